What follows belongs to an exercise in optimizing a design on an open flow for small area and a short achievable clock period; a production flow would make more cautious choices. Only simulation tests tie the RTL to the original design; equivalence was not proved. Runs are listed by start time; runs that overlapped did not see each other's results, and the first one shown may already differ from the original design. Not every run is shown, and edits may drop behaviour that the tests do not exercise. Power figures rest on the tool's default switching activity, not on a simulated workload.

### flow/run.sh
#!/bin/bash
# synth_recipe.tcl (not shown) runs the flow's synth.tcl, then flattens the netlist and writes it again
# the make line also repeats each setting of config.mk as NAME=value (left out here)
make -C /OpenROAD-flow-scripts/flow DESIGN_CONFIG=/design/flow/config.mk WORK_HOME=/design/flow/orfs CLKGATE_MAP_FILE= SYNTH_SCRIPT=/design/flow/synth_recipe.tcl finish
### flow/design.v
`timescale 1ns/10ps
package rv32Pkg;
    typedef logic [31:0] wordT;
    typedef logic [4:0]  regAddrT;
    typedef enum logic [6:0] {
        opReg    = 7'b0110011,
        opImm    = 7'b0010011,
        opLoad   = 7'b0000011,
        opStore  = 7'b0100011,
        opBranch = 7'b1100011,
        opLui    = 7'b0110111,
        opAuipc  = 7'b0010111,
        opJal    = 7'b1101111,
        opJalr   = 7'b1100111
    } opcodeE;
    typedef enum logic [3:0] {
        aluAdd  = 4'd1,
        aluAnd  = 4'd2,
        aluSub  = 4'd3,
        aluSlt  = 4'd4,
        aluSll  = 4'd5,
        aluSrl  = 4'd6,
        aluSra  = 4'd7,
        aluZero = 4'd15      
    } aluOpE;
    typedef enum logic [2:0] {immNone, immI, immS, immB, immU, immJ} immTypeE;
    typedef enum logic [2:0] {brNone, brBeq, brBlt, brJal, brJalr} branchE;
    typedef enum logic [2:0] {wbAlu, wbMem, wbPcPlus4, wbImm, wbPcImm} wbSelE;
    localparam logic [2:0] f3AddSub = 3'b000;
    localparam logic [2:0] f3Sll    = 3'b001;
    localparam logic [2:0] f3Slt    = 3'b010;
    localparam logic [2:0] f3Shr    = 3'b101;    
    localparam logic [2:0] f3And    = 3'b111;
    localparam logic [2:0] f3Word   = 3'b010;    
    localparam logic [2:0] f3Beq    = 3'b000;
    localparam logic [2:0] f3Blt    = 3'b100;
    localparam logic [2:0] f3Jalr   = 3'b000;
    localparam logic [6:0] f7Base   = 7'b0000000;
    localparam logic [6:0] f7Alt    = 7'b0100000;    
endpackage
`timescale 1ns/10ps
import rv32Pkg::*;
module alu (
    input  rv32Pkg::wordT  srcA,
    input  rv32Pkg::wordT  srcB,
    input  rv32Pkg::aluOpE aluOp,
    output rv32Pkg::wordT  result,
    output logic  zero
);
    logic [4:0] shamt;
    assign shamt = srcB[4:0];    
    always_comb
    begin
        case (aluOp)
            aluAdd:
                result = srcA + srcB;
            aluAnd:
                result = srcA & srcB;
            aluSub:
                result = srcA - srcB;
            aluSlt:
                result = {31'b0, $signed(srcA) < $signed(srcB)};
            aluSll:
                result = srcA << shamt;
            aluSrl:
                result = srcA >> shamt;
            aluSra:
                result = rv32Pkg::wordT'($signed(srcA) >>> shamt);
            default:
                result = '0;             
        endcase
    end
    assign zero = (result == '0);
endmodule
`timescale 1ns/10ps
import rv32Pkg::*;
module immGen (
    input  rv32Pkg::wordT    instruction,
    input  rv32Pkg::immTypeE immType,
    output rv32Pkg::wordT    imm
);
    logic sign;
    assign sign = instruction[31];
    always_comb
    begin
        case (immType)
            immI:
                imm = {{20{sign}}, instruction[31:20]};
            immS:
                imm = {{20{sign}}, instruction[31:25], instruction[11:7]};
            immB:    
                imm = {{19{sign}}, sign, instruction[7], instruction[30:25],
                       instruction[11:8], 1'b0};
            immU:
                imm = {instruction[31:12], 12'b0};
            immJ:
                imm = {{11{sign}}, sign, instruction[19:12], instruction[20],
                       instruction[30:21], 1'b0};
            default:
                imm = '0;                    
        endcase
    end
endmodule
`timescale 1ns/10ps
import rv32Pkg::*;
module regFile (
    input  logic    clk,
    input  rv32Pkg::regAddrT rs1Addr,
    input  rv32Pkg::regAddrT rs2Addr,
    input  rv32Pkg::regAddrT rdAddr,
    input  logic    writeEnable,
    input  rv32Pkg::wordT    writeData,
    output rv32Pkg::wordT    rs1Data,
    output rv32Pkg::wordT    rs2Data
);
    rv32Pkg::wordT regs [32];
    assign rs1Data = (rs1Addr == 5'd0) ? '0 : regs[rs1Addr];
    assign rs2Data = (rs2Addr == 5'd0) ? '0 : regs[rs2Addr];
    always_ff @(posedge clk)
    begin
        if (writeEnable && (rdAddr != 5'd0))
        begin
            regs[rdAddr] <= writeData;       
        end
    end
endmodule
`timescale 1ns/10ps
import rv32Pkg::*;
module instrDecoder (
    input  logic    reset,
    input  rv32Pkg::wordT    instruction,
    output logic    regWrite,
    output logic    memWrite,
    output logic    aluSrcImm,
    output rv32Pkg::aluOpE   aluOp,
    output rv32Pkg::immTypeE immType,
    output rv32Pkg::wbSelE   wbSel,
    output rv32Pkg::branchE  branchKind
);
    rv32Pkg::opcodeE     opcode;
    logic [2:0] funct3;
    logic [6:0] funct7;
    assign opcode = rv32Pkg::opcodeE'(instruction[6:0]);
    assign funct3 = instruction[14:12];
    assign funct7 = instruction[31:25];
    always_comb
    begin
        regWrite   = 1'b0;
        memWrite   = 1'b0;
        aluSrcImm  = 1'b0;
        aluOp      = aluZero;
        immType    = immNone;
        wbSel      = wbAlu;
        branchKind = brNone;
        case (opcode)
            opReg:
            begin
                case ({funct7, funct3})
                    {f7Base, f3AddSub}: aluOp = aluAdd;
                    {f7Alt,  f3AddSub}: aluOp = aluSub;
                    {f7Base, f3And}:    aluOp = aluAnd;
                    {f7Base, f3Slt}:    aluOp = aluSlt;
                    {f7Base, f3Sll}:    aluOp = aluSll;
                    {f7Base, f3Shr}:    aluOp = aluSrl;
                    {f7Alt,  f3Shr}:    aluOp = aluSra;
                    default:            aluOp = aluZero;
                endcase
                regWrite = (aluOp != aluZero);       
            end
            opImm:
            begin
                if (funct3 == f3AddSub)              
                begin
                    regWrite  = 1'b1;
                    aluSrcImm = 1'b1;
                    aluOp     = aluAdd;
                    immType   = immI;
                end
            end
            opLoad:
            begin
                if (funct3 == f3Word)
                begin
                    regWrite  = 1'b1;
                    aluSrcImm = 1'b1;
                    aluOp     = aluAdd;              
                    immType   = immI;
                    wbSel     = wbMem;
                end
            end
            opStore:
            begin
                if (funct3 == f3Word)
                begin
                    memWrite  = 1'b1;
                    aluSrcImm = 1'b1;
                    aluOp     = aluAdd;
                    immType   = immS;
                end
            end
            opBranch:
            begin
                if (funct3 == f3Beq)
                begin
                    aluOp      = aluSub;             
                    immType    = immB;
                    branchKind = brBeq;
                end
                else if (funct3 == f3Blt)
                begin
                    aluOp      = aluSlt;             
                    immType    = immB;
                    branchKind = brBlt;
                end
            end
            opLui:
            begin
                regWrite = 1'b1;
                immType  = immU;
                wbSel    = wbImm;
            end
            opAuipc:
            begin
                regWrite = 1'b1;
                immType  = immU;
                wbSel    = wbPcImm;
            end
            opJal:
            begin
                regWrite   = 1'b1;
                immType    = immJ;
                wbSel      = wbPcPlus4;              
                branchKind = brJal;
            end
            opJalr:
            begin
                if (funct3 == f3Jalr)
                begin
                    regWrite   = 1'b1;
                    aluSrcImm  = 1'b1;
                    aluOp      = aluAdd;             
                    immType    = immI;
                    wbSel      = wbPcPlus4;
                    branchKind = brJalr;
                end
            end
            default:
            begin
                regWrite = 1'b0;                     
            end
        endcase
        if (reset)
        begin
            regWrite = 1'b0;
            memWrite = 1'b0;
        end
    end
endmodule
`timescale 1ns/10ps
import rv32Pkg::*;
module executeStage (
    input  rv32Pkg::wordT   pc,
    input  rv32Pkg::wordT   pcPlus4,
    input  rv32Pkg::wordT   rs1Data,
    input  rv32Pkg::wordT   rs2Data,
    input  rv32Pkg::wordT   imm,
    input  logic   aluSrcImm,
    input  rv32Pkg::aluOpE  aluOp,
    input  rv32Pkg::wbSelE  wbSel,
    input  rv32Pkg::branchE branchKind,
    input  rv32Pkg::wordT   dataFromMem,
    output logic   takeBranch,
    output rv32Pkg::wordT   branchTarget,
    output rv32Pkg::wordT   addressToMem,
    output rv32Pkg::wordT   dataToMem,
    output rv32Pkg::wordT   writeData
);
    rv32Pkg::wordT srcB;
    rv32Pkg::wordT aluResult;
    logic aluZeroFlag;
    rv32Pkg::wordT pcImm;
    assign srcB = aluSrcImm ? imm : rs2Data;
    alu alu0 (
        .srcA   (rs1Data),
        .srcB   (srcB),
        .aluOp  (aluOp),
        .result (aluResult),
        .zero   (aluZeroFlag)
    );
    assign pcImm = pc + imm;     
    always_comb
    begin
        case (branchKind)
            brBeq:   takeBranch = aluZeroFlag;
            brBlt:   takeBranch = aluResult[0];      
            brJal,
            brJalr:  takeBranch = 1'b1;
            default: takeBranch = 1'b0;
        endcase
    end
    assign branchTarget = (branchKind == brJalr) ? {aluResult[31:1], 1'b0} : pcImm;
    assign addressToMem = aluResult;
    assign dataToMem    = rs2Data;
    always_comb
    begin
        case (wbSel)
            wbMem:     writeData = dataFromMem;
            wbPcPlus4: writeData = pcPlus4;          
            wbImm:     writeData = imm;              
            wbPcImm:   writeData = pcImm;            
            default:   writeData = aluResult;
        endcase
    end
endmodule
`timescale 1ns/10ps
import rv32Pkg::*;
module fetchUnit #(
    parameter rv32Pkg::wordT resetVector = '0
) (
    input  logic clk,
    input  logic reset,
    input  logic takeBranch,
    input  rv32Pkg::wordT branchTarget,
    output rv32Pkg::wordT pc,
    output rv32Pkg::wordT pcPlus4
);
    rv32Pkg::wordT nextPc;
    assign pcPlus4 = pc + 32'd4;
    assign nextPc  = takeBranch ? branchTarget : pcPlus4;    
    always_ff @(posedge clk)
    begin
        if (reset)
        begin
            pc <= resetVector;
        end
        else
        begin
            pc <= nextPc;
        end
    end
endmodule
`timescale 1ns/10ps
import rv32Pkg::*;
module rv32Core #(
    parameter rv32Pkg::wordT resetVector = '0
) (
    input  logic clk,
    input  logic reset,
    output rv32Pkg::wordT pc,
    input  rv32Pkg::wordT instruction,
    output logic we,
    output rv32Pkg::wordT addressToMem,
    output rv32Pkg::wordT dataToMem,
    input  rv32Pkg::wordT dataFromMem
);
    rv32Pkg::wordT    pcPlus4;
    rv32Pkg::wordT    branchTarget;
    logic    takeBranch;
    logic    regWrite;
    logic    aluSrcImm;
    rv32Pkg::aluOpE   aluOp;
    rv32Pkg::immTypeE immType;
    rv32Pkg::wbSelE   wbSel;
    rv32Pkg::branchE  branchKind;
    rv32Pkg::wordT    imm;
    rv32Pkg::wordT    rs1Data;
    rv32Pkg::wordT    rs2Data;
    rv32Pkg::wordT    writeData;
    fetchUnit #(.resetVector(resetVector)) fetch0 (
        .clk          (clk),
        .reset        (reset),
        .takeBranch   (takeBranch),
        .branchTarget (branchTarget),
        .pc           (pc),
        .pcPlus4      (pcPlus4)
    );
    instrDecoder decode0 (
        .reset       (reset),
        .instruction (instruction),
        .regWrite    (regWrite),
        .memWrite    (we),           
        .aluSrcImm   (aluSrcImm),
        .aluOp       (aluOp),
        .immType     (immType),
        .wbSel       (wbSel),
        .branchKind  (branchKind)
    );
    immGen imm0 (
        .instruction (instruction),
        .immType     (immType),
        .imm         (imm)
    );
    regFile regs0 (
        .clk         (clk),
        .rs1Addr     (instruction[19:15]),
        .rs2Addr     (instruction[24:20]),
        .rdAddr      (instruction[11:7]),
        .writeEnable (regWrite),
        .writeData   (writeData),
        .rs1Data     (rs1Data),
        .rs2Data     (rs2Data)
    );
    executeStage exec0 (
        .pc           (pc),
        .pcPlus4      (pcPlus4),
        .rs1Data      (rs1Data),
        .rs2Data      (rs2Data),
        .imm          (imm),
        .aluSrcImm    (aluSrcImm),
        .aluOp        (aluOp),
        .wbSel        (wbSel),
        .branchKind   (branchKind),
        .dataFromMem  (dataFromMem),
        .takeBranch   (takeBranch),
        .branchTarget (branchTarget),
        .addressToMem (addressToMem),
        .dataToMem    (dataToMem),
        .writeData    (writeData)
    );
endmodule
### flow/config.mk
export PLATFORM = sky130hd
export DESIGN_NAME = rv32Core
export DESIGN_NICKNAME = rv32Core
export VERILOG_FILES = /design/flow/design.v
export SDC_FILE = /design/flow/constraint.sdc
export NUM_CORES = 4
export LEC_CHECK = 0
export CAP_MARGIN = 20
export CORE_MARGIN = 2
export CORE_UTILIZATION = 40
export SLEW_MARGIN = 20
### flow/constraint.sdc
create_clock -name core_clock -period 11.0 [get_ports {clk}]
set_input_delay 2.2000 -clock core_clock [delete_from_list [all_inputs] [get_ports {clk}]]
set_output_delay 2.2000 -clock core_clock [all_outputs]
set_load 0.01 [all_outputs]
==> results.toml, run 1 <==
[job]
drv_cap = 0

[timing]
whs_ns = 0.7551
relSlewSlack_pct = 15.64
setup_viol = 0
worstMarginPinSlew_ns = 1.252
maxSlewViolCount = 0
period_share_pct = 98.51
rsz0062_at_grt = "no"
finalHoldViolations = 0
fmax_ghz = 0.09228
skew_ns = 0.1066
period_minus_slack_ns = 10.84
tns_ns = 0

[power_and_ir_drop]
p_total_mw = 10.48
ir_worst_vdd_uv = 145.7
powerDensity_nw_per_um2 = 141.6
leakage_nw = 26.52

[final_layout]
seq_area_um2 = 31390
multi_input_area_um2 = 30000
drive_gt1_share_pct = 25.62
nFillCells = 13797
fin_nets = 5422
area_growth_syn_to_layout_pct = 17.75
final_core_util_pct = 47.41
final_common_cell = "edfxtp_1"
mostFrequentLayoutCells = "edfxtp_1, buf_4, mux4_2, mux2i_1, nand2_1"

[route]
avgViaCountPerCell = 6.705
postRouteAntennaNets = 0
drt_iter0_drc = 6713
wirelength_um = 269600
vias = 49681
wl_per_cell_um = 36.38
drc = 0
firstDrtPassIters = 7

[clocking]
clockBufferDepth = 3
numCtsBuffers = 112
clk_latency_ns = 0.78
h-tree-depth = 3
clk_pin_slew_ns = 0.07
cts_root_buffer = "clkbuf_16"
cts_num_sinks = 1056
cts_tree = "built"
cts_hold_buf = 0

[synthesis]
synth-main-ff-cell = "edfxtp_1"
avgSynthCellArea_um2 = 13.21
async_reset_ff_share_pct = 0
yosysWarnings = 6
yosysSeqAreaShare_pct = 49.91
synth.distinct_cells = 103
ys_seq_elements = 1056
synthCells = 4761
synth_edf_count = 1024
syn_area_um2 = 62900

[worst_setup_path]
worstPathRequired_ns = 8.80
critPathMaxFanout = 40
crit_type = "primary input to output port"
cp.arrival_ns = 8.64
startpoint_type = "primary input"
end_kind = "output port"
ff2ff_setup_slack_ns = 3.40

[place]
gp_congestion = 1.031
port_buffers = 162
hpwl_um = 186200

[grt]
grt_max_degree = 75
grt_first_pass_wirelength_um = 371900
antenna_found_initial = 13
grt_pass1_vias = 47985
gr-total-overflow = 0
grt_util_all_layers_pct = 32.72

[floorplan]
dieArea_um2 = 160400
dieWidth_um = 400.5
core_um2 = 156200
rows = 145
io_pins = 163
fp.dieH_um = 400.5
start_util_pct = 40.27

[status]
status = "finished clean"

[hold_path]
hp-class = "flop to flop"
## per-stage QoR
step / worst slack [ns] / std cells / cell area [um2]
2_1_floorplan: 0.0001918 / 4792 / 63010
3_3_place_gp: -0.2530 / 7197 / 70400
3_5_place_dp: -0.4166 / 7198 / 70420
4_1_cts: 0.007552 / 7403 / 73980
5_1_grt: 0.01033 / 7405 / 74050
6_report: 0.1640 / 7410 / 74060
## final cells by class
class / instances / share of cell area, %
Clock inverter: 67 / 0.8498
Tap cell: 2058 / 3.477
Multi-Input combinational cell: 3273 / 40.51
Timing Repair Buffer: 702 / 8.283
Inverter: 111 / 0.5659
Sequential cell: 1056 / 42.38
Clock buffer: 138 / 3.916
Antenna cell: 5 / 0.01689
## worst max-delay path, stage by stage
cell	delay [ns]
buf_8	0.37
mux4_2	0.59
mux4_2	0.48
nand2_1	0.08
o21ai_1	0.30
buf_4	0.29
ha_1	0.24
fa_1	0.45
nand2b_1	0.09
a21oi_1	0.11
o21a_1	0.22
o21a_1	0.30
o311ai_0	0.38
buf_4	0.18
o21ai_0	0.18
a2111oi_0	0.64
nor4_1	0.12
o21ai_2	0.38
buf_4	0.19
o2111ai_1	0.11
buf_4	0.20
clkdlybuf4s50_1	0.47
## metal layers
metal  routed length, um  global-route usage, %
met1              101500                  42.65
met2              123300                  51.70
met3               26510                  5.766
met4               18120                  18.61
met5                  69                      0
## logic make-up after synthesis
group,after synthesis,synth area share (%)
buf+inv,463,3.298
compound gates,1016,11.23
fa+ha+maj,100,2.025
mux,867,23.32
simple gates,1173,9.035
other cells,1,0.005962
flops,1056,49.91
xor+xnor,85,1.184
## path summary, 6_finish.rpt
check | startpoint | endpoint | cells after the start
min | fetch0.pc[0] | fetch0.pc[0] | 3
max | instruction[15] | addressToMem[18] | 22
min reg2reg | fetch0.pc[0] | fetch0.pc[0] | 3
max reg2reg | regs0.regs[2][0] | fetch0.pc[8] | 30
## report_power, final
part / switching (mW) / internal (mW) / leakage [nW]
clock: 1.65 / 2.04 / 1.70
sequential: 0.00852 / 4.44 / 9.85
combinational: 1.47 / 0.880 / 15.0
total: 3.13 / 7.36 / 26.5
## synthesized netlist by cell type (57+ instances only)
| library cell | count | share of area, % |
|---|---|---|
| a21o_1 | 64 | 0.76 |
| nor3_1 | 148 | 1.2 |
| nand3_1 | 102 | 0.81 |
| a22oi_1 | 67 | 0.80 |
| xnor2_1 | 57 | 0.79 |
| mux2_2 | 60 | 1.1 |
| nor2_1 | 312 | 1.9 |
| edfxtp_1 | 1024 | 49 |
| mux4_2 | 471 | 17 |
| o211ai_1 | 60 | 0.72 |
| buf_2 | 68 | 0.54 |
| mux2i_1 | 330 | 5.3 |
| o21ai_0 | 139 | 1.1 |
| inv_1 | 104 | 0.62 |
| ha_1 | 97 | 1.9 |
| a21oi_1 | 199 | 1.6 |
| clkbuf_1 | 188 | 1.1 |
| nand2_1 | 291 | 1.7 |
## registers in the layout, indices dropped and copies added (netlist names)
| name | flops |
|---|---|
| fetch0.pc | 32 |
| regs0.regs | 1024 |
## timing repair
item	in CTS	in global routing
endpoints found under the setup margin	6	10
pin swaps	1	5
gates resized for setup	5	20
cloned	0	0
setup buffers	0	1
==> run 2: changes to the inputs <==
==> flow/design.v (replaced) <==
`timescale 1ns/10ps
package rv32Pkg;
    typedef logic [31:0] wordT;
    typedef logic [4:0]  regAddrT;
endpackage
`timescale 1ns/10ps
module addSub (
    input  logic [31:0] a,
    input  logic [31:0] b,
    input  logic        sub,
    output logic [31:0] sum,
    output logic        lt
);
    logic [32:0] s;
    assign s   = {1'b0, a} + {1'b0, b ^ {32{sub}}} + {32'b0, sub};
    assign sum = s[31:0];
    assign lt  = (a[31] ^ b[31]) ? a[31] : s[31];
endmodule
module mx2i (
    input  logic a,
    input  logic b,
    input  logic s,
    output logic y
);
    assign y = ~(s ? b : a);
endmodule
module shifter (
    input  logic [31:0] an,
    input  logic [4:0]  sh,
    input  logic        left,
    input  logic        arith,
    output logic [31:0] rn
);
    logic [31:0] st [0:5];       
    logic        f, fn;
    assign f  = arith & ~an[31];
    assign fn = ~f;
    genvar k, i;
    generate
        for (i = 0; i < 32; i++) begin : g_rev
            mx2i m (.a(an[i]), .b(an[31-i]), .s(left), .y(st[0][i]));
        end
        for (k = 0; k < 5; k++) begin : g_stage
            for (i = 0; i < 32; i++) begin : g_bit
                logic hi;
                if (i + (1 << k) < 32) begin : g_in
                    assign hi = st[k][i + (1 << k)];
                end else begin : g_fill
                    assign hi = (k % 2 == 0) ? f : fn;
                end
                mx2i m (.a(st[k][i]), .b(hi), .s(sh[k]), .y(st[k+1][i]));
            end
        end
    endgenerate
    assign rn = st[5];
endmodule
`timescale 1ns/10ps
`timescale 1ns/10ps
module rsAoi (
    input  logic [2:0] d,
    input  logic [2:0] s,
    output logic       y
);
    assign y = ~|(d & s);
endmodule
module rsAnd11 (
    input  logic [10:0] a,
    output logic        y
);
    assign y = &a;
endmodule
module rsPort (
    input  logic [31:1] sel,
    input  logic [31:1] d,
    output logic        yn
);
    logic [10:0] t;
    genvar j;
    generate
        for (j = 0; j < 10; j++) begin : g_aoi
            rsAoi aoi (.d(d[3*j+3:3*j+1]), .s(sel[3*j+3:3*j+1]), .y(t[j]));
        end
    endgenerate
    assign t[10] = ~(d[31] & sel[31]);
    rsAnd11 nd (.a(t), .y(yn));
endmodule
`timescale 1ns/10ps
`timescale 1ns/10ps
module lNand2 (input logic a, input logic b, output logic y); assign y = ~(a & b); endmodule
module lNor2  (input logic a, input logic b, output logic y); assign y = ~(a | b); endmodule
module lInv   (input logic a, output logic y); assign y = ~a; endmodule
module lXor2  (input logic a, input logic b, output logic y); assign y = a ^ b; endmodule
module lXnor2 (input logic a, input logic b, output logic y); assign y = ~(a ^ b); endmodule
module lAoi21 (input logic a1, input logic a2, input logic b, output logic y); assign y = ~((a1 & a2) | b); endmodule
module lOai21 (input logic a1, input logic a2, input logic b, output logic y); assign y = ~((a1 | a2) & b); endmodule
module lMux2  (input logic a, input logic b, input logic s, output logic y); assign y = s ? b : a; endmodule
module addrAdd (
    input  logic [31:0] a,
    input  logic [31:0] an,
    input  logic [11:0] imm,
    output logic [31:0] s
);
    logic [11:0] t, immn;
    logic [11:0] g0, p0;
    logic [11:0] g1, p1;
    logic [11:0] g2, p2;
    logic [11:0] g3, p3;
    logic [11:0] g4, p4;
    lInv u1 (.a(imm[0]), .y(immn[0]));
    lNor2 u2 (.a(an[0]), .b(immn[0]), .y(g0[0]));
    lNand2 u3 (.a(an[0]), .b(immn[0]), .y(p0[0]));
    lXnor2 u4 (.a(an[0]), .b(imm[0]), .y(t[0]));
    lInv u5 (.a(imm[1]), .y(immn[1]));
    lNor2 u6 (.a(an[1]), .b(immn[1]), .y(g0[1]));
    lNand2 u7 (.a(an[1]), .b(immn[1]), .y(p0[1]));
    lXnor2 u8 (.a(an[1]), .b(imm[1]), .y(t[1]));
    lInv u9 (.a(imm[2]), .y(immn[2]));
    lNor2 u10 (.a(an[2]), .b(immn[2]), .y(g0[2]));
    lNand2 u11 (.a(an[2]), .b(immn[2]), .y(p0[2]));
    lXnor2 u12 (.a(an[2]), .b(imm[2]), .y(t[2]));
    lInv u13 (.a(imm[3]), .y(immn[3]));
    lNor2 u14 (.a(an[3]), .b(immn[3]), .y(g0[3]));
    lNand2 u15 (.a(an[3]), .b(immn[3]), .y(p0[3]));
    lXnor2 u16 (.a(an[3]), .b(imm[3]), .y(t[3]));
    lInv u17 (.a(imm[4]), .y(immn[4]));
    lNor2 u18 (.a(an[4]), .b(immn[4]), .y(g0[4]));
    lNand2 u19 (.a(an[4]), .b(immn[4]), .y(p0[4]));
    lXnor2 u20 (.a(an[4]), .b(imm[4]), .y(t[4]));
    lInv u21 (.a(imm[5]), .y(immn[5]));
    lNor2 u22 (.a(an[5]), .b(immn[5]), .y(g0[5]));
    lNand2 u23 (.a(an[5]), .b(immn[5]), .y(p0[5]));
    lXnor2 u24 (.a(an[5]), .b(imm[5]), .y(t[5]));
    lInv u25 (.a(imm[6]), .y(immn[6]));
    lNor2 u26 (.a(an[6]), .b(immn[6]), .y(g0[6]));
    lNand2 u27 (.a(an[6]), .b(immn[6]), .y(p0[6]));
    lXnor2 u28 (.a(an[6]), .b(imm[6]), .y(t[6]));
    lInv u29 (.a(imm[7]), .y(immn[7]));
    lNor2 u30 (.a(an[7]), .b(immn[7]), .y(g0[7]));
    lNand2 u31 (.a(an[7]), .b(immn[7]), .y(p0[7]));
    lXnor2 u32 (.a(an[7]), .b(imm[7]), .y(t[7]));
    lInv u33 (.a(imm[8]), .y(immn[8]));
    lNor2 u34 (.a(an[8]), .b(immn[8]), .y(g0[8]));
    lNand2 u35 (.a(an[8]), .b(immn[8]), .y(p0[8]));
    lXnor2 u36 (.a(an[8]), .b(imm[8]), .y(t[8]));
    lInv u37 (.a(imm[9]), .y(immn[9]));
    lNor2 u38 (.a(an[9]), .b(immn[9]), .y(g0[9]));
    lNand2 u39 (.a(an[9]), .b(immn[9]), .y(p0[9]));
    lXnor2 u40 (.a(an[9]), .b(imm[9]), .y(t[9]));
    lInv u41 (.a(imm[10]), .y(immn[10]));
    lNor2 u42 (.a(an[10]), .b(immn[10]), .y(g0[10]));
    lNand2 u43 (.a(an[10]), .b(immn[10]), .y(p0[10]));
    lXnor2 u44 (.a(an[10]), .b(imm[10]), .y(t[10]));
    lInv u45 (.a(imm[11]), .y(immn[11]));
    lNor2 u46 (.a(an[11]), .b(immn[11]), .y(g0[11]));
    lNand2 u47 (.a(an[11]), .b(immn[11]), .y(p0[11]));
    lXnor2 u48 (.a(an[11]), .b(imm[11]), .y(t[11]));
    lInv u49 (.a(g0[0]), .y(g1[0]));
    lAoi21 u50 (.a1(p0[1]), .a2(g0[0]), .b(g0[1]), .y(g1[1]));
    lAoi21 u51 (.a1(p0[2]), .a2(g0[1]), .b(g0[2]), .y(g1[2]));
    lNand2 u52 (.a(p0[2]), .b(p0[1]), .y(p1[2]));
    lAoi21 u53 (.a1(p0[3]), .a2(g0[2]), .b(g0[3]), .y(g1[3]));
    lNand2 u54 (.a(p0[3]), .b(p0[2]), .y(p1[3]));
    lAoi21 u55 (.a1(p0[4]), .a2(g0[3]), .b(g0[4]), .y(g1[4]));
    lNand2 u56 (.a(p0[4]), .b(p0[3]), .y(p1[4]));
    lAoi21 u57 (.a1(p0[5]), .a2(g0[4]), .b(g0[5]), .y(g1[5]));
    lNand2 u58 (.a(p0[5]), .b(p0[4]), .y(p1[5]));
    lAoi21 u59 (.a1(p0[6]), .a2(g0[5]), .b(g0[6]), .y(g1[6]));
    lNand2 u60 (.a(p0[6]), .b(p0[5]), .y(p1[6]));
    lAoi21 u61 (.a1(p0[7]), .a2(g0[6]), .b(g0[7]), .y(g1[7]));
    lNand2 u62 (.a(p0[7]), .b(p0[6]), .y(p1[7]));
    lAoi21 u63 (.a1(p0[8]), .a2(g0[7]), .b(g0[8]), .y(g1[8]));
    lNand2 u64 (.a(p0[8]), .b(p0[7]), .y(p1[8]));
    lAoi21 u65 (.a1(p0[9]), .a2(g0[8]), .b(g0[9]), .y(g1[9]));
    lNand2 u66 (.a(p0[9]), .b(p0[8]), .y(p1[9]));
    lAoi21 u67 (.a1(p0[10]), .a2(g0[9]), .b(g0[10]), .y(g1[10]));
    lNand2 u68 (.a(p0[10]), .b(p0[9]), .y(p1[10]));
    lAoi21 u69 (.a1(p0[11]), .a2(g0[10]), .b(g0[11]), .y(g1[11]));
    lNand2 u70 (.a(p0[11]), .b(p0[10]), .y(p1[11]));
    lInv u71 (.a(g1[0]), .y(g2[0]));
    lInv u72 (.a(g1[1]), .y(g2[1]));
    lOai21 u73 (.a1(p1[2]), .a2(g1[0]), .b(g1[2]), .y(g2[2]));
    lOai21 u74 (.a1(p1[3]), .a2(g1[1]), .b(g1[3]), .y(g2[3]));
    lOai21 u75 (.a1(p1[4]), .a2(g1[2]), .b(g1[4]), .y(g2[4]));
    lNor2 u76 (.a(p1[4]), .b(p1[2]), .y(p2[4]));
    lOai21 u77 (.a1(p1[5]), .a2(g1[3]), .b(g1[5]), .y(g2[5]));
    lNor2 u78 (.a(p1[5]), .b(p1[3]), .y(p2[5]));
    lOai21 u79 (.a1(p1[6]), .a2(g1[4]), .b(g1[6]), .y(g2[6]));
    lNor2 u80 (.a(p1[6]), .b(p1[4]), .y(p2[6]));
    lOai21 u81 (.a1(p1[7]), .a2(g1[5]), .b(g1[7]), .y(g2[7]));
    lNor2 u82 (.a(p1[7]), .b(p1[5]), .y(p2[7]));
    lOai21 u83 (.a1(p1[8]), .a2(g1[6]), .b(g1[8]), .y(g2[8]));
    lNor2 u84 (.a(p1[8]), .b(p1[6]), .y(p2[8]));
    lOai21 u85 (.a1(p1[9]), .a2(g1[7]), .b(g1[9]), .y(g2[9]));
    lNor2 u86 (.a(p1[9]), .b(p1[7]), .y(p2[9]));
    lOai21 u87 (.a1(p1[10]), .a2(g1[8]), .b(g1[10]), .y(g2[10]));
    lNor2 u88 (.a(p1[10]), .b(p1[8]), .y(p2[10]));
    lOai21 u89 (.a1(p1[11]), .a2(g1[9]), .b(g1[11]), .y(g2[11]));
    lNor2 u90 (.a(p1[11]), .b(p1[9]), .y(p2[11]));
    lInv u91 (.a(g2[0]), .y(g3[0]));
    lInv u92 (.a(g2[1]), .y(g3[1]));
    lInv u93 (.a(g2[2]), .y(g3[2]));
    lInv u94 (.a(g2[3]), .y(g3[3]));
    lAoi21 u95 (.a1(p2[4]), .a2(g2[0]), .b(g2[4]), .y(g3[4]));
    lAoi21 u96 (.a1(p2[5]), .a2(g2[1]), .b(g2[5]), .y(g3[5]));
    lAoi21 u97 (.a1(p2[6]), .a2(g2[2]), .b(g2[6]), .y(g3[6]));
    lAoi21 u98 (.a1(p2[7]), .a2(g2[3]), .b(g2[7]), .y(g3[7]));
    lAoi21 u99 (.a1(p2[8]), .a2(g2[4]), .b(g2[8]), .y(g3[8]));
    lNand2 u100 (.a(p2[8]), .b(p2[4]), .y(p3[8]));
    lAoi21 u101 (.a1(p2[9]), .a2(g2[5]), .b(g2[9]), .y(g3[9]));
    lNand2 u102 (.a(p2[9]), .b(p2[5]), .y(p3[9]));
    lAoi21 u103 (.a1(p2[10]), .a2(g2[6]), .b(g2[10]), .y(g3[10]));
    lNand2 u104 (.a(p2[10]), .b(p2[6]), .y(p3[10]));
    lAoi21 u105 (.a1(p2[11]), .a2(g2[7]), .b(g2[11]), .y(g3[11]));
    lNand2 u106 (.a(p2[11]), .b(p2[7]), .y(p3[11]));
    lInv u107 (.a(g3[0]), .y(g4[0]));
    lInv u108 (.a(g3[1]), .y(g4[1]));
    lInv u109 (.a(g3[2]), .y(g4[2]));
    lInv u110 (.a(g3[3]), .y(g4[3]));
    lInv u111 (.a(g3[4]), .y(g4[4]));
    lInv u112 (.a(g3[5]), .y(g4[5]));
    lInv u113 (.a(g3[6]), .y(g4[6]));
    lInv u114 (.a(g3[7]), .y(g4[7]));
    lOai21 u115 (.a1(p3[8]), .a2(g3[0]), .b(g3[8]), .y(g4[8]));
    lOai21 u116 (.a1(p3[9]), .a2(g3[1]), .b(g3[9]), .y(g4[9]));
    lOai21 u117 (.a1(p3[10]), .a2(g3[2]), .b(g3[10]), .y(g4[10]));
    lOai21 u118 (.a1(p3[11]), .a2(g3[3]), .b(g3[11]), .y(g4[11]));
    assign s[0] = t[0];
    lXor2 u119 (.a(t[1]), .b(g4[0]), .y(s[1]));
    lXor2 u120 (.a(t[2]), .b(g4[1]), .y(s[2]));
    lXor2 u121 (.a(t[3]), .b(g4[2]), .y(s[3]));
    lXor2 u122 (.a(t[4]), .b(g4[3]), .y(s[4]));
    lXor2 u123 (.a(t[5]), .b(g4[4]), .y(s[5]));
    lXor2 u124 (.a(t[6]), .b(g4[5]), .y(s[6]));
    lXor2 u125 (.a(t[7]), .b(g4[6]), .y(s[7]));
    lXor2 u126 (.a(t[8]), .b(g4[7]), .y(s[8]));
    lXor2 u127 (.a(t[9]), .b(g4[8]), .y(s[9]));
    lXor2 u128 (.a(t[10]), .b(g4[9]), .y(s[10]));
    lXor2 u129 (.a(t[11]), .b(g4[10]), .y(s[11]));
    logic [19:0] ha0, ho0;
    logic [19:0] ha1, ho1;
    logic [19:0] ha2, ho2;
    logic [19:0] ha3, ho3;
    logic [19:0] ha4, ho4;
    logic [19:0] ha5, ho5;
    assign ha0 = an[31:12];
    assign ho0 = an[31:12];
    lInv u130 (.a(ha0[0]), .y(ha1[0]));
    lInv u131 (.a(ho0[0]), .y(ho1[0]));
    lNor2 u132 (.a(ha0[1]), .b(ha0[0]), .y(ha1[1]));
    lNand2 u133 (.a(ho0[1]), .b(ho0[0]), .y(ho1[1]));
    lNor2 u134 (.a(ha0[2]), .b(ha0[1]), .y(ha1[2]));
    lNand2 u135 (.a(ho0[2]), .b(ho0[1]), .y(ho1[2]));
    lNor2 u136 (.a(ha0[3]), .b(ha0[2]), .y(ha1[3]));
    lNand2 u137 (.a(ho0[3]), .b(ho0[2]), .y(ho1[3]));
    lNor2 u138 (.a(ha0[4]), .b(ha0[3]), .y(ha1[4]));
    lNand2 u139 (.a(ho0[4]), .b(ho0[3]), .y(ho1[4]));
    lNor2 u140 (.a(ha0[5]), .b(ha0[4]), .y(ha1[5]));
    lNand2 u141 (.a(ho0[5]), .b(ho0[4]), .y(ho1[5]));
    lNor2 u142 (.a(ha0[6]), .b(ha0[5]), .y(ha1[6]));
    lNand2 u143 (.a(ho0[6]), .b(ho0[5]), .y(ho1[6]));
    lNor2 u144 (.a(ha0[7]), .b(ha0[6]), .y(ha1[7]));
    lNand2 u145 (.a(ho0[7]), .b(ho0[6]), .y(ho1[7]));
    lNor2 u146 (.a(ha0[8]), .b(ha0[7]), .y(ha1[8]));
    lNand2 u147 (.a(ho0[8]), .b(ho0[7]), .y(ho1[8]));
    lNor2 u148 (.a(ha0[9]), .b(ha0[8]), .y(ha1[9]));
    lNand2 u149 (.a(ho0[9]), .b(ho0[8]), .y(ho1[9]));
    lNor2 u150 (.a(ha0[10]), .b(ha0[9]), .y(ha1[10]));
    lNand2 u151 (.a(ho0[10]), .b(ho0[9]), .y(ho1[10]));
    lNor2 u152 (.a(ha0[11]), .b(ha0[10]), .y(ha1[11]));
    lNand2 u153 (.a(ho0[11]), .b(ho0[10]), .y(ho1[11]));
    lNor2 u154 (.a(ha0[12]), .b(ha0[11]), .y(ha1[12]));
    lNand2 u155 (.a(ho0[12]), .b(ho0[11]), .y(ho1[12]));
    lNor2 u156 (.a(ha0[13]), .b(ha0[12]), .y(ha1[13]));
    lNand2 u157 (.a(ho0[13]), .b(ho0[12]), .y(ho1[13]));
    lNor2 u158 (.a(ha0[14]), .b(ha0[13]), .y(ha1[14]));
    lNand2 u159 (.a(ho0[14]), .b(ho0[13]), .y(ho1[14]));
    lNor2 u160 (.a(ha0[15]), .b(ha0[14]), .y(ha1[15]));
    lNand2 u161 (.a(ho0[15]), .b(ho0[14]), .y(ho1[15]));
    lNor2 u162 (.a(ha0[16]), .b(ha0[15]), .y(ha1[16]));
    lNand2 u163 (.a(ho0[16]), .b(ho0[15]), .y(ho1[16]));
    lNor2 u164 (.a(ha0[17]), .b(ha0[16]), .y(ha1[17]));
    lNand2 u165 (.a(ho0[17]), .b(ho0[16]), .y(ho1[17]));
    lNor2 u166 (.a(ha0[18]), .b(ha0[17]), .y(ha1[18]));
    lNand2 u167 (.a(ho0[18]), .b(ho0[17]), .y(ho1[18]));
    lNor2 u168 (.a(ha0[19]), .b(ha0[18]), .y(ha1[19]));
    lNand2 u169 (.a(ho0[19]), .b(ho0[18]), .y(ho1[19]));
    lInv u170 (.a(ha1[0]), .y(ha2[0]));
    lInv u171 (.a(ho1[0]), .y(ho2[0]));
    lInv u172 (.a(ha1[1]), .y(ha2[1]));
    lInv u173 (.a(ho1[1]), .y(ho2[1]));
    lNand2 u174 (.a(ha1[2]), .b(ha1[0]), .y(ha2[2]));
    lNor2 u175 (.a(ho1[2]), .b(ho1[0]), .y(ho2[2]));
    lNand2 u176 (.a(ha1[3]), .b(ha1[1]), .y(ha2[3]));
    lNor2 u177 (.a(ho1[3]), .b(ho1[1]), .y(ho2[3]));
    lNand2 u178 (.a(ha1[4]), .b(ha1[2]), .y(ha2[4]));
    lNor2 u179 (.a(ho1[4]), .b(ho1[2]), .y(ho2[4]));
    lNand2 u180 (.a(ha1[5]), .b(ha1[3]), .y(ha2[5]));
    lNor2 u181 (.a(ho1[5]), .b(ho1[3]), .y(ho2[5]));
    lNand2 u182 (.a(ha1[6]), .b(ha1[4]), .y(ha2[6]));
    lNor2 u183 (.a(ho1[6]), .b(ho1[4]), .y(ho2[6]));
    lNand2 u184 (.a(ha1[7]), .b(ha1[5]), .y(ha2[7]));
    lNor2 u185 (.a(ho1[7]), .b(ho1[5]), .y(ho2[7]));
    lNand2 u186 (.a(ha1[8]), .b(ha1[6]), .y(ha2[8]));
    lNor2 u187 (.a(ho1[8]), .b(ho1[6]), .y(ho2[8]));
    lNand2 u188 (.a(ha1[9]), .b(ha1[7]), .y(ha2[9]));
    lNor2 u189 (.a(ho1[9]), .b(ho1[7]), .y(ho2[9]));
    lNand2 u190 (.a(ha1[10]), .b(ha1[8]), .y(ha2[10]));
    lNor2 u191 (.a(ho1[10]), .b(ho1[8]), .y(ho2[10]));
    lNand2 u192 (.a(ha1[11]), .b(ha1[9]), .y(ha2[11]));
    lNor2 u193 (.a(ho1[11]), .b(ho1[9]), .y(ho2[11]));
    lNand2 u194 (.a(ha1[12]), .b(ha1[10]), .y(ha2[12]));
    lNor2 u195 (.a(ho1[12]), .b(ho1[10]), .y(ho2[12]));
    lNand2 u196 (.a(ha1[13]), .b(ha1[11]), .y(ha2[13]));
    lNor2 u197 (.a(ho1[13]), .b(ho1[11]), .y(ho2[13]));
    lNand2 u198 (.a(ha1[14]), .b(ha1[12]), .y(ha2[14]));
    lNor2 u199 (.a(ho1[14]), .b(ho1[12]), .y(ho2[14]));
    lNand2 u200 (.a(ha1[15]), .b(ha1[13]), .y(ha2[15]));
    lNor2 u201 (.a(ho1[15]), .b(ho1[13]), .y(ho2[15]));
    lNand2 u202 (.a(ha1[16]), .b(ha1[14]), .y(ha2[16]));
    lNor2 u203 (.a(ho1[16]), .b(ho1[14]), .y(ho2[16]));
    lNand2 u204 (.a(ha1[17]), .b(ha1[15]), .y(ha2[17]));
    lNor2 u205 (.a(ho1[17]), .b(ho1[15]), .y(ho2[17]));
    lNand2 u206 (.a(ha1[18]), .b(ha1[16]), .y(ha2[18]));
    lNor2 u207 (.a(ho1[18]), .b(ho1[16]), .y(ho2[18]));
    lNand2 u208 (.a(ha1[19]), .b(ha1[17]), .y(ha2[19]));
    lNor2 u209 (.a(ho1[19]), .b(ho1[17]), .y(ho2[19]));
    lInv u210 (.a(ha2[0]), .y(ha3[0]));
    lInv u211 (.a(ho2[0]), .y(ho3[0]));
    lInv u212 (.a(ha2[1]), .y(ha3[1]));
    lInv u213 (.a(ho2[1]), .y(ho3[1]));
    lInv u214 (.a(ha2[2]), .y(ha3[2]));
    lInv u215 (.a(ho2[2]), .y(ho3[2]));
    lInv u216 (.a(ha2[3]), .y(ha3[3]));
    lInv u217 (.a(ho2[3]), .y(ho3[3]));
    lNor2 u218 (.a(ha2[4]), .b(ha2[0]), .y(ha3[4]));
    lNand2 u219 (.a(ho2[4]), .b(ho2[0]), .y(ho3[4]));
    lNor2 u220 (.a(ha2[5]), .b(ha2[1]), .y(ha3[5]));
    lNand2 u221 (.a(ho2[5]), .b(ho2[1]), .y(ho3[5]));
    lNor2 u222 (.a(ha2[6]), .b(ha2[2]), .y(ha3[6]));
    lNand2 u223 (.a(ho2[6]), .b(ho2[2]), .y(ho3[6]));
    lNor2 u224 (.a(ha2[7]), .b(ha2[3]), .y(ha3[7]));
    lNand2 u225 (.a(ho2[7]), .b(ho2[3]), .y(ho3[7]));
    lNor2 u226 (.a(ha2[8]), .b(ha2[4]), .y(ha3[8]));
    lNand2 u227 (.a(ho2[8]), .b(ho2[4]), .y(ho3[8]));
    lNor2 u228 (.a(ha2[9]), .b(ha2[5]), .y(ha3[9]));
    lNand2 u229 (.a(ho2[9]), .b(ho2[5]), .y(ho3[9]));
    lNor2 u230 (.a(ha2[10]), .b(ha2[6]), .y(ha3[10]));
    lNand2 u231 (.a(ho2[10]), .b(ho2[6]), .y(ho3[10]));
    lNor2 u232 (.a(ha2[11]), .b(ha2[7]), .y(ha3[11]));
    lNand2 u233 (.a(ho2[11]), .b(ho2[7]), .y(ho3[11]));
    lNor2 u234 (.a(ha2[12]), .b(ha2[8]), .y(ha3[12]));
    lNand2 u235 (.a(ho2[12]), .b(ho2[8]), .y(ho3[12]));
    lNor2 u236 (.a(ha2[13]), .b(ha2[9]), .y(ha3[13]));
    lNand2 u237 (.a(ho2[13]), .b(ho2[9]), .y(ho3[13]));
    lNor2 u238 (.a(ha2[14]), .b(ha2[10]), .y(ha3[14]));
    lNand2 u239 (.a(ho2[14]), .b(ho2[10]), .y(ho3[14]));
    lNor2 u240 (.a(ha2[15]), .b(ha2[11]), .y(ha3[15]));
    lNand2 u241 (.a(ho2[15]), .b(ho2[11]), .y(ho3[15]));
    lNor2 u242 (.a(ha2[16]), .b(ha2[12]), .y(ha3[16]));
    lNand2 u243 (.a(ho2[16]), .b(ho2[12]), .y(ho3[16]));
    lNor2 u244 (.a(ha2[17]), .b(ha2[13]), .y(ha3[17]));
    lNand2 u245 (.a(ho2[17]), .b(ho2[13]), .y(ho3[17]));
    lNor2 u246 (.a(ha2[18]), .b(ha2[14]), .y(ha3[18]));
    lNand2 u247 (.a(ho2[18]), .b(ho2[14]), .y(ho3[18]));
    lNor2 u248 (.a(ha2[19]), .b(ha2[15]), .y(ha3[19]));
    lNand2 u249 (.a(ho2[19]), .b(ho2[15]), .y(ho3[19]));
    lInv u250 (.a(ha3[0]), .y(ha4[0]));
    lInv u251 (.a(ho3[0]), .y(ho4[0]));
    lInv u252 (.a(ha3[1]), .y(ha4[1]));
    lInv u253 (.a(ho3[1]), .y(ho4[1]));
    lInv u254 (.a(ha3[2]), .y(ha4[2]));
    lInv u255 (.a(ho3[2]), .y(ho4[2]));
    lInv u256 (.a(ha3[3]), .y(ha4[3]));
    lInv u257 (.a(ho3[3]), .y(ho4[3]));
    lInv u258 (.a(ha3[4]), .y(ha4[4]));
    lInv u259 (.a(ho3[4]), .y(ho4[4]));
    lInv u260 (.a(ha3[5]), .y(ha4[5]));
    lInv u261 (.a(ho3[5]), .y(ho4[5]));
    lInv u262 (.a(ha3[6]), .y(ha4[6]));
    lInv u263 (.a(ho3[6]), .y(ho4[6]));
    lInv u264 (.a(ha3[7]), .y(ha4[7]));
    lInv u265 (.a(ho3[7]), .y(ho4[7]));
    lNand2 u266 (.a(ha3[8]), .b(ha3[0]), .y(ha4[8]));
    lNor2 u267 (.a(ho3[8]), .b(ho3[0]), .y(ho4[8]));
    lNand2 u268 (.a(ha3[9]), .b(ha3[1]), .y(ha4[9]));
    lNor2 u269 (.a(ho3[9]), .b(ho3[1]), .y(ho4[9]));
    lNand2 u270 (.a(ha3[10]), .b(ha3[2]), .y(ha4[10]));
    lNor2 u271 (.a(ho3[10]), .b(ho3[2]), .y(ho4[10]));
    lNand2 u272 (.a(ha3[11]), .b(ha3[3]), .y(ha4[11]));
    lNor2 u273 (.a(ho3[11]), .b(ho3[3]), .y(ho4[11]));
    lNand2 u274 (.a(ha3[12]), .b(ha3[4]), .y(ha4[12]));
    lNor2 u275 (.a(ho3[12]), .b(ho3[4]), .y(ho4[12]));
    lNand2 u276 (.a(ha3[13]), .b(ha3[5]), .y(ha4[13]));
    lNor2 u277 (.a(ho3[13]), .b(ho3[5]), .y(ho4[13]));
    lNand2 u278 (.a(ha3[14]), .b(ha3[6]), .y(ha4[14]));
    lNor2 u279 (.a(ho3[14]), .b(ho3[6]), .y(ho4[14]));
    lNand2 u280 (.a(ha3[15]), .b(ha3[7]), .y(ha4[15]));
    lNor2 u281 (.a(ho3[15]), .b(ho3[7]), .y(ho4[15]));
    lNand2 u282 (.a(ha3[16]), .b(ha3[8]), .y(ha4[16]));
    lNor2 u283 (.a(ho3[16]), .b(ho3[8]), .y(ho4[16]));
    lNand2 u284 (.a(ha3[17]), .b(ha3[9]), .y(ha4[17]));
    lNor2 u285 (.a(ho3[17]), .b(ho3[9]), .y(ho4[17]));
    lNand2 u286 (.a(ha3[18]), .b(ha3[10]), .y(ha4[18]));
    lNor2 u287 (.a(ho3[18]), .b(ho3[10]), .y(ho4[18]));
    lNand2 u288 (.a(ha3[19]), .b(ha3[11]), .y(ha4[19]));
    lNor2 u289 (.a(ho3[19]), .b(ho3[11]), .y(ho4[19]));
    lInv u290 (.a(ha4[0]), .y(ha5[0]));
    lInv u291 (.a(ho4[0]), .y(ho5[0]));
    lInv u292 (.a(ha4[1]), .y(ha5[1]));
    lInv u293 (.a(ho4[1]), .y(ho5[1]));
    lInv u294 (.a(ha4[2]), .y(ha5[2]));
    lInv u295 (.a(ho4[2]), .y(ho5[2]));
    lInv u296 (.a(ha4[3]), .y(ha5[3]));
    lInv u297 (.a(ho4[3]), .y(ho5[3]));
    lInv u298 (.a(ha4[4]), .y(ha5[4]));
    lInv u299 (.a(ho4[4]), .y(ho5[4]));
    lInv u300 (.a(ha4[5]), .y(ha5[5]));
    lInv u301 (.a(ho4[5]), .y(ho5[5]));
    lInv u302 (.a(ha4[6]), .y(ha5[6]));
    lInv u303 (.a(ho4[6]), .y(ho5[6]));
    lInv u304 (.a(ha4[7]), .y(ha5[7]));
    lInv u305 (.a(ho4[7]), .y(ho5[7]));
    lInv u306 (.a(ha4[8]), .y(ha5[8]));
    lInv u307 (.a(ho4[8]), .y(ho5[8]));
    lInv u308 (.a(ha4[9]), .y(ha5[9]));
    lInv u309 (.a(ho4[9]), .y(ho5[9]));
    lInv u310 (.a(ha4[10]), .y(ha5[10]));
    lInv u311 (.a(ho4[10]), .y(ho5[10]));
    lInv u312 (.a(ha4[11]), .y(ha5[11]));
    lInv u313 (.a(ho4[11]), .y(ho5[11]));
    lInv u314 (.a(ha4[12]), .y(ha5[12]));
    lInv u315 (.a(ho4[12]), .y(ho5[12]));
    lInv u316 (.a(ha4[13]), .y(ha5[13]));
    lInv u317 (.a(ho4[13]), .y(ho5[13]));
    lInv u318 (.a(ha4[14]), .y(ha5[14]));
    lInv u319 (.a(ho4[14]), .y(ho5[14]));
    lInv u320 (.a(ha4[15]), .y(ha5[15]));
    lInv u321 (.a(ho4[15]), .y(ho5[15]));
    lNor2 u322 (.a(ha4[16]), .b(ha4[0]), .y(ha5[16]));
    lNand2 u323 (.a(ho4[16]), .b(ho4[0]), .y(ho5[16]));
    lNor2 u324 (.a(ha4[17]), .b(ha4[1]), .y(ha5[17]));
    lNand2 u325 (.a(ho4[17]), .b(ho4[1]), .y(ho5[17]));
    lNor2 u326 (.a(ha4[18]), .b(ha4[2]), .y(ha5[18]));
    lNand2 u327 (.a(ho4[18]), .b(ho4[2]), .y(ho5[18]));
    lNor2 u328 (.a(ha4[19]), .b(ha4[3]), .y(ha5[19]));
    lNand2 u329 (.a(ho4[19]), .b(ho4[3]), .y(ho5[19]));
    logic [19:0] inc, dec, hp, hn;
    assign inc[0] = an[12];
    assign dec[0] = an[12];
    lXnor2 u330 (.a(an[13]), .b(ha5[0]), .y(inc[1]));
    lXor2 u331 (.a(an[13]), .b(ho5[0]), .y(dec[1]));
    lXnor2 u332 (.a(an[14]), .b(ha5[1]), .y(inc[2]));
    lXor2 u333 (.a(an[14]), .b(ho5[1]), .y(dec[2]));
    lXnor2 u334 (.a(an[15]), .b(ha5[2]), .y(inc[3]));
    lXor2 u335 (.a(an[15]), .b(ho5[2]), .y(dec[3]));
    lXnor2 u336 (.a(an[16]), .b(ha5[3]), .y(inc[4]));
    lXor2 u337 (.a(an[16]), .b(ho5[3]), .y(dec[4]));
    lXnor2 u338 (.a(an[17]), .b(ha5[4]), .y(inc[5]));
    lXor2 u339 (.a(an[17]), .b(ho5[4]), .y(dec[5]));
    lXnor2 u340 (.a(an[18]), .b(ha5[5]), .y(inc[6]));
    lXor2 u341 (.a(an[18]), .b(ho5[5]), .y(dec[6]));
    lXnor2 u342 (.a(an[19]), .b(ha5[6]), .y(inc[7]));
    lXor2 u343 (.a(an[19]), .b(ho5[6]), .y(dec[7]));
    lXnor2 u344 (.a(an[20]), .b(ha5[7]), .y(inc[8]));
    lXor2 u345 (.a(an[20]), .b(ho5[7]), .y(dec[8]));
    lXnor2 u346 (.a(an[21]), .b(ha5[8]), .y(inc[9]));
    lXor2 u347 (.a(an[21]), .b(ho5[8]), .y(dec[9]));
    lXnor2 u348 (.a(an[22]), .b(ha5[9]), .y(inc[10]));
    lXor2 u349 (.a(an[22]), .b(ho5[9]), .y(dec[10]));
    lXnor2 u350 (.a(an[23]), .b(ha5[10]), .y(inc[11]));
    lXor2 u351 (.a(an[23]), .b(ho5[10]), .y(dec[11]));
    lXnor2 u352 (.a(an[24]), .b(ha5[11]), .y(inc[12]));
    lXor2 u353 (.a(an[24]), .b(ho5[11]), .y(dec[12]));
    lXnor2 u354 (.a(an[25]), .b(ha5[12]), .y(inc[13]));
    lXor2 u355 (.a(an[25]), .b(ho5[12]), .y(dec[13]));
    lXnor2 u356 (.a(an[26]), .b(ha5[13]), .y(inc[14]));
    lXor2 u357 (.a(an[26]), .b(ho5[13]), .y(dec[14]));
    lXnor2 u358 (.a(an[27]), .b(ha5[14]), .y(inc[15]));
    lXor2 u359 (.a(an[27]), .b(ho5[14]), .y(dec[15]));
    lXnor2 u360 (.a(an[28]), .b(ha5[15]), .y(inc[16]));
    lXor2 u361 (.a(an[28]), .b(ho5[15]), .y(dec[16]));
    lXnor2 u362 (.a(an[29]), .b(ha5[16]), .y(inc[17]));
    lXor2 u363 (.a(an[29]), .b(ho5[16]), .y(dec[17]));
    lXnor2 u364 (.a(an[30]), .b(ha5[17]), .y(inc[18]));
    lXor2 u365 (.a(an[30]), .b(ho5[17]), .y(dec[18]));
    lXnor2 u366 (.a(an[31]), .b(ha5[18]), .y(inc[19]));
    lXor2 u367 (.a(an[31]), .b(ho5[18]), .y(dec[19]));
    logic c12;
    assign c12 = g4[11];
    lMux2 u368 (.a(inc[0]), .b(a[12]), .s(imm[11]), .y(hp[0]));
    lMux2 u369 (.a(a[12]), .b(dec[0]), .s(imm[11]), .y(hn[0]));
    lMux2 u370 (.a(hn[0]), .b(hp[0]), .s(c12), .y(s[12]));
    lMux2 u371 (.a(inc[1]), .b(a[13]), .s(imm[11]), .y(hp[1]));
    lMux2 u372 (.a(a[13]), .b(dec[1]), .s(imm[11]), .y(hn[1]));
    lMux2 u373 (.a(hn[1]), .b(hp[1]), .s(c12), .y(s[13]));
    lMux2 u374 (.a(inc[2]), .b(a[14]), .s(imm[11]), .y(hp[2]));
    lMux2 u375 (.a(a[14]), .b(dec[2]), .s(imm[11]), .y(hn[2]));
    lMux2 u376 (.a(hn[2]), .b(hp[2]), .s(c12), .y(s[14]));
    lMux2 u377 (.a(inc[3]), .b(a[15]), .s(imm[11]), .y(hp[3]));
    lMux2 u378 (.a(a[15]), .b(dec[3]), .s(imm[11]), .y(hn[3]));
    lMux2 u379 (.a(hn[3]), .b(hp[3]), .s(c12), .y(s[15]));
    lMux2 u380 (.a(inc[4]), .b(a[16]), .s(imm[11]), .y(hp[4]));
    lMux2 u381 (.a(a[16]), .b(dec[4]), .s(imm[11]), .y(hn[4]));
    lMux2 u382 (.a(hn[4]), .b(hp[4]), .s(c12), .y(s[16]));
    lMux2 u383 (.a(inc[5]), .b(a[17]), .s(imm[11]), .y(hp[5]));
    lMux2 u384 (.a(a[17]), .b(dec[5]), .s(imm[11]), .y(hn[5]));
    lMux2 u385 (.a(hn[5]), .b(hp[5]), .s(c12), .y(s[17]));
    lMux2 u386 (.a(inc[6]), .b(a[18]), .s(imm[11]), .y(hp[6]));
    lMux2 u387 (.a(a[18]), .b(dec[6]), .s(imm[11]), .y(hn[6]));
    lMux2 u388 (.a(hn[6]), .b(hp[6]), .s(c12), .y(s[18]));
    lMux2 u389 (.a(inc[7]), .b(a[19]), .s(imm[11]), .y(hp[7]));
    lMux2 u390 (.a(a[19]), .b(dec[7]), .s(imm[11]), .y(hn[7]));
    lMux2 u391 (.a(hn[7]), .b(hp[7]), .s(c12), .y(s[19]));
    lMux2 u392 (.a(inc[8]), .b(a[20]), .s(imm[11]), .y(hp[8]));
    lMux2 u393 (.a(a[20]), .b(dec[8]), .s(imm[11]), .y(hn[8]));
    lMux2 u394 (.a(hn[8]), .b(hp[8]), .s(c12), .y(s[20]));
    lMux2 u395 (.a(inc[9]), .b(a[21]), .s(imm[11]), .y(hp[9]));
    lMux2 u396 (.a(a[21]), .b(dec[9]), .s(imm[11]), .y(hn[9]));
    lMux2 u397 (.a(hn[9]), .b(hp[9]), .s(c12), .y(s[21]));
    lMux2 u398 (.a(inc[10]), .b(a[22]), .s(imm[11]), .y(hp[10]));
    lMux2 u399 (.a(a[22]), .b(dec[10]), .s(imm[11]), .y(hn[10]));
    lMux2 u400 (.a(hn[10]), .b(hp[10]), .s(c12), .y(s[22]));
    lMux2 u401 (.a(inc[11]), .b(a[23]), .s(imm[11]), .y(hp[11]));
    lMux2 u402 (.a(a[23]), .b(dec[11]), .s(imm[11]), .y(hn[11]));
    lMux2 u403 (.a(hn[11]), .b(hp[11]), .s(c12), .y(s[23]));
    lMux2 u404 (.a(inc[12]), .b(a[24]), .s(imm[11]), .y(hp[12]));
    lMux2 u405 (.a(a[24]), .b(dec[12]), .s(imm[11]), .y(hn[12]));
    lMux2 u406 (.a(hn[12]), .b(hp[12]), .s(c12), .y(s[24]));
    lMux2 u407 (.a(inc[13]), .b(a[25]), .s(imm[11]), .y(hp[13]));
    lMux2 u408 (.a(a[25]), .b(dec[13]), .s(imm[11]), .y(hn[13]));
    lMux2 u409 (.a(hn[13]), .b(hp[13]), .s(c12), .y(s[25]));
    lMux2 u410 (.a(inc[14]), .b(a[26]), .s(imm[11]), .y(hp[14]));
    lMux2 u411 (.a(a[26]), .b(dec[14]), .s(imm[11]), .y(hn[14]));
    lMux2 u412 (.a(hn[14]), .b(hp[14]), .s(c12), .y(s[26]));
    lMux2 u413 (.a(inc[15]), .b(a[27]), .s(imm[11]), .y(hp[15]));
    lMux2 u414 (.a(a[27]), .b(dec[15]), .s(imm[11]), .y(hn[15]));
    lMux2 u415 (.a(hn[15]), .b(hp[15]), .s(c12), .y(s[27]));
    lMux2 u416 (.a(inc[16]), .b(a[28]), .s(imm[11]), .y(hp[16]));
    lMux2 u417 (.a(a[28]), .b(dec[16]), .s(imm[11]), .y(hn[16]));
    lMux2 u418 (.a(hn[16]), .b(hp[16]), .s(c12), .y(s[28]));
    lMux2 u419 (.a(inc[17]), .b(a[29]), .s(imm[11]), .y(hp[17]));
    lMux2 u420 (.a(a[29]), .b(dec[17]), .s(imm[11]), .y(hn[17]));
    lMux2 u421 (.a(hn[17]), .b(hp[17]), .s(c12), .y(s[29]));
    lMux2 u422 (.a(inc[18]), .b(a[30]), .s(imm[11]), .y(hp[18]));
    lMux2 u423 (.a(a[30]), .b(dec[18]), .s(imm[11]), .y(hn[18]));
    lMux2 u424 (.a(hn[18]), .b(hp[18]), .s(c12), .y(s[30]));
    lMux2 u425 (.a(inc[19]), .b(a[31]), .s(imm[11]), .y(hp[19]));
    lMux2 u426 (.a(a[31]), .b(dec[19]), .s(imm[11]), .y(hn[19]));
    lMux2 u427 (.a(hn[19]), .b(hp[19]), .s(c12), .y(s[31]));
endmodule
module eqCmp (
    input  logic [31:0] a,
    input  logic [31:0] b,
    output logic        eq
);
    assign eq = (a == b);
endmodule
`timescale 1ns/10ps
module pcAdd (
    input  logic [31:0] pc,
    input  logic [31:0] imm,
    output logic [31:0] s
);
    assign s = pc + imm;
endmodule
module pcInc (
    input  logic [31:2] pc,
    output logic [31:2] s
);
    assign s = pc + 30'd1;
endmodule
`timescale 1ns/10ps
module rv32Core #(
    parameter logic [31:0] resetVector = '0
) (
    input  logic        clk,
    input  logic        reset,
    output logic [31:0] pc,
    input  logic [31:0] instruction,
    output logic        we,
    output logic [31:0] addressToMem,
    output logic [31:0] dataToMem,
    input  logic [31:0] dataFromMem
);
    logic [6:0] op;
    logic [2:0] f3;
    logic [6:0] f7;
    assign op = instruction[6:0];
    assign f3 = instruction[14:12];
    assign f7 = instruction[31:25];
    logic isR, f7Base, f7Alt;
    logic rAdd, rSub, rAnd, rSlt, rSll, rSrl, rSra;
    logic isAddi, isLw, isSw, isBeq, isBlt, isLui, isAuipc, isJal, isJalr;
    assign isR    = (op == 7'b0110011);
    assign f7Base = (f7 == 7'b0000000);
    assign f7Alt  = (f7 == 7'b0100000);
    assign rAdd   = isR & f7Base & (f3 == 3'b000);
    assign rSub   = isR & f7Alt  & (f3 == 3'b000);
    assign rAnd   = isR & f7Base & (f3 == 3'b111);
    assign rSlt   = isR & f7Base & (f3 == 3'b010);
    assign rSll   = isR & f7Base & (f3 == 3'b001);
    assign rSrl   = isR & f7Base & (f3 == 3'b101);
    assign rSra   = isR & f7Alt  & (f3 == 3'b101);
    assign isAddi = (op == 7'b0010011) & (f3 == 3'b000);
    assign isLw   = (op == 7'b0000011) & (f3 == 3'b010);
    assign isSw   = (op == 7'b0100011) & (f3 == 3'b010);
    assign isBeq  = (op == 7'b1100011) & (f3 == 3'b000);
    assign isBlt  = (op == 7'b1100011) & (f3 == 3'b100);
    assign isLui  = (op == 7'b0110111);
    assign isAuipc = (op == 7'b0010111);
    assign isJal  = (op == 7'b1101111);
    assign isJalr = (op == 7'b1100111) & (f3 == 3'b000);
    logic regWrite;
    assign regWrite = ~reset & (rAdd | rSub | rAnd | rSlt | rSll | rSrl | rSra |
                                isAddi | isLw | isLui | isAuipc | isJal | isJalr);
    assign we = ~reset & isSw;
    logic [31:0] rs1, rs2, wd;
    logic [31:0] regs [1:31];
    logic [31:1] sel1, sel2;
    logic [4:0]  rdAddr;
    logic [31:0] rs1n, rs2n;
    assign rs1 = ~rs1n;
    assign rs2 = ~rs2n;
    assign rdAddr = instruction[11:7];
    genvar gi, gb;
    generate
        for (gi = 1; gi < 32; gi++) begin : g_reg
            always_ff @(posedge clk)
                if (regWrite && rdAddr == gi[4:0])
                    regs[gi] <= wd;
            assign sel1[gi] = (instruction[19:15] == gi[4:0]);
            assign sel2[gi] = (instruction[24:20] == gi[4:0]);
        end
        for (gb = 0; gb < 32; gb++) begin : g_bit
            logic [31:1] col;
            for (gi = 1; gi < 32; gi++) begin : g_col
                assign col[gi] = regs[gi][gb];
            end
            rsPort p1 (.sel(sel1), .d(col), .yn(rs1n[gb]));
            rsPort p2 (.sel(sel2), .d(col), .yn(rs2n[gb]));
        end
    endgenerate
    logic [11:0] immIS;
    logic [31:0] addrSum;
    assign immIS = {instruction[31:25],
                    (~op[6] & op[5]) ? instruction[11:7] : instruction[24:20]};
    addrAdd addA (.a(rs1), .an(rs1n), .imm(immIS), .s(addrSum));
    assign addressToMem = addrSum;
    assign dataToMem    = rs2;
    logic        doSub, lt, eq;
    logic [31:0] sumB, shRes;
    assign doSub = ~op[4] | instruction[30] | instruction[13];
    addSub  addB (.a(rs1), .b(rs2), .sub(doSub), .sum(sumB), .lt(lt));
    eqCmp   cmp0 (.a(rs1), .b(rs2), .eq(eq));
    logic [31:0] shRn;
    shifter sh0  (.an(rs1n), .sh(rs2[4:0]), .left(rSll), .arith(rSra), .rn(shRn));
    always_comb
        for (int k = 0; k < 32; k++)
            shRes[k] = rSll ? ~shRn[31-k] : ~shRn[k];
    logic [31:0] pcPlus4, immUJB, pcSum, nextPc;
    logic        takeBranch;
    pcInc inc0 (.pc(pc[31:2]), .s(pcPlus4[31:2]));
    assign pcPlus4[1:0] = pc[1:0];
    always_comb begin
        if (op[2] & ~op[3])           
            immUJB = {instruction[31:12], 12'b0};
        else if (op[3])               
            immUJB = {{12{instruction[31]}}, instruction[19:12], instruction[20],
                      instruction[30:21], 1'b0};
        else                          
            immUJB = {{20{instruction[31]}}, instruction[7], instruction[30:25],
                      instruction[11:8], 1'b0};
    end
    pcAdd pcA (.pc(isLui ? 32'b0 : pc), .imm(immUJB), .s(pcSum));
    assign takeBranch = isJal | (isBeq & eq) | (isBlt & lt);
    always_comb begin
        if (isJalr)
            nextPc = {addrSum[31:1], 1'b0};
        else if (takeBranch)
            nextPc = pcSum;
        else
            nextPc = pcPlus4;
    end
    logic [31:1] pcQ;
    always_ff @(posedge clk)
        if (reset) pcQ <= resetVector[31:1];
        else       pcQ <= nextPc[31:1];
    assign pc = {pcQ, 1'b0};
    always_comb begin
        wd = ({32{rAdd | rSub}} & sumB)
           | ({32{rAnd}}        & (rs1 & rs2))
           | ({32{rSlt}}        & {31'b0, lt})
           | ({32{rSll | rSrl | rSra}} & shRes)
           | ({32{isAddi}}      & addrSum)
           | ({32{isLw}}        & dataFromMem)
           | ({32{isJal | isJalr}} & pcPlus4)
           | ({32{isLui | isAuipc}} & pcSum);
    end
endmodule
--- a/flow/config.mk
+++ b/flow/config.mk
@@ -9,3 +9,6 @@
 export CORE_MARGIN = 2
-export CORE_UTILIZATION = 40
+export CORE_UTILIZATION = 50
+export SETUP_SLACK_MARGIN = 2.5
 export SLEW_MARGIN = 20
+export SYNTH_HIERARCHICAL = 1
+export SYNTH_MINIMUM_KEEP_SIZE = 0
==> results.toml, run 2 <==
[floorplan]
start_util_pct = 50.38
rows = 118
dieArea_um2 = 106900
fp.dieH_um = 326.9
dieWidth_um = 326.9
core_um2 = 103500
io_pins = 163

[final_layout]
mostFrequentLayoutCells = "edfxtp_1, a222oi_1, buf_4, nand2_1, mux2i_1"
multi_input_area_um2 = 21820
fin_nets = 4607
final_common_cell = "edfxtp_1"
area_growth_syn_to_layout_pct = 19.94
regMostFlops = "regs"
nFillCells = 8269
drive_gt1_share_pct = 18.38
largest_reg_flops = 992
seq_area_um2 = 30410
largestRegisters = "regs (992), pcQ (31)"

[worst_setup_path]
startpoint_type = "primary input"
critPathMaxFanout = 20
end_kind = "output port"
worstPathRequired_ns = 8.80
crit_type = "primary input to output port"
cp.arrival_ns = 6.35
cpMaxStageDelayCell = "nand4_1"
ff2ff_setup_slack_ns = 5.00
crit_chain = "buf_8 -> nand2b_4 -> nor3_4 -> buf_4 -> buf_6 -> a222oi_1 -> nand4_1 -> nor3_4 -> buf_6 -> nand2_1 -> nor2_1 -> nand2_1 -> inv_1 -> inv_1 -> xor2_1 -> mux2_4 -> mux2_4 -> clkdlybuf4s50_1"
cpPeakStageDelay_ns = 0.59

[clocking]
numCtsBuffers = 103
cts_tree = "built"
cts_root_buffer = "clkbuf_16"
clk_pin_slew_ns = 0.07
clk_latency_ns = 0.73
clockBufferDepth = 3
cts_hold_buf = 0
h-tree-depth = 3
cts_num_sinks = 1023

[power_and_ir_drop]
powerDensity_nw_per_um2 = 150.7
p_total_mw = 9.427
ir_worst_vdd_uv = 166.1
leakage_nw = 23.02

[grt]
grt_max_degree = 47
grt_util_all_layers_pct = 40.70
gr-total-overflow = 0
antenna_found_initial = 6
grt_first_pass_wirelength_um = 309500
grt_pass1_vias = 41124

[place]
hpwl_um = 145200
port_buffers = 161
gp_congestion = 1.001

[synthesis]
netlist_top_cells_count = "edfxtp_1, a222oi_1, nand2_1"
ys_seq_elements = 1023
synth.distinct_cells = 92
synthCells = 3950
synthTopCellsByArea = "edfxtp_1, a222oi_1, mux2i_1"
avgSynthCellArea_um2 = 13.20
yosys.area.top_type = "edfxtp_1"
netlist.area_leader.share_pct = 57.13
yosysSeqAreaShare_pct = 58.32
yosysMostFrequentCell = "edfxtp_1"
yosysWarnings = 10
synth_edf_count = 992
syn_area_um2 = 52140
synth-main-ff-cell = "edfxtp_1"
async_reset_ff_share_pct = 0

[timing]
tns_ns = 0
worstMarginPinSlew_ns = 1.252
setup_viol = 0
skew_ns = 0.03705
fmax_ghz = 0.1170
finalHoldViolations = 0
whs_ns = 0.6228
maxSlewViolCount = 0
period_minus_slack_ns = 8.545
period_share_pct = 77.68
rsz0062_at_grt = "yes"
relSlewSlack_pct = 16.41

[route]
firstDrtPassIters = 14
drc = 0
wirelength_um = 223600
vias = 43876
postRouteAntennaNets = 0
avgViaCountPerCell = 7.378
wl_per_cell_um = 37.60
drt_iter0_drc = 9895

[job]
drv_cap = 0

[status]
status = "finished clean"

[hold_path]
hp-class = "flop to flop"
-- run 2: changes by cell type in the layout (fill, tap and decap cells not counted), sizes merged, moves of 41 or more --
cell    delta
a222oi   +632
mux4     -471
buf      -216
a21oi    -118
nand4    +117
mux2i    -107
xor2      +92
o21ai     -85
nor2      -72
inv       +67
o211ai    -53
or3       -43
a211oi    -41
-- run 2: logic make-up after synthesis --
family / Yosys count / share of synthesized area [%]
and+or+nand+nor: 1035 / 10.29
buffers and inverters: 265 / 2.045
adders and majority gates: 65 / 1.584
AOI/OAI and AO/OA: 1061 / 18.03
DFF: 1023 / 58.32
muxes: 290 / 6.179
other: 1 / 0.007192
xor gates and xnor gates: 210 / 3.542
-- run 2: where the power goes --
part / total (mW) / switching (mW) / internal, mW
Sequential: 4.22 / 0.00327 / 4.22
Combinational: 1.63 / 1.02 / 0.611
Clock: 3.58 / 1.60 / 1.98
-- run 2: final cells by class --
type	count	area share (%)
diodes	3	0.01200
clock buffers	122	4.304
clock inverters	70	1.146
inverters	175	1.050
multi-input cells	2684	34.89
flip-flops and latches	1023	48.63
well taps	1380	2.761
repair buffers	490	7.209
-- run 2: timing repair --
| item | CTS | global route |
|---|---|---|
| endpoints found under the setup margin | 255 | 219 |
| resized for setup | 108 | 47 |
| hold endpoints to repair | 0 | 0 |
| setup buffers | 92 | 37 |
| gates cloned | 19 | 1 |
| pin swaps | 66 | 30 |
-- run 2: through the flow --
step | utilization, % | setup slack [ns] | cell area [um2] | cells
final | 60.42 | 2.455 | 62540 | 5947
after global routing | 60.42 | 2.413 | 62530 | 5945
after CTS | 59.98 | 2.498 | 62080 | 5906
after detailed placement | 55.41 | 1.111 | 57350 | 5603
after global placement | 55.41 | 1.075 | 57350 | 5603
after floorplan | - | 2.604 | 52200 | 3952
-- run 2: per-module statistics from Yosys, one instance, submodules excluded, a selection --
module	cell area (um2)	flip-flops and latches
rv32Core	34480	1023
eqCmp	346.6	0
addSub	2131	0
pcAdd	1602	0
rsPort	3.754	0
shifter	12.51	0
lNand2	3.754	0
lAoi21	8.758	0
rsAnd11	27.53	0
lMux2	15.01	0
addrAdd	7.507	0
rsAoi	10.01	0
pcInc	575.6	0
lNor2	3.754	0
lXnor2	8.758	0
-- run 2: path summary, 6_finish.rpt --
check                  start                to  cells past startpoint
max          instruction[16]  addressToMem[20]                     18
min                   pcQ[1]            pcQ[1]                      2
max reg2reg     regs[30][28]            pcQ[4]                     19
min reg2reg           pcQ[1]            pcQ[1]                      2
-- run 2: critical path: cells and delay by family --
family                 cells  cell delay (ns)
AO/OA/AOI/OAI              1             0.30
XOR/XNOR                   1             0.15
AND/OR/NAND/NOR            7             1.69
buffers and inverters      7             1.35
multiplexers               2             0.60
-- run 2: routing by layer --
layer / global-route usage, % / part of all wire [%] / vias to the layer above
li1: - / - / 18120
met1: 53.69 / 36 / 21406
met2: 59.86 / 42 / 3708
met3: 11.67 / 15 / 640
met4: 24.29 / 7.3 / 2
met5: 0 / 0.0036 / -
==> run 3: changes to the inputs <==
--- a/flow/design.v
+++ b/flow/design.v
@@ -7,12 +7,12 @@
 module addSub (
-    input  logic [31:0] a,
-    input  logic [31:0] b,
+    input  logic [31:0] an,
+    input  logic [31:0] bn,
     input  logic        sub,
     output logic [31:0] sum,
-    output logic        lt
+    output logic        lt,
+    output logic        eq
 );
-    logic [32:0] s;
-    assign s   = {1'b0, a} + {1'b0, b ^ {32{sub}}} + {32'b0, sub};
-    assign sum = s[31:0];
-    assign lt  = (a[31] ^ b[31]) ? a[31] : s[31];
+    logic geS;
+    addSubCore core (.an(an), .bn(bn ^ {32{sub}}), .cin(sub), .s(sum), .allOnes(eq), .geS(geS));
+    assign lt = ~geS;
 endmodule
@@ -27,3 +27,3 @@
 module shifter (
-    input  logic [31:0] an,
+    input  logic [31:0] a,
     input  logic [4:0]  sh,
@@ -31,3 +31,3 @@
     input  logic        arith,
-    output logic [31:0] rn
+    output logic [31:0] r
 );
@@ -35,3 +35,3 @@
     logic        f, fn;
-    assign f  = arith & ~an[31];
+    assign f  = arith & a[31];
     assign fn = ~f;
@@ -40,3 +40,3 @@
         for (i = 0; i < 32; i++) begin : g_rev
-            mx2i m (.a(an[i]), .b(an[31-i]), .s(left), .y(st[0][i]));
+            mx2i m (.a(a[i]), .b(a[31-i]), .s(left), .y(st[0][i]));
         end
@@ -48,3 +48,3 @@
                 end else begin : g_fill
-                    assign hi = (k % 2 == 0) ? f : fn;
+                    assign hi = (k % 2 == 0) ? fn : f;
                 end
@@ -54,5 +54,504 @@
     endgenerate
-    assign rn = st[5];
+    assign r = st[5];
+endmodule
+module lAoi22 (input logic a1, input logic a2, input logic b1, input logic b2, output logic y);
+    assign y = ~((a1 & a2) | (b1 & b2));
+endmodule
+module lNand3 (input logic a, input logic b, input logic c, output logic y);
+    assign y = ~(a & b & c);
+endmodule
+module wbBit8 (
+    input  logic [7:0] d,
+    input  logic [7:0] s,
+    output logic       y
+);
+    logic t0, t1, t2;
+    rsAoi  x0 (.d(d[2:0]), .s(s[2:0]), .y(t0));
+    rsAoi  x1 (.d(d[5:3]), .s(s[5:3]), .y(t1));
+    lAoi22 x2 (.a1(d[6]), .a2(s[6]), .b1(d[7]), .b2(s[7]), .y(t2));
+    lNand3 x3 (.a(t0), .b(t1), .c(t2), .y(y));
+endmodule
+module wbBit9 (
+    input  logic [8:0] d,
+    input  logic [8:0] s,
+    output logic       y
+);
+    logic t0, t1, t2;
+    rsAoi  x0 (.d(d[2:0]), .s(s[2:0]), .y(t0));
+    rsAoi  x1 (.d(d[5:3]), .s(s[5:3]), .y(t1));
+    rsAoi  x2 (.d(d[8:6]), .s(s[8:6]), .y(t2));
+    lNand3 x3 (.a(t0), .b(t1), .c(t2), .y(y));
 endmodule
 `timescale 1ns/10ps
+module addSubCore (
+    input  logic [31:0] an,
+    input  logic [31:0] bn,
+    input  logic        cin,
+    output logic [31:0] s,
+    output logic        allOnes,
+    output logic        geS
+);
+    logic w1, w2, w3, w4, w5, w6, w7, w8, w9, w10, w11, w12, w13, w14, w15, w16, w17, w18, w19, w20, w21, w22, w23, w24, w25, w26, w27, w28, w29, w30, w31, w32, w33, w34, w35, w36, w37, w38, w39, w40, w41, w42, w43, w44, w45, w46, w47, w48, w49, w50, w51, w52, w53, w54, w55, w56, w57, w58, w59, w60, w61, w62, w63, w64, w65, w66, w67, w68, w69, w70, w71, w72, w73, w74, w75, w76, w77, w78, w79, w80, w81, w82, w83, w84, w85, w86, w87, w88, w89, w90, w91, w92, w93, w94, w95, w96, w97, w98, w99, w100, w101, w102, w103, w104, w105, w106, w107, w108, w109, w110, w111, w112, w113, w114, w115, w116, w117, w118, w119, w120, w121, w122, w123, w124, w125, w126, w127, w128, w129, w130, w131, w132, w133, w134, w135, w136, w137, w138, w139, w140, w141, w142, w143, w144, w145, w146, w147, w148, w149, w150, w151, w152, w153, w154, w155, w156, w157, w158, w159, w160, w161, w162, w163, w164, w165, w166, w167, w168, w169, w170, w171, w172, w173, w174, w175, w176, w177, w178, w179, w180, w181, w182, w183, w184, w185, w186, w187, w188, w189, w190, w191, w192, w193, w194, w195, w196, w197, w198, w199, w200, w201;
+    lNor2 u1 (.a(an[0]), .b(bn[0]), .y(w1));
+    lNand2 u2 (.a(an[0]), .b(bn[0]), .y(w2));
+    lXor2 u3 (.a(an[0]), .b(bn[0]), .y(w3));
+    lNor2 u4 (.a(an[1]), .b(bn[1]), .y(w4));
+    lNand2 u5 (.a(an[1]), .b(bn[1]), .y(w5));
+    lXor2 u6 (.a(an[1]), .b(bn[1]), .y(w6));
+    lNor2 u7 (.a(an[2]), .b(bn[2]), .y(w7));
+    lNand2 u8 (.a(an[2]), .b(bn[2]), .y(w8));
+    lXor2 u9 (.a(an[2]), .b(bn[2]), .y(w9));
+    lNor2 u10 (.a(an[3]), .b(bn[3]), .y(w10));
+    lNand2 u11 (.a(an[3]), .b(bn[3]), .y(w11));
+    lXor2 u12 (.a(an[3]), .b(bn[3]), .y(w12));
+    lNor2 u13 (.a(an[4]), .b(bn[4]), .y(w13));
+    lNand2 u14 (.a(an[4]), .b(bn[4]), .y(w14));
+    lXor2 u15 (.a(an[4]), .b(bn[4]), .y(w15));
+    lNor2 u16 (.a(an[5]), .b(bn[5]), .y(w16));
+    lNand2 u17 (.a(an[5]), .b(bn[5]), .y(w17));
+    lXor2 u18 (.a(an[5]), .b(bn[5]), .y(w18));
+    lNor2 u19 (.a(an[6]), .b(bn[6]), .y(w19));
+    lNand2 u20 (.a(an[6]), .b(bn[6]), .y(w20));
+    lXor2 u21 (.a(an[6]), .b(bn[6]), .y(w21));
+    lNor2 u22 (.a(an[7]), .b(bn[7]), .y(w22));
+    lNand2 u23 (.a(an[7]), .b(bn[7]), .y(w23));
+    lXor2 u24 (.a(an[7]), .b(bn[7]), .y(w24));
+    lNor2 u25 (.a(an[8]), .b(bn[8]), .y(w25));
+    lNand2 u26 (.a(an[8]), .b(bn[8]), .y(w26));
+    lXor2 u27 (.a(an[8]), .b(bn[8]), .y(w27));
+    lNor2 u28 (.a(an[9]), .b(bn[9]), .y(w28));
+    lNand2 u29 (.a(an[9]), .b(bn[9]), .y(w29));
+    lXor2 u30 (.a(an[9]), .b(bn[9]), .y(w30));
+    lNor2 u31 (.a(an[10]), .b(bn[10]), .y(w31));
+    lNand2 u32 (.a(an[10]), .b(bn[10]), .y(w32));
+    lXor2 u33 (.a(an[10]), .b(bn[10]), .y(w33));
+    lNor2 u34 (.a(an[11]), .b(bn[11]), .y(w34));
+    lNand2 u35 (.a(an[11]), .b(bn[11]), .y(w35));
+    lXor2 u36 (.a(an[11]), .b(bn[11]), .y(w36));
+    lNor2 u37 (.a(an[12]), .b(bn[12]), .y(w37));
+    lNand2 u38 (.a(an[12]), .b(bn[12]), .y(w38));
+    lXor2 u39 (.a(an[12]), .b(bn[12]), .y(w39));
+    lNor2 u40 (.a(an[13]), .b(bn[13]), .y(w40));
+    lNand2 u41 (.a(an[13]), .b(bn[13]), .y(w41));
+    lXor2 u42 (.a(an[13]), .b(bn[13]), .y(w42));
+    lNor2 u43 (.a(an[14]), .b(bn[14]), .y(w43));
+    lNand2 u44 (.a(an[14]), .b(bn[14]), .y(w44));
+    lXor2 u45 (.a(an[14]), .b(bn[14]), .y(w45));
+    lNor2 u46 (.a(an[15]), .b(bn[15]), .y(w46));
+    lNand2 u47 (.a(an[15]), .b(bn[15]), .y(w47));
+    lXor2 u48 (.a(an[15]), .b(bn[15]), .y(w48));
+    lNor2 u49 (.a(an[16]), .b(bn[16]), .y(w49));
+    lNand2 u50 (.a(an[16]), .b(bn[16]), .y(w50));
+    lXor2 u51 (.a(an[16]), .b(bn[16]), .y(w51));
+    lNor2 u52 (.a(an[17]), .b(bn[17]), .y(w52));
+    lNand2 u53 (.a(an[17]), .b(bn[17]), .y(w53));
+    lXor2 u54 (.a(an[17]), .b(bn[17]), .y(w54));
+    lNor2 u55 (.a(an[18]), .b(bn[18]), .y(w55));
+    lNand2 u56 (.a(an[18]), .b(bn[18]), .y(w56));
+    lXor2 u57 (.a(an[18]), .b(bn[18]), .y(w57));
+    lNor2 u58 (.a(an[19]), .b(bn[19]), .y(w58));
+    lNand2 u59 (.a(an[19]), .b(bn[19]), .y(w59));
+    lXor2 u60 (.a(an[19]), .b(bn[19]), .y(w60));
+    lNor2 u61 (.a(an[20]), .b(bn[20]), .y(w61));
+    lNand2 u62 (.a(an[20]), .b(bn[20]), .y(w62));
+    lXor2 u63 (.a(an[20]), .b(bn[20]), .y(w63));
+    lNor2 u64 (.a(an[21]), .b(bn[21]), .y(w64));
+    lNand2 u65 (.a(an[21]), .b(bn[21]), .y(w65));
+    lXor2 u66 (.a(an[21]), .b(bn[21]), .y(w66));
+    lNor2 u67 (.a(an[22]), .b(bn[22]), .y(w67));
+    lNand2 u68 (.a(an[22]), .b(bn[22]), .y(w68));
+    lXor2 u69 (.a(an[22]), .b(bn[22]), .y(w69));
+    lNor2 u70 (.a(an[23]), .b(bn[23]), .y(w70));
+    lNand2 u71 (.a(an[23]), .b(bn[23]), .y(w71));
+    lXor2 u72 (.a(an[23]), .b(bn[23]), .y(w72));
+    lNor2 u73 (.a(an[24]), .b(bn[24]), .y(w73));
+    lNand2 u74 (.a(an[24]), .b(bn[24]), .y(w74));
+    lXor2 u75 (.a(an[24]), .b(bn[24]), .y(w75));
+    lNor2 u76 (.a(an[25]), .b(bn[25]), .y(w76));
+    lNand2 u77 (.a(an[25]), .b(bn[25]), .y(w77));
+    lXor2 u78 (.a(an[25]), .b(bn[25]), .y(w78));
+    lNor2 u79 (.a(an[26]), .b(bn[26]), .y(w79));
+    lNand2 u80 (.a(an[26]), .b(bn[26]), .y(w80));
+    lXor2 u81 (.a(an[26]), .b(bn[26]), .y(w81));
+    lNor2 u82 (.a(an[27]), .b(bn[27]), .y(w82));
+    lNand2 u83 (.a(an[27]), .b(bn[27]), .y(w83));
+    lXor2 u84 (.a(an[27]), .b(bn[27]), .y(w84));
+    lNor2 u85 (.a(an[28]), .b(bn[28]), .y(w85));
+    lNand2 u86 (.a(an[28]), .b(bn[28]), .y(w86));
+    lXor2 u87 (.a(an[28]), .b(bn[28]), .y(w87));
+    lNor2 u88 (.a(an[29]), .b(bn[29]), .y(w88));
+    lNand2 u89 (.a(an[29]), .b(bn[29]), .y(w89));
+    lXor2 u90 (.a(an[29]), .b(bn[29]), .y(w90));
+    lNor2 u91 (.a(an[30]), .b(bn[30]), .y(w91));
+    lNand2 u92 (.a(an[30]), .b(bn[30]), .y(w92));
+    lXor2 u93 (.a(an[30]), .b(bn[30]), .y(w93));
+    lNor2 u94 (.a(an[31]), .b(bn[31]), .y(w94));
+    lNand2 u95 (.a(an[31]), .b(bn[31]), .y(w95));
+    lXor2 u96 (.a(an[31]), .b(bn[31]), .y(w96));
+    lMux2 u97 (.a(w1), .b(w2), .s(cin), .y(w97));
+    lInv u98 (.a(an[31]), .y(w98));
+    lInv u99 (.a(bn[31]), .y(w99));
+    lNor2 u100 (.a(w98), .b(w99), .y(w100));
+    lNand2 u101 (.a(w98), .b(w99), .y(w101));
+    lAoi21 u102 (.a1(w5), .a2(w97), .b(w4), .y(w102));
+    lAoi21 u103 (.a1(w11), .a2(w7), .b(w10), .y(w103));
+    lNand2 u104 (.a(w11), .b(w8), .y(w104));
+    lAoi21 u105 (.a1(w17), .a2(w13), .b(w16), .y(w105));
+    lNand2 u106 (.a(w17), .b(w14), .y(w106));
+    lAoi21 u107 (.a1(w23), .a2(w19), .b(w22), .y(w107));
+    lNand2 u108 (.a(w23), .b(w20), .y(w108));
+    lAoi21 u109 (.a1(w29), .a2(w25), .b(w28), .y(w109));
+    lNand2 u110 (.a(w29), .b(w26), .y(w110));
+    lAoi21 u111 (.a1(w35), .a2(w31), .b(w34), .y(w111));
+    lNand2 u112 (.a(w35), .b(w32), .y(w112));
+    lAoi21 u113 (.a1(w41), .a2(w37), .b(w40), .y(w113));
+    lNand2 u114 (.a(w41), .b(w38), .y(w114));
+    lAoi21 u115 (.a1(w47), .a2(w43), .b(w46), .y(w115));
+    lNand2 u116 (.a(w47), .b(w44), .y(w116));
+    lAoi21 u117 (.a1(w53), .a2(w49), .b(w52), .y(w117));
+    lNand2 u118 (.a(w53), .b(w50), .y(w118));
+    lAoi21 u119 (.a1(w59), .a2(w55), .b(w58), .y(w119));
+    lNand2 u120 (.a(w59), .b(w56), .y(w120));
+    lAoi21 u121 (.a1(w65), .a2(w61), .b(w64), .y(w121));
+    lNand2 u122 (.a(w65), .b(w62), .y(w122));
+    lAoi21 u123 (.a1(w71), .a2(w67), .b(w70), .y(w123));
+    lNand2 u124 (.a(w71), .b(w68), .y(w124));
+    lAoi21 u125 (.a1(w77), .a2(w73), .b(w76), .y(w125));
+    lNand2 u126 (.a(w77), .b(w74), .y(w126));
+    lAoi21 u127 (.a1(w83), .a2(w79), .b(w82), .y(w127));
+    lNand2 u128 (.a(w83), .b(w80), .y(w128));
+    lAoi21 u129 (.a1(w89), .a2(w85), .b(w88), .y(w129));
+    lNand2 u130 (.a(w89), .b(w86), .y(w130));
+    lAoi21 u131 (.a1(w101), .a2(w91), .b(w100), .y(w131));
+    lNand2 u132 (.a(w101), .b(w92), .y(w132));
+    lAoi21 u133 (.a1(w95), .a2(w91), .b(w94), .y(w133));
+    lNand2 u134 (.a(w95), .b(w92), .y(w134));
+    lOai21 u135 (.a1(w104), .a2(w102), .b(w103), .y(w135));
+    lOai21 u136 (.a1(w108), .a2(w105), .b(w107), .y(w136));
+    lNor2 u137 (.a(w108), .b(w106), .y(w137));
+    lOai21 u138 (.a1(w112), .a2(w109), .b(w111), .y(w138));
+    lNor2 u139 (.a(w112), .b(w110), .y(w139));
+    lOai21 u140 (.a1(w116), .a2(w113), .b(w115), .y(w140));
+    lNor2 u141 (.a(w116), .b(w114), .y(w141));
+    lOai21 u142 (.a1(w120), .a2(w117), .b(w119), .y(w142));
+    lNor2 u143 (.a(w120), .b(w118), .y(w143));
+    lOai21 u144 (.a1(w124), .a2(w121), .b(w123), .y(w144));
+    lNor2 u145 (.a(w124), .b(w122), .y(w145));
+    lOai21 u146 (.a1(w128), .a2(w125), .b(w127), .y(w146));
+    lNor2 u147 (.a(w128), .b(w126), .y(w147));
+    lOai21 u148 (.a1(w132), .a2(w129), .b(w131), .y(w148));
+    lNor2 u149 (.a(w132), .b(w130), .y(w149));
+    lOai21 u150 (.a1(w134), .a2(w129), .b(w133), .y(w150));
+    lNor2 u151 (.a(w134), .b(w130), .y(w151));
+    lAoi21 u152 (.a1(w137), .a2(w135), .b(w136), .y(w152));
+    lAoi21 u153 (.a1(w141), .a2(w138), .b(w140), .y(w153));
+    lNand2 u154 (.a(w141), .b(w139), .y(w154));
+    lAoi21 u155 (.a1(w145), .a2(w142), .b(w144), .y(w155));
+    lNand2 u156 (.a(w145), .b(w143), .y(w156));
+    lAoi21 u157 (.a1(w149), .a2(w146), .b(w148), .y(w157));
+    lNand2 u158 (.a(w149), .b(w147), .y(w158));
+    lAoi21 u159 (.a1(w151), .a2(w146), .b(w150), .y(w159));
+    lNand2 u160 (.a(w151), .b(w147), .y(w160));
+    lOai21 u161 (.a1(w154), .a2(w152), .b(w153), .y(w161));
+    lOai21 u162 (.a1(w158), .a2(w155), .b(w157), .y(w162));
+    lNor2 u163 (.a(w158), .b(w156), .y(w163));
+    lOai21 u164 (.a1(w160), .a2(w155), .b(w159), .y(w164));
+    lNor2 u165 (.a(w160), .b(w156), .y(w165));
+    lAoi21 u166 (.a1(w163), .a2(w161), .b(w162), .y(w166));
+    lAoi21 u167 (.a1(w165), .a2(w161), .b(w164), .y(w167));
+    lInv u168 (.a(w161), .y(w168));
+    lOai21 u169 (.a1(w156), .a2(w168), .b(w155), .y(w169));
+    lInv u170 (.a(w152), .y(w170));
+    lAoi21 u171 (.a1(w139), .a2(w170), .b(w138), .y(w171));
+    lAoi21 u172 (.a1(w143), .a2(w161), .b(w142), .y(w172));
+    lAoi21 u173 (.a1(w147), .a2(w169), .b(w146), .y(w173));
+    lInv u174 (.a(w135), .y(w174));
+    lOai21 u175 (.a1(w106), .a2(w174), .b(w105), .y(w175));
+    lOai21 u176 (.a1(w110), .a2(w152), .b(w109), .y(w176));
+    lOai21 u177 (.a1(w114), .a2(w171), .b(w113), .y(w177));
+    lOai21 u178 (.a1(w118), .a2(w168), .b(w117), .y(w178));
+    lOai21 u179 (.a1(w122), .a2(w172), .b(w121), .y(w179));
+    lInv u180 (.a(w169), .y(w180));
+    lOai21 u181 (.a1(w126), .a2(w180), .b(w125), .y(w181));
+    lOai21 u182 (.a1(w130), .a2(w173), .b(w129), .y(w182));
+    lInv u183 (.a(w102), .y(w183));
+    lAoi21 u184 (.a1(w8), .a2(w183), .b(w7), .y(w184));
+    lAoi21 u185 (.a1(w14), .a2(w135), .b(w13), .y(w185));
+    lAoi21 u186 (.a1(w20), .a2(w175), .b(w19), .y(w186));
+    lAoi21 u187 (.a1(w26), .a2(w170), .b(w25), .y(w187));
+    lAoi21 u188 (.a1(w32), .a2(w176), .b(w31), .y(w188));
+    lInv u189 (.a(w171), .y(w189));
+    lAoi21 u190 (.a1(w38), .a2(w189), .b(w37), .y(w190));
+    lAoi21 u191 (.a1(w44), .a2(w177), .b(w43), .y(w191));
+    lAoi21 u192 (.a1(w50), .a2(w161), .b(w49), .y(w192));
+    lAoi21 u193 (.a1(w56), .a2(w178), .b(w55), .y(w193));
+    lInv u194 (.a(w172), .y(w194));
+    lAoi21 u195 (.a1(w62), .a2(w194), .b(w61), .y(w195));
+    lAoi21 u196 (.a1(w68), .a2(w179), .b(w67), .y(w196));
+    lAoi21 u197 (.a1(w74), .a2(w169), .b(w73), .y(w197));
+    lAoi21 u198 (.a1(w80), .a2(w181), .b(w79), .y(w198));
+    lInv u199 (.a(w173), .y(w199));
+    lAoi21 u200 (.a1(w86), .a2(w199), .b(w85), .y(w200));
+    lAoi21 u201 (.a1(w92), .a2(w182), .b(w91), .y(w201));
+    lXor2 u202 (.a(w3), .b(cin), .y(s[0]));
+    lXor2 u203 (.a(w6), .b(w97), .y(s[1]));
+    lXnor2 u204 (.a(w9), .b(w102), .y(s[2]));
+    lXnor2 u205 (.a(w12), .b(w184), .y(s[3]));
+    lXor2 u206 (.a(w15), .b(w135), .y(s[4]));
+    lXnor2 u207 (.a(w18), .b(w185), .y(s[5]));
+    lXor2 u208 (.a(w21), .b(w175), .y(s[6]));
+    lXnor2 u209 (.a(w24), .b(w186), .y(s[7]));
+    lXnor2 u210 (.a(w27), .b(w152), .y(s[8]));
+    lXnor2 u211 (.a(w30), .b(w187), .y(s[9]));
+    lXor2 u212 (.a(w33), .b(w176), .y(s[10]));
+    lXnor2 u213 (.a(w36), .b(w188), .y(s[11]));
+    lXnor2 u214 (.a(w39), .b(w171), .y(s[12]));
+    lXnor2 u215 (.a(w42), .b(w190), .y(s[13]));
+    lXor2 u216 (.a(w45), .b(w177), .y(s[14]));
+    lXnor2 u217 (.a(w48), .b(w191), .y(s[15]));
+    lXor2 u218 (.a(w51), .b(w161), .y(s[16]));
+    lXnor2 u219 (.a(w54), .b(w192), .y(s[17]));
+    lXor2 u220 (.a(w57), .b(w178), .y(s[18]));
+    lXnor2 u221 (.a(w60), .b(w193), .y(s[19]));
+    lXnor2 u222 (.a(w63), .b(w172), .y(s[20]));
+    lXnor2 u223 (.a(w66), .b(w195), .y(s[21]));
+    lXor2 u224 (.a(w69), .b(w179), .y(s[22]));
+    lXnor2 u225 (.a(w72), .b(w196), .y(s[23]));
+    lXor2 u226 (.a(w75), .b(w169), .y(s[24]));
+    lXnor2 u227 (.a(w78), .b(w197), .y(s[25]));
+    lXor2 u228 (.a(w81), .b(w181), .y(s[26]));
+    lXnor2 u229 (.a(w84), .b(w198), .y(s[27]));
+    lXnor2 u230 (.a(w87), .b(w173), .y(s[28]));
+    lXnor2 u231 (.a(w90), .b(w200), .y(s[29]));
+    lXor2 u232 (.a(w93), .b(w182), .y(s[30]));
+    lXnor2 u233 (.a(w96), .b(w201), .y(s[31]));
+    assign geS = ~w166;
+    assign allOnes = &{w96, w93, w90, w87, w84, w81, w78, w75, w72, w69, w66, w63, w60, w57, w54, w51, w48, w45, w42, w39, w36, w33, w30, w27, w24, w21, w18, w15, w12, w9, w6, w3};
+endmodule
+module pcAddCore (
+    input  logic [31:0] a,
+    input  logic [31:0] b,
+    output logic [31:0] s
+);
+    logic w1, w2, w3, w4, w5, w6, w7, w8, w9, w10, w11, w12, w13, w14, w15, w16, w17, w18, w19, w20, w21, w22, w23, w24, w25, w26, w27, w28, w29, w30, w31, w32, w33, w34, w35, w36, w37, w38, w39, w40, w41, w42, w43, w44, w45, w46, w47, w48, w49, w50, w51, w52, w53, w54, w55, w56, w57, w58, w59, w60, w61, w62, w63, w64, w65, w66, w67, w68, w69, w70, w71, w72, w73, w74, w75, w76, w77, w78, w79, w80, w81, w82, w83, w84, w85, w86, w87, w88, w89, w90, w91, w92, w93, w94, w95, w96, w97, w98, w99, w100, w101, w102, w103, w104, w105, w106, w107, w108, w109, w110, w111, w112, w113, w114, w115, w116, w117, w118, w119, w120, w121, w122, w123, w124, w125, w126, w127, w128, w129, w130, w131, w132, w133, w134, w135, w136, w137, w138, w139, w140, w141, w142, w143, w144, w145, w146, w147, w148, w149, w150, w151, w152, w153, w154, w155, w156, w157, w158, w159, w160, w161, w162, w163, w164, w165, w166, w167, w168, w169, w170, w171, w172, w173, w174, w175, w176, w177, w178, w179, w180, w181, w182, w183, w184, w185, w186, w187;
+    lNand2 u1 (.a(a[0]), .b(b[0]), .y(w1));
+    lNor2 u2 (.a(a[0]), .b(b[0]), .y(w2));
+    lXor2 u3 (.a(a[0]), .b(b[0]), .y(w3));
+    lNand2 u4 (.a(a[1]), .b(b[1]), .y(w4));
+    lNor2 u5 (.a(a[1]), .b(b[1]), .y(w5));
+    lXor2 u6 (.a(a[1]), .b(b[1]), .y(w6));
+    lNand2 u7 (.a(a[2]), .b(b[2]), .y(w7));
+    lNor2 u8 (.a(a[2]), .b(b[2]), .y(w8));
+    lXor2 u9 (.a(a[2]), .b(b[2]), .y(w9));
+    lNand2 u10 (.a(a[3]), .b(b[3]), .y(w10));
+    lNor2 u11 (.a(a[3]), .b(b[3]), .y(w11));
+    lXor2 u12 (.a(a[3]), .b(b[3]), .y(w12));
+    lNand2 u13 (.a(a[4]), .b(b[4]), .y(w13));
+    lNor2 u14 (.a(a[4]), .b(b[4]), .y(w14));
+    lXor2 u15 (.a(a[4]), .b(b[4]), .y(w15));
+    lNand2 u16 (.a(a[5]), .b(b[5]), .y(w16));
+    lNor2 u17 (.a(a[5]), .b(b[5]), .y(w17));
+    lXor2 u18 (.a(a[5]), .b(b[5]), .y(w18));
+    lNand2 u19 (.a(a[6]), .b(b[6]), .y(w19));
+    lNor2 u20 (.a(a[6]), .b(b[6]), .y(w20));
+    lXor2 u21 (.a(a[6]), .b(b[6]), .y(w21));
+    lNand2 u22 (.a(a[7]), .b(b[7]), .y(w22));
+    lNor2 u23 (.a(a[7]), .b(b[7]), .y(w23));
+    lXor2 u24 (.a(a[7]), .b(b[7]), .y(w24));
+    lNand2 u25 (.a(a[8]), .b(b[8]), .y(w25));
+    lNor2 u26 (.a(a[8]), .b(b[8]), .y(w26));
+    lXor2 u27 (.a(a[8]), .b(b[8]), .y(w27));
+    lNand2 u28 (.a(a[9]), .b(b[9]), .y(w28));
+    lNor2 u29 (.a(a[9]), .b(b[9]), .y(w29));
+    lXor2 u30 (.a(a[9]), .b(b[9]), .y(w30));
+    lNand2 u31 (.a(a[10]), .b(b[10]), .y(w31));
+    lNor2 u32 (.a(a[10]), .b(b[10]), .y(w32));
+    lXor2 u33 (.a(a[10]), .b(b[10]), .y(w33));
+    lNand2 u34 (.a(a[11]), .b(b[11]), .y(w34));
+    lNor2 u35 (.a(a[11]), .b(b[11]), .y(w35));
+    lXor2 u36 (.a(a[11]), .b(b[11]), .y(w36));
+    lNand2 u37 (.a(a[12]), .b(b[12]), .y(w37));
+    lNor2 u38 (.a(a[12]), .b(b[12]), .y(w38));
+    lXor2 u39 (.a(a[12]), .b(b[12]), .y(w39));
+    lNand2 u40 (.a(a[13]), .b(b[13]), .y(w40));
+    lNor2 u41 (.a(a[13]), .b(b[13]), .y(w41));
+    lXor2 u42 (.a(a[13]), .b(b[13]), .y(w42));
+    lNand2 u43 (.a(a[14]), .b(b[14]), .y(w43));
+    lNor2 u44 (.a(a[14]), .b(b[14]), .y(w44));
+    lXor2 u45 (.a(a[14]), .b(b[14]), .y(w45));
+    lNand2 u46 (.a(a[15]), .b(b[15]), .y(w46));
+    lNor2 u47 (.a(a[15]), .b(b[15]), .y(w47));
+    lXor2 u48 (.a(a[15]), .b(b[15]), .y(w48));
+    lNand2 u49 (.a(a[16]), .b(b[16]), .y(w49));
+    lNor2 u50 (.a(a[16]), .b(b[16]), .y(w50));
+    lXor2 u51 (.a(a[16]), .b(b[16]), .y(w51));
+    lNand2 u52 (.a(a[17]), .b(b[17]), .y(w52));
+    lNor2 u53 (.a(a[17]), .b(b[17]), .y(w53));
+    lXor2 u54 (.a(a[17]), .b(b[17]), .y(w54));
+    lNand2 u55 (.a(a[18]), .b(b[18]), .y(w55));
+    lNor2 u56 (.a(a[18]), .b(b[18]), .y(w56));
+    lXor2 u57 (.a(a[18]), .b(b[18]), .y(w57));
+    lNand2 u58 (.a(a[19]), .b(b[19]), .y(w58));
+    lNor2 u59 (.a(a[19]), .b(b[19]), .y(w59));
+    lXor2 u60 (.a(a[19]), .b(b[19]), .y(w60));
+    lNand2 u61 (.a(a[20]), .b(b[20]), .y(w61));
+    lNor2 u62 (.a(a[20]), .b(b[20]), .y(w62));
+    lXor2 u63 (.a(a[20]), .b(b[20]), .y(w63));
+    lNand2 u64 (.a(a[21]), .b(b[21]), .y(w64));
+    lNor2 u65 (.a(a[21]), .b(b[21]), .y(w65));
+    lXor2 u66 (.a(a[21]), .b(b[21]), .y(w66));
+    lNand2 u67 (.a(a[22]), .b(b[22]), .y(w67));
+    lNor2 u68 (.a(a[22]), .b(b[22]), .y(w68));
+    lXor2 u69 (.a(a[22]), .b(b[22]), .y(w69));
+    lNand2 u70 (.a(a[23]), .b(b[23]), .y(w70));
+    lNor2 u71 (.a(a[23]), .b(b[23]), .y(w71));
+    lXor2 u72 (.a(a[23]), .b(b[23]), .y(w72));
+    lNand2 u73 (.a(a[24]), .b(b[24]), .y(w73));
+    lNor2 u74 (.a(a[24]), .b(b[24]), .y(w74));
+    lXor2 u75 (.a(a[24]), .b(b[24]), .y(w75));
+    lNand2 u76 (.a(a[25]), .b(b[25]), .y(w76));
+    lNor2 u77 (.a(a[25]), .b(b[25]), .y(w77));
+    lXor2 u78 (.a(a[25]), .b(b[25]), .y(w78));
+    lNand2 u79 (.a(a[26]), .b(b[26]), .y(w79));
+    lNor2 u80 (.a(a[26]), .b(b[26]), .y(w80));
+    lXor2 u81 (.a(a[26]), .b(b[26]), .y(w81));
+    lNand2 u82 (.a(a[27]), .b(b[27]), .y(w82));
+    lNor2 u83 (.a(a[27]), .b(b[27]), .y(w83));
+    lXor2 u84 (.a(a[27]), .b(b[27]), .y(w84));
+    lNand2 u85 (.a(a[28]), .b(b[28]), .y(w85));
+    lNor2 u86 (.a(a[28]), .b(b[28]), .y(w86));
+    lXor2 u87 (.a(a[28]), .b(b[28]), .y(w87));
+    lNand2 u88 (.a(a[29]), .b(b[29]), .y(w88));
+    lNor2 u89 (.a(a[29]), .b(b[29]), .y(w89));
+    lXor2 u90 (.a(a[29]), .b(b[29]), .y(w90));
+    lNand2 u91 (.a(a[30]), .b(b[30]), .y(w91));
+    lNor2 u92 (.a(a[30]), .b(b[30]), .y(w92));
+    lXor2 u93 (.a(a[30]), .b(b[30]), .y(w93));
+    lNand2 u94 (.a(a[31]), .b(b[31]), .y(w94));
+    lNor2 u95 (.a(a[31]), .b(b[31]), .y(w95));
+    lXor2 u96 (.a(a[31]), .b(b[31]), .y(w96));
+    lOai21 u97 (.a1(w5), .a2(w1), .b(w4), .y(w97));
+    lOai21 u98 (.a1(w11), .a2(w7), .b(w10), .y(w98));
+    lNor2 u99 (.a(w11), .b(w8), .y(w99));
+    lOai21 u100 (.a1(w17), .a2(w13), .b(w16), .y(w100));
+    lNor2 u101 (.a(w17), .b(w14), .y(w101));
+    lOai21 u102 (.a1(w23), .a2(w19), .b(w22), .y(w102));
+    lNor2 u103 (.a(w23), .b(w20), .y(w103));
+    lOai21 u104 (.a1(w29), .a2(w25), .b(w28), .y(w104));
+    lNor2 u105 (.a(w29), .b(w26), .y(w105));
+    lOai21 u106 (.a1(w35), .a2(w31), .b(w34), .y(w106));
+    lNor2 u107 (.a(w35), .b(w32), .y(w107));
+    lOai21 u108 (.a1(w41), .a2(w37), .b(w40), .y(w108));
+    lNor2 u109 (.a(w41), .b(w38), .y(w109));
+    lOai21 u110 (.a1(w47), .a2(w43), .b(w46), .y(w110));
+    lNor2 u111 (.a(w47), .b(w44), .y(w111));
+    lOai21 u112 (.a1(w53), .a2(w49), .b(w52), .y(w112));
+    lNor2 u113 (.a(w53), .b(w50), .y(w113));
+    lOai21 u114 (.a1(w59), .a2(w55), .b(w58), .y(w114));
+    lNor2 u115 (.a(w59), .b(w56), .y(w115));
+    lOai21 u116 (.a1(w65), .a2(w61), .b(w64), .y(w116));
+    lNor2 u117 (.a(w65), .b(w62), .y(w117));
+    lOai21 u118 (.a1(w71), .a2(w67), .b(w70), .y(w118));
+    lNor2 u119 (.a(w71), .b(w68), .y(w119));
+    lOai21 u120 (.a1(w77), .a2(w73), .b(w76), .y(w120));
+    lNor2 u121 (.a(w77), .b(w74), .y(w121));
+    lOai21 u122 (.a1(w83), .a2(w79), .b(w82), .y(w122));
+    lNor2 u123 (.a(w83), .b(w80), .y(w123));
+    lOai21 u124 (.a1(w89), .a2(w85), .b(w88), .y(w124));
+    lNor2 u125 (.a(w89), .b(w86), .y(w125));
+    lOai21 u126 (.a1(w95), .a2(w91), .b(w94), .y(w126));
+    lNor2 u127 (.a(w95), .b(w92), .y(w127));
+    lAoi21 u128 (.a1(w99), .a2(w97), .b(w98), .y(w128));
+    lAoi21 u129 (.a1(w103), .a2(w100), .b(w102), .y(w129));
+    lNand2 u130 (.a(w103), .b(w101), .y(w130));
+    lAoi21 u131 (.a1(w107), .a2(w104), .b(w106), .y(w131));
+    lNand2 u132 (.a(w107), .b(w105), .y(w132));
+    lAoi21 u133 (.a1(w111), .a2(w108), .b(w110), .y(w133));
+    lNand2 u134 (.a(w111), .b(w109), .y(w134));
+    lAoi21 u135 (.a1(w115), .a2(w112), .b(w114), .y(w135));
+    lNand2 u136 (.a(w115), .b(w113), .y(w136));
+    lAoi21 u137 (.a1(w119), .a2(w116), .b(w118), .y(w137));
+    lNand2 u138 (.a(w119), .b(w117), .y(w138));
+    lAoi21 u139 (.a1(w123), .a2(w120), .b(w122), .y(w139));
+    lNand2 u140 (.a(w123), .b(w121), .y(w140));
+    lAoi21 u141 (.a1(w127), .a2(w124), .b(w126), .y(w141));
+    lNand2 u142 (.a(w127), .b(w125), .y(w142));
+    lOai21 u143 (.a1(w130), .a2(w128), .b(w129), .y(w143));
+    lOai21 u144 (.a1(w134), .a2(w131), .b(w133), .y(w144));
+    lNor2 u145 (.a(w134), .b(w132), .y(w145));
+    lOai21 u146 (.a1(w138), .a2(w135), .b(w137), .y(w146));
+    lNor2 u147 (.a(w138), .b(w136), .y(w147));
+    lOai21 u148 (.a1(w142), .a2(w139), .b(w141), .y(w148));
+    lNor2 u149 (.a(w142), .b(w140), .y(w149));
+    lAoi21 u150 (.a1(w145), .a2(w143), .b(w144), .y(w150));
+    lAoi21 u151 (.a1(w149), .a2(w146), .b(w148), .y(w151));
+    lNand2 u152 (.a(w149), .b(w147), .y(w152));
+    lOai21 u153 (.a1(w152), .a2(w150), .b(w151), .y(w153));
+    lInv u154 (.a(w150), .y(w154));
+    lAoi21 u155 (.a1(w147), .a2(w154), .b(w146), .y(w155));
+    lInv u156 (.a(w143), .y(w156));
+    lOai21 u157 (.a1(w132), .a2(w156), .b(w131), .y(w157));
+    lOai21 u158 (.a1(w136), .a2(w150), .b(w135), .y(w158));
+    lOai21 u159 (.a1(w140), .a2(w155), .b(w139), .y(w159));
+    lInv u160 (.a(w128), .y(w160));
+    lAoi21 u161 (.a1(w101), .a2(w160), .b(w100), .y(w161));
+    lAoi21 u162 (.a1(w105), .a2(w143), .b(w104), .y(w162));
+    lAoi21 u163 (.a1(w109), .a2(w157), .b(w108), .y(w163));
+    lAoi21 u164 (.a1(w113), .a2(w154), .b(w112), .y(w164));
+    lAoi21 u165 (.a1(w117), .a2(w158), .b(w116), .y(w165));
+    lInv u166 (.a(w155), .y(w166));
+    lAoi21 u167 (.a1(w121), .a2(w166), .b(w120), .y(w167));
+    lAoi21 u168 (.a1(w125), .a2(w159), .b(w124), .y(w168));
+    lInv u169 (.a(w97), .y(w169));
+    lOai21 u170 (.a1(w8), .a2(w169), .b(w7), .y(w170));
+    lOai21 u171 (.a1(w14), .a2(w128), .b(w13), .y(w171));
+    lOai21 u172 (.a1(w20), .a2(w161), .b(w19), .y(w172));
+    lOai21 u173 (.a1(w26), .a2(w156), .b(w25), .y(w173));
+    lOai21 u174 (.a1(w32), .a2(w162), .b(w31), .y(w174));
+    lInv u175 (.a(w157), .y(w175));
+    lOai21 u176 (.a1(w38), .a2(w175), .b(w37), .y(w176));
+    lOai21 u177 (.a1(w44), .a2(w163), .b(w43), .y(w177));
+    lOai21 u178 (.a1(w50), .a2(w150), .b(w49), .y(w178));
+    lOai21 u179 (.a1(w56), .a2(w164), .b(w55), .y(w179));
+    lInv u180 (.a(w158), .y(w180));
+    lOai21 u181 (.a1(w62), .a2(w180), .b(w61), .y(w181));
+    lOai21 u182 (.a1(w68), .a2(w165), .b(w67), .y(w182));
+    lOai21 u183 (.a1(w74), .a2(w155), .b(w73), .y(w183));
+    lOai21 u184 (.a1(w80), .a2(w167), .b(w79), .y(w184));
+    lInv u185 (.a(w159), .y(w185));
+    lOai21 u186 (.a1(w86), .a2(w185), .b(w85), .y(w186));
+    lOai21 u187 (.a1(w92), .a2(w168), .b(w91), .y(w187));
+    lXnor2 u188 (.a(w6), .b(w1), .y(s[1]));
+    lXor2 u189 (.a(w9), .b(w97), .y(s[2]));
+    lXor2 u190 (.a(w12), .b(w170), .y(s[3]));
+    lXnor2 u191 (.a(w15), .b(w128), .y(s[4]));
+    lXor2 u192 (.a(w18), .b(w171), .y(s[5]));
+    lXnor2 u193 (.a(w21), .b(w161), .y(s[6]));
+    lXor2 u194 (.a(w24), .b(w172), .y(s[7]));
+    lXor2 u195 (.a(w27), .b(w143), .y(s[8]));
+    lXor2 u196 (.a(w30), .b(w173), .y(s[9]));
+    lXnor2 u197 (.a(w33), .b(w162), .y(s[10]));
+    lXor2 u198 (.a(w36), .b(w174), .y(s[11]));
+    lXor2 u199 (.a(w39), .b(w157), .y(s[12]));
+    lXor2 u200 (.a(w42), .b(w176), .y(s[13]));
+    lXnor2 u201 (.a(w45), .b(w163), .y(s[14]));
+    lXor2 u202 (.a(w48), .b(w177), .y(s[15]));
+    lXnor2 u203 (.a(w51), .b(w150), .y(s[16]));
+    lXor2 u204 (.a(w54), .b(w178), .y(s[17]));
+    lXnor2 u205 (.a(w57), .b(w164), .y(s[18]));
+    lXor2 u206 (.a(w60), .b(w179), .y(s[19]));
+    lXor2 u207 (.a(w63), .b(w158), .y(s[20]));
+    lXor2 u208 (.a(w66), .b(w181), .y(s[21]));
+    lXnor2 u209 (.a(w69), .b(w165), .y(s[22]));
+    lXor2 u210 (.a(w72), .b(w182), .y(s[23]));
+    lXnor2 u211 (.a(w75), .b(w155), .y(s[24]));
+    lXor2 u212 (.a(w78), .b(w183), .y(s[25]));
+    lXnor2 u213 (.a(w81), .b(w167), .y(s[26]));
+    lXor2 u214 (.a(w84), .b(w184), .y(s[27]));
+    lXor2 u215 (.a(w87), .b(w159), .y(s[28]));
+    lXor2 u216 (.a(w90), .b(w186), .y(s[29]));
+    lXnor2 u217 (.a(w93), .b(w168), .y(s[30]));
+    lXor2 u218 (.a(w96), .b(w187), .y(s[31]));
+    assign s[0] = w3;
+endmodule
 `timescale 1ns/10ps
@@ -489,69 +988,62 @@
     assign c12 = g4[11];
-    lMux2 u368 (.a(inc[0]), .b(a[12]), .s(imm[11]), .y(hp[0]));
-    lMux2 u369 (.a(a[12]), .b(dec[0]), .s(imm[11]), .y(hn[0]));
-    lMux2 u370 (.a(hn[0]), .b(hp[0]), .s(c12), .y(s[12]));
-    lMux2 u371 (.a(inc[1]), .b(a[13]), .s(imm[11]), .y(hp[1]));
-    lMux2 u372 (.a(a[13]), .b(dec[1]), .s(imm[11]), .y(hn[1]));
-    lMux2 u373 (.a(hn[1]), .b(hp[1]), .s(c12), .y(s[13]));
-    lMux2 u374 (.a(inc[2]), .b(a[14]), .s(imm[11]), .y(hp[2]));
-    lMux2 u375 (.a(a[14]), .b(dec[2]), .s(imm[11]), .y(hn[2]));
-    lMux2 u376 (.a(hn[2]), .b(hp[2]), .s(c12), .y(s[14]));
-    lMux2 u377 (.a(inc[3]), .b(a[15]), .s(imm[11]), .y(hp[3]));
-    lMux2 u378 (.a(a[15]), .b(dec[3]), .s(imm[11]), .y(hn[3]));
-    lMux2 u379 (.a(hn[3]), .b(hp[3]), .s(c12), .y(s[15]));
-    lMux2 u380 (.a(inc[4]), .b(a[16]), .s(imm[11]), .y(hp[4]));
-    lMux2 u381 (.a(a[16]), .b(dec[4]), .s(imm[11]), .y(hn[4]));
-    lMux2 u382 (.a(hn[4]), .b(hp[4]), .s(c12), .y(s[16]));
-    lMux2 u383 (.a(inc[5]), .b(a[17]), .s(imm[11]), .y(hp[5]));
-    lMux2 u384 (.a(a[17]), .b(dec[5]), .s(imm[11]), .y(hn[5]));
-    lMux2 u385 (.a(hn[5]), .b(hp[5]), .s(c12), .y(s[17]));
-    lMux2 u386 (.a(inc[6]), .b(a[18]), .s(imm[11]), .y(hp[6]));
-    lMux2 u387 (.a(a[18]), .b(dec[6]), .s(imm[11]), .y(hn[6]));
-    lMux2 u388 (.a(hn[6]), .b(hp[6]), .s(c12), .y(s[18]));
-    lMux2 u389 (.a(inc[7]), .b(a[19]), .s(imm[11]), .y(hp[7]));
-    lMux2 u390 (.a(a[19]), .b(dec[7]), .s(imm[11]), .y(hn[7]));
-    lMux2 u391 (.a(hn[7]), .b(hp[7]), .s(c12), .y(s[19]));
-    lMux2 u392 (.a(inc[8]), .b(a[20]), .s(imm[11]), .y(hp[8]));
-    lMux2 u393 (.a(a[20]), .b(dec[8]), .s(imm[11]), .y(hn[8]));
-    lMux2 u394 (.a(hn[8]), .b(hp[8]), .s(c12), .y(s[20]));
-    lMux2 u395 (.a(inc[9]), .b(a[21]), .s(imm[11]), .y(hp[9]));
-    lMux2 u396 (.a(a[21]), .b(dec[9]), .s(imm[11]), .y(hn[9]));
-    lMux2 u397 (.a(hn[9]), .b(hp[9]), .s(c12), .y(s[21]));
-    lMux2 u398 (.a(inc[10]), .b(a[22]), .s(imm[11]), .y(hp[10]));
-    lMux2 u399 (.a(a[22]), .b(dec[10]), .s(imm[11]), .y(hn[10]));
-    lMux2 u400 (.a(hn[10]), .b(hp[10]), .s(c12), .y(s[22]));
-    lMux2 u401 (.a(inc[11]), .b(a[23]), .s(imm[11]), .y(hp[11]));
-    lMux2 u402 (.a(a[23]), .b(dec[11]), .s(imm[11]), .y(hn[11]));
-    lMux2 u403 (.a(hn[11]), .b(hp[11]), .s(c12), .y(s[23]));
-    lMux2 u404 (.a(inc[12]), .b(a[24]), .s(imm[11]), .y(hp[12]));
-    lMux2 u405 (.a(a[24]), .b(dec[12]), .s(imm[11]), .y(hn[12]));
-    lMux2 u406 (.a(hn[12]), .b(hp[12]), .s(c12), .y(s[24]));
-    lMux2 u407 (.a(inc[13]), .b(a[25]), .s(imm[11]), .y(hp[13]));
-    lMux2 u408 (.a(a[25]), .b(dec[13]), .s(imm[11]), .y(hn[13]));
-    lMux2 u409 (.a(hn[13]), .b(hp[13]), .s(c12), .y(s[25]));
-    lMux2 u410 (.a(inc[14]), .b(a[26]), .s(imm[11]), .y(hp[14]));
-    lMux2 u411 (.a(a[26]), .b(dec[14]), .s(imm[11]), .y(hn[14]));
-    lMux2 u412 (.a(hn[14]), .b(hp[14]), .s(c12), .y(s[26]));
-    lMux2 u413 (.a(inc[15]), .b(a[27]), .s(imm[11]), .y(hp[15]));
-    lMux2 u414 (.a(a[27]), .b(dec[15]), .s(imm[11]), .y(hn[15]));
-    lMux2 u415 (.a(hn[15]), .b(hp[15]), .s(c12), .y(s[27]));
-    lMux2 u416 (.a(inc[16]), .b(a[28]), .s(imm[11]), .y(hp[16]));
-    lMux2 u417 (.a(a[28]), .b(dec[16]), .s(imm[11]), .y(hn[16]));
-    lMux2 u418 (.a(hn[16]), .b(hp[16]), .s(c12), .y(s[28]));
-    lMux2 u419 (.a(inc[17]), .b(a[29]), .s(imm[11]), .y(hp[17]));
-    lMux2 u420 (.a(a[29]), .b(dec[17]), .s(imm[11]), .y(hn[17]));
-    lMux2 u421 (.a(hn[17]), .b(hp[17]), .s(c12), .y(s[29]));
-    lMux2 u422 (.a(inc[18]), .b(a[30]), .s(imm[11]), .y(hp[18]));
-    lMux2 u423 (.a(a[30]), .b(dec[18]), .s(imm[11]), .y(hn[18]));
-    lMux2 u424 (.a(hn[18]), .b(hp[18]), .s(c12), .y(s[30]));
-    lMux2 u425 (.a(inc[19]), .b(a[31]), .s(imm[11]), .y(hp[19]));
-    lMux2 u426 (.a(a[31]), .b(dec[19]), .s(imm[11]), .y(hn[19]));
-    lMux2 u427 (.a(hn[19]), .b(hp[19]), .s(c12), .y(s[31]));
-endmodule
-module eqCmp (
-    input  logic [31:0] a,
-    input  logic [31:0] b,
-    output logic        eq
-);
-    assign eq = (a == b);
+    mx2i u368 (.a(inc[0]), .b(a[12]), .s(imm[11]), .y(hp[0]));
+    mx2i u369 (.a(a[12]), .b(dec[0]), .s(imm[11]), .y(hn[0]));
+    mx2i u370 (.a(hn[0]), .b(hp[0]), .s(c12), .y(s[12]));
+    mx2i u371 (.a(inc[1]), .b(a[13]), .s(imm[11]), .y(hp[1]));
+    mx2i u372 (.a(a[13]), .b(dec[1]), .s(imm[11]), .y(hn[1]));
+    mx2i u373 (.a(hn[1]), .b(hp[1]), .s(c12), .y(s[13]));
+    mx2i u374 (.a(inc[2]), .b(a[14]), .s(imm[11]), .y(hp[2]));
+    mx2i u375 (.a(a[14]), .b(dec[2]), .s(imm[11]), .y(hn[2]));
+    mx2i u376 (.a(hn[2]), .b(hp[2]), .s(c12), .y(s[14]));
+    mx2i u377 (.a(inc[3]), .b(a[15]), .s(imm[11]), .y(hp[3]));
+    mx2i u378 (.a(a[15]), .b(dec[3]), .s(imm[11]), .y(hn[3]));
+    mx2i u379 (.a(hn[3]), .b(hp[3]), .s(c12), .y(s[15]));
+    mx2i u380 (.a(inc[4]), .b(a[16]), .s(imm[11]), .y(hp[4]));
+    mx2i u381 (.a(a[16]), .b(dec[4]), .s(imm[11]), .y(hn[4]));
+    mx2i u382 (.a(hn[4]), .b(hp[4]), .s(c12), .y(s[16]));
+    mx2i u383 (.a(inc[5]), .b(a[17]), .s(imm[11]), .y(hp[5]));
+    mx2i u384 (.a(a[17]), .b(dec[5]), .s(imm[11]), .y(hn[5]));
+    mx2i u385 (.a(hn[5]), .b(hp[5]), .s(c12), .y(s[17]));
+    mx2i u386 (.a(inc[6]), .b(a[18]), .s(imm[11]), .y(hp[6]));
+    mx2i u387 (.a(a[18]), .b(dec[6]), .s(imm[11]), .y(hn[6]));
+    mx2i u388 (.a(hn[6]), .b(hp[6]), .s(c12), .y(s[18]));
+    mx2i u389 (.a(inc[7]), .b(a[19]), .s(imm[11]), .y(hp[7]));
+    mx2i u390 (.a(a[19]), .b(dec[7]), .s(imm[11]), .y(hn[7]));
+    mx2i u391 (.a(hn[7]), .b(hp[7]), .s(c12), .y(s[19]));
+    mx2i u392 (.a(inc[8]), .b(a[20]), .s(imm[11]), .y(hp[8]));
+    mx2i u393 (.a(a[20]), .b(dec[8]), .s(imm[11]), .y(hn[8]));
+    mx2i u394 (.a(hn[8]), .b(hp[8]), .s(c12), .y(s[20]));
+    mx2i u395 (.a(inc[9]), .b(a[21]), .s(imm[11]), .y(hp[9]));
+    mx2i u396 (.a(a[21]), .b(dec[9]), .s(imm[11]), .y(hn[9]));
+    mx2i u397 (.a(hn[9]), .b(hp[9]), .s(c12), .y(s[21]));
+    mx2i u398 (.a(inc[10]), .b(a[22]), .s(imm[11]), .y(hp[10]));
+    mx2i u399 (.a(a[22]), .b(dec[10]), .s(imm[11]), .y(hn[10]));
+    mx2i u400 (.a(hn[10]), .b(hp[10]), .s(c12), .y(s[22]));
+    mx2i u401 (.a(inc[11]), .b(a[23]), .s(imm[11]), .y(hp[11]));
+    mx2i u402 (.a(a[23]), .b(dec[11]), .s(imm[11]), .y(hn[11]));
+    mx2i u403 (.a(hn[11]), .b(hp[11]), .s(c12), .y(s[23]));
+    mx2i u404 (.a(inc[12]), .b(a[24]), .s(imm[11]), .y(hp[12]));
+    mx2i u405 (.a(a[24]), .b(dec[12]), .s(imm[11]), .y(hn[12]));
+    mx2i u406 (.a(hn[12]), .b(hp[12]), .s(c12), .y(s[24]));
+    mx2i u407 (.a(inc[13]), .b(a[25]), .s(imm[11]), .y(hp[13]));
+    mx2i u408 (.a(a[25]), .b(dec[13]), .s(imm[11]), .y(hn[13]));
+    mx2i u409 (.a(hn[13]), .b(hp[13]), .s(c12), .y(s[25]));
+    mx2i u410 (.a(inc[14]), .b(a[26]), .s(imm[11]), .y(hp[14]));
+    mx2i u411 (.a(a[26]), .b(dec[14]), .s(imm[11]), .y(hn[14]));
+    mx2i u412 (.a(hn[14]), .b(hp[14]), .s(c12), .y(s[26]));
+    mx2i u413 (.a(inc[15]), .b(a[27]), .s(imm[11]), .y(hp[15]));
+    mx2i u414 (.a(a[27]), .b(dec[15]), .s(imm[11]), .y(hn[15]));
+    mx2i u415 (.a(hn[15]), .b(hp[15]), .s(c12), .y(s[27]));
+    mx2i u416 (.a(inc[16]), .b(a[28]), .s(imm[11]), .y(hp[16]));
+    mx2i u417 (.a(a[28]), .b(dec[16]), .s(imm[11]), .y(hn[16]));
+    mx2i u418 (.a(hn[16]), .b(hp[16]), .s(c12), .y(s[28]));
+    mx2i u419 (.a(inc[17]), .b(a[29]), .s(imm[11]), .y(hp[17]));
+    mx2i u420 (.a(a[29]), .b(dec[17]), .s(imm[11]), .y(hn[17]));
+    mx2i u421 (.a(hn[17]), .b(hp[17]), .s(c12), .y(s[29]));
+    mx2i u422 (.a(inc[18]), .b(a[30]), .s(imm[11]), .y(hp[18]));
+    mx2i u423 (.a(a[30]), .b(dec[18]), .s(imm[11]), .y(hn[18]));
+    mx2i u424 (.a(hn[18]), .b(hp[18]), .s(c12), .y(s[30]));
+    mx2i u425 (.a(inc[19]), .b(a[31]), .s(imm[11]), .y(hp[19]));
+    mx2i u426 (.a(a[31]), .b(dec[19]), .s(imm[11]), .y(hn[19]));
+    mx2i u427 (.a(hn[19]), .b(hp[19]), .s(c12), .y(s[31]));
 endmodule
@@ -563,3 +1055,3 @@
 );
-    assign s = pc + imm;
+    pcAddCore core (.a(pc), .b(imm), .s(s));
 endmodule
@@ -652,9 +1144,4 @@
     assign doSub = ~op[4] | instruction[30] | instruction[13];
-    addSub  addB (.a(rs1), .b(rs2), .sub(doSub), .sum(sumB), .lt(lt));
-    eqCmp   cmp0 (.a(rs1), .b(rs2), .eq(eq));
-    logic [31:0] shRn;
-    shifter sh0  (.an(rs1n), .sh(rs2[4:0]), .left(rSll), .arith(rSra), .rn(shRn));
-    always_comb
-        for (int k = 0; k < 32; k++)
-            shRes[k] = rSll ? ~shRn[31-k] : ~shRn[k];
+    addSub  addB (.an(rs1n), .bn(rs2n), .sub(doSub), .sum(sumB), .lt(lt), .eq(eq));
+    shifter sh0  (.a(rs1), .sh(rs2[4:0]), .left(rSll), .arith(rSra), .r(shRes));
     logic [31:0] pcPlus4, immUJB, pcSum, nextPc;
@@ -688,12 +1175,25 @@
     assign pc = {pcQ, 1'b0};
-    always_comb begin
-        wd = ({32{rAdd | rSub}} & sumB)
-           | ({32{rAnd}}        & (rs1 & rs2))
-           | ({32{rSlt}}        & {31'b0, lt})
-           | ({32{rSll | rSrl | rSra}} & shRes)
-           | ({32{isAddi}}      & addrSum)
-           | ({32{isLw}}        & dataFromMem)
-           | ({32{isJal | isJalr}} & pcPlus4)
-           | ({32{isLui | isAuipc}} & pcSum);
-    end
+    logic [8:0]  wbSel;
+    logic [31:0] andv;
+    assign andv = ~(rs1n | rs2n);
+    assign wbSel[0] = isR & (f3 == 3'b000);                  
+    assign wbSel[1] = isR & (f3 == 3'b101);                  
+    assign wbSel[2] = isR & (f3 == 3'b001);                  
+    assign wbSel[3] = isR & (f3 == 3'b111);                  
+    assign wbSel[4] = (op == 7'b0010011);                    
+    assign wbSel[5] = (op == 7'b0000011);                    
+    assign wbSel[6] = op[6] & op[2];                         
+    assign wbSel[7] = ~op[6] & op[4] & op[2];                
+    assign wbSel[8] = isR & (f3 == 3'b010);                  
+    wbBit9 wb0 (.d({lt, pcSum[0], pcPlus4[0], dataFromMem[0], addrSum[0], andv[0],
+                    shRes[31], shRes[0], sumB[0]}),
+                .s(wbSel), .y(wd[0]));
+    genvar gw;
+    generate
+        for (gw = 1; gw < 32; gw++) begin : g_wb
+            wbBit8 wb (.d({pcSum[gw], pcPlus4[gw], dataFromMem[gw], addrSum[gw], andv[gw],
+                           shRes[31-gw], shRes[gw], sumB[gw]}),
+                       .s(wbSel[7:0]), .y(wd[gw]));
+        end
+    endgenerate
 endmodule
--- a/flow/config.mk
+++ b/flow/config.mk
@@ -10,3 +10,3 @@
 export CORE_UTILIZATION = 50
-export SETUP_SLACK_MARGIN = 2.5
+export SETUP_SLACK_MARGIN = 3.0
 export SLEW_MARGIN = 20
==> results.toml, run 3 <==
[worst_setup_path]
crit_chain = "dlygate4sd2_1 -> nand2_2 -> nor2_4 -> buf_4 -> a222oi_1 -> nand4_1 -> nor3_4 -> inv_1 -> clkdlybuf4s50_1"
cpPeakStageDelay_ns = 0.68
end_kind = "output port"
cpMaxStageDelayCell = "nand2_2"
r2r-end = "regs[3][7]"
reg2regPathDepth = 12
regToRegStartpoint = "regs[16][31]"
startpoint_type = "primary input"
crit_type = "primary input to output port"
crit_path_start = "instruction[22]"
ff2ff_setup_slack_ns = 5.51
worstPathRequired_ns = 8.80
crit_end = "dataToMem[7]"
critPathMaxFanout = 13
cp.arrival_ns = 5.93

[floorplan]
dieArea_um2 = 104200
io_pins = 163
rows = 116
fp.dieH_um = 322.8
start_util_pct = 50.60
dieWidth_um = 322.8
core_um2 = 100400

[route]
top_layer_used = "met5"
wirelength_um = 228600
wl_met2_um = 98920
firstDrtPassIters = 17
drc = 0
dr_wl_met3_um = 34310
postRouteAntennaNets = 0
drt_iter0_drc = 11038
wl_per_cell_um = 38.17
avgViaCountPerCell = 7.406
vias = 44362
met1_length_um = 78210

[timing]
fmax_ghz = 0.1231
whs_ns = 0.5375
rsz0062_at_grt = "yes"
relSlewSlack_pct = 24.56
finalHoldViolations = 0
worstMarginPinSlew_ns = 1.130
skew_ns = 0.05232
finalWorstSetupSlack_ns = 2.874
period_minus_slack_ns = 8.126
setup_viol = 0
tns_ns = 0
maxSlewViolCount = 0
period_share_pct = 73.88

[synthesis]
async_reset_ff_share_pct = 0
synthTopCellsByArea = "edfxtp_1, a222oi_1, mux2i_1"
post_synth_and_or_nand_nor_area_fraction_pct = 10.73
synth_mux_area_share_pct = 5.013
yosysSeqAreaShare_pct = 59.84
synth.distinct_cells = 54
synth_compound_area_share_pct = 17.92
yosys.area_share.adder_pct = 0.02462
netlist.area_leader.share_pct = 58.62
syn_area_um2 = 50820
ys_seq_elements = 1023
synth-main-ff-cell = "edfxtp_1"
yosysMostFrequentCell = "edfxtp_1"
netlist_top_cells_count = "edfxtp_1, a222oi_1, nand2_1"
synth_comb_area_leader = "compound AO/OA/AOI/OAI gates"
synth_xor_xnor_area_share_pct = 4.291
synth_edf_count = 992
yosysWarnings = 10
avgSynthCellArea_um2 = 13.19
yosys.area.top_type = "edfxtp_1"
synthCells = 3853

[status]
status = "finished clean"

[final_layout]
drive_gt1_share_pct = 22.93
largest_reg_flops = 992
largestRegisters = "regs (992), pcQ (31)"
area_growth_syn_to_layout_pct = 24.68
final_core_util_pct = 63.09
fin_nets = 4606
mostFrequentLayoutCells = "edfxtp_1, a222oi_1, buf_4, nand2_1, mux2i_1"
regMostFlops = "regs"
final_common_cell = "edfxtp_1"

[clocking]
clk_latency_ns = 0.74
cts_root_buffer = "clkbuf_16"
cts_hold_buf = 0
clockBufferDepth = 3
clk_pin_slew_ns = 0.06
cts_num_sinks = 1023
numCtsBuffers = 107
cts_tree = "built"
h-tree-depth = 3

[grt]
grt_pass1_vias = 42030
grt_max_degree = 47
grt_util_all_layers_pct = 42.72
gr-total-overflow = 0
grt_first_pass_wirelength_um = 311300
antenna_found_initial = 11

[job]
drv_cap = 0

[place]
dp_slack_ns = 0.8822
port_buffers = 161
hpwl_um = 145400
gp_congestion = 0.9750

[power_and_ir_drop]
ir_worst_vdd_uv = 180.9
powerDensity_nw_per_um2 = 159.3
leakage_nw = 22.10

[hold_path]
hp-class = "flop to flop"
-- run 3: worst max-delay path: cells and delay by family --
| family | cells | cell delay, ns |
|---|---|---|
| AOI/OAI and AO/OA | 1 | 0.39 |
| buffers and inverters | 4 | 1.33 |
| and+or+nand+nor | 4 | 1.96 |
-- run 3: repair_timing --
action,in CTS,in global routing
hold endpoints to repair,0,0
setup endpoints to repair,1087,446
pin swaps,112,108
gates cloned,21,2
setup buffers,177,64
resized for setup,207,169
-- run 3: logic make-up (layout without fill, tap and decap cells) --
logic type | Yosys count | count (layout)
flip-flops | 1023 | 1023
AND/OR/NAND/NOR | 1118 | 1139
adder cells (fa/ha/maj) | 1 | 1
XOR/XNOR | 249 | 249
other | 1 | 11
AO/OA/AOI/OAI | 969 | 969
multiplexers | 254 | 254
buffers and inverters | 238 | 987
-- run 3: worst min-delay path by stage --
stage	start	to	slack, ns	depth (start not counted)
4_1_cts	pcQ[1]	pcQ[1]	0.54	2
2_1_floorplan	pcQ[1]	pcQ[1]	0.49	2
3_3_place_gp	pcQ[1]	pcQ[1]	0.53	2
5_1_grt	pcQ[1]	pcQ[1]	0.56	2
3_5_place_dp	pcQ[1]	pcQ[1]	0.53	2
6_report	pcQ[1]	pcQ[1]	0.54	2
-- run 3: modules after synthesis, one instance, submodules excluded, excerpt --
module | cells inside | copies in the design
lXnor2 | 1 | 62
lOai21 | 1 | 68
rsAoi | 1 | 705
lNand3 | 1 | 32
rv32Core | 1599 | 1
lAoi22 | 1 | 31
lXor2 | 1 | 126
lNand2 | 1 | 176
addSubCore | 12 | 1
-- run 3: power breakdown --
group	total (mW)	leakage, nW	switching, mW	internal, mW
Combinational	2.07	10.9	1.32	0.752
Clock	3.75	1.74	1.58	2.17
Sequential	4.27	9.50	0.00358	4.27
Total	10.1	22.1	2.91	7.19
-- run 3: per-layer routing --
metal,track usage (%),up-vias
met5,2.269,-
met4,25.61,18
met3,14.04,884
met2,64.16,3934
met1,53.65,21618
li1,-,17908
-- run 3: cell type report --
cell class | instances | area [um2]
multi-input combinational | 2618 | 21310
antenna | 5 | 12.51
tap | 1357 | 1698
sequential | 1023 | 30410
clock buffer | 129 | 2803
clock inverter | 69 | 793.3
fill | 7767 | 37080
inverter | 178 | 679.4
timing repair buffer | 611 | 5658
-- run 3: through the flow --
| stage | std cells | cell area [um2] | power, mW |
|---|---|---|---|
| 3_5_place_dp | 5523 | 56300 | 6.089 |
| 3_3_place_gp | 5523 | 56300 | 6.095 |
| 6_report | 5990 | 63360 | 10.09 |
| 2_1_floorplan | 3858 | 51030 | 5.342 |
| 5_1_grt | 5988 | 63360 | 10.32 |
| 4_1_cts | 5919 | 62390 | 9.939 |
==> run 4: changes to the inputs <==
--- a/flow/design.v
+++ b/flow/design.v
@@ -1140,3 +1140,8 @@
     assign addressToMem = addrSum;
-    assign dataToMem    = rs2;
+    genvar gd;
+    generate
+        for (gd = 0; gd < 32; gd++) begin : g_dm
+            lInv dmInv (.a(rs2n[gd]), .y(dataToMem[gd]));
+        end
+    endgenerate
     logic        doSub, lt, eq;
==> flow/flow/run.sh (new file) <==
#!/bin/bash
# The standard layout, with the port buffers inserted as buf_4 instead of the
# resizer's default pick (a slow delay buffer that later repair cannot swap).
set -euo pipefail
bash standard.sh 'BUFFER_PORTS_ARGS=-buffer_cell sky130_fd_sc_hd__buf_4' finish > standard_make.log 2>&1
==> flow/standard.sh (new file) <==
#!/bin/bash
# synth_recipe.tcl (not shown) runs the flow's synth.tcl, then flattens the netlist and writes it again
# the make line also repeats each setting of config.mk as NAME=value (left out here)
make -C /OpenROAD-flow-scripts/flow DESIGN_CONFIG=/design/flow/config.mk WORK_HOME=/design/flow/orfs CLKGATE_MAP_FILE= SYNTH_SCRIPT=/design/flow/synth_recipe.tcl "${@:-finish}"
--- a/flow/config.mk
+++ b/flow/config.mk
@@ -10,3 +10,3 @@
 export CORE_UTILIZATION = 50
-export SETUP_SLACK_MARGIN = 3.0
+export SETUP_SLACK_MARGIN = 3.5
 export SLEW_MARGIN = 20
removed: flow/run.sh
==> results.toml, run 4 <==
[status]
status = "finished clean"

[place]
placedCellCount = 5500
gp_congestion = 0.9811
placedInstanceArea_um2 = 56360
hpwl_um = 147000
port_buffers = 161

[final_layout]
seq_area_um2 = 30410
regMostFlops = "regs"
mostFrequentLayoutCells = "edfxtp_1, a222oi_1, buf_4, nand2_1, mux2i_1"
nFillCells = 7883
fin_cells = 5991
area_growth_syn_to_layout_pct = 24.77
design_area_um2 = 63880
final_core_util_pct = 62.87
multi_input_area_um2 = 22120
drive_gt1_share_pct = 26.46
final_common_cell = "edfxtp_1"
largestRegisters = "regs (992), pcQ (31)"
largest_reg_flops = 992
fin_nets = 4597

[worst_setup_path]
r2r-end = "regs[2][16]"
regToRegStartpoint = "regs[28][4]"
end_kind = "output port"
reg2regPathDepth = 17
cpMaxStageDelayCell = "nand4_1"
critPathMaxFanout = 5
startpoint_type = "primary input"
crit_type = "primary input to output port"
ff2ff_setup_slack_ns = 5.30
crit_chain = "buf_16 -> nand3b_1 -> nor3_4 -> buf_12 -> buf_12 -> buf_4 -> a222oi_1 -> nand4_1 -> nor3_2 -> buf_6 -> buf_6 -> nor2_1 -> nand2_1 -> nor2_1 -> nand2_1 -> inv_1 -> xnor2_1 -> mux2i_1 -> mux2i_1 -> buf_4 -> buf_6"
cpPeakStageDelay_ns = 0.74
worstPathRequired_ns = 8.80
crit_buf_inv = 9
path_delay_family = "simple AND/OR/NAND/NOR gates"
crit_top_cell = "buf_6"
cp.arrival_ns = 6.01

[power_and_ir_drop]
p_int_mw = 7.047
p_sw_mw = 2.951
leakage_nw = 22.54
p_clk_share_pct = 35.2
powerDensity_nw_per_um2 = 156.5
power_frac_comb_pct = 22.1
seqPwrFrac_pct = 42.7
swShare_pct = 29.52
ir_worst_vdd_uv = 143.6

[clocking]
h-tree-depth = 3
cts_root_buffer = "clkbuf_16"
clk_pin_slew_ns = 0.06
cts_num_sinks = 1023
clockBufferDepth = 3
numCtsBuffers = 103
clk_latency_ns = 0.74
cts_tree = "built"

[timing]
maxSlewViolCount = 0
whs_ns = 0.7848
tns_ns = 0
period_share_pct = 74.65
finalHoldViolations = 0
period_minus_slack_ns = 8.212
relSlewSlack_pct = 7.607
setup_viol = 0
skew_ns = 0.04710
worstMarginPinSlew_ns = 1.386
fmax_ghz = 0.1218
rsz0062_at_grt = "yes"

[synthesis]
synthTopCellsByArea = "edfxtp_1, a222oi_1, mux2i_1"
synth-main-ff-cell = "edfxtp_1"
netlist.area_leader.share_pct = 58.19
synth_compound_area_share_pct = 17.94
post_synth_and_or_nand_nor_area_fraction_pct = 11.17
avgSynthCellArea_um2 = 13.26
synthCells = 3861
yosys.area_share.adder_pct = 0.02444
yosysSeqAreaShare_pct = 59.40
synth_comb_area_leader = "compound AO/OA/AOI/OAI gates"
synth.distinct_cells = 53
yosysWarnings = 10
synth_xor_xnor_area_share_pct = 4.243
syn_area_um2 = 51200
synth_edf_count = 992
yosysMostFrequentCell = "edfxtp_1"
netlist_top_cells_count = "edfxtp_1, a222oi_1, nand2_1"
async_reset_ff_share_pct = 0
yosys.area.top_type = "edfxtp_1"
synth_mux_area_share_pct = 5.086
ys_seq_elements = 1023

[route]
firstDrtPassIters = 17
avgViaCountPerCell = 7.373
vias = 44170
drt_iter0_drc = 10797
wirelength_um = 228500
drc = 0
postRouteAntennaNets = 0
wl_per_cell_um = 38.14

[hold_path]
holdCritStartpoint = "pcQ[1]"
hold_depth = 2
hp-class = "flop to flop"
hold_end = "pcQ[1]"

[grt]
gr-total-overflow = 0
grt_max_degree = 63
grt_util_all_layers_pct = 42.16
grt_pass1_vias = 40527
antenna_found_initial = 10
grt_first_pass_wirelength_um = 308800

[floorplan]
rows = 117
dieArea_um2 = 105000
start_util_pct = 50.39
io_pins = 163
dieWidth_um = 324.0
fp.dieH_um = 324.0
core_um2 = 101600

[job]
drv_cap = 0
[run 4: cell count changes after synthesis, sizes merged, moves of 33 or more]
cell	delta
nor4	+36
nand2b	+33
nor3b	+34
clkbuf	+33
nand2	-82
nor2	-48
[run 4: power groups by stage]
| stage | Sequential (mW) | Combinational [mW] | Clock, mW |
|---|---|---|---|
| 3_3_place_gp | 4.35 | 1.73 | 0 |
| 4_1_cts | 4.27 | 2.02 | 3.54 |
| 3_5_place_dp | 4.35 | 1.72 | 0 |
| 6_report | 4.27 | 2.21 | 3.52 |
| 2_1_floorplan | 4.35 | 1.02 | 0 |
| 5_1_grt | 4.27 | 2.27 | 3.68 |
[run 4: worst max path at each step]
stage	depth (start not counted)	from	to	slack, ns
after global placement	15	instruction[18]	addressToMem[23]	1.38
after global routing	19	instruction[16]	addressToMem[13]	2.86
after CTS	18	instruction[16]	addressToMem[31]	3.12
after floorplan	12	instruction[16]	addressToMem[13]	3.46
final	21	instruction[15]	addressToMem[27]	2.79
after detailed placement	15	instruction[18]	addressToMem[23]	1.40
[run 4: layout make-up]
type,instances,area share (%)
diodes,5,0.01959
clock buffers,120,4.135
clock inverters,73,1.097
inverters,182,1.073
multi-input cells,2593,34.64
flip-flops and latches,1023,47.61
well taps,1368,2.680
repair buffers,627,8.752
[run 4: per-layer routing]
layer | GRT usage (%) | part of all wire (%)
met1 | 54.95 | 34
met3 | 12.38 | 15
met4 | 24.83 | 7.8
met2 | 62.48 | 43
met5 | 1.250 | 0.085
[run 4: metrics by stage]
step,setup slack (ns),total power [mW]
global placement,1.378,6.082
global route,2.858,10.22
CTS,3.116,9.826
floorplan,3.458,5.375
detailed placement,1.403,6.074
finish,2.788,9.998
[run 4: Yosys stat by module, one instance, submodules excluded, a selection]
module,times used,flops+latches
lXnor2,62,0
pcAddCore,1,0
addrAdd,1,0
lNand2,176,0
lMux2,1,0
rsAoi,705,0
lNand3,32,0
addSubCore,1,0
lOai21,68,0
pcInc,1,0
lInv,139,0
lAoi22,31,0
lXor2,126,0
rv32Core,1,1023
mx2i,252,0
rsPort,64,0
[run 4: kinds of logic after synthesis]
group,count (synthesis)
flip-flops,1023
buffers and inverters,257
multiplexers,259
other,1
AO/OA/AOI/OAI,971
adder cells (fa/ha/maj),1
AND/OR/NAND/NOR,1101
XOR/XNOR,248
[run 4: tightest hold or removal path, cell delays in order, from the launching register on]
cell     delay [ns]
dfxtp_1        0.39
nor3b_1        0.21
a221o_1        0.16
[run 4: what timing repair did]
action,in CTS,in global routing
endpoints found under the setup margin,1083,811
setup buffers,211,69
hold buffers,0,0
cloned,7,5
gates resized for setup,219,128
pin swaps,139,111
==> run 5: changes to the inputs <==
--- a/flow/design.v
+++ b/flow/design.v
@@ -986,64 +986,67 @@
     lXor2 u367 (.a(an[31]), .b(ho5[18]), .y(dec[19]));
-    logic c12;
-    assign c12 = g4[11];
-    mx2i u368 (.a(inc[0]), .b(a[12]), .s(imm[11]), .y(hp[0]));
-    mx2i u369 (.a(a[12]), .b(dec[0]), .s(imm[11]), .y(hn[0]));
-    mx2i u370 (.a(hn[0]), .b(hp[0]), .s(c12), .y(s[12]));
-    mx2i u371 (.a(inc[1]), .b(a[13]), .s(imm[11]), .y(hp[1]));
-    mx2i u372 (.a(a[13]), .b(dec[1]), .s(imm[11]), .y(hn[1]));
-    mx2i u373 (.a(hn[1]), .b(hp[1]), .s(c12), .y(s[13]));
-    mx2i u374 (.a(inc[2]), .b(a[14]), .s(imm[11]), .y(hp[2]));
-    mx2i u375 (.a(a[14]), .b(dec[2]), .s(imm[11]), .y(hn[2]));
-    mx2i u376 (.a(hn[2]), .b(hp[2]), .s(c12), .y(s[14]));
-    mx2i u377 (.a(inc[3]), .b(a[15]), .s(imm[11]), .y(hp[3]));
-    mx2i u378 (.a(a[15]), .b(dec[3]), .s(imm[11]), .y(hn[3]));
-    mx2i u379 (.a(hn[3]), .b(hp[3]), .s(c12), .y(s[15]));
-    mx2i u380 (.a(inc[4]), .b(a[16]), .s(imm[11]), .y(hp[4]));
-    mx2i u381 (.a(a[16]), .b(dec[4]), .s(imm[11]), .y(hn[4]));
-    mx2i u382 (.a(hn[4]), .b(hp[4]), .s(c12), .y(s[16]));
-    mx2i u383 (.a(inc[5]), .b(a[17]), .s(imm[11]), .y(hp[5]));
-    mx2i u384 (.a(a[17]), .b(dec[5]), .s(imm[11]), .y(hn[5]));
-    mx2i u385 (.a(hn[5]), .b(hp[5]), .s(c12), .y(s[17]));
-    mx2i u386 (.a(inc[6]), .b(a[18]), .s(imm[11]), .y(hp[6]));
-    mx2i u387 (.a(a[18]), .b(dec[6]), .s(imm[11]), .y(hn[6]));
-    mx2i u388 (.a(hn[6]), .b(hp[6]), .s(c12), .y(s[18]));
-    mx2i u389 (.a(inc[7]), .b(a[19]), .s(imm[11]), .y(hp[7]));
-    mx2i u390 (.a(a[19]), .b(dec[7]), .s(imm[11]), .y(hn[7]));
-    mx2i u391 (.a(hn[7]), .b(hp[7]), .s(c12), .y(s[19]));
-    mx2i u392 (.a(inc[8]), .b(a[20]), .s(imm[11]), .y(hp[8]));
-    mx2i u393 (.a(a[20]), .b(dec[8]), .s(imm[11]), .y(hn[8]));
-    mx2i u394 (.a(hn[8]), .b(hp[8]), .s(c12), .y(s[20]));
-    mx2i u395 (.a(inc[9]), .b(a[21]), .s(imm[11]), .y(hp[9]));
-    mx2i u396 (.a(a[21]), .b(dec[9]), .s(imm[11]), .y(hn[9]));
-    mx2i u397 (.a(hn[9]), .b(hp[9]), .s(c12), .y(s[21]));
-    mx2i u398 (.a(inc[10]), .b(a[22]), .s(imm[11]), .y(hp[10]));
-    mx2i u399 (.a(a[22]), .b(dec[10]), .s(imm[11]), .y(hn[10]));
-    mx2i u400 (.a(hn[10]), .b(hp[10]), .s(c12), .y(s[22]));
-    mx2i u401 (.a(inc[11]), .b(a[23]), .s(imm[11]), .y(hp[11]));
-    mx2i u402 (.a(a[23]), .b(dec[11]), .s(imm[11]), .y(hn[11]));
-    mx2i u403 (.a(hn[11]), .b(hp[11]), .s(c12), .y(s[23]));
-    mx2i u404 (.a(inc[12]), .b(a[24]), .s(imm[11]), .y(hp[12]));
-    mx2i u405 (.a(a[24]), .b(dec[12]), .s(imm[11]), .y(hn[12]));
-    mx2i u406 (.a(hn[12]), .b(hp[12]), .s(c12), .y(s[24]));
-    mx2i u407 (.a(inc[13]), .b(a[25]), .s(imm[11]), .y(hp[13]));
-    mx2i u408 (.a(a[25]), .b(dec[13]), .s(imm[11]), .y(hn[13]));
-    mx2i u409 (.a(hn[13]), .b(hp[13]), .s(c12), .y(s[25]));
-    mx2i u410 (.a(inc[14]), .b(a[26]), .s(imm[11]), .y(hp[14]));
-    mx2i u411 (.a(a[26]), .b(dec[14]), .s(imm[11]), .y(hn[14]));
-    mx2i u412 (.a(hn[14]), .b(hp[14]), .s(c12), .y(s[26]));
-    mx2i u413 (.a(inc[15]), .b(a[27]), .s(imm[11]), .y(hp[15]));
-    mx2i u414 (.a(a[27]), .b(dec[15]), .s(imm[11]), .y(hn[15]));
-    mx2i u415 (.a(hn[15]), .b(hp[15]), .s(c12), .y(s[27]));
-    mx2i u416 (.a(inc[16]), .b(a[28]), .s(imm[11]), .y(hp[16]));
-    mx2i u417 (.a(a[28]), .b(dec[16]), .s(imm[11]), .y(hn[16]));
-    mx2i u418 (.a(hn[16]), .b(hp[16]), .s(c12), .y(s[28]));
-    mx2i u419 (.a(inc[17]), .b(a[29]), .s(imm[11]), .y(hp[17]));
-    mx2i u420 (.a(a[29]), .b(dec[17]), .s(imm[11]), .y(hn[17]));
-    mx2i u421 (.a(hn[17]), .b(hp[17]), .s(c12), .y(s[29]));
-    mx2i u422 (.a(inc[18]), .b(a[30]), .s(imm[11]), .y(hp[18]));
-    mx2i u423 (.a(a[30]), .b(dec[18]), .s(imm[11]), .y(hn[18]));
-    mx2i u424 (.a(hn[18]), .b(hp[18]), .s(c12), .y(s[30]));
-    mx2i u425 (.a(inc[19]), .b(a[31]), .s(imm[11]), .y(hp[19]));
-    mx2i u426 (.a(a[31]), .b(dec[19]), .s(imm[11]), .y(hn[19]));
-    mx2i u427 (.a(hn[19]), .b(hp[19]), .s(c12), .y(s[31]));
+    logic [3:0] c12;
+    lOai21 u368 (.a1(p3[11]), .a2(g3[3]), .b(g3[11]), .y(c12[0]));
+    lOai21 u369 (.a1(p3[11]), .a2(g3[3]), .b(g3[11]), .y(c12[1]));
+    lOai21 u370 (.a1(p3[11]), .a2(g3[3]), .b(g3[11]), .y(c12[2]));
+    lOai21 u371 (.a1(p3[11]), .a2(g3[3]), .b(g3[11]), .y(c12[3]));
+    mx2i u372 (.a(inc[0]), .b(a[12]), .s(imm[11]), .y(hp[0]));
+    mx2i u373 (.a(a[12]), .b(dec[0]), .s(imm[11]), .y(hn[0]));
+    mx2i u374 (.a(hn[0]), .b(hp[0]), .s(c12[0]), .y(s[12]));
+    mx2i u375 (.a(inc[1]), .b(a[13]), .s(imm[11]), .y(hp[1]));
+    mx2i u376 (.a(a[13]), .b(dec[1]), .s(imm[11]), .y(hn[1]));
+    mx2i u377 (.a(hn[1]), .b(hp[1]), .s(c12[0]), .y(s[13]));
+    mx2i u378 (.a(inc[2]), .b(a[14]), .s(imm[11]), .y(hp[2]));
+    mx2i u379 (.a(a[14]), .b(dec[2]), .s(imm[11]), .y(hn[2]));
+    mx2i u380 (.a(hn[2]), .b(hp[2]), .s(c12[0]), .y(s[14]));
+    mx2i u381 (.a(inc[3]), .b(a[15]), .s(imm[11]), .y(hp[3]));
+    mx2i u382 (.a(a[15]), .b(dec[3]), .s(imm[11]), .y(hn[3]));
+    mx2i u383 (.a(hn[3]), .b(hp[3]), .s(c12[0]), .y(s[15]));
+    mx2i u384 (.a(inc[4]), .b(a[16]), .s(imm[11]), .y(hp[4]));
+    mx2i u385 (.a(a[16]), .b(dec[4]), .s(imm[11]), .y(hn[4]));
+    mx2i u386 (.a(hn[4]), .b(hp[4]), .s(c12[0]), .y(s[16]));
+    mx2i u387 (.a(inc[5]), .b(a[17]), .s(imm[11]), .y(hp[5]));
+    mx2i u388 (.a(a[17]), .b(dec[5]), .s(imm[11]), .y(hn[5]));
+    mx2i u389 (.a(hn[5]), .b(hp[5]), .s(c12[1]), .y(s[17]));
+    mx2i u390 (.a(inc[6]), .b(a[18]), .s(imm[11]), .y(hp[6]));
+    mx2i u391 (.a(a[18]), .b(dec[6]), .s(imm[11]), .y(hn[6]));
+    mx2i u392 (.a(hn[6]), .b(hp[6]), .s(c12[1]), .y(s[18]));
+    mx2i u393 (.a(inc[7]), .b(a[19]), .s(imm[11]), .y(hp[7]));
+    mx2i u394 (.a(a[19]), .b(dec[7]), .s(imm[11]), .y(hn[7]));
+    mx2i u395 (.a(hn[7]), .b(hp[7]), .s(c12[1]), .y(s[19]));
+    mx2i u396 (.a(inc[8]), .b(a[20]), .s(imm[11]), .y(hp[8]));
+    mx2i u397 (.a(a[20]), .b(dec[8]), .s(imm[11]), .y(hn[8]));
+    mx2i u398 (.a(hn[8]), .b(hp[8]), .s(c12[1]), .y(s[20]));
+    mx2i u399 (.a(inc[9]), .b(a[21]), .s(imm[11]), .y(hp[9]));
+    mx2i u400 (.a(a[21]), .b(dec[9]), .s(imm[11]), .y(hn[9]));
+    mx2i u401 (.a(hn[9]), .b(hp[9]), .s(c12[1]), .y(s[21]));
+    mx2i u402 (.a(inc[10]), .b(a[22]), .s(imm[11]), .y(hp[10]));
+    mx2i u403 (.a(a[22]), .b(dec[10]), .s(imm[11]), .y(hn[10]));
+    mx2i u404 (.a(hn[10]), .b(hp[10]), .s(c12[2]), .y(s[22]));
+    mx2i u405 (.a(inc[11]), .b(a[23]), .s(imm[11]), .y(hp[11]));
+    mx2i u406 (.a(a[23]), .b(dec[11]), .s(imm[11]), .y(hn[11]));
+    mx2i u407 (.a(hn[11]), .b(hp[11]), .s(c12[2]), .y(s[23]));
+    mx2i u408 (.a(inc[12]), .b(a[24]), .s(imm[11]), .y(hp[12]));
+    mx2i u409 (.a(a[24]), .b(dec[12]), .s(imm[11]), .y(hn[12]));
+    mx2i u410 (.a(hn[12]), .b(hp[12]), .s(c12[2]), .y(s[24]));
+    mx2i u411 (.a(inc[13]), .b(a[25]), .s(imm[11]), .y(hp[13]));
+    mx2i u412 (.a(a[25]), .b(dec[13]), .s(imm[11]), .y(hn[13]));
+    mx2i u413 (.a(hn[13]), .b(hp[13]), .s(c12[2]), .y(s[25]));
+    mx2i u414 (.a(inc[14]), .b(a[26]), .s(imm[11]), .y(hp[14]));
+    mx2i u415 (.a(a[26]), .b(dec[14]), .s(imm[11]), .y(hn[14]));
+    mx2i u416 (.a(hn[14]), .b(hp[14]), .s(c12[2]), .y(s[26]));
+    mx2i u417 (.a(inc[15]), .b(a[27]), .s(imm[11]), .y(hp[15]));
+    mx2i u418 (.a(a[27]), .b(dec[15]), .s(imm[11]), .y(hn[15]));
+    mx2i u419 (.a(hn[15]), .b(hp[15]), .s(c12[3]), .y(s[27]));
+    mx2i u420 (.a(inc[16]), .b(a[28]), .s(imm[11]), .y(hp[16]));
+    mx2i u421 (.a(a[28]), .b(dec[16]), .s(imm[11]), .y(hn[16]));
+    mx2i u422 (.a(hn[16]), .b(hp[16]), .s(c12[3]), .y(s[28]));
+    mx2i u423 (.a(inc[17]), .b(a[29]), .s(imm[11]), .y(hp[17]));
+    mx2i u424 (.a(a[29]), .b(dec[17]), .s(imm[11]), .y(hn[17]));
+    mx2i u425 (.a(hn[17]), .b(hp[17]), .s(c12[3]), .y(s[29]));
+    mx2i u426 (.a(inc[18]), .b(a[30]), .s(imm[11]), .y(hp[18]));
+    mx2i u427 (.a(a[30]), .b(dec[18]), .s(imm[11]), .y(hn[18]));
+    mx2i u428 (.a(hn[18]), .b(hp[18]), .s(c12[3]), .y(s[30]));
+    mx2i u429 (.a(inc[19]), .b(a[31]), .s(imm[11]), .y(hp[19]));
+    mx2i u430 (.a(a[31]), .b(dec[19]), .s(imm[11]), .y(hn[19]));
+    mx2i u431 (.a(hn[19]), .b(hp[19]), .s(c12[3]), .y(s[31]));
 endmodule
--- a/flow/config.mk
+++ b/flow/config.mk
@@ -10,3 +10,3 @@
 export CORE_UTILIZATION = 50
-export SETUP_SLACK_MARGIN = 3.5
+export SETUP_SLACK_MARGIN = 3.6
 export SLEW_MARGIN = 20
==> results.toml, run 5 <==
[status]
status = "finished with violations"
checkFailReasons = "max-slew violations"

[final_layout]
nFillCells = 7724
mostFrequentLayoutCells = "edfxtp_1, a222oi_1, buf_4, nand2_1, mux2i_1"
largestRegisters = "regs (992), pcQ (31)"
final_common_cell = "edfxtp_1"
drive_gt1_share_pct = 26.81
design_area_um2 = 64570
fin_nets = 4607
largest_reg_flops = 992
area_growth_syn_to_layout_pct = 26.09
regMostFlops = "regs"

[route]
vias = 44926
wl_per_cell_um = 39.13
drc = 0
wirelength_um = 234900
drt_iter0_drc = 10693
firstDrtPassIters = 12
postRouteAntennaNets = 0
avgViaCountPerCell = 7.484

[timing]
skew_ns = 0.03677
period_share_pct = 74.15
setup_viol = 0
finalHoldViolations = 0
relSlewSlack_pct = -12.10
tns_ns = 0
period_minus_slack_ns = 8.157
maxSlewViolCount = 2
worstMarginPinSlew_ns = 1.681
fmax_ghz = 0.1226
rsz0062_at_grt = "yes"

[clocking]
h-tree-depth = 3
cts_num_sinks = 1023
clk_pin_slew_ns = 0.06
cts_root_buffer = "clkbuf_16"
cts_hold_buf = 0
clk_latency_ns = 0.74
clockBufferDepth = 3
cts_tree = "built"
numCtsBuffers = 104

[power_and_ir_drop]
leakage_nw = 22.77
ir_worst_vdd_uv = 153.7
p_clk_share_pct = 35.1
p_int_mw = 7.139
swShare_pct = 29.60
power_frac_comb_pct = 22.7
seqPwrFrac_pct = 42.1
p_sw_mw = 3.001
powerDensity_nw_per_um2 = 157.0

[worst_setup_path]
worstPathRequired_ns = 8.80
cp.arrival_ns = 5.96
end_kind = "output port"
startpoint_type = "primary input"
critPathMaxFanout = 6
crit_type = "primary input to output port"
ff2ff_setup_slack_ns = 5.10

[synthesis]
yosys.area.top_type = "edfxtp_1"
syn_area_um2 = 51210
avgSynthCellArea_um2 = 13.25
netlist_top_cells_count = "edfxtp_1, a222oi_1, nand2_1"
yosysSeqAreaShare_pct = 59.38
synth.distinct_cells = 53
synth_xor_xnor_area_share_pct = 4.241
async_reset_ff_share_pct = 0
yosysWarnings = 10
synthTopCellsByArea = "edfxtp_1, a222oi_1, mux2i_1"
synth_comb_area_leader = "compound AO/OA/AOI/OAI gates"
yosysMostFrequentCell = "edfxtp_1"
ys_seq_elements = 1023
synth-main-ff-cell = "edfxtp_1"
netlist.area_leader.share_pct = 58.17
synth_edf_count = 992
synth_compound_area_share_pct = 17.97
synthCells = 3864
yosys.area_share.adder_pct = 0.02443
post_synth_and_or_nand_nor_area_fraction_pct = 11.17
synth_mux_area_share_pct = 5.084

[place]
gp_congestion = 1.005
placedInstanceArea_um2 = 56370
hpwl_um = 143200
port_buffers = 161

[floorplan]
dieArea_um2 = 105000
core_um2 = 101700
io_pins = 163
fp.dieH_um = 324.0
dieWidth_um = 324.0
rows = 117
start_util_pct = 50.33

[job]
drv_cap = 0

[grt]
antenna_found_initial = 10
grt_pass1_vias = 40681
grt_first_pass_wirelength_um = 309300
grt_util_all_layers_pct = 42.22
grt_max_degree = 70
gr-total-overflow = 0

[hold_path]
hp-class = "flop to flop"
run 5: stage by stage:
| step | total power [mW] | worst slack, ns | hold WS, ns | std cells | utilization, % |
|---|---|---|---|---|---|
| after detailed placement | 6.101 | 1.531 | 0.7588 | 5486 | 55.41 |
| after global routing | 10.36 | 2.757 | 0.8144 | 5997 | 63.45 |
| after floorplan | 5.410 | 3.604 | 0.6952 | 3869 | - |
| after global placement | 6.108 | 1.147 | 0.7451 | 5486 | 55.40 |
| final | 10.14 | 2.843 | 0.7846 | 6003 | 63.46 |
| after CTS | 9.893 | 3.081 | 0.7729 | 5853 | 61.40 |
run 5: worst max-delay path, stage by stage:
cell,delay [ns]
buf_16,0.12
nand2b_4,0.17
nor4_4,0.09
buf_12,0.18
a222oi_1,0.51
nand4_1,0.74
nor3_4,0.32
buf_4,0.20
buf_4,0.14
nor2_1,0.05
nand2_1,0.10
inv_1,0.07
inv_1,0.09
inv_1,0.07
xnor2_1,0.25
mux2i_1,0.15
mux2i_4,0.29
buf_6,0.15
run 5: layer usage:
layer,wire length [um],vias to the layer above,GRT usage [%]
met5,217,-,0
li1,-,18086,-
met1,80410,21910,55.44
met3,36550,818,13.06
met4,19950,4,26.02
met2,97750,4108,61.18
run 5: timing repair:
item,in CTS,in global routing
setup endpoints to repair,1081,1020
gates resized for setup,204,180
setup buffers,161,123
gates cloned,11,17
pin swaps,116,109
run 5: cell type report:
class | instances | area, um2 | share of cell area [%]
Clock buffer | 132 | 2793 | 4.325
Antenna cell | 6 | 15.01 | 0.02325
Tap cell | 1368 | 1712 | 2.651
Inverter | 182 | 696.9 | 1.079
Clock inverter | 63 | 594.3 | 0.9204
Timing Repair Buffer | 624 | 5829 | 9.028
Multi-Input combinational cell | 2605 | 22520 | 34.88
Sequential cell | 1023 | 30410 | 47.10
run 5: power groups by stage:
| stage | Clock (mW) | Combinational (mW) | Sequential, mW |
|---|---|---|---|
| detailed placement | 0 | 1.75 | 4.35 |
| global placement | 0 | 1.75 | 4.35 |
| CTS | 3.57 | 2.06 | 4.27 |
| global route | 3.73 | 2.37 | 4.27 |
| floorplan | 0 | 1.06 | 4.35 |
| finish | 3.56 | 2.31 | 4.27 |
run 5: worst paths after layout:
check,startpoint,depth (start not counted),endpoint
min reg2reg,pcQ[1],2,pcQ[1]
max reg2reg,regs[28][1],16,regs[31][2]
max,instruction[16],18,addressToMem[15]
min,pcQ[1],2,pcQ[1]
run 5: logic make-up (layout without fill, tap and decap cells):
family,count (synthesis),in the layout
simple gates,1101,1117
flops,1023,1023
compound gates,974,974
mux,259,259
buf+inv,257,1001
xor+xnor,248,248
fa+ha+maj,1,1
other cells,1,12
run 5: Yosys stat by module (local to each module, per instance), a selection:
module | flops+latches | area [um2] | cells inside | copies in the design
rv32Core | 1023 | 33590 | 1575 | 1
addSub | 0 | 355.3 | 37 | 1
lNand3 | 0 | 5.005 | 1 | 32
rsAnd11 | 0 | 27.53 | 4 | 64
lOai21 | 0 | 5.005 | 1 | 71
lInv | 0 | 3.754 | 1 | 139
lXor2 | 0 | 8.758 | 1 | 126
lNand2 | 0 | 3.754 | 1 | 176
addSubCore | 0 | 72.57 | 12 | 1
addrAdd | 0 | 7.507 | 1 | 1
lXnor2 | 0 | 8.758 | 1 | 62
pcInc | 0 | 555.5 | 77 | 1
lMux2 | 0 | 15.01 | 1 | 1
lNor2 | 0 | 3.754 | 1 | 170
lAoi21 | 0 | 8.758 | 1 | 74
==> run 6: changes to the inputs <==
--- a/flow/config.mk
+++ b/flow/config.mk
@@ -14 +14,2 @@
 export SYNTH_MINIMUM_KEEP_SIZE = 0
+export TNS_END_PERCENT = 10
==> results.toml, run 6 <==
[worst_setup_path]
end_kind = "output port"
critPathMaxFanout = 8
startpoint_type = "primary input"
crit_chain = "buf_16 -> nand3b_1 -> buf_6 -> nor3_4 -> buf_12 -> buf_4 -> buf_4 -> a222oi_1 -> nand4_1 -> nor3_4 -> nand2_2 -> a21oi_4 -> o21ai_4 -> inv_4 -> o21ai_4 -> buf_12 -> mux2i_4 -> buf_6"
worstPathRequired_ns = 8.80
cp.arrival_ns = 5.97
cpMaxStageDelayCell = "a222oi_1"
cpPeakStageDelay_ns = 0.59
crit_type = "primary input to output port"

[final_layout]
fin_cells = 5992
fin_nets = 4605
drive_gt1_share_pct = 26.27
largestRegisters = "regs (992), pcQ (31)"
multi_input_area_um2 = 22190
largest_reg_flops = 992
area_growth_syn_to_layout_pct = 25.23
mostFrequentLayoutCells = "edfxtp_1, a222oi_1, buf_4, nand2_1, mux2i_1"
regMostFlops = "regs"
nFillCells = 7868
final_common_cell = "edfxtp_1"
final_core_util_pct = 63.04
seq_area_um2 = 30410

[synthesis]
ys_seq_elements = 1023
yosys.area.top_type = "edfxtp_1"
async_reset_ff_share_pct = 0
netlist.area_leader.share_pct = 58.17
synth_edf_count = 992
synthTopCellsByArea = "edfxtp_1, a222oi_1, mux2i_1"
yosysWarnings = 10
syn_area_um2 = 51210
avgSynthCellArea_um2 = 13.25
synthCells = 3864
netlist_top_cells_count = "edfxtp_1, a222oi_1, nand2_1"
synth-main-ff-cell = "edfxtp_1"
synth.distinct_cells = 53
yosysSeqAreaShare_pct = 59.38
yosysMostFrequentCell = "edfxtp_1"

[timing]
tns_ns = 0
skew_ns = 0.05601
maxSlewViolCount = 0
setup_viol = 0
relSlewSlack_pct = 22.16
finalWorstSetupSlack_ns = 2.835
period_minus_slack_ns = 8.165
worstMarginPinSlew_ns = 1.166
period_share_pct = 74.23
rsz0062_at_grt = "yes"
fmax_ghz = 0.1225
finalHoldViolations = 0

[clocking]
clockBufferDepth = 3
numCtsBuffers = 105
h-tree-depth = 3
cts_hold_buf = 0
clk_latency_ns = 0.74
clk_pin_slew_ns = 0.07
cts_num_sinks = 1023
cts_tree = "built"
cts_root_buffer = "clkbuf_16"

[power_and_ir_drop]
leakage_nw = 22.63
ir_worst_vdd_uv = 134.6
powerDensity_nw_per_um2 = 156.1

[floorplan]
start_util_pct = 50.33
dieArea_um2 = 105000
dieWidth_um = 324.0
rows = 117
fp.dieH_um = 324.0
core_um2 = 101700
io_pins = 163

[route]
wirelength_um = 232100
postRouteAntennaNets = 0
drc = 0
avgViaCountPerCell = 7.450
wl_per_cell_um = 38.74
vias = 44641
firstDrtPassIters = 15
drt_iter0_drc = 10414

[grt]
grt_pass1_vias = 41022
antenna_found_initial = 9
gr-total-overflow = 0
grt_first_pass_wirelength_um = 313700
grt_max_degree = 64
grt_util_all_layers_pct = 42.90

[place]
placedCellCount = 5485
hpwl_um = 142600
dp_slack_ns = 1.217
port_buffers = 161
gp_congestion = 1.006

[job]
drv_cap = 0

[status]
status = "finished clean"

[hold_path]
hp-class = "flop to flop"
run 6: worst max-delay path: cells and delay by family:
family,cells,cell delay [ns]
AND/OR/NAND/NOR,5,1.20
buffers and inverters,8,1.16
multiplexers,1,0.35
AO/OA/AOI/OAI,4,1.01
run 6: path summary, 6_finish.rpt:
| check | from | endpoint | slack (ns) | depth (start not counted) |
|---|---|---|---|---|
| hold reg to reg | pcQ[1] | pcQ[1] | 0.80 | 2 |
| setup / recovery | instruction[17] | addressToMem[15] | 2.83 | 18 |
| hold / removal | pcQ[1] | pcQ[1] | 0.80 | 2 |
| setup reg to reg | regs[1][16] | regs[13][4] | 4.90 | 16 |
run 6: per-module statistics from Yosys (local to each module, per instance), a selection:
module	cell area [um2]	cells
lNand2	3.754	1
lMux2	15.01	1
lInv	3.754	1
lOai21	5.005	1
rsAnd11	27.53	4
lNand3	5.005	1
rsPort	3.754	1
addSub	355.3	37
mx2i	10.01	1
pcAddCore	7.507	1
lNor2	3.754	1
shifter	10.01	2
pcInc	555.5	77
run 6: kinds of logic after synthesis:
kind of cell    synth area share, %
buf+inv                       2.126
xor+xnor                      4.242
simple gates                  11.17
flops                         59.38
other cells                0.007323
compound gates                17.97
fa+ha+maj                   0.02443
mux                           5.084
run 6: layer usage:
metal	up-vias	wire, um	track usage (%)
li1	18040	-	-
met1	21847	79280	54.66
met2	3894	98470	62.66
met3	854	35390	14.49
met4	6	18860	27.55
met5	-	121	0
run 6: what timing repair did:
item | 4_1_cts | 5_1_grt
setup endpoints to repair | 1082 | 658
pin swaps | 164 | 84
gates cloned | 15 | 5
resized for setup | 224 | 101
setup buffers | 220 | 73
run 6: stage by stage:
step | power [mW] | cell area (um2) | hold WS [ns]
final | 10.01 | 64130 | 0.8023
after global routing | 10.22 | 64120 | 0.8718
after CTS | 9.830 | 62940 | 0.8084
after detailed placement | 6.106 | 56350 | 0.7841
after global placement | 6.112 | 56350 | 0.7870
after floorplan | 5.409 | 51990 | 0.6952
run 6: final cells by class:
type,instances,share of cell area [%]
Multi-Input combinational cell,2597,34.60
Clock inverter,57,0.9189
Antenna cell,6,0.02341
Inverter,182,1.069
Timing Repair Buffer,629,9.058
Clock buffer,130,4.243
Tap cell,1368,2.669
Sequential cell,1023,47.42
run 6: power by group:
part	switching, mW	leakage (nW)	internal (mW)
clock network	1.58	1.61	1.95
logic	1.41	11.5	0.805
registers	0.00400	9.50	4.27
total	2.99	22.6	7.02
==> run 7: changes to the inputs <==
==> flow/run.sh (new file) <==
#!/bin/bash
# synth_recipe.tcl (not shown) runs the flow's synth.tcl, then flattens the netlist and writes it again
# the make line also repeats each setting of config.mk as NAME=value (left out here)
make -C /OpenROAD-flow-scripts/flow DESIGN_CONFIG=/design/flow/config.mk WORK_HOME=/design/flow/orfs CLKGATE_MAP_FILE= SYNTH_SCRIPT=/design/flow/synth_recipe.tcl finish
--- a/flow/config.mk
+++ b/flow/config.mk
@@ -9,4 +9,4 @@
 export CORE_MARGIN = 2
-export CORE_UTILIZATION = 50
-export SETUP_SLACK_MARGIN = 3.6
+export CORE_UTILIZATION = 60
+export SETUP_SLACK_MARGIN = 3.0
 export SLEW_MARGIN = 20
@@ -14,2 +14 @@
 export SYNTH_MINIMUM_KEEP_SIZE = 0
-export TNS_END_PERCENT = 10
removed: flow/flow/run.sh
removed: flow/standard.sh
==> results.toml, run 7 <==
[synthesis]
synth-main-ff-cell = "edfxtp_1"
yosysWarnings = 10
yosysSeqAreaShare_pct = 59.38
yosys.area.top_type = "edfxtp_1"
synth.distinct_cells = 53
syn_area_um2 = 51210
async_reset_ff_share_pct = 0
netlist.area_leader.share_pct = 58.17
synthCells = 3864
synthTopCellsByArea = "edfxtp_1, a222oi_1, mux2i_1"
ys_seq_elements = 1023
avgSynthCellArea_um2 = 13.25
yosysMostFrequentCell = "edfxtp_1"
synth_edf_count = 992
netlist_top_cells_count = "edfxtp_1, a222oi_1, nand2_1"

[floorplan]
start_util_pct = 60.33
dieArea_um2 = 87700
rows = 107
io_pins = 163
dieWidth_um = 296.2
fp.dieH_um = 296.2
core_um2 = 84880

[final_layout]
drive_gt1_share_pct = 21.28
regMostFlops = "regs"
mostFrequentLayoutCells = "edfxtp_1, a222oi_1, buf_4, nand2_1, mux2i_1"
largest_reg_flops = 992
final_core_util_pct = 74.07
area_growth_syn_to_layout_pct = 22.77
fin_nets = 4545
largestRegisters = "regs (992), pcQ (31)"
multi_input_area_um2 = 21600
seq_area_um2 = 30410
nFillCells = 5424
final_common_cell = "edfxtp_1"

[power_and_ir_drop]
leakage_nw = 21.98
ir_worst_vdd_uv = 200.1
p_int_mw = 6.996
p_clk_share_pct = 35.5
p_sw_mw = 2.913
power_frac_comb_pct = 21.4
powerDensity_nw_per_um2 = 157.6
swShare_pct = 29.40
seqPwrFrac_pct = 43.1

[grt]
grt_util_all_layers_pct = 49.51
gr-total-overflow = 0
antenna_found_initial = 9
grt_first_pass_wirelength_um = 308300
grt_pass1_vias = 43630
grt_max_degree = 70

[clocking]
numCtsBuffers = 100
clockBufferDepth = 3
clk_pin_slew_ns = 0.06
h-tree-depth = 3
cts_root_buffer = "clkbuf_16"
clk_latency_ns = 0.74
cts_hold_buf = 0
cts_tree = "built"
cts_num_sinks = 1023

[worst_setup_path]
cp.arrival_ns = 6.04
crit_chain = "clkdlybuf4s18_2 -> nand2b_2 -> nor3_4 -> buf_4 -> a222oi_1 -> nand4_1 -> nor3_4 -> buf_4 -> inv_1 -> clkdlybuf4s50_1"
crit_buf_inv = 5
worstPathRequired_ns = 8.80
cpMaxStageDelayCell = "nor3_4"
end_kind = "output port"
crit_type = "primary input to output port"
cpPeakStageDelay_ns = 0.76
startpoint_type = "primary input"
critPathMaxFanout = 21
path_delay_family = "buffers and inverters"

[timing]
finalHoldViolations = 0
worstMarginPinSlew_ns = 1.063
relSlewSlack_pct = 29.11
period_minus_slack_ns = 8.238
rsz0062_at_grt = "yes"
setup_viol = 0
skew_ns = 0.08663
maxSlewViolCount = 0
fmax_ghz = 0.1214
period_share_pct = 74.89
tns_ns = 0

[status]
status = "finished clean"

[route]
postRouteAntennaNets = 0
wl_per_cell_um = 39.47
drc = 0
drt_iter0_drc = 13538
avgViaCountPerCell = 8.181
wirelength_um = 225100
firstDrtPassIters = 17
vias = 46666

[place]
hpwl_um = 144000
port_buffers = 161
gp_congestion = 1.045

[hold_path]
hp-class = "flop to flop"

[job]
drv_cap = 0
run 7: changes by cell type in the layout (fill, tap and decap cells not counted), moves of 12 or more:
cell / change
buf_4: -160
clkdlybuf4s50_1: +126
buf_6: -29
nor2_4: -23
nand2_1: +22
nand2_2: -15
nor2_1: +15
mux2i_4: -14
nand3_1: +12
run 7: layout make-up:
type                       count  area share, %
multi-input combinational   2591          34.35
timing repair buffer         580          8.631
clock inverter                64          1.111
sequential                  1023          48.37
tap                         1144          2.277
inverter                     182          1.099
clock buffer                 119          4.159
antenna                        1       0.003980
run 7: modules after synthesis (local to each module, per instance), excerpt:
| module | copies in the design | cell area, um2 |
|---|---|---|
| lAoi22 | 31 | 12.51 |
| rsAnd11 | 64 | 27.53 |
| lNor2 | 170 | 3.754 |
| rsPort | 64 | 3.754 |
| lOai21 | 71 | 5.005 |
| lNand2 | 176 | 3.754 |
run 7: power groups by stage:
| stage | clock network, mW | logic (mW) | registers (mW) |
|---|---|---|---|
| after floorplan | 0 | 1.00 | 4.35 |
| after global placement | 0 | 1.73 | 4.35 |
| after detailed placement | 0 | 1.75 | 4.35 |
| after CTS | 3.47 | 1.91 | 4.27 |
| after global routing | 3.63 | 2.17 | 4.27 |
| final | 3.52 | 2.12 | 4.27 |
run 7: metrics by stage:
| stage | setup WS [ns] | area (um2) | hold slack [ns] | cells | total power, mW |
|---|---|---|---|---|---|
| finish | 2.762 | 62870 | 0.7781 | 5704 | 9.909 |
| global route | 2.875 | 62870 | 0.8147 | 5704 | 10.06 |
| CTS | 2.769 | 61590 | 0.7662 | 5608 | 9.650 |
| detailed placement | 0.6487 | 56580 | 0.7458 | 5322 | 6.098 |
| global placement | 0.8689 | 56560 | 0.7419 | 5321 | 6.086 |
| floorplan | 3.005 | 51390 | 0.6952 | 3869 | 5.354 |
run 7: path summary, 6_finish.rpt:
path              slack, ns  cells after the start            end       startpoint
setup / recovery       2.76                     10  dataToMem[12]  instruction[20]
hold / removal         0.78                      2         pcQ[1]           pcQ[1]
setup reg to reg       5.18                     13    regs[25][1]      regs[4][31]
hold reg to reg        0.78                      2         pcQ[1]           pcQ[1]
run 7: worst reg2reg max path: stages (launching register included):
cell	delay [ns]
edfxtp_1	0.41
a222oi_1	0.45
nand4_1	0.48
nor3_2	0.84
inv_1	0.38
mux2i_1	0.27
mux2i_1	0.18
mux2i_1	0.22
mux2i_1	0.14
mux2i_1	0.33
mux2i_1	0.17
a222oi_1	0.93
nand3_1	0.31
buf_4	0.34
run 7: logic make-up (layout without fill, tap and decap cells):
family,after synthesis,count (layout),synth area share (%)
buf+inv,257,945,2.126
simple gates,1101,1103,11.17
flops,1023,1023,59.38
fa+ha+maj,1,1,0.02443
compound gates,974,974,17.97
xor+xnor,248,248,4.242
other cells,1,7,0.007323
mux,259,259,5.084
run 7: metal layers:
metal	GRT usage, %	wire [um]
met1	59.42	68130
met2	73.13	94750
met3	21.92	41650
met4	30.87	20420
met5	0.7761	186
run 7: what timing repair did:
action                                  in CTS  in global routing
endpoints found under the setup margin    1087                498
pin swaps                                   68                 95
endpoints found under the hold margin        0                  0
setup buffers                               98                 93
resized for setup                          206                152
gates cloned                                 5                  2

afterwards: timing with drivers on the ports:
The flow's constraints put no driver on any port. The routed layouts listed below were extracted and timed again, unchanged, in two steps. Step 1 sets driving cells, clkbuf_16 on the clock port and buf_2 on the other inputs (assumed; they add their load-dependent delay and slew). Step 2 times the ports against the registers' clock, not the clock port: input delays grow and output delays shrink by t, the midpoint of the rising clock arrivals with the driver on. Slacks: ideal / step 1 / step 2; pairs: ideal / step 1.
run | shift t [ns] | setup slack, ns | worst setup path at the end
run 1 | 0.815 | 0.164 / 0.113 / 0.113 | input to output
run 2 | 0.794 | 2.455 / 2.358 / 1.966 | input to register
run 3 | 0.784 | 2.874 / 2.703 / 2.270 | input to register
run 4 | 0.793 | 2.788 / 2.507 / 2.507 | input to output
run 5 | 0.795 | 2.843 / 2.460 / 2.365 | input to register
run 6 | 0.789 | 2.835 / 2.516 / 2.048 | input to register
run 7 | 0.768 | 2.762 / 2.514 / 1.884 | input to register
For run 7, which loses most, drivers alone change the setup slack by -0.248 ns; drivers and shift together by -0.878 ns.
